This design comes from an exercise in tuning for small area and a short achievable clock period on the open sky130 flow, not from production work. At most, simulation tests tie the RTL to the original design; equivalence was not proved. Order is by start time. A run may have started before the one above it ended, and the first run may already hold edits. Not every run is shown, and edits may drop behaviour that the tests do not exercise. The RTL of runs 2 to 5, 7 to 10 and 22 was laid out without a check of its function.

`flow/config.mk`:
```
export PLATFORM = sky130hd
export DESIGN_NAME = motion_command_word_parser_core
export DESIGN_NICKNAME = motion_command_word_parser_core
export VERILOG_FILES = /design/flow/design.v
export SDC_FILE = /design/flow/constraint.sdc
export NUM_CORES = 4
export LEC_CHECK = 0
export CAP_MARGIN = 20
export CORE_MARGIN = 2
export CORE_UTILIZATION = 40
export SLEW_MARGIN = 20
```
`flow/constraint.sdc`:
```
create_clock -name core_clock -period 10.0 [get_ports {aclk}]
set_input_delay 2.0000 -clock core_clock [delete_from_list [all_inputs] [get_ports {aclk}]]
set_output_delay 2.0000 -clock core_clock [all_outputs]
set_load 0.01 [all_outputs]
```
`flow/design.v`:
```
package mcwp_pkg;
    localparam int FIELD_LEN = 6;
    localparam int NUM_AXES  = 3;
    localparam int VAL_W     = 17;
    typedef logic [3:0]       code_t;
    typedef logic [VAL_W-1:0] val_t;
    typedef logic [FIELD_LEN-1:0][3:0] axis_codes_t;
    localparam code_t CODE_DOT   = 4'd10;
    localparam code_t CODE_EMPTY = 4'd15;
    localparam logic [2:0] FIELD_NONE = 3'd0;
    localparam logic [2:0] FIELD_X    = 3'd1;
    localparam logic [2:0] FIELD_Y    = 3'd2;
    localparam logic [2:0] FIELD_Z    = 3'd3;
    localparam logic [2:0] FIELD_F    = 3'd4;
    localparam logic [2:0] STATUS_OK       = 3'd0;
    localparam logic [2:0] STATUS_CANCEL   = 3'd1;
    localparam logic [2:0] STATUS_BAD_CHAR = 3'd2;
    localparam logic [2:0] STATUS_BAD_NUM  = 3'd3;
    localparam logic [2:0] STATUS_LIMIT    = 3'd4;
    localparam logic [1:0] AXIS_X = 2'd0;
    localparam logic [1:0] AXIS_Y = 2'd1;
    localparam logic [1:0] AXIS_Z = 2'd2;
    localparam logic [1:0] AXIS_F = 2'd3;
    localparam logic [2:0] REG_X_LIMIT = 3'd0;
    localparam logic [2:0] REG_Y_LIMIT = 3'd1;
    localparam logic [2:0] REG_Z_LIMIT = 3'd2;
    localparam logic [2:0] REG_X_HOLD  = 3'd3;
    localparam logic [2:0] REG_Y_HOLD  = 3'd4;
    localparam logic [2:0] REG_Z_HOLD  = 3'd5;
    localparam val_t LIMIT_RESET = 17'd99999;
    localparam logic [7:0] ASCII_CR    = 8'h0D;
    localparam logic [7:0] ASCII_ETX   = 8'h03;
    localparam logic [7:0] ASCII_SPACE = 8'h20;
    localparam logic [7:0] ASCII_DOT   = 8'h2E;
    localparam logic [7:0] ASCII_0     = 8'h30;
    localparam logic [7:0] ASCII_9     = 8'h39;
    localparam logic [7:0] ASCII_X_UP  = 8'h58;
    localparam logic [7:0] ASCII_X_LO  = 8'h78;
    localparam logic [7:0] ASCII_Y_UP  = 8'h59;
    localparam logic [7:0] ASCII_Y_LO  = 8'h79;
    localparam logic [7:0] ASCII_Z_UP  = 8'h5A;
    localparam logic [7:0] ASCII_Z_LO  = 8'h7A;
    localparam logic [7:0] ASCII_F_UP  = 8'h46;
    localparam logic [7:0] ASCII_F_LO  = 8'h66;
    typedef struct packed {
        logic       finish;
        logic       error;
        logic [2:0] status;
        logic [1:0] axis;
    } byte_evt_t;
    typedef struct packed {
        logic bad;
        logic over;
        val_t val;
    } axis_res_t;
endpackage
module mcwp_cmd_store (
    input  logic                             aclk,
    input  logic                             aresetn,
    input  logic                             byte_accept,
    input  logic [7:0]                       rx_byte,
    output logic [71:0]                      store,
    output mcwp_pkg::byte_evt_t              evt
);
    logic [mcwp_pkg::NUM_AXES*mcwp_pkg::FIELD_LEN*4-1:0] store_reg, store_next;
    logic [2:0]                  sel_reg, sel_next;
    logic [2:0]                  idx_reg, idx_next;
    logic                        discard_reg, discard_next;
    logic            is_char;
    mcwp_pkg::code_t code;
    always_comb begin
        is_char = 1'b0;
        code    = mcwp_pkg::CODE_EMPTY;
        if (rx_byte >= mcwp_pkg::ASCII_0 && rx_byte <= mcwp_pkg::ASCII_9) begin
            is_char = 1'b1;
            code    = 4'(rx_byte - mcwp_pkg::ASCII_0);
        end else if (rx_byte == mcwp_pkg::ASCII_DOT) begin
            is_char = 1'b1;
            code    = mcwp_pkg::CODE_DOT;
        end
    end
    always_comb begin
        store_next   = store_reg;
        sel_next     = sel_reg;
        idx_next     = idx_reg;
        discard_next = discard_reg;
        evt          = '0;
        if (byte_accept) begin
            if (discard_reg) begin
                if (rx_byte == mcwp_pkg::ASCII_CR) begin
                    store_next   = {(mcwp_pkg::NUM_AXES*mcwp_pkg::FIELD_LEN){mcwp_pkg::CODE_EMPTY}};
                    sel_next     = mcwp_pkg::FIELD_NONE;
                    idx_next     = '0;
                    discard_next = 1'b0;
                end
            end else if (rx_byte == mcwp_pkg::ASCII_CR) begin
                evt.finish   = 1'b1;
                store_next   = {(mcwp_pkg::NUM_AXES*mcwp_pkg::FIELD_LEN){mcwp_pkg::CODE_EMPTY}};
                sel_next     = mcwp_pkg::FIELD_NONE;
                idx_next     = '0;
            end else if (rx_byte == mcwp_pkg::ASCII_ETX) begin
                evt.error    = 1'b1;
                evt.status   = mcwp_pkg::STATUS_CANCEL;
                evt.axis     = mcwp_pkg::AXIS_X;
                discard_next = 1'b1;
            end else if (rx_byte == mcwp_pkg::ASCII_SPACE) begin
            end else if (rx_byte == mcwp_pkg::ASCII_X_UP || rx_byte == mcwp_pkg::ASCII_X_LO) begin
                sel_next = mcwp_pkg::FIELD_X;
                idx_next = '0;
            end else if (rx_byte == mcwp_pkg::ASCII_Y_UP || rx_byte == mcwp_pkg::ASCII_Y_LO) begin
                sel_next = mcwp_pkg::FIELD_Y;
                idx_next = '0;
            end else if (rx_byte == mcwp_pkg::ASCII_Z_UP || rx_byte == mcwp_pkg::ASCII_Z_LO) begin
                sel_next = mcwp_pkg::FIELD_Z;
                idx_next = '0;
            end else if (rx_byte == mcwp_pkg::ASCII_F_UP || rx_byte == mcwp_pkg::ASCII_F_LO) begin
                sel_next = mcwp_pkg::FIELD_F;
                idx_next = '0;
            end else if (sel_reg != mcwp_pkg::FIELD_NONE) begin
                if (!is_char) begin
                    evt.error    = 1'b1;
                    evt.status   = mcwp_pkg::STATUS_BAD_CHAR;
                    evt.axis     = 2'(sel_reg - 3'd1);
                    discard_next = 1'b1;
                end else if (idx_reg >= 3'(mcwp_pkg::FIELD_LEN)) begin
                    sel_next = mcwp_pkg::FIELD_NONE;
                end else begin
                    for (int f = 0; f < mcwp_pkg::NUM_AXES; f++) begin
                        for (int i = 0; i < mcwp_pkg::FIELD_LEN; i++) begin
                            if (sel_reg == 3'(f + 1) && idx_reg == 3'(i)) begin
                                store_next[(f*mcwp_pkg::FIELD_LEN+i)*4 +: 4] = code;
                            end
                        end
                    end
                    idx_next = 3'(idx_reg + 3'd1);
                end
            end
        end
    end
    always_ff @(posedge aclk) begin
        if (!aresetn) begin
            store_reg   <= {(mcwp_pkg::NUM_AXES*mcwp_pkg::FIELD_LEN){mcwp_pkg::CODE_EMPTY}};
            sel_reg     <= mcwp_pkg::FIELD_NONE;
            idx_reg     <= '0;
            discard_reg <= 1'b0;
        end else begin
            store_reg   <= store_next;
            sel_reg     <= sel_next;
            idx_reg     <= idx_next;
            discard_reg <= discard_next;
        end
    end
    assign store = store_reg;
endmodule
module mcwp_axis_eval (
    input  logic [23:0]           codes,
    input  mcwp_pkg::val_t        limit,
    input  mcwp_pkg::val_t        hold,
    output logic [18:0]           res
);
    function automatic logic is_dig(input logic [3:0] c);
        is_dig = (c <= 4'd9);
    endfunction
    function automatic logic dig_or_empty(input logic [3:0] c);
        dig_or_empty = (c <= 4'd9) || (c == mcwp_pkg::CODE_EMPTY);
    endfunction
    function automatic logic [16:0] dval(input logic [3:0] c);
        dval = (c <= 4'd9) ? {13'd0, c} : 17'd0;
    endfunction
    mcwp_pkg::code_t c0, c1, c2, c3, c4, c5;
    logic           res_bad;
    logic           res_over;
    mcwp_pkg::val_t res_val;
    logic           tail3;
    logic           rest_empty;
    logic           empty_axis;
    logic           shape_ok;
    mcwp_pkg::val_t mils;
    assign c0 = codes[3:0];
    assign c1 = codes[7:4];
    assign c2 = codes[11:8];
    assign c3 = codes[15:12];
    assign c4 = codes[19:16];
    assign c5 = codes[23:20];
    assign res = {res_bad, res_over, res_val};
    always_comb begin
        tail3 = dig_or_empty(c3) && dig_or_empty(c4) && dig_or_empty(c5);
        rest_empty = (c2 == mcwp_pkg::CODE_EMPTY) && (c3 == mcwp_pkg::CODE_EMPTY)
                  && (c4 == mcwp_pkg::CODE_EMPTY) && (c5 == mcwp_pkg::CODE_EMPTY);
        empty_axis = 1'b0;
        shape_ok   = 1'b1;
        mils       = '0;
        if (c0 == mcwp_pkg::CODE_DOT && is_dig(c1) && dig_or_empty(c2)
                && tail3) begin
            mils = dval(c1) * 17'd100 + dval(c2) * 17'd10 + dval(c3);
        end else if (is_dig(c0) && c1 == mcwp_pkg::CODE_DOT && is_dig(c2)
                && tail3) begin
            mils = dval(c0) * 17'd1000 + dval(c2) * 17'd100
                 + dval(c3) * 17'd10 + dval(c4);
        end else if (is_dig(c0) && is_dig(c1) && c2 == mcwp_pkg::CODE_DOT
                && tail3) begin
            mils = dval(c0) * 17'd10000 + dval(c1) * 17'd1000
                 + dval(c3) * 17'd100 + dval(c4) * 17'd10 + dval(c5);
        end else if (is_dig(c0) && dig_or_empty(c1) && rest_empty) begin
            mils = dval(c0) * 17'd10000 + dval(c1) * 17'd1000;
            if (c1 == mcwp_pkg::CODE_EMPTY) begin
                mils = dval(c0) * 17'd1000;
            end
        end else if (c0 == mcwp_pkg::CODE_EMPTY && c1 == mcwp_pkg::CODE_EMPTY
                && rest_empty) begin
            empty_axis = 1'b1;
        end else begin
            shape_ok = 1'b0;
        end
        res_bad  = !shape_ok;
        res_over = shape_ok && !empty_axis && (mils > limit);
        if (!shape_ok) begin
            res_val = '0;
        end else if (empty_axis) begin
            res_val = hold;
        end else begin
            res_val = mils;
        end
    end
endmodule
module motion_command_word_parser_core (
    input  logic        aclk,
    input  logic        aresetn,
    input  logic        s_valid,
    output logic        s_ready,
    input  logic [7:0]  s_rx_byte,
    output logic        m_valid,
    input  logic        m_ready,
    output logic [2:0]  m_status,
    output logic [1:0]  m_error_axis,
    output logic [16:0] m_x_mils,
    output logic [16:0] m_y_mils,
    output logic [16:0] m_z_mils,
    input  logic        cfg_valid,
    output logic        cfg_ready,
    input  logic [2:0]  cfg_index,
    input  logic [16:0] cfg_data
);
    mcwp_pkg::val_t [2:0] limit_reg;
    mcwp_pkg::val_t [2:0] hold_reg;
    logic                        byte_accept;
    logic [71:0]                 store;
    mcwp_pkg::byte_evt_t         evt;
    mcwp_pkg::axis_res_t         res0, res1, res2;
    logic       m_valid_reg, m_valid_next;
    logic [2:0] status_reg, status_next;
    logic [1:0] axis_reg, axis_next;
    mcwp_pkg::val_t [2:0] mils_reg, mils_next;
    assign cfg_ready   = 1'b1;
    assign s_ready     = !m_valid_reg || m_ready;
    assign byte_accept = s_valid && s_ready;
    always_ff @(posedge aclk) begin
        if (!aresetn) begin
            limit_reg <= {3{mcwp_pkg::LIMIT_RESET}};
            hold_reg  <= '0;
        end else if (cfg_valid) begin
            unique case (cfg_index)
                mcwp_pkg::REG_X_LIMIT: limit_reg[0] <= cfg_data;
                mcwp_pkg::REG_Y_LIMIT: limit_reg[1] <= cfg_data;
                mcwp_pkg::REG_Z_LIMIT: limit_reg[2] <= cfg_data;
                mcwp_pkg::REG_X_HOLD:  hold_reg[0]  <= cfg_data;
                mcwp_pkg::REG_Y_HOLD:  hold_reg[1]  <= cfg_data;
                mcwp_pkg::REG_Z_HOLD:  hold_reg[2]  <= cfg_data;
                default: ;
            endcase
        end
    end
    mcwp_cmd_store u_store (
        .aclk        (aclk),
        .aresetn     (aresetn),
        .byte_accept (byte_accept),
        .rx_byte     (s_rx_byte),
        .store       (store),
        .evt         (evt)
    );
    mcwp_axis_eval u_eval_x (
        .codes (store[23:0]),
        .limit (limit_reg[0]),
        .hold  (hold_reg[0]),
        .res   (res0)
    );
    mcwp_axis_eval u_eval_y (
        .codes (store[47:24]),
        .limit (limit_reg[1]),
        .hold  (hold_reg[1]),
        .res   (res1)
    );
    mcwp_axis_eval u_eval_z (
        .codes (store[71:48]),
        .limit (limit_reg[2]),
        .hold  (hold_reg[2]),
        .res   (res2)
    );
    always_comb begin
        m_valid_next = m_valid_reg && !m_ready;
        status_next  = status_reg;
        axis_next    = axis_reg;
        mils_next    = mils_reg;
        if (evt.error) begin
            m_valid_next = 1'b1;
            status_next  = evt.status;
            axis_next    = evt.axis;
            mils_next    = '0;
        end else if (evt.finish) begin
            m_valid_next = 1'b1;
            status_next  = mcwp_pkg::STATUS_OK;
            axis_next    = mcwp_pkg::AXIS_X;
            mils_next    = {res2.val, res1.val, res0.val};
            if (res0.bad || res1.bad || res2.bad) begin
                status_next = mcwp_pkg::STATUS_BAD_NUM;
                if (res2.bad) begin
                    axis_next = mcwp_pkg::AXIS_Z;
                end else if (res1.bad) begin
                    axis_next = mcwp_pkg::AXIS_Y;
                end
            end else if (res0.over || res1.over || res2.over) begin
                status_next = mcwp_pkg::STATUS_LIMIT;
                if (res2.over) begin
                    axis_next = mcwp_pkg::AXIS_Z;
                end else if (res1.over) begin
                    axis_next = mcwp_pkg::AXIS_Y;
                end
            end
            if (status_next != mcwp_pkg::STATUS_OK) begin
                mils_next = '0;
            end
        end
    end
    always_ff @(posedge aclk) begin
        if (!aresetn) begin
            m_valid_reg <= 1'b0;
        end else begin
            m_valid_reg <= m_valid_next;
        end
    end
    always_ff @(posedge aclk) begin
        status_reg <= status_next;
        axis_reg   <= axis_next;
        mils_reg   <= mils_next;
    end
    assign m_valid      = m_valid_reg;
    assign m_status     = status_reg;
    assign m_error_axis = axis_reg;
    assign m_x_mils     = mils_reg[0];
    assign m_y_mils     = mils_reg[1];
    assign m_z_mils     = mils_reg[2];
endmodule
```
`flow/run.sh`:
```
#!/bin/bash
# synth_recipe.tcl (not shown) runs the flow's synth.tcl, then flattens the netlist and writes it again
# the make line also repeats each setting of config.mk as NAME=value (left out here)
make -C /OpenROAD-flow-scripts/flow DESIGN_CONFIG=/design/flow/config.mk WORK_HOME=/design/flow/orfs CLKGATE_MAP_FILE= SYNTH_SCRIPT=/design/flow/synth_recipe.tcl finish
```
==> flow_summary.json, run 1 <==
{
  "drc": 0,
  "numCtsBuffers": 28,
  "drtIter0Drc": 1389,
  "ys_async_sr_fraction_pct": 0,
  "nNetsFinal": 4005,
  "fmax_mhz": 107,
  "port_buffers": 90,
  "h-tree-depth": 1,
  "synthesis.nets": 3968,
  "chipWidth_um": 266,
  "hp-class": "reg -> reg",
  "skew_ns": 0.0263,
  "grt-ovfl-total": 0,
  "die_area_um2": 70900,
  "fin_crit_sh_pct": 93.9,
  "wl_per_cell_um": 19.1,
  "antenna_found_initial": 0,
  "postRouteWirelength_um": 80800,
  "start_util_pct": 40.3,
  "core_um2": 68300,
  "cpMostUsedCell": "ha_1",
  "crit_arrival_ns": 9.88,
  "crit_path_end_kind": "flop",
  "r2r_start": "u_store.store_reg[5]",
  "rsz0062_at_grt": "false",
  "rows": 96,
  "grt_pass1_wl_um": 127000,
  "slowest_stage": "nor4_2",
  "syn_inst": 3303,
  "critPathMaxStageDelay_ns": 0.80,
  "ys_ff_latch": 238,
  "slew_viol_final": 0,
  "final_hold_viol_count": 0,
  "cap_viol_max_count": 0,
  "ys_seq_area_share_pct": 17.5,
  "drive_above_1_share_pct": 4.61,
  "synth_ff_type": "dfxtp_1",
  "via_count": 23300,
  "ios": 92,
  "cts_tree": "done",
  "grt_pass1_vias": 22200,
  "ys_warn_count": 3,
  "syn_area_um2": 27500,
  "cts_buffer_depth": 3,
  "gp_congestion": 0.893,
  "relSlewSlack_pct": 23.1,
  "drtPass1Iterations": 6,
  "setup.worst_path.class": "reg -> reg",
  "cp_max_fo": 8,
  "root_buffer": "clkbuf_16",
  "status": "no timing/DRC/antenna violations",
  "dp_hpwl_um": 65300,
  "critPathRequiredTime_ns": 10.49,
  "cp-startpoint": "u_store.store_reg[5]",
  "r2r_setup_slack_ns": 0.61,
  "hp-start": "mils_reg[29]",
  "largest_reg_flops": 72,
  "clock_sinks": 238,
  "cp-start-kind": "flop",
  "final_area_um2": 30200,
  "grt_max_degree": 101,
  "min_period_ns": 9.39,
  "setup_viol_count_final": 0,
  "chipHeight_um": 266,
  "area_growth_syn_to_layout_pct": 9.78,
  "synth_cell_types": 90,
  "diodes": 0,
  "worst_slew_pin_slew_ns": 1.15,
  "grt_usage_pct": 22.6,
  "antenna_left": 0,
  "placed_cell_area_um2": 29300,
  "clk_pin_slew_ns": 0.07,
  "routed_via_density": 5.49,
  "synth_edf_count": 5,
  "clkLatencyLatePin_ns": 0.56,
  "syn_avg_cell_area_um2": 8.33,
  "setup_tns_ns": 0,
  "post-cts-setup-buffers": 0
}
## critical path: cells and delay by family, from the launching register on
family / cells / cell delay, ns
adder cells (fa/ha/maj): 8 / 2.70
AO/OA/AOI/OAI: 13 / 3.24
AND/OR/NAND/NOR: 8 / 2.24
XOR/XNOR: 3 / 0.58
buffers and inverters: 2 / 0.20
flip-flops: 1 / 0.36
## final cells by class
cell class / instances / area, um^2
sequential: 238 / 4810
inverter: 305 / 1140
fill: 6834 / 38100
tap: 882 / 1100
multi-input combinational: 2659 / 21200
clock inverter: 13 / 135
clock buffer: 38 / 800
timing repair buffer: 108 / 1030
## final timing paths
check / to / cells after the start
max: mils_reg[33] / 34
min: mils_reg[29] / 2
max reg2reg: mils_reg[33] / 34
min reg2reg: mils_reg[29] / 2
## what timing repair did
item,4_1_cts,5_1_grt
endpoints found under the setup margin,0,44
hold buffers,0,0
gates resized for setup,0,2
## through the flow
stage / utilization, % / instances / hold WS [ns] / setup WS [ns]
CTS: 44.2 / 4242 / 0.450 / 0.626
global placement: 42.8 / 4191 / 0.440 / 0.808
finish: 44.2 / 4243 / 0.450 / 0.613
global route: 44.2 / 4243 / 0.469 / 0.0228
detailed placement: 42.8 / 4191 / 0.443 / 0.680
floorplan: - / 3303 / 0.438 / 2.04
## layer usage
layer	GRT usage (%)	vias to the layer above	part of all wire (%)
li1	-	11700	-
met1	32.3	11000	48
met2	37.3	505	46
met3	2.18	60	4.5
met4	3.55	0	1.4
met5	0	-	0
## cells in the mapped netlist (66+ instances only)
| cell type | number | area [um^2] |
|---|---|---|
| a21boi_0 | 81 | 608 |
| a21oi_1 | 206 | 1030 |
| clkbuf_1 | 80 | 300 |
| dfxtp_1 | 233 | 4660 |
| fa_1 | 116 | 2320 |
| ha_1 | 516 | 6460 |
| inv_1 | 305 | 1140 |
| mux2i_1 | 88 | 881 |
| nand2_1 | 444 | 1670 |
| nor2_1 | 144 | 541 |
| nor2b_1 | 66 | 413 |
| o21ai_0 | 108 | 541 |
| xnor2_1 | 120 | 1050 |
## kinds of logic (layout without fill, tap and decap cells)
| family | Yosys count | count (layout) | synth area share [%] |
|---|---|---|---|
| compound gates | 791 | 791 | 19.0 |
| xor+xnor | 176 | 176 | 5.60 |
| fa+ha+maj | 632 | 632 | 31.9 |
| buf+inv | 407 | 464 | 5.76 |
| flops | 238 | 238 | 17.5 |
| mux | 91 | 91 | 3.32 |
| other cells | 1 | 1 | 0.0136 |
| simple gates | 967 | 968 | 16.9 |
## cells in the final DEF (no fill, tap or decap), types with 88 or more instances in the layout
master | synthesis | final
a21oi_1 | 206 | 205
fa_1 | 116 | 116
inv_1 | 305 | 305
xnor2_1 | 120 | 120
clkdlybuf4s50_1 | 0 | 89
o21ai_0 | 108 | 108
mux2i_1 | 88 | 88
ha_1 | 516 | 516
nor2_1 | 144 | 143
nand2_1 | 444 | 444
dfxtp_1 | 233 | 233
Power of run 1 is not shown: the default activity estimate is doubtful for this run.
==> inputs of run 2 (changes only) <==
==> flow/design.v (replaced) <==
package mcwp_pkg;
    localparam logic [3:0] CODE_DOT   = 4'b1010;
    localparam logic [3:0] CODE_EMPTY = 4'b1100;
    localparam logic [2:0] STATUS_OK       = 3'd0;
    localparam logic [2:0] STATUS_CANCEL   = 3'd1;
    localparam logic [2:0] STATUS_BAD_CHAR = 3'd2;
    localparam logic [2:0] STATUS_BAD_NUM  = 3'd3;
    localparam logic [2:0] STATUS_LIMIT    = 3'd4;
    localparam logic [16:0] LIMIT_RESET = 17'd99999;
endpackage
module mcwp_axis_eval (
    input  logic [23:0] codes,
    input  logic [16:0] limit,
    output logic        bad,
    output logic        over,
    output logic        empty,
    output logic [16:0] mils
);
    logic [5:0] dot, emp, dig;
    logic [3:0] dv [6];
    always_comb begin
        for (int i = 0; i < 6; i++) begin
            dot[i] = codes[4*i+3] & codes[4*i+1];
            emp[i] = codes[4*i+3] & codes[4*i+2];
            dig[i] = !dot[i] && !emp[i];
            dv[i]  = {codes[4*i+3] & !codes[4*i+2], codes[4*i+2] & !codes[4*i+3],
                      codes[4*i+1], codes[4*i]};
        end
    end
    logic tail_ok, sh_a, sh_b, sh_c, sh_d;
    logic p0, p1, p2;
    logic [3:0] dT, dK, dH, dt, du;
    always_comb begin
        tail_ok = !dot[3] && !dot[4] && !dot[5];
        sh_a  = dot[0] && dig[1] && !dot[2] && tail_ok;
        sh_b  = dig[0] && dot[1] && dig[2] && tail_ok;
        sh_c  = dig[0] && dig[1] && dot[2] && tail_ok;
        sh_d  = dig[0] && !dot[1] && emp[2];
        empty = emp[0];
        bad   = !(sh_a || sh_b || sh_c || sh_d || empty);
        p0 = dot[0];
        p1 = dot[1] || emp[1];
        p2 = !p0 && !p1;
        dT = p2 ? dv[0] : 4'd0;
        dK = p2 ? dv[1] : p1 ? dv[0] : 4'd0;
        dH = p2 ? dv[3] : p1 ? dv[2] : dv[1];
        dt = p2 ? dv[4] : p1 ? dv[3] : dv[2];
        du = p2 ? dv[5] : p1 ? dv[4] : dv[3];
        mils = 17'(dT) * 17'd10000 + 17'(dK) * 17'd1000 + 17'(dH) * 17'd100
             + 17'(dt) * 17'd10 + 17'(du);
        over = mils > limit;
    end
endmodule
module motion_command_word_parser_core (
    input  logic        aclk,
    input  logic        aresetn,
    input  logic        s_valid,
    output logic        s_ready,
    input  logic [7:0]  s_rx_byte,
    output logic        m_valid,
    input  logic        m_ready,
    output logic [2:0]  m_status,
    output logic [1:0]  m_error_axis,
    output logic [16:0] m_x_mils,
    output logic [16:0] m_y_mils,
    output logic [16:0] m_z_mils,
    input  logic        cfg_valid,
    output logic        cfg_ready,
    input  logic [2:0]  cfg_index,
    input  logic [16:0] cfg_data
);
    logic [16:0] limit_reg [3];
    logic [16:0] hold_reg  [3];
    logic [71:0] st;           
    logic        sel_act;      
    logic [1:0]  sel_ax;       
    logic [2:0]  idx;          
    logic        discard;
    logic        mv;
    logic [2:0]  status_reg;
    logic [1:0]  axis_reg;
    logic [7:0] b;
    logic [7:0] bu;
    logic is_cr, is_etx, is_sp, is_letter, is_f, is_char, is_dot;
    logic [3:0] code;
    logic accept, act, finish, err_any, clr, wr;
    assign b  = s_rx_byte;
    assign bu = b & 8'hDF;
    always_comb begin
        is_cr     = (b == 8'h0D);
        is_etx    = (b == 8'h03);
        is_sp     = (b == 8'h20);
        is_f      = (bu == 8'h46);
        is_letter = (bu == 8'h58) || (bu == 8'h59) || (bu == 8'h5A) || is_f;
        is_dot    = (b == 8'h2E);
        is_char   = ((b >= 8'h30) && (b <= 8'h39)) || is_dot;
        code      = is_dot ? mcwp_pkg::CODE_DOT : b[3:0];
    end
    assign s_ready   = !mv || m_ready;
    assign cfg_ready = 1'b1;
    assign accept    = s_valid && s_ready;
    assign act       = accept && !discard;
    assign finish    = act && is_cr;
    assign err_any   = act && (is_etx || (sel_act && !is_cr && !is_sp && !is_letter && !is_char));
    assign clr       = mv && m_ready;
    assign wr        = act && sel_act && is_char && !(idx[2] && idx[1]);
    always_ff @(posedge aclk) begin
        if (!aresetn) begin
            for (int a = 0; a < 3; a++) begin
                limit_reg[a] <= mcwp_pkg::LIMIT_RESET;
                hold_reg[a]  <= '0;
            end
        end else if (cfg_valid) begin
            case (cfg_index)
                3'd0: limit_reg[0] <= cfg_data;
                3'd1: limit_reg[1] <= cfg_data;
                3'd2: limit_reg[2] <= cfg_data;
                3'd3: hold_reg[0]  <= cfg_data;
                3'd4: hold_reg[1]  <= cfg_data;
                3'd5: hold_reg[2]  <= cfg_data;
                default: ;
            endcase
        end
    end
    logic [2:0]  bad, over, empty;
    logic [16:0] mils [3];
    logic [16:0] val  [3];
    mcwp_axis_eval u_eval_x (.codes(st[23:0]),  .limit(limit_reg[0]), .bad(bad[0]), .over(over[0]), .empty(empty[0]), .mils(mils[0]));
    mcwp_axis_eval u_eval_y (.codes(st[47:24]), .limit(limit_reg[1]), .bad(bad[1]), .over(over[1]), .empty(empty[1]), .mils(mils[1]));
    mcwp_axis_eval u_eval_z (.codes(st[71:48]), .limit(limit_reg[2]), .bad(bad[2]), .over(over[2]), .empty(empty[2]), .mils(mils[2]));
    logic [2:0] bad_l, over_l;
    logic [2:0] fin_status;
    logic [1:0] fin_axis;
    always_comb begin
        for (int a = 0; a < 3; a++) begin
            bad_l[a]  = !mv && bad[a];
            over_l[a] = !mv && !empty[a] && over[a];
            val[a]    = (mv || empty[a]) ? hold_reg[a] : mils[a];
        end
        if (|bad_l) begin
            fin_status = mcwp_pkg::STATUS_BAD_NUM;
            fin_axis   = bad_l[2] ? 2'd2 : bad_l[1] ? 2'd1 : 2'd0;
        end else if (|over_l) begin
            fin_status = mcwp_pkg::STATUS_LIMIT;
            fin_axis   = over_l[2] ? 2'd2 : over_l[1] ? 2'd1 : 2'd0;
        end else begin
            fin_status = mcwp_pkg::STATUS_OK;
            fin_axis   = 2'd0;
        end
    end
    always_ff @(posedge aclk) begin
        for (int a = 0; a < 3; a++) begin
            for (int i = 0; i < 6; i++) begin
                for (int k = 0; k < 4; k++) begin
                    if (!aresetn) begin
                        st[a*24+i*4+k] <= mcwp_pkg::CODE_EMPTY[k];
                    end else if (finish && (i*4+k) < 17) begin
                        st[a*24+i*4+k] <= val[a][i*4+k];
                    end else if (wr && sel_ax == 2'(a) && idx == 3'(i)) begin
                        st[a*24+i*4+k] <= code[k];
                    end else if (clr) begin
                        st[a*24+i*4+k] <= mcwp_pkg::CODE_EMPTY[k];
                    end
                end
            end
        end
    end
    always_ff @(posedge aclk) begin
        if (!aresetn) begin
            sel_act <= 1'b0;
            discard <= 1'b0;
            mv      <= 1'b0;
        end else begin
            mv <= finish || err_any || (mv && !m_ready);
            if (accept) begin
                if (is_cr) begin
                    sel_act <= 1'b0;
                    discard <= 1'b0;
                end else if (!discard) begin
                    if (err_any) begin
                        discard <= 1'b1;
                    end else if (is_letter) begin
                        sel_act <= 1'b1;
                    end else if (sel_act && is_char && idx[2] && idx[1]) begin
                        sel_act <= 1'b0;
                    end
                end
            end
        end
    end
    always_ff @(posedge aclk) begin
        if (accept && is_letter) begin
            sel_ax <= {b[1] | is_f, b[0] | is_f};
            idx    <= 3'd0;
        end else if (wr) begin
            idx    <= idx + 3'd1;
        end
    end
    always_ff @(posedge aclk) begin
        if (s_ready) begin
            if (is_cr) begin
                status_reg <= fin_status;
                axis_reg   <= fin_axis;
            end else if (is_etx) begin
                status_reg <= mcwp_pkg::STATUS_CANCEL;
                axis_reg   <= 2'd0;
            end else begin
                status_reg <= mcwp_pkg::STATUS_BAD_CHAR;
                axis_reg   <= sel_ax;
            end
        end
    end
    logic res_ok;
    assign res_ok       = (status_reg == mcwp_pkg::STATUS_OK);
    assign m_valid      = mv;
    assign m_status     = status_reg;
    assign m_error_axis = axis_reg;
    assign m_x_mils     = st[16:0]  & {17{res_ok}};
    assign m_y_mils     = st[40:24] & {17{res_ok}};
    assign m_z_mils     = st[64:48] & {17{res_ok}};
endmodule
==> run 2 against run 1 <==
Compared with the run above: count of clock-buffer cells in the layout down 16; critical path type unchanged; synthesized area down 36%; sequential cell count is 51 lower; utilization is 0.62 points higher; setup slack better by 1.1 ns; still clean; global-route usage grew 1.1 points.
==> flow_summary.json, run 2 <==
{
  "wl_per_cell_um": 19.1,
  "grt_pass1_vias": 15300,
  "yosysTopAreaCellShare_pct": 20.3,
  "core_um2": 44000,
  "clk_pin_slew_ns": 0.07,
  "min_period_ns": 8.26,
  "placed_cell_area_um2": 19100,
  "synth_cell_types": 79,
  "slew_viol_final": 0,
  "cp-start-kind": "flop",
  "cts-resized-gates": 0,
  "final_cell_mix": "326 x nand2_1, 253 x ha_1, 229 x inv_1",
  "h-tree-depth": 4,
  "grt_usage_pct": 23.6,
  "ios": 92,
  "numCtsBuffers": 17,
  "slowest_stage": "fa_1",
  "critPathRequiredTime_ns": 10.18,
  "cts_hold_buf": 0,
  "yosysMostFrequentCell": "nand2_1",
  "dp_hpwl_um": 42900,
  "die_area_um2": 46000,
  "clock_sinks": 187,
  "cap_viol_max_count": 0,
  "cts_buffer_depth": 2,
  "cp_max_fo": 14,
  "synth_edf_count": 7,
  "skew_ns": 0.0146,
  "grt-ovfl-total": 0,
  "final_area_um2": 19700,
  "chipWidth_um": 215,
  "status": "no timing/DRC/antenna violations",
  "post-cts-setup-buffers": 0,
  "start_util_pct": 40.3,
  "final_hold_viol_count": 0,
  "via_count": 15900,
  "drc": 0,
  "port_buffers": 90,
  "drtIter0Drc": 1246,
  "chipHeight_um": 215,
  "netlist.top_cell.by_area": "dfxtp_1",
  "rsz0062_at_grt": "false",
  "ys_async_sr_fraction_pct": 0,
  "antenna_left": 0,
  "area_growth_syn_to_layout_pct": 11.3,
  "critPathMaxStageDelay_ns": 0.65,
  "grt_max_degree": 78,
  "syn_inst": 2253,
  "diodes": 0,
  "nNetsFinal": 2650,
  "largest_reg_flops": 72,
  "netlist_top_cells_area": "dfxtp_1 20%, ha_1 18%, fa_1 9.1%",
  "ys_ff_latch": 187,
  "crit_arrival_ns": 8.44,
  "clkLatencyLatePin_ns": 0.46,
  "rows": 77,
  "synth_ff_type": "dfxtp_1",
  "cts_tree": "done",
  "setup.worst_path.class": "reg -> reg",
  "antenna_found_initial": 2,
  "fin_crit_sh_pct": 82.6,
  "synthesis.nets": 2620,
  "syn_avg_cell_area_um2": 7.87,
  "hp-class": "reg -> reg",
  "ys_warn_count": 52,
  "fmax_mhz": 121,
  "postRouteWirelength_um": 55100,
  "synth_common_cells": "326 x nand2_1, 253 x ha_1, 229 x inv_1, 208 x a21oi_1, 180 x dfxtp_1",
  "ys_seq_area_share_pct": 21.5,
  "crit_path_end_kind": "flop",
  "root_buffer": "clkbuf_16",
  "routed_via_density": 5.49,
  "drtPass1Iterations": 6,
  "setup_viol_count_final": 0,
  "syn_area_um2": 17700,
  "drive_above_1_share_pct": 3.79,
  "gp_congestion": 0.903,
  "setup_tns_ns": 0,
  "grt_pass1_wl_um": 85800,
  "worst_slew_pin_slew_ns": 0.960,
  "final_common_cell": "nand2_1",
  "relSlewSlack_pct": 35.4
}
## run 2: cell types whose count changed after synthesis, sizes merged, moves of 54 or more
cell / change
mux2i: -54
o21ai: -65
xnor2: -72
inv: -76
nand2: -116
ha: -263
a21boi: -74
## run 2: area by class of cell
| class | count | area, um^2 |
|---|---|---|
| well taps | 592 | 741 |
| multi-input cells | 1739 | 12700 |
| inverters | 230 | 865 |
| flip-flops and latches | 187 | 3810 |
| fillers | 4419 | 24300 |
| clock buffers | 22 | 507 |
| clock inverters | 10 | 78.8 |
| repair buffers | 108 | 1030 |
## run 2: layer usage
layer | vias up | track usage (%) | wire [um]
li1 | 7762 | - | -
met4 | 2 | 6.11 | 1260
met3 | 75 | 3.66 | 2950
met5 | - | 0 | 13
met2 | 439 | 39.1 | 25400
met1 | 7573 | 32.1 | 25500
## run 2: critical path, delay by kind of cell, from the launching register on
kind,cells,cell delay (ns)
AO/OA/AOI/OAI,10,2.31
XOR/XNOR,2,0.24
adder cells (fa/ha/maj),7,2.99
buffers and inverters,4,0.37
flip-flops,1,0.51
AND/OR/NAND/NOR,5,1.55
## run 2: logic make-up (layout without fill, tap and decap cells)
logic type                 count (synthesis)  count (layout)  synth area share [%]
xor gates and xnor gates                  73              73                  3.61
AOI/OAI and AO/OA                        528             528                  18.7
and+or+nand+nor                          764             764                  19.9
DFF                                      187             187                  21.5
muxes                                     39              39                  2.24
adders and majority gates                334             334                  27.0
buffers and inverters                    327             370                  7.03
other                                      1               1                0.0211
## run 2: through the flow
| step | setup slack (ns) | hold WS (ns) | instances | utilization [%] |
|---|---|---|---|---|
| floorplan | 2.83 | 0.431 | 2253 | - |
| global placement | 2.08 | 0.443 | 2856 | 43.5 |
| detailed placement | 1.80 | 0.448 | 2856 | 43.5 |
| CTS | 1.76 | 0.457 | 2888 | 44.8 |
| global route | 1.20 | 0.474 | 2888 | 44.8 |
| finish | 1.74 | 0.458 | 2888 | 44.8 |
## run 2: worst paths after layout
| path | start | cells after the start | endpoint | slack (ns) |
|---|---|---|---|---|
| max | st[51] | 28 | axis_reg[0] | 1.74 |
| min | limit_reg[0][11] | 2 | limit_reg[0][11] | 0.46 |
| max reg2reg | st[51] | 28 | axis_reg[0] | 1.74 |
| min reg2reg | limit_reg[0][11] | 2 | limit_reg[0][11] | 0.46 |
Power of run 2 is not shown: the default activity estimate is doubtful for this run.
==> inputs of run 3 (changes only) <==
--- a/flow/design.v
+++ b/flow/design.v
@@ -46,10 +46,153 @@
         dH = p2 ? dv[3] : p1 ? dv[2] : dv[1];
         dt = p2 ? dv[4] : p1 ? dv[3] : dv[2];
         du = p2 ? dv[5] : p1 ? dv[4] : dv[3];
-        mils = 17'(dT) * 17'd10000 + 17'(dK) * 17'd1000 + 17'(dH) * 17'd100
-             + 17'(dt) * 17'd10 + 17'(du);
-        over = mils > limit;
-    end
+    end
+    function automatic logic [16:0] tab_dT(input logic [3:0] x);
+        case (x)
+            4'd0: tab_dT = 17'd0;
+            4'd1: tab_dT = 17'd10000;
+            4'd2: tab_dT = 17'd20000;
+            4'd3: tab_dT = 17'd30000;
+            4'd4: tab_dT = 17'd40000;
+            4'd5: tab_dT = 17'd50000;
+            4'd6: tab_dT = 17'd60000;
+            4'd7: tab_dT = 17'd70000;
+            4'd8: tab_dT = 17'd80000;
+            4'd9: tab_dT = 17'd90000;
+            default: tab_dT = 'x;
+        endcase
+    endfunction
+    logic [16:0] p_dT;
+    assign p_dT = tab_dT(dT);
+    function automatic logic [13:0] tab_dK(input logic [3:0] x);
+        case (x)
+            4'd0: tab_dK = 14'd0;
+            4'd1: tab_dK = 14'd1000;
+            4'd2: tab_dK = 14'd2000;
+            4'd3: tab_dK = 14'd3000;
+            4'd4: tab_dK = 14'd4000;
+            4'd5: tab_dK = 14'd5000;
+            4'd6: tab_dK = 14'd6000;
+            4'd7: tab_dK = 14'd7000;
+            4'd8: tab_dK = 14'd8000;
+            4'd9: tab_dK = 14'd9000;
+            default: tab_dK = 'x;
+        endcase
+    endfunction
+    logic [13:0] p_dK;
+    assign p_dK = tab_dK(dK);
+    function automatic logic [9:0] tab_dH(input logic [3:0] x);
+        case (x)
+            4'd0: tab_dH = 10'd0;
+            4'd1: tab_dH = 10'd100;
+            4'd2: tab_dH = 10'd200;
+            4'd3: tab_dH = 10'd300;
+            4'd4: tab_dH = 10'd400;
+            4'd5: tab_dH = 10'd500;
+            4'd6: tab_dH = 10'd600;
+            4'd7: tab_dH = 10'd700;
+            4'd8: tab_dH = 10'd800;
+            4'd9: tab_dH = 10'd900;
+            default: tab_dH = 'x;
+        endcase
+    endfunction
+    logic [9:0] p_dH;
+    assign p_dH = tab_dH(dH);
+    function automatic logic [6:0] tab_dt(input logic [3:0] x);
+        case (x)
+            4'd0: tab_dt = 7'd0;
+            4'd1: tab_dt = 7'd10;
+            4'd2: tab_dt = 7'd20;
+            4'd3: tab_dt = 7'd30;
+            4'd4: tab_dt = 7'd40;
+            4'd5: tab_dt = 7'd50;
+            4'd6: tab_dt = 7'd60;
+            4'd7: tab_dt = 7'd70;
+            4'd8: tab_dt = 7'd80;
+            4'd9: tab_dt = 7'd90;
+            default: tab_dt = 'x;
+        endcase
+    endfunction
+    logic [6:0] p_dt;
+    assign p_dt = tab_dt(dt);
+    logic cs1;
+    logic cs2;
+    assign cs1 = p_dK[3] ^ p_dH[3];
+    assign cs2 = p_dK[3] & p_dH[3];
+    logic cs3;
+    logic cs4;
+    assign cs3 = p_dT[4] ^ p_dK[4] ^ p_dH[4];
+    assign cs4 = (p_dT[4] & p_dK[4]) | (p_dT[4] & p_dH[4]) | (p_dK[4] & p_dH[4]);
+    logic cs5;
+    logic cs6;
+    assign cs5 = p_dT[5] ^ p_dK[5] ^ p_dH[5];
+    assign cs6 = (p_dT[5] & p_dK[5]) | (p_dT[5] & p_dH[5]) | (p_dK[5] & p_dH[5]);
+    logic cs7;
+    logic cs8;
+    assign cs7 = p_dT[6] ^ p_dK[6] ^ p_dH[6];
+    assign cs8 = (p_dT[6] & p_dK[6]) | (p_dT[6] & p_dH[6]) | (p_dK[6] & p_dH[6]);
+    logic cs9;
+    logic cs10;
+    assign cs9 = p_dT[7] ^ p_dK[7];
+    assign cs10 = p_dT[7] & p_dK[7];
+    logic cs11;
+    logic cs12;
+    assign cs11 = p_dT[8] ^ p_dK[8];
+    assign cs12 = p_dT[8] & p_dK[8];
+    logic cs13;
+    logic cs14;
+    assign cs13 = p_dT[9] ^ p_dK[9];
+    assign cs14 = p_dT[9] & p_dK[9];
+    logic cs15;
+    logic cs16;
+    assign cs15 = p_dH[2] ^ p_dt[2];
+    assign cs16 = p_dH[2] & p_dt[2];
+    logic cs17;
+    logic cs18;
+    assign cs17 = cs1 ^ p_dt[3] ^ du[3];
+    assign cs18 = (cs1 & p_dt[3]) | (cs1 & du[3]) | (p_dt[3] & du[3]);
+    logic cs19;
+    logic cs20;
+    assign cs19 = cs2 ^ cs3 ^ p_dt[4];
+    assign cs20 = (cs2 & cs3) | (cs2 & p_dt[4]) | (cs3 & p_dt[4]);
+    logic cs21;
+    logic cs22;
+    assign cs21 = cs4 ^ cs5 ^ p_dt[5];
+    assign cs22 = (cs4 & cs5) | (cs4 & p_dt[5]) | (cs5 & p_dt[5]);
+    logic cs23;
+    logic cs24;
+    assign cs23 = cs6 ^ cs7 ^ p_dt[6];
+    assign cs24 = (cs6 & cs7) | (cs6 & p_dt[6]) | (cs7 & p_dt[6]);
+    logic cs25;
+    logic cs26;
+    assign cs25 = cs8 ^ cs9 ^ p_dH[7];
+    assign cs26 = (cs8 & cs9) | (cs8 & p_dH[7]) | (cs9 & p_dH[7]);
+    logic cs27;
+    logic cs28;
+    assign cs27 = cs10 ^ cs11 ^ p_dH[8];
+    assign cs28 = (cs10 & cs11) | (cs10 & p_dH[8]) | (cs11 & p_dH[8]);
+    logic cs29;
+    logic cs30;
+    assign cs29 = cs12 ^ cs13 ^ p_dH[9];
+    assign cs30 = (cs12 & cs13) | (cs12 & p_dH[9]) | (cs13 & p_dH[9]);
+    logic cs31;
+    logic cs32;
+    assign cs31 = cs14 ^ p_dT[10] ^ p_dK[10];
+    assign cs32 = (cs14 & p_dT[10]) | (cs14 & p_dK[10]) | (p_dT[10] & p_dK[10]);
+    logic cs33;
+    logic cs34;
+    assign cs33 = p_dT[11] ^ p_dK[11];
+    assign cs34 = p_dT[11] & p_dK[11];
+    logic cs35;
+    logic cs36;
+    assign cs35 = p_dT[12] ^ p_dK[12];
+    assign cs36 = p_dT[12] & p_dK[12];
+    logic cs37;
+    logic cs38;
+    assign cs37 = p_dT[13] ^ p_dK[13];
+    assign cs38 = p_dT[13] & p_dK[13];
+    assign mils = {p_dT[16], p_dT[15], cs38, cs36, cs34, cs32, cs30, cs28, cs26, cs24, cs22, cs20, cs18, cs16, cs15, p_dt[1], du[0]} + {1'b0, 1'b0, p_dT[14], cs37, cs35, cs33, cs31, cs29, cs27, cs25, cs23, cs21, cs19, cs17, du[2], du[1], 1'b0};
+    assign over = mils > limit;
 endmodule
 module motion_command_word_parser_core (
     input  logic        aclk,
==> run 3 against run 2 <==
Compared with the run above: sequential share of layout area grew 1.7 points; global-route usage is 3.4 points higher; die area fell by 8.1%; via count rose by 1.1%; wire length rose by 3.8%; non-clock buffer count up 2; critical path depth fell by 7; worst hold slack about the same; setup slack gained 1.2 ns; synthesized area fell by 8.3%; highest routed layer is now met4.
==> flow_summary.json, run 3 <==
{
  "chipHeight_um": 206,
  "area_growth_syn_to_layout_pct": 11.5,
  "antenna_found_initial": 0,
  "r2r-end": "axis_reg[0]",
  "critPathMaxStageDelay_ns": 0.76,
  "synthesis.nets": 2405,
  "largest_reg_flops": 72,
  "core_um2": 39900,
  "grt-ovfl-total": 0,
  "gp_congestion": 0.920,
  "h-tree-depth": 4,
  "grt_pass1_vias": 15100,
  "min_period_ns": 7.10,
  "yosysTopAreaCellShare_pct": 22.2,
  "syn_avg_cell_area_um2": 7.45,
  "postRouteWirelength_um": 57200,
  "status": "no timing/DRC/antenna violations",
  "netlist_top_cells_area": "dfxtp_1 22%, ha_1 12%, nand2_1 8.7%",
  "cp_cell_sequence": "and2_0, nor3_1, a211oi_1, xnor2_1, fa_1, inv_1, fa_1, inv_1, ha_1, and3_1, a22o_1, o2111a_1, or2_2, a211o_1, ha_1, a21o_1, a21o_1, a22o_1, or4_1, nand4b_1, a21oi_1",
  "dp_hpwl_um": 43100,
  "nNetsFinal": 2419,
  "critPathRequiredTime_ns": 10.21,
  "fmax_mhz": 141,
  "drc": 0,
  "yosysMostFrequentCell": "nand2_1",
  "final_common_cell": "nand2_1",
  "diodes": 0,
  "cpLargestDelayFamily": "compound AO/OA/AOI/OAI gates",
  "crit_arrival_ns": 7.31,
  "via_count": 16000,
  "reg2reg_depth": 21,
  "clock_sinks": 187,
  "worst-path-stages": 21,
  "drtIter0Drc": 1494,
  "synth_ff_type": "dfxtp_1",
  "cap_viol_max_count": 0,
  "fin_crit_sh_pct": 71.0,
  "skew_ns": 0.0119,
  "chipWidth_um": 206,
  "final_hold_viol_count": 0,
  "wl_per_cell_um": 20.9,
  "ios": 92,
  "relSlewSlack_pct": 30.9,
  "synth_cell_types": 86,
  "setup_tns_ns": 0,
  "port_buffers": 90,
  "crit_end": "axis_reg[0]",
  "cp_num_buf_inv": 2,
  "final_cell_mix": "377 x nand2_1, 191 x a21oi_1, 180 x dfxtp_1",
  "cp-startpoint": "st[27]",
  "ys_warn_count": 52,
  "grt_pass1_wl_um": 88500,
  "ys_ff_latch": 187,
  "synth_edf_count": 7,
  "hp-class": "reg -> reg",
  "drtPass1Iterations": 8,
  "die_area_um2": 42300,
  "worst_slew_pin_slew_ns": 1.03,
  "routed_via_density": 5.86,
  "cts_tree": "done",
  "cts_buffer_depth": 2,
  "r2r_start": "st[27]",
  "antenna_left": 0,
  "setup_viol_count_final": 0,
  "syn_area_um2": 16300,
  "clkLatencyLatePin_ns": 0.46,
  "ys_async_sr_fraction_pct": 0,
  "syn_inst": 2183,
  "crit_path_end_kind": "flop",
  "slowest_stage": "and2_0",
  "ys_seq_area_share_pct": 23.4,
  "grt_max_degree": 83,
  "cts-resized-gates": 0,
  "setup.worst_path.class": "reg -> reg",
  "synth_common_cells": "377 x nand2_1, 192 x a21oi_1, 180 x dfxtp_1, 153 x ha_1, 142 x inv_1",
  "rsz0062_at_grt": "false",
  "r2r_setup_slack_ns": 2.90,
  "cp-start-kind": "flop",
  "netlist.top_cell.by_area": "dfxtp_1",
  "clk_pin_slew_ns": 0.08,
  "cp_max_fo": 16,
  "slew_viol_final": 0,
  "rows": 73,
  "start_util_pct": 40.8,
  "cts_hold_buf": 0,
  "grt_usage_pct": 27.1,
  "numCtsBuffers": 17,
  "post-cts-setup-buffers": 0,
  "drive_above_1_share_pct": 4.39,
  "root_buffer": "clkbuf_16"
}
-- run 3: area by class of cell --
cell class / count / area [um^2]
clock buffers: 17 / 425
clock inverters: 15 / 170
multi-input cells: 1737 / 11500
inverters: 144 / 542
repair buffers: 110 / 1050
flip-flops and latches: 187 / 3810
fillers: 3999 / 21800
well taps: 525 / 657
-- run 3: worst register-to-register path: stages (launching register included) --
cell,delay [ns]
dfxtp_1,0.60
and2_0,0.76
nor3_1,0.19
a211oi_1,0.70
xnor2_1,0.20
fa_1,0.52
inv_1,0.05
fa_1,0.50
inv_1,0.04
ha_1,0.33
and3_1,0.20
a22o_1,0.29
o2111a_1,0.30
or2_2,0.31
a211o_1,0.27
ha_1,0.31
a21o_1,0.17
a21o_1,0.17
a22o_1,0.17
or4_1,0.53
nand4b_1,0.16
a21oi_1,0.08
-- run 3: metal layers --
| layer | track usage, % | up-vias | part of all wire [%] |
|---|---|---|---|
| li1 | - | 7697 | - |
| met1 | 37.5 | 7629 | 46 |
| met2 | 43.5 | 596 | 45 |
| met3 | 3.98 | 99 | 7.0 |
| met4 | 7.84 | 0 | 2.6 |
| met5 | 0 | - | 0 |
-- run 3: cell families after synthesis --
family                     Yosys count  share of synthesized area [%]
DFF                                187                           23.4
buffers and inverters              259                           6.23
adders and majority gates          189                           16.2
xor gates and xnor gates            45                           2.42
other                                1                         0.0231
and+or+nand+nor                    867                           25.6
AOI/OAI and AO/OA                  588                           23.1
muxes                               47                           2.98
-- run 3: worst min path at each step --
stage               startpoint         endpoint  slack [ns]  cells after the start
2_1_floorplan   hold_reg[0][9]   hold_reg[0][9]        0.43                      2
3_3_place_gp    hold_reg[2][6]   hold_reg[2][6]        0.44                      2
3_5_place_dp   hold_reg[2][16]  hold_reg[2][16]        0.45                      2
4_1_cts        hold_reg[2][16]  hold_reg[2][16]        0.46                      2
5_1_grt        limit_reg[1][6]  limit_reg[1][6]        0.47                      2
6_report       limit_reg[1][5]  limit_reg[1][5]        0.46                      2
-- run 3: stage by stage --
stage | instances | setup WS [ns] | hold slack [ns] | utilization [%] | cell area, um^2
5_1_grt | 2735 | 2.20 | 0.474 | 45.4 | 18100
3_3_place_gp | 2702 | 3.05 | 0.443 | 43.9 | 17500
2_1_floorplan | 2183 | 3.90 | 0.432 | - | 16300
3_5_place_dp | 2703 | 3.00 | 0.446 | 43.9 | 17500
4_1_cts | 2735 | 2.98 | 0.457 | 45.4 | 18100
6_report | 2735 | 2.90 | 0.458 | 45.4 | 18100
Power of run 3 is not shown: the default activity estimate is doubtful for this run.
==> inputs of run 4 (changes only) <==
--- a/flow/config.mk
+++ b/flow/config.mk
@@ -5,7 +5,9 @@
 export SDC_FILE = /design/flow/constraint.sdc
 export NUM_CORES = 4
 export LEC_CHECK = 0
+export ABC_CLOCK_PERIOD_IN_PS = 4500
 export CAP_MARGIN = 20
 export CORE_MARGIN = 2
 export CORE_UTILIZATION = 40
+export SETUP_SLACK_MARGIN = 5
 export SLEW_MARGIN = 20
==> run 4 against run 3 <==
Compared with the run above: critical path type unchanged; sequential cell count is the same; sequential share of layout area shrank 1.2 points; count of clock-buffer cells in the layout grew 4; via count grew 4.1%; synthesized area is the same.
==> flow_summary.json, run 4 <==
{
  "status": "no timing/DRC/antenna violations",
  "synth-simple-area-share_pct": 25.6,
  "synthXorXnorAreaFrac_pct": 2.42,
  "antenna_found_initial": 0,
  "routed_via_density": 5.90,
  "slowest_stage": "or4_4",
  "final_area_um2": 19500,
  "netlist.top_cell.by_area": "dfxtp_1",
  "netlist_top_cells_area": "dfxtp_1 22%, ha_1 12%, nand2_1 8.7%",
  "setup_ws_ns": 4.26,
  "dp_hpwl_um": 43600,
  "synth_adder_area_share_pct": 16.2,
  "clock_sinks": 187,
  "setup.worst_path.class": "reg -> reg",
  "syn_area_um2": 16300,
  "synth_comb_area_leader": "simple AND/OR/NAND/NOR gates",
  "worst-path-stages": 24,
  "gp_congestion": 0.968,
  "synth_edf_count": 7,
  "port_buffers": 90,
  "drive_above_1_share_pct": 12.5,
  "syn_avg_cell_area_um2": 7.45,
  "synth_common_cells": "377 x nand2_1, 192 x a21oi_1, 180 x dfxtp_1, 153 x ha_1, 142 x inv_1",
  "cts_tree": "done",
  "ys_warn_count": 52,
  "setup_viol_count_final": 0,
  "grt_pass1_wl_um": 92100,
  "synth.mux.area_fraction_pct": 2.98,
  "slew_viol_final": 0,
  "ys_ff_latch": 187,
  "setup_tns_ns": 0,
  "synth-compound-area-share_pct": 23.1,
  "final_cell_mix": "373 x nand2_1, 179 x a21oi_1, 161 x dfxtp_1",
  "final_hold_viol_count": 0,
  "final_common_cell": "nand2_1",
  "cpMostUsedCell": "inv_2",
  "fmax_mhz": 174,
  "cp-start-kind": "flop",
  "wl_per_cell_um": 21.2,
  "ys_seq_area_share_pct": 23.4,
  "cp_max_fo": 5,
  "syn_inst": 2183,
  "ys_async_sr_fraction_pct": 0,
  "reg2reg_depth": 24,
  "placed_cell_area_um2": 17700,
  "h-tree-depth": 4,
  "crit_arrival_ns": 5.93,
  "cpLargestDelayFamily": "adder cells",
  "cap_viol_max_count": 0,
  "grt_max_degree": 73,
  "yosysMostFrequentCell": "nand2_1",
  "nNetsFinal": 2509,
  "hold_path_depth": 2,
  "root_buffer": "clkbuf_16",
  "synth_ff_type": "dfxtp_1",
  "crit_path_end_kind": "flop",
  "fillers": 3867,
  "cts_buffer_depth": 2,
  "postRouteWirelength_um": 59900,
  "fin_crit_sh_pct": 57.4,
  "hold-worst-slack_ns": 0.455,
  "rows": 73,
  "antenna_left": 0,
  "relSlewSlack_pct": 32.4,
  "die_area_um2": 42300,
  "drc": 0,
  "grt_pass1_vias": 15800,
  "clk_pin_slew_ns": 0.07,
  "drtPass1Iterations": 7,
  "skew_ns": 0.0111,
  "largest_reg_flops": 72,
  "yosysTopAreaCellShare_pct": 22.2,
  "chipHeight_um": 206,
  "via_count": 16700,
  "clkLatencyLatePin_ns": 0.44,
  "hp-class": "reg -> reg",
  "cp_num_buf_inv": 3,
  "core_um2": 39900,
  "grt_usage_pct": 28.3,
  "rsz0062_at_grt": "true",
  "cts_hold_buf": 0,
  "ios": 92,
  "start_util_pct": 40.8,
  "critPathMaxStageDelay_ns": 0.54,
  "cp_cell_sequence": "o21ai_4, and3_4, a21oi_4, inv_2, ha_4, a21oi_2, a22o_1, fa_1, inv_2, fa_1, inv_2, ha_4, o21a_1, o2111a_2, a2111oi_4, o41ai_2, xor2_1, ha_1, nand4_1, nor4_4, a21boi_2, or4_4, nand4b_1, a21oi_1",
  "area_growth_syn_to_layout_pct": 20.0,
  "min_period_ns": 5.74,
  "dpl_worst_slack_ns": 3.27,
  "numCtsBuffers": 17,
  "synthesis.nets": 2405,
  "grt-ovfl-total": 0,
  "chipWidth_um": 206,
  "critPathRequiredTime_ns": 10.19,
  "worst_slew_pin_slew_ns": 1.01,
  "drtIter0Drc": 1627,
  "synth_cell_types": 86
}
-- run 4: cell counts after synthesis --
No cell type changed its count.
-- run 4: final timing paths --
kind                        start  slack (ns)         endpoint
setup / recovery           st[29]        4.26      axis_reg[0]
hold / removal    limit_reg[1][8]        0.46  limit_reg[1][8]
setup reg to reg           st[29]        4.26      axis_reg[0]
hold reg to reg   limit_reg[1][8]        0.46  limit_reg[1][8]
-- run 4: tightest hold or removal path, stage by stage, from the launching register on --
cell and delay, ns:
dfxtp_1 0.31, nand2_1 0.05, a21oi_1 0.05
-- run 4: per-stage QoR --
stage / utilization (%) / std cells
2_1_floorplan: - / 2183
3_3_place_gp: 44.4 / 2702
3_5_place_dp: 44.4 / 2703
4_1_cts: 48.5 / 2818
5_1_grt: 48.9 / 2825
6_report: 48.9 / 2826
-- run 4: per-layer routing --
metal  vias up  wire (um)  GRT usage (%)
li1       7888          -              -
met1      7875      26400           39.2
met2       790      26900           45.5
met3       119       4970           4.12
met4         0       1640           8.25
met5         -          0              0
-- run 4: final cells by class --
type,instances,area (um^2),share of cell area (%)
Antenna cell,1,2.50,0.0128
Clock buffer,21,472,2.42
Clock inverter,11,110,0.564
Inverter,144,542,2.77
Multi-Input combinational cell,1740,12100,62.1
Sequential cell,187,3880,19.9
Tap cell,525,657,3.36
Timing Repair Buffer,197,1740,8.93
-- run 4: kinds of logic after synthesis --
family | Yosys count
buffers and inverters | 259
other | 1
DFF | 187
muxes | 47
and+or+nand+nor | 867
xor gates and xnor gates | 45
AOI/OAI and AO/OA | 588
adders and majority gates | 189
-- run 4: repair_timing --
| action | CTS | global route |
|---|---|---|
| endpoints found under the setup margin | 16 | 6 |
| setup buffers | 80 | 6 |
| pin swaps | 42 | 16 |
| resized for setup | 120 | 24 |
| gates cloned | 3 | 0 |
| hold endpoints to repair | 0 | 0 |
Power of run 4 is not shown: the default activity estimate is doubtful for this run.
==> inputs of run 5 (changes only) <==
--- a/flow/design.v
+++ b/flow/design.v
@@ -8,36 +8,47 @@
     localparam logic [2:0] STATUS_LIMIT    = 3'd4;
     localparam logic [16:0] LIMIT_RESET = 17'd99999;
 endpackage
-module mcwp_axis_eval (
+module mcwp_axis_shape (
     input  logic [23:0] codes,
-    input  logic [16:0] limit,
     output logic        bad,
-    output logic        over,
-    output logic        empty,
-    output logic [16:0] mils
+    output logic        empty
 );
     logic [5:0] dot, emp, dig;
-    logic [3:0] dv [6];
     always_comb begin
         for (int i = 0; i < 6; i++) begin
             dot[i] = codes[4*i+3] & codes[4*i+1];
             emp[i] = codes[4*i+3] & codes[4*i+2];
             dig[i] = !dot[i] && !emp[i];
-            dv[i]  = {codes[4*i+3] & !codes[4*i+2], codes[4*i+2] & !codes[4*i+3],
-                      codes[4*i+1], codes[4*i]};
         end
     end
     logic tail_ok, sh_a, sh_b, sh_c, sh_d;
-    logic p0, p1, p2;
-    logic [3:0] dT, dK, dH, dt, du;
     always_comb begin
         tail_ok = !dot[3] && !dot[4] && !dot[5];
-        sh_a  = dot[0] && dig[1] && !dot[2] && tail_ok;
-        sh_b  = dig[0] && dot[1] && dig[2] && tail_ok;
-        sh_c  = dig[0] && dig[1] && dot[2] && tail_ok;
-        sh_d  = dig[0] && !dot[1] && emp[2];
+        sh_a  = dot[0] && dig[1] && !dot[2] && tail_ok;    
+        sh_b  = dig[0] && dot[1] && dig[2] && tail_ok;     
+        sh_c  = dig[0] && dig[1] && dot[2] && tail_ok;     
+        sh_d  = dig[0] && !dot[1] && emp[2];               
         empty = emp[0];
         bad   = !(sh_a || sh_b || sh_c || sh_d || empty);
+    end
+endmodule
+module mcwp_axis_conv (
+    input  logic [23:0] codes,
+    output logic [16:0] mils
+);
+    logic [5:0] dot, emp;
+    logic [3:0] dv [6];
+    always_comb begin
+        for (int i = 0; i < 6; i++) begin
+            dot[i] = codes[4*i+3] & codes[4*i+1];
+            emp[i] = codes[4*i+3] & codes[4*i+2];
+            dv[i]  = {codes[4*i+3] & !codes[4*i+2], codes[4*i+2] & !codes[4*i+3],
+                      codes[4*i+1], codes[4*i]};
+        end
+    end
+    logic p0, p1, p2;
+    logic [3:0] dT, dK, dH, dt, du;
+    always_comb begin
         p0 = dot[0];
         p1 = dot[1] || emp[1];
         p2 = !p0 && !p1;
@@ -59,7 +70,7 @@
             4'd7: tab_dT = 17'd70000;
             4'd8: tab_dT = 17'd80000;
             4'd9: tab_dT = 17'd90000;
-            default: tab_dT = 'x;
+            default: tab_dT = '0;
         endcase
     endfunction
     logic [16:0] p_dT;
@@ -76,7 +87,7 @@
             4'd7: tab_dK = 14'd7000;
             4'd8: tab_dK = 14'd8000;
             4'd9: tab_dK = 14'd9000;
-            default: tab_dK = 'x;
+            default: tab_dK = '0;
         endcase
     endfunction
     logic [13:0] p_dK;
@@ -93,7 +104,7 @@
             4'd7: tab_dH = 10'd700;
             4'd8: tab_dH = 10'd800;
             4'd9: tab_dH = 10'd900;
-            default: tab_dH = 'x;
+            default: tab_dH = '0;
         endcase
     endfunction
     logic [9:0] p_dH;
@@ -110,7 +121,7 @@
             4'd7: tab_dt = 7'd70;
             4'd8: tab_dt = 7'd80;
             4'd9: tab_dt = 7'd90;
-            default: tab_dt = 'x;
+            default: tab_dt = '0;
         endcase
     endfunction
     logic [6:0] p_dt;
@@ -192,7 +203,6 @@
     assign cs37 = p_dT[13] ^ p_dK[13];
     assign cs38 = p_dT[13] & p_dK[13];
     assign mils = {p_dT[16], p_dT[15], cs38, cs36, cs34, cs32, cs30, cs28, cs26, cs24, cs22, cs20, cs18, cs16, cs15, p_dt[1], du[0]} + {1'b0, 1'b0, p_dT[14], cs37, cs35, cs33, cs31, cs29, cs27, cs25, cs23, cs21, cs19, cs17, du[2], du[1], 1'b0};
-    assign over = mils > limit;
 endmodule
 module motion_command_word_parser_core (
     input  logic        aclk,
@@ -212,9 +222,11 @@
     input  logic [2:0]  cfg_index,
     input  logic [16:0] cfg_data
 );
-    logic [16:0] limit_reg [3];
-    logic [16:0] hold_reg  [3];
+    logic [2:0][16:0] limit_reg;
+    logic [2:0][16:0] hold_reg;
     logic [71:0] st;           
+    logic [2:0][16:0] val_reg;   
+    logic [1:0]  lw;           
     logic        sel_act;      
     logic [1:0]  sel_ax;       
     logic [2:0]  idx;          
@@ -226,7 +238,7 @@
     logic [7:0] bu;
     logic is_cr, is_etx, is_sp, is_letter, is_f, is_char, is_dot;
     logic [3:0] code;
-    logic accept, act, finish, err_any, clr, wr;
+    logic accept, act, finish, err_any, wr;
     assign b  = s_rx_byte;
     assign bu = b & 8'hDF;
     always_comb begin
@@ -245,7 +257,6 @@
     assign act       = accept && !discard;
     assign finish    = act && is_cr;
     assign err_any   = act && (is_etx || (sel_act && !is_cr && !is_sp && !is_letter && !is_char));
-    assign clr       = mv && m_ready;
     assign wr        = act && sel_act && is_char && !(idx[2] && idx[1]);
     always_ff @(posedge aclk) begin
         if (!aresetn) begin
@@ -265,27 +276,32 @@
             endcase
         end
     end
-    logic [2:0]  bad, over, empty;
-    logic [16:0] mils [3];
-    logic [16:0] val  [3];
-    mcwp_axis_eval u_eval_x (.codes(st[23:0]),  .limit(limit_reg[0]), .bad(bad[0]), .over(over[0]), .empty(empty[0]), .mils(mils[0]));
-    mcwp_axis_eval u_eval_y (.codes(st[47:24]), .limit(limit_reg[1]), .bad(bad[1]), .over(over[1]), .empty(empty[1]), .mils(mils[1]));
-    mcwp_axis_eval u_eval_z (.codes(st[71:48]), .limit(limit_reg[2]), .bad(bad[2]), .over(over[2]), .empty(empty[2]), .mils(mils[2]));
-    logic [2:0] bad_l, over_l;
+    logic [2:0]  bad, empty, over, fresh;
+    logic [23:0] conv_codes;
+    logic [16:0] conv_mils;
+    logic [2:0][16:0] v;
+    mcwp_axis_shape u_shape_x (.codes(st[23:0]),  .bad(bad[0]), .empty(empty[0]));
+    mcwp_axis_shape u_shape_y (.codes(st[47:24]), .bad(bad[1]), .empty(empty[1]));
+    mcwp_axis_shape u_shape_z (.codes(st[71:48]), .bad(bad[2]), .empty(empty[2]));
+    always_comb begin
+        for (int a = 0; a < 3; a++) fresh[a] = (lw == 2'(a));
+        conv_codes = ({24{fresh[0]}} & st[23:0]) | ({24{fresh[1]}} & st[47:24])
+                   | ({24{fresh[2]}} & st[71:48]);
+    end
+    mcwp_axis_conv u_conv (.codes(conv_codes), .mils(conv_mils));
     logic [2:0] fin_status;
     logic [1:0] fin_axis;
     always_comb begin
         for (int a = 0; a < 3; a++) begin
-            bad_l[a]  = !mv && bad[a];
-            over_l[a] = !mv && !empty[a] && over[a];
-            val[a]    = (mv || empty[a]) ? hold_reg[a] : mils[a];
+            v[a]    = fresh[a] ? conv_mils : val_reg[a];
+            over[a] = !empty[a] && (v[a] > limit_reg[a]);
         end
-        if (|bad_l) begin
+        if (|bad) begin
             fin_status = mcwp_pkg::STATUS_BAD_NUM;
-            fin_axis   = bad_l[2] ? 2'd2 : bad_l[1] ? 2'd1 : 2'd0;
-        end else if (|over_l) begin
+            fin_axis   = bad[2] ? 2'd2 : bad[1] ? 2'd1 : 2'd0;
+        end else if (|over) begin
             fin_status = mcwp_pkg::STATUS_LIMIT;
-            fin_axis   = over_l[2] ? 2'd2 : over_l[1] ? 2'd1 : 2'd0;
+            fin_axis   = over[2] ? 2'd2 : over[1] ? 2'd1 : 2'd0;
         end else begin
             fin_status = mcwp_pkg::STATUS_OK;
             fin_axis   = 2'd0;
@@ -293,17 +309,29 @@
     end
     always_ff @(posedge aclk) begin
         for (int a = 0; a < 3; a++) begin
+            if (finish && empty[a]) begin
+                val_reg[a] <= hold_reg[a];
+            end else if (fresh[a]) begin
+                val_reg[a] <= conv_mils;
+            end
+        end
+    end
+    always_ff @(posedge aclk) begin
+        if (!aresetn) begin
+            lw <= 2'd3;
+        end else begin
+            lw <= wr ? sel_ax : 2'd3;
+        end
+    end
+    logic clr;
+    assign clr = accept && is_cr;
+    always_ff @(posedge aclk) begin
+        for (int a = 0; a < 3; a++) begin
             for (int i = 0; i < 6; i++) begin
-                for (int k = 0; k < 4; k++) begin
-                    if (!aresetn) begin
-                        st[a*24+i*4+k] <= mcwp_pkg::CODE_EMPTY[k];
-                    end else if (finish && (i*4+k) < 17) begin
-                        st[a*24+i*4+k] <= val[a][i*4+k];
-                    end else if (wr && sel_ax == 2'(a) && idx == 3'(i)) begin
-                        st[a*24+i*4+k] <= code[k];
-                    end else if (clr) begin
-                        st[a*24+i*4+k] <= mcwp_pkg::CODE_EMPTY[k];
-                    end
+                if (!aresetn || clr) begin
+                    st[a*24+i*4 +: 4] <= mcwp_pkg::CODE_EMPTY;
+                end else if (wr && sel_ax == 2'(a) && idx == 3'(i)) begin
+                    st[a*24+i*4 +: 4] <= code;
                 end
             end
         end
@@ -358,7 +386,7 @@
     assign m_valid      = mv;
     assign m_status     = status_reg;
     assign m_error_axis = axis_reg;
-    assign m_x_mils     = st[16:0]  & {17{res_ok}};
-    assign m_y_mils     = st[40:24] & {17{res_ok}};
-    assign m_z_mils     = st[64:48] & {17{res_ok}};
+    assign m_x_mils     = val_reg[0] & {17{res_ok}};
+    assign m_y_mils     = val_reg[1] & {17{res_ok}};
+    assign m_z_mils     = val_reg[2] & {17{res_ok}};
 endmodule
==> run 5 against run 4 <==
Compared with the run above: cell count fell by 17%; highest routed layer unchanged; synthesized area fell by 14%; sequential cell count rose by 53; clock skew rose by 0.025 ns; die area fell by 13%; first-iteration DRC count fell by 30%.
==> flow_summary.json, run 5 <==
{
  "status": "no timing/DRC/antenna violations",
  "cp-startpoint": "lw[0]",
  "drive_above_1_share_pct": 18.3,
  "grt_usage_pct": 25.1,
  "slowest_stage": "fa_1",
  "r2r-end": "axis_reg[1]",
  "core_um2": 34500,
  "postRouteWirelength_um": 47200,
  "syn_inst": 1743,
  "worst_slew_pin_slew_ns": 1.06,
  "reg2reg_depth": 25,
  "synth_cell_types": 73,
  "hp-start": "hold_reg[0]",
  "netlist_top_cells_area": "dfxtp_1 33%, nand2_1 10%, ha_1 8.6%",
  "critPathMaxStageDelay_ns": 0.57,
  "cp-start-kind": "flop",
  "grt_pass1_wl_um": 71200,
  "rsz0062_at_grt": "true",
  "setup.worst_path.class": "reg -> reg",
  "area_growth_syn_to_layout_pct": 28.9,
  "fmax_mhz": 154,
  "clock_sinks": 240,
  "synthesis.nets": 1885,
  "synth_ff_type": "dfxtp_1",
  "h-tree-depth": 1,
  "final_cell_mix": "369 x nand2_1, 228 x dfxtp_1, 88 x nor2_1, 88 x ha_1, 88 x clkdlybuf4s50_1",
  "cpLargestDelayFamily": "compound AO/OA/AOI/OAI gates",
  "crit_path_end_kind": "flop",
  "largest_reg_flops": 72,
  "synth_edf_count": 7,
  "slew_viol_final": 0,
  "syn_avg_cell_area_um2": 8.06,
  "yosysTopAreaCellShare_pct": 33.2,
  "r2r_setup_slack_ns": 3.51,
  "cp_max_fo": 8,
  "ys_ff_latch": 240,
  "relSlewSlack_pct": 29.2,
  "synth_common_cells": "373 x nand2_1, 233 x dfxtp_1, 97 x ha_1, 93 x nor2_1, 90 x inv_1",
  "clkLatencyLatePin_ns": 0.57,
  "root_buffer": "clkbuf_16",
  "port_buffers": 90,
  "dp_hpwl_um": 32200,
  "min_period_ns": 6.49,
  "syn_area_um2": 14000,
  "diodes": 0,
  "chipHeight_um": 191,
  "cp_num_buf_inv": 4,
  "ios": 92,
  "setup_tns_ns": 0,
  "ys_async_sr_fraction_pct": 0,
  "start_util_pct": 40.7,
  "ys_warn_count": 4,
  "skew_ns": 0.0364,
  "rows": 68,
  "critPathRequiredTime_ns": 10.30,
  "wl_per_cell_um": 20.1,
  "numCtsBuffers": 28,
  "grt_max_degree": 109,
  "nNetsFinal": 2013,
  "cts_tree": "done",
  "crit_arrival_ns": 6.79,
  "drtIter0Drc": 1145,
  "via_count": 13100,
  "routed_via_density": 5.57,
  "gp_congestion": 0.898,
  "drtPass1Iterations": 5,
  "final_hold_viol_count": 0,
  "cts_hold_buf": 0,
  "die_area_um2": 36600,
  "drc": 0,
  "netlist.top_cell.by_area": "dfxtp_1",
  "yosysMostFrequentCell": "nand2_1",
  "r2r_start": "lw[0]",
  "antenna_left": 0,
  "grt-ovfl-total": 0,
  "cap_viol_max_count": 0,
  "crit_end": "axis_reg[1]",
  "antenna_found_initial": 0,
  "final_common_cell": "nand2_1",
  "clk_pin_slew_ns": 0.07,
  "hp-class": "reg -> reg",
  "chipWidth_um": 191,
  "grt_pass1_vias": 12300,
  "cts_buffer_depth": 3,
  "setup_viol_count_final": 0,
  "fin_crit_sh_pct": 64.9,
  "worst-path-stages": 25,
  "ys_seq_area_share_pct": 34.7
}
==> run 5: cell count changes after synthesis, sizes merged, moves of 43 or more <==
cell,delta
inv,-49
ha,-56
a21oi,-126
o21ai,-43
dfxtp,+53
a21boi,+68
==> run 5: worst register-to-register path, cell delays in order (launching register included) <==
cell and delay [ns]:
dfxtp_4 0.39, buf_12 0.14, mux2i_2 0.30, a2bb2oi_2 0.30, buf_4 0.24, nand2_1 0.09, o32a_4 0.27, xor2_1 0.21
mux2i_2 0.12, fa_1 0.57, inv_2 0.04, fa_1 0.57, ha_4 0.23, a21oi_4 0.16, o211ai_1 0.25, a21o_1 0.28
o211ai_1 0.30, mux2i_4 0.34, buf_6 0.15, a31oi_4 0.10, ha_4 0.31, nand4_1 0.14, o41ai_2 0.39, a21oi_2 0.07
a31oi_1 0.19, o21ai_1 0.08
==> run 5: per-layer routing <==
layer / GRT usage [%] / vias to the layer above / share of wire (%)
met5: 0 / - / 0
li1: - / 6292 / -
met2: 39.4 / 429 / 44
met3: 3.60 / 94 / 6.5
met4: 8.31 / 0 / 3.4
met1: 35.3 / 6257 / 46
==> run 5: worst min-delay path by stage <==
stage | depth (start not counted) | to
2_1_floorplan | 2 | val_reg[0]
3_3_place_gp | 2 | st[28]
3_5_place_dp | 2 | st[28]
4_1_cts | 2 | val_reg[0]
5_1_grt | 2 | val_reg[0]
6_report | 2 | val_reg[0]
==> run 5: layout make-up <==
class	instances	area, um^2
clock buffers	36	801
clock inverters	16	241
multi-input cells	1313	9400
inverters	93	349
flip-flops and latches	240	4890
repair buffers	195	1860
well taps	455	569
fillers	3261	16400
==> run 5: cells by family (layout without fill, tap and decap cells) <==
| group | Yosys count | after routing | share of synthesized area [%] |
|---|---|---|---|
| simple gates | 688 | 688 | 21.9 |
| compound gates | 391 | 392 | 18.5 |
| flops | 240 | 240 | 34.7 |
| buf+inv | 191 | 340 | 5.34 |
| mux | 112 | 112 | 8.43 |
| fa+ha+maj | 109 | 109 | 10.4 |
| xor+xnor | 11 | 11 | 0.686 |
| other cells | 1 | 1 | 0.0267 |
==> run 5: through the flow <==
step | utilization (%) | hold WS (ns) | cell area [um^2] | setup WS [ns] | std cells
2_1_floorplan | - | 0.429 | 14100 | 3.78 | 1743
3_3_place_gp | 44.5 | 0.440 | 15400 | 1.93 | 2211
3_5_place_dp | 44.5 | 0.445 | 15400 | 1.77 | 2211
4_1_cts | 50.8 | 0.408 | 17500 | 3.65 | 2318
5_1_grt | 52.4 | 0.441 | 18100 | 3.22 | 2348
6_report | 52.4 | 0.423 | 18100 | 3.51 | 2348
==> run 5: what timing repair did <==
item	CTS	global route
setup buffers	52	29
cloned	3	0
gates resized for setup	140	65
pin swaps	52	39
endpoints found under the setup margin	49	40
Power of run 5 is not shown: the default activity estimate is doubtful for this run.
==> inputs of run 6 (changes only) <==
--- a/flow/design.v
+++ b/flow/design.v
@@ -32,12 +32,13 @@
         bad   = !(sh_a || sh_b || sh_c || sh_d || empty);
     end
 endmodule
-module mcwp_axis_conv (
+module mcwp_axis_align (
     input  logic [23:0] codes,
-    output logic [16:0] mils
+    output logic [19:0] digits      
 );
     logic [5:0] dot, emp;
     logic [3:0] dv [6];
+    logic p0, p1, p2;
     always_comb begin
         for (int i = 0; i < 6; i++) begin
             dot[i] = codes[4*i+3] & codes[4*i+1];
@@ -45,87 +46,81 @@
             dv[i]  = {codes[4*i+3] & !codes[4*i+2], codes[4*i+2] & !codes[4*i+3],
                       codes[4*i+1], codes[4*i]};
         end
-    end
-    logic p0, p1, p2;
-    logic [3:0] dT, dK, dH, dt, du;
-    always_comb begin
         p0 = dot[0];
         p1 = dot[1] || emp[1];
         p2 = !p0 && !p1;
-        dT = p2 ? dv[0] : 4'd0;
-        dK = p2 ? dv[1] : p1 ? dv[0] : 4'd0;
-        dH = p2 ? dv[3] : p1 ? dv[2] : dv[1];
-        dt = p2 ? dv[4] : p1 ? dv[3] : dv[2];
-        du = p2 ? dv[5] : p1 ? dv[4] : dv[3];
+        digits[19:16] = p2 ? dv[0] : 4'd0;
+        digits[15:12] = p2 ? dv[1] : p1 ? dv[0] : 4'd0;
+        digits[11:8]  = p2 ? dv[3] : p1 ? dv[2] : dv[1];
+        digits[7:4]   = p2 ? dv[4] : p1 ? dv[3] : dv[2];
+        digits[3:0]   = p2 ? dv[5] : p1 ? dv[4] : dv[3];
     end
-    function automatic logic [16:0] tab_dT(input logic [3:0] x);
-        case (x)
-            4'd0: tab_dT = 17'd0;
-            4'd1: tab_dT = 17'd10000;
-            4'd2: tab_dT = 17'd20000;
-            4'd3: tab_dT = 17'd30000;
-            4'd4: tab_dT = 17'd40000;
-            4'd5: tab_dT = 17'd50000;
-            4'd6: tab_dT = 17'd60000;
-            4'd7: tab_dT = 17'd70000;
-            4'd8: tab_dT = 17'd80000;
-            4'd9: tab_dT = 17'd90000;
-            default: tab_dT = '0;
-        endcase
-    endfunction
-    logic [16:0] p_dT;
-    assign p_dT = tab_dT(dT);
-    function automatic logic [13:0] tab_dK(input logic [3:0] x);
-        case (x)
-            4'd0: tab_dK = 14'd0;
-            4'd1: tab_dK = 14'd1000;
-            4'd2: tab_dK = 14'd2000;
-            4'd3: tab_dK = 14'd3000;
-            4'd4: tab_dK = 14'd4000;
-            4'd5: tab_dK = 14'd5000;
-            4'd6: tab_dK = 14'd6000;
-            4'd7: tab_dK = 14'd7000;
-            4'd8: tab_dK = 14'd8000;
-            4'd9: tab_dK = 14'd9000;
-            default: tab_dK = '0;
-        endcase
-    endfunction
-    logic [13:0] p_dK;
-    assign p_dK = tab_dK(dK);
-    function automatic logic [9:0] tab_dH(input logic [3:0] x);
-        case (x)
-            4'd0: tab_dH = 10'd0;
-            4'd1: tab_dH = 10'd100;
-            4'd2: tab_dH = 10'd200;
-            4'd3: tab_dH = 10'd300;
-            4'd4: tab_dH = 10'd400;
-            4'd5: tab_dH = 10'd500;
-            4'd6: tab_dH = 10'd600;
-            4'd7: tab_dH = 10'd700;
-            4'd8: tab_dH = 10'd800;
-            4'd9: tab_dH = 10'd900;
-            default: tab_dH = '0;
-        endcase
-    endfunction
-    logic [9:0] p_dH;
-    assign p_dH = tab_dH(dH);
-    function automatic logic [6:0] tab_dt(input logic [3:0] x);
-        case (x)
-            4'd0: tab_dt = 7'd0;
-            4'd1: tab_dt = 7'd10;
-            4'd2: tab_dt = 7'd20;
-            4'd3: tab_dt = 7'd30;
-            4'd4: tab_dt = 7'd40;
-            4'd5: tab_dt = 7'd50;
-            4'd6: tab_dt = 7'd60;
-            4'd7: tab_dt = 7'd70;
-            4'd8: tab_dt = 7'd80;
-            4'd9: tab_dt = 7'd90;
-            default: tab_dt = '0;
-        endcase
-    endfunction
-    logic [6:0] p_dt;
-    assign p_dt = tab_dt(dt);
+endmodule
+module mcwp_axis_conv (
+    input  logic [19:0] digits,
+    input  logic [16:0] limit,
+    output logic [16:0] mils,
+    output logic        over        
+);
+    logic [3:0] dT, dK, dH, dt, du;
+    logic [16:0] r0, r1;
+    assign dT = digits[19:16];
+    assign dK = digits[15:12];
+    assign dH = digits[11:8];
+    assign dt = digits[7:4];
+    assign du = digits[3:0];
+    logic [16:0] p_dT;    
+    assign p_dT[0] = 1'b0;
+    assign p_dT[1] = 1'b0;
+    assign p_dT[2] = 1'b0;
+    assign p_dT[3] = 1'b0;
+    assign p_dT[4] = (dT[0]);
+    assign p_dT[5] = (dT[1]);
+    assign p_dT[6] = (dT[2]);
+    assign p_dT[7] = (dT[3]);
+    assign p_dT[8] = (dT[0]);
+    assign p_dT[9] = (!dT[1] && dT[0]) || (dT[1] && !dT[0]);
+    assign p_dT[10] = (!dT[2] && dT[1]) || (!dT[2] && dT[0]) || (dT[2] && !dT[1] && !dT[0]);
+    assign p_dT[11] = (dT[3]) || (dT[2] && !dT[0]) || (dT[1] && !dT[0]);
+    assign p_dT[12] = (dT[3]) || (dT[2] && !dT[1] && !dT[0]) || (dT[1] && dT[0]);
+    assign p_dT[13] = (!dT[3] && !dT[2] && dT[0]) || (dT[3] && !dT[0]) || (dT[2] && dT[1] && !dT[0]);
+    assign p_dT[14] = (dT[3] && dT[0]) || (!dT[2] && dT[1]) || (dT[2] && !dT[1] && dT[0]) || (dT[1] && !dT[0]);
+    assign p_dT[15] = (dT[2] && !dT[1]) || (dT[2] && !dT[0]);
+    assign p_dT[16] = (dT[3]) || (dT[2] && dT[1] && dT[0]);
+    logic [13:0] p_dK;    
+    assign p_dK[0] = 1'b0;
+    assign p_dK[1] = 1'b0;
+    assign p_dK[2] = 1'b0;
+    assign p_dK[3] = (dK[0]);
+    assign p_dK[4] = (dK[1]);
+    assign p_dK[5] = (!dK[2] && dK[0]) || (dK[2] && !dK[0]);
+    assign p_dK[6] = (!dK[3] && !dK[2] && !dK[1] && dK[0]) || (dK[3] && !dK[0]) || (dK[2] && dK[1]) || (dK[1] && !dK[0]);
+    assign p_dK[7] = (!dK[3] && !dK[2] && dK[0]) || (!dK[2] && dK[1]) || (dK[2] && !dK[1]);
+    assign p_dK[8] = (dK[3]) || (dK[2]) || (dK[1]) || (dK[0]);
+    assign p_dK[9] = (dK[3]) || (dK[2]) || (dK[1]) || (dK[0]);
+    assign p_dK[10] = (dK[3] && !dK[0]) || (dK[2] && !dK[0]) || (dK[1] && !dK[0]);
+    assign p_dK[11] = (dK[3] && !dK[0]) || (dK[2] && !dK[1] && !dK[0]) || (dK[1] && dK[0]);
+    assign p_dK[12] = (dK[3] && !dK[0]) || (dK[2] && dK[1]) || (dK[2] && dK[0]);
+    assign p_dK[13] = (dK[3] && dK[0]);
+    logic [9:0] p_dH;    
+    assign p_dH[0] = 1'b0;
+    assign p_dH[1] = 1'b0;
+    assign p_dH[2] = (dH[0]);
+    assign p_dH[3] = (dH[1]);
+    assign p_dH[4] = (dH[2]);
+    assign p_dH[5] = (!dH[3] && dH[0]) || (dH[3] && !dH[0]);
+    assign p_dH[6] = (!dH[3] && !dH[1] && dH[0]) || (dH[1] && !dH[0]);
+    assign p_dH[7] = (dH[3] && dH[0]) || (!dH[2] && dH[1] && !dH[0]) || (dH[2] && !dH[1]) || (dH[2] && dH[0]);
+    assign p_dH[8] = (dH[3]) || (!dH[2] && dH[1] && dH[0]) || (dH[2] && !dH[1]);
+    assign p_dH[9] = (dH[3]) || (dH[2] && dH[1]);
+    logic [6:0] p_dt;    
+    assign p_dt[0] = 1'b0;
+    assign p_dt[1] = (dt[0]);
+    assign p_dt[2] = (dt[1]);
+    assign p_dt[3] = (!dt[2] && dt[0]) || (dt[2] && !dt[0]);
+    assign p_dt[4] = (dt[3]) || (!dt[2] && dt[1]) || (dt[2] && !dt[1] && dt[0]) || (dt[1] && !dt[0]);
+    assign p_dt[5] = (dt[2] && !dt[1]) || (dt[2] && !dt[0]);
+    assign p_dt[6] = (dt[3]) || (dt[2] && dt[1] && dt[0]);
     logic cs1;
     logic cs2;
     assign cs1 = p_dK[3] ^ p_dH[3];
@@ -202,7 +197,16 @@
     logic cs38;
     assign cs37 = p_dT[13] ^ p_dK[13];
     assign cs38 = p_dT[13] & p_dK[13];
-    assign mils = {p_dT[16], p_dT[15], cs38, cs36, cs34, cs32, cs30, cs28, cs26, cs24, cs22, cs20, cs18, cs16, cs15, p_dt[1], du[0]} + {1'b0, 1'b0, p_dT[14], cs37, cs35, cs33, cs31, cs29, cs27, cs25, cs23, cs21, cs19, cs17, du[2], du[1], 1'b0};
+    assign r0 = {p_dT[16], p_dT[15], cs38, cs36, cs34, cs32, cs30, cs28, cs26, cs24, cs22, cs20, cs18, cs16, cs15, p_dt[1], du[0]};
+    assign r1 = {1'b0, 1'b0, p_dT[14], cs37, cs35, cs33, cs31, cs29, cs27, cs25, cs23, cs21, cs19, cs17, du[2], du[1], 1'b0};
+    assign mils = r0 + r1;
+    logic [16:0] nl, cs_s, cs_c;
+    logic [17:0] cs_sum;
+    assign nl     = ~limit;
+    assign cs_s   = r0 ^ r1 ^ nl;
+    assign cs_c   = (r0 & r1) | (r0 & nl) | (r1 & nl);
+    assign cs_sum = {1'b0, cs_s} + {cs_c, 1'b0};
+    assign over   = cs_sum[17];
 endmodule
 module motion_command_word_parser_core (
     input  logic        aclk,
@@ -277,24 +281,43 @@
         end
     end
     logic [2:0]  bad, empty, over, fresh;
-    logic [23:0] conv_codes;
+    logic [23:0] wr_cur, wr_new;
+    logic [19:0] wr_digits;
+    logic [19:0] conv_in;
+    logic [16:0] conv_limit;
     logic [16:0] conv_mils;
-    logic [2:0][16:0] v;
+    logic        conv_over;
     mcwp_axis_shape u_shape_x (.codes(st[23:0]),  .bad(bad[0]), .empty(empty[0]));
     mcwp_axis_shape u_shape_y (.codes(st[47:24]), .bad(bad[1]), .empty(empty[1]));
     mcwp_axis_shape u_shape_z (.codes(st[71:48]), .bad(bad[2]), .empty(empty[2]));
     always_comb begin
+        case (sel_ax)
+            2'd0:    wr_cur = st[23:0];
+            2'd1:    wr_cur = st[47:24];
+            default: wr_cur = st[71:48];
+        endcase
+        for (int i = 0; i < 6; i++) begin
+            wr_new[4*i +: 4] = (idx == 3'(i)) ? code : wr_cur[4*i +: 4];
+        end
+    end
+    mcwp_axis_align u_align (.codes(wr_new), .digits(wr_digits));
+    always_ff @(posedge aclk) begin
+        conv_in <= wr_digits;
+    end
+    always_comb begin
         for (int a = 0; a < 3; a++) fresh[a] = (lw == 2'(a));
-        conv_codes = ({24{fresh[0]}} & st[23:0]) | ({24{fresh[1]}} & st[47:24])
-                   | ({24{fresh[2]}} & st[71:48]);
+        case (lw)
+            2'd0:    conv_limit = limit_reg[0];
+            2'd1:    conv_limit = limit_reg[1];
+            default: conv_limit = limit_reg[2];
+        endcase
     end
-    mcwp_axis_conv u_conv (.codes(conv_codes), .mils(conv_mils));
+    mcwp_axis_conv u_conv (.digits(conv_in), .limit(conv_limit), .mils(conv_mils), .over(conv_over));
     logic [2:0] fin_status;
     logic [1:0] fin_axis;
     always_comb begin
         for (int a = 0; a < 3; a++) begin
-            v[a]    = fresh[a] ? conv_mils : val_reg[a];
-            over[a] = !empty[a] && (v[a] > limit_reg[a]);
+            over[a] = !empty[a] && (fresh[a] ? conv_over : (val_reg[a] > limit_reg[a]));
         end
         if (|bad) begin
             fin_status = mcwp_pkg::STATUS_BAD_NUM;
==> run 6 against run 5 <==
Compared with the run above: still clean on timing, DRC and antenna; via count decreased by 1.7%; non-clock buffer count is 83 lower; first-iteration DRC count shrank 20%; setup slack improved by 1.6 ns; cell count is 2.7% higher; sequential cell count increased by 20; worst hold slack improved by 0.035 ns; design area down 2.6%; critical path type is now in -> out.
==> flow_summary.json, run 6 <==
{
  "start_util_pct": 40.5,
  "setup_tns_ns": 0,
  "netlist.top_cell.by_area": "dfxtp_1",
  "grt-busiest-layer": "met2",
  "critPathRequiredTime_ns": 8.00,
  "ys_async_sr_fraction_pct": 0,
  "grtUsageMet1_pct": 30.7,
  "numCtsBuffers": 31,
  "grt.met3_usage_pct": 2.85,
  "cp_max_fo": 9,
  "via_count": 12800,
  "grt_usage_pct": 22.6,
  "routed_via_density": 5.33,
  "placed_cell_area_um2": 16500,
  "dp_hpwl_um": 32800,
  "status": "no timing/DRC/antenna violations",
  "hp-class": "reg -> reg",
  "slew_viol_final": 0,
  "fin_util_pct": 46.9,
  "largest_reg_flops": 72,
  "use_met2_pct": 37.7,
  "drc": 0,
  "root_buffer": "clkbuf_16",
  "grt_pass1_wl_um": 69600,
  "multi_input_area_um2": 8720,
  "ys_seq_area_share_pct": 38.0,
  "drive_above_1_share_pct": 6.42,
  "diodes": 0,
  "skew_ns": 0.0146,
  "netlist_top_cells_area": "dfxtp_1 27%, edfxtp_1 11%, nand2_1 10%",
  "setup.worst_path.class": "in -> out",
  "h-tree-depth": 1,
  "setup_viol_count_final": 0,
  "r2r-end": "status_reg[2]",
  "nNetsFinal": 2035,
  "cts_tree": "done",
  "synth_ff_type": "dfxtp_1",
  "fillers": 3658,
  "rows": 71,
  "hp-start": "st[44]",
  "cts_buffer_depth": 3,
  "syn_inst": 1828,
  "clock_sinks": 260,
  "chipHeight_um": 199,
  "antenna_left": 0,
  "hold_path_depth": 2,
  "ys_ff_latch": 260,
  "synth_edf_count": 58,
  "drtPass1Iterations": 5,
  "clkLatencyLatePin_ns": 0.57,
  "synthesis.nets": 1987,
  "final_common_cell": "nand2_1",
  "area_growth_syn_to_layout_pct": 15.8,
  "drtIter0Drc": 912,
  "synth_common_cells": "415 x nand2_1, 202 x dfxtp_1, 109 x a21oi_1, 106 x nor2_1",
  "r2r_start": "conv_in[12]",
  "min_to": "st[44]",
  "yosysTopAreaCellShare_pct": 26.6,
  "port_buffers": 90,
  "core_um2": 37600,
  "crit_path_end_kind": "primary output",
  "relSlewSlack_pct": 26.4,
  "syn_area_um2": 15200,
  "final_cell_mix": "413 x nand2_1, 201 x dfxtp_1, 109 x a21oi_1",
  "syn_avg_cell_area_um2": 8.33,
  "r2r_setup_slack_ns": 5.33,
  "crit_arrival_ns": 2.92,
  "min_period_ns": 4.92,
  "yosysMostFrequentCell": "nand2_1",
  "final_hold_viol_count": 0,
  "fin_crit_sh_pct": 49.2,
  "cp-start-kind": "input pin",
  "gp_congestion": 0.887,
  "rsz0062_at_grt": "false",
  "ios": 92,
  "clk_pin_slew_ns": 0.06,
  "reg2reg_depth": 16,
  "worst_slew_pin_slew_ns": 1.10,
  "antenna_found_initial": 0,
  "die_area_um2": 39600,
  "grt_max_degree": 100,
  "cap_viol_max_count": 0,
  "wl_per_cell_um": 18.5,
  "grt-ovfl-total": 0,
  "regArea_um2": 5790,
  "postRouteWirelength_um": 44500,
  "fmax_mhz": 203,
  "synth_cell_types": 63,
  "grt_pass1_vias": 12400,
  "cts_hold_buf": 0,
  "ys_warn_count": 4,
  "final_area_um2": 17600,
  "chipWidth_um": 199
}
[run 6: cell types whose count changed after synthesis, moves of 8 or more]
cell | previous run | this run
edfxtp_1 | 7 | 58
a21oi_1 | 66 | 109
nand2_1 | 373 | 415
dfxtp_1 | 233 | 202
mux2_2 | 44 | 23
a21o_1 | 22 | 7
fa_1 | 12 | 26
mux2i_1 | 65 | 78
nor2_1 | 93 | 106
inv_1 | 90 | 100
o2bb2ai_1 | 10 | 1
a211oi_1 | 7 | 15
[run 6: cells by family after synthesis]
kind of cell	Yosys count	share of synthesized area [%]
AND/OR/NAND/NOR	748	21.9
XOR/XNOR	15	0.863
AO/OA/AOI/OAI	380	15.8
multiplexers	101	6.83
flip-flops	260	38.0
adder cells (fa/ha/maj)	126	11.6
other	1	0.0246
buffers and inverters	197	4.99
[run 6: worst max-delay path: stages]
cell	delay, ns
clkdlybuf4s50_1	0.45
nand2b_4	0.18
dlygate4sd2_1	0.29
[run 6: what timing repair did]
item	4_1_cts	5_1_grt
setup buffers	0	1
setup endpoints to repair	18	22
pin swaps	0	1
gates resized for setup	3	6
hold endpoints to repair	0	0
[run 6: cell type report]
| class | instances | share of cell area [%] |
|---|---|---|
| timing repair buffer | 112 | 6.08 |
| clock buffer | 42 | 5.10 |
| clock inverter | 15 | 0.759 |
| sequential | 260 | 32.8 |
| inverter | 100 | 2.13 |
| tap | 511 | 3.63 |
| multi-input combinational | 1371 | 49.5 |
[run 6: routing by layer]
layer,vias to the layer above,part of all wire [%]
met5,-,0
met4,0,2.4
met3,67,4.9
met2,330,47
met1,6066,46
li1,6381,-
[run 6: how the worst max path moves through the flow]
stage | start | end | slack, ns | cells after the start
floorplan | s_rx_byte[4] | val_reg[0] | 5.39 | 9
global placement | s_rx_byte[4] | val_reg[30] | 4.43 | 7
detailed placement | s_rx_byte[4] | val_reg[32] | 4.36 | 7
CTS | m_ready | s_ready | 5.02 | 3
global route | s_rx_byte[3] | st[30] | 5.02 | 12
finish | m_ready | s_ready | 5.08 | 3
[run 6: per-stage QoR]
stage | std cells | hold slack (ns) | setup WS (ns)
after floorplan | 1828 | 0.436 | 5.39
final | 2411 | 0.458 | 5.08
after global routing | 2411 | 0.481 | 5.02
after CTS | 2410 | 0.460 | 5.02
after detailed placement | 2353 | 0.448 | 4.36
after global placement | 2353 | 0.444 | 4.43
Power of run 6 is not shown: the default activity estimate is doubtful for this run.
==> inputs of run 7 (changes only) <==
--- a/flow/design.v
+++ b/flow/design.v
@@ -7,6 +7,14 @@
     localparam logic [2:0] STATUS_BAD_NUM  = 3'd3;
     localparam logic [2:0] STATUS_LIMIT    = 3'd4;
     localparam logic [16:0] LIMIT_RESET = 17'd99999;
+    function automatic logic gt17(input logic [16:0] a, input logic [16:0] b);
+        logic c;
+        c = 1'b0;
+        for (int i = 0; i < 17; i++) begin
+            c = (a[i] & ~b[i]) | ((a[i] | ~b[i]) & c);
+        end
+        gt17 = c;
+    endfunction
 endpackage
 module mcwp_axis_shape (
     input  logic [23:0] codes,
@@ -262,22 +270,19 @@
     assign finish    = act && is_cr;
     assign err_any   = act && (is_etx || (sel_act && !is_cr && !is_sp && !is_letter && !is_char));
     assign wr        = act && sel_act && is_char && !(idx[2] && idx[1]);
+    logic [16:0] cfg_limit_d, cfg_hold_d;
+    logic [5:0]  cfg_en;
+    always_comb begin
+        cfg_limit_d = aresetn ? cfg_data : mcwp_pkg::LIMIT_RESET;
+        cfg_hold_d  = aresetn ? cfg_data : 17'd0;
+        for (int k = 0; k < 6; k++) begin
+            cfg_en[k] = !aresetn || (cfg_valid && cfg_index == 3'(k));
+        end
+    end
     always_ff @(posedge aclk) begin
-        if (!aresetn) begin
-            for (int a = 0; a < 3; a++) begin
-                limit_reg[a] <= mcwp_pkg::LIMIT_RESET;
-                hold_reg[a]  <= '0;
-            end
-        end else if (cfg_valid) begin
-            case (cfg_index)
-                3'd0: limit_reg[0] <= cfg_data;
-                3'd1: limit_reg[1] <= cfg_data;
-                3'd2: limit_reg[2] <= cfg_data;
-                3'd3: hold_reg[0]  <= cfg_data;
-                3'd4: hold_reg[1]  <= cfg_data;
-                3'd5: hold_reg[2]  <= cfg_data;
-                default: ;
-            endcase
+        for (int a = 0; a < 3; a++) begin
+            if (cfg_en[a])     limit_reg[a] <= cfg_limit_d;
+            if (cfg_en[a + 3]) hold_reg[a]  <= cfg_hold_d;
         end
     end
     logic [2:0]  bad, empty, over, fresh;
@@ -317,7 +322,7 @@
     logic [1:0] fin_axis;
     always_comb begin
         for (int a = 0; a < 3; a++) begin
-            over[a] = !empty[a] && (fresh[a] ? conv_over : (val_reg[a] > limit_reg[a]));
+            over[a] = !empty[a] && (fresh[a] ? conv_over : mcwp_pkg::gt17(val_reg[a], limit_reg[a]));
         end
         if (|bad) begin
             fin_status = mcwp_pkg::STATUS_BAD_NUM;
@@ -346,15 +351,15 @@
             lw <= wr ? sel_ax : 2'd3;
         end
     end
-    logic clr;
-    assign clr = accept && is_cr;
+    logic       st_clr;
+    logic [3:0] st_d;
+    assign st_clr = !aresetn || (accept && is_cr);
+    assign st_d   = st_clr ? mcwp_pkg::CODE_EMPTY : code;
     always_ff @(posedge aclk) begin
         for (int a = 0; a < 3; a++) begin
             for (int i = 0; i < 6; i++) begin
-                if (!aresetn || clr) begin
-                    st[a*24+i*4 +: 4] <= mcwp_pkg::CODE_EMPTY;
-                end else if (wr && sel_ax == 2'(a) && idx == 3'(i)) begin
-                    st[a*24+i*4 +: 4] <= code;
+                if (st_clr || (wr && sel_ax == 2'(a) && idx == 3'(i))) begin
+                    st[a*24+i*4 +: 4] <= st_d;
                 end
             end
         end
==> run 7 against run 6 <==
Compared with the run above: global-route usage is 1.9 points lower; non-clock buffer count shrank 9; sequential cell count did not move; synthesized cell count shrank 30%; critical path type unchanged; largest cell class is now flip-flops and latches.
==> flow_summary.json, run 7 <==
{
  "grt_max_degree": 52,
  "cp_num_buf_inv": 2,
  "clk_pin_slew_ns": 0.06,
  "regArea_um2": 7530,
  "ios": 92,
  "start_util_pct": 40.5,
  "drtIter0Drc": 976,
  "crit_arrival_ns": 2.91,
  "synth_ff_type": "edfxtp_1",
  "antenna_found_initial": 0,
  "final_common_cell": "edfxtp_1",
  "drc": 0,
  "rsz0062_at_grt": "true",
  "slowest_stage": "clkdlybuf4s50_1",
  "cpLargestDelayFamily": "buffers and inverters",
  "stdcell_count": 1838,
  "skew_ns": 0.0299,
  "wl_per_cell_um": 20.3,
  "drive_above_1_share_pct": 6.36,
  "cts_tree": "done",
  "netlist.top_cell.by_area": "edfxtp_1",
  "ys_warn_count": 4,
  "cp_cell_sequence": "clkdlybuf4s50_1, nand2b_4, dlygate4sd2_1",
  "hp-class": "reg -> reg",
  "critPathRequiredTime_ns": 8.00,
  "synth_common_cells": "232 x edfxtp_1, 177 x nand2_1, 98 x o21ai_0, 86 x inv_1, 84 x nor2_1",
  "setup_tns_ns": 0,
  "ys_async_sr_fraction_pct": 0,
  "h-tree-depth": 1,
  "slew_viol_final": 0,
  "drtPass1Iterations": 6,
  "area_growth_syn_to_layout_pct": 16.8,
  "yosysMostFrequentCell": "edfxtp_1",
  "setup.worst_path.class": "in -> out",
  "place_inst": 1787,
  "gp_congestion": 0.841,
  "rows": 68,
  "numCtsBuffers": 27,
  "cts_hold_buf": 0,
  "grt_usage_pct": 20.7,
  "fillers": 3211,
  "final_cell_mix": "232 x edfxtp_1, 175 x nand2_1, 91 x o21ai_0",
  "synth_edf_count": 232,
  "antenna_left": 0,
  "netlist_top_cells_area": "edfxtp_1 50%, nand2_1 4.7%, ha_1 4.4%",
  "dp_hpwl_um": 27800,
  "cp-start-kind": "input pin",
  "cp_max_fo": 9,
  "grt_pass1_wl_um": 57200,
  "fin_crit_sh_pct": 49.1,
  "grt-ovfl-total": 0,
  "postRouteWirelength_um": 37400,
  "nNetsFinal": 1471,
  "synthesis.nets": 1386,
  "final_hold_viol_count": 0,
  "clkLatencyLatePin_ns": 0.56,
  "syn_avg_cell_area_um2": 11.0,
  "crit_path_end_kind": "primary output",
  "core_um2": 34500,
  "grt_pass1_vias": 9569,
  "largest_reg_flops": 72,
  "worst_slew_pin_slew_ns": 1.07,
  "via_count": 9848,
  "root_buffer": "clkbuf_16",
  "synth_cell_types": 74,
  "syn_inst": 1278,
  "fmax_mhz": 204,
  "fin_util_pct": 47.3,
  "cap_viol_max_count": 0,
  "ys_seq_area_share_pct": 53.8,
  "port_buffers": 90,
  "cts_buffer_depth": 3,
  "critPathMaxStageDelay_ns": 0.45,
  "yosysTopAreaCellShare_pct": 49.8,
  "multi_input_area_um2": 6070,
  "die_area_um2": 36500,
  "syn_area_um2": 14000,
  "chipHeight_um": 191,
  "diodes": 0,
  "min_period_ns": 4.91,
  "relSlewSlack_pct": 28.7,
  "status": "no timing/DRC/antenna violations",
  "chipWidth_um": 191,
  "ys_ff_latch": 260,
  "clock_sinks": 260,
  "setup_viol_count_final": 0,
  "routed_via_density": 5.36
}
==> run 7: cell count changes in the layout (fill, tap and decap cells not counted), sizes merged, moves of 44 or more <==
cell | previous run | this run
ha | 100 | 49
edfxtp | 58 | 232
nand3 | 80 | 13
dfxtp | 202 | 28
a21boi | 75 | 3
nand2 | 415 | 177
a21oi | 109 | 65
==> run 7: final timing paths <==
path / start / slack, ns / depth (start not counted) / endpoint
max: m_ready / 5.09 / 3 / s_ready
min: hold_reg[2] / 0.51 / 2 / val_reg[2]
max reg2reg: conv_in[16] / 5.22 / 16 / status_reg[2]
min reg2reg: hold_reg[2] / 0.51 / 2 / val_reg[2]
==> run 7: metal layers <==
metal / wire [um] / up-vias / global-route usage [%]
li1: - / 4716 / -
met1: 17100 / 4760 / 29.6
met2: 17300 / 340 / 34.0
met3: 2440 / 32 / 2.70
met4: 441 / 0 / 3.55
met5: 0 / - / 0
==> run 7: area by class of cell <==
type                            count  share of cell area [%]
Clock inverter                     18                   0.972
Multi-Input combinational cell    885                    37.1
Timing Repair Buffer              103                    6.17
Sequential cell                   260                    46.0
Clock buffer                       31                    4.23
Inverter                           86                    1.97
Tap cell                          455                    3.48
==> run 7: through the flow <==
step           setup slack (ns)  instance area (um^2)  hold slack, ns
6_report                   5.09                 16300           0.508
5_1_grt                    4.98                 16300           0.529
4_1_cts                    5.07                 16300           0.506
3_5_place_dp               4.13                 15400           0.490
3_3_place_gp               4.29                 15400           0.487
2_1_floorplan              5.51                 14000           0.461
==> run 7: worst register-to-register path, delay by kind of cell, from the launching register on <==
family | cells | cell delay [ns]
adder cells (fa/ha/maj) | 5 | 1.87
AO/OA/AOI/OAI | 6 | 1.33
XOR/XNOR | 1 | 0.35
buffers and inverters | 2 | 0.18
flip-flops | 1 | 0.54
AND/OR/NAND/NOR | 2 | 0.28
==> run 7: kinds of logic after synthesis <==
kind of cell,share of synthesized area [%]
AO/OA/AOI/OAI,11.4
XOR/XNOR,1.06
adder cells (fa/ha/maj),9.50
buffers and inverters,3.67
flip-flops,53.8
multiplexers,5.19
other,0.0268
AND/OR/NAND/NOR,15.3
==> run 7: timing repair <==
action	in CTS	in global routing
setup endpoints to repair	52	69
setup buffers	0	2
resized for setup	7	9
hold endpoints to repair	0	0
Power of run 7 is not shown: the default activity estimate is doubtful for this run.
==> inputs of run 8 (changes only) <==
--- a/flow/config.mk
+++ b/flow/config.mk
@@ -9,5 +9,6 @@
 export CAP_MARGIN = 20
 export CORE_MARGIN = 2
 export CORE_UTILIZATION = 40
+export CTS_BUF_LIST = sky130_fd_sc_hd__clkbuf_4
 export SETUP_SLACK_MARGIN = 5
 export SLEW_MARGIN = 20
==> run 8 against run 7 <==
Compared with the run above: still clean on timing, DRC and antenna; non-clock buffer count decreased by 2; fmax about the same; wire length increased by 1.3%.
==> flow_summary.json, run 8 <==
{
  "fmax_mhz": 204,
  "relSlewSlack_pct": 28.4,
  "cpLargestDelayFamily": "buffers and inverters",
  "cap_viol_max_count": 0,
  "yosysTopAreaCellShare_pct": 49.8,
  "cp_num_buf_inv": 2,
  "ys_seq_area_share_pct": 53.8,
  "netlist.top_cell.by_area": "edfxtp_1",
  "synthesis.nets": 1386,
  "postRouteWirelength_um": 37800,
  "worst_slew_pin_slew_ns": 1.07,
  "min_to": "val_reg[47]",
  "place_inst": 1787,
  "rsz0062_at_grt": "true",
  "hp-class": "reg -> reg",
  "ys_ff_latch": 260,
  "hp-start": "hold_reg[47]",
  "grt_max_degree": 52,
  "rows": 68,
  "post-cts-setup-buffers": 0,
  "cts_buffer_depth": 3,
  "area_growth_syn_to_layout_pct": 16.8,
  "antenna_left": 0,
  "status": "no timing/DRC/antenna violations",
  "critPathRequiredTime_ns": 8.00,
  "cp_cell_sequence": "clkdlybuf4s50_1, nand2b_4, dlygate4sd2_1",
  "core_um2": 34500,
  "fin_util_pct": 47.3,
  "chipHeight_um": 191,
  "grt-ovfl-total": 0,
  "setup_tns_ns": 0,
  "clock_sinks": 260,
  "grt-busiest-layer": "met2",
  "hold_path_depth": 2,
  "drtIter0Drc": 886,
  "port_buffers": 90,
  "synth_edf_count": 232,
  "slowest_stage": "clkdlybuf4s50_1",
  "crit_path_end_kind": "primary output",
  "drc": 0,
  "cp_max_fo": 9,
  "start_util_pct": 40.5,
  "dp_hpwl_um": 27800,
  "use_met2_pct": 34.2,
  "routed_via_density": 5.30,
  "clk_pin_slew_ns": 0.06,
  "final_hold_viol_count": 0,
  "r2r-end": "status_reg[2]",
  "via_count": 10100,
  "synth_cell_types": 74,
  "drtPass1Iterations": 5,
  "cts_hold_buf": 0,
  "skew_ns": 0.0730,
  "stdcell_count": 1905,
  "drive_above_1_share_pct": 10.2,
  "ios": 92,
  "clkLatencyLatePin_ns": 0.70,
  "grtUsageMet1_pct": 29.2,
  "critPathMaxStageDelay_ns": 0.45,
  "syn_avg_cell_area_um2": 11.0,
  "nNetsFinal": 1509,
  "final_cell_mix": "232 x edfxtp_1, 175 x nand2_1, 94 x o21ai_0, 94 x clkbuf_4, 88 x clkdlybuf4s50_1",
  "root_buffer": "clkbuf_4",
  "grt_pass1_vias": 9961,
  "syn_area_um2": 14000,
  "h-tree-depth": 3,
  "cp-start-kind": "input pin",
  "final_area_um2": 16300,
  "grt_pass1_wl_um": 57900,
  "final_common_cell": "edfxtp_1",
  "r2r_setup_slack_ns": 5.24,
  "chipWidth_um": 191,
  "yosysMostFrequentCell": "edfxtp_1",
  "cts_tree": "done",
  "numCtsBuffers": 67,
  "largest_reg_flops": 72,
  "fin_crit_sh_pct": 49.1,
  "grt_usage_pct": 21.1,
  "crit_arrival_ns": 2.91,
  "die_area_um2": 36500,
  "min_period_ns": 4.91,
  "ys_warn_count": 4,
  "netlist_top_cells_area": "edfxtp_1 50%, nand2_1 4.7%, ha_1 4.4%",
  "ys_async_sr_fraction_pct": 0,
  "synth_ff_type": "edfxtp_1",
  "setup.worst_path.class": "in -> out",
  "reg2reg_depth": 16,
  "slew_viol_final": 0,
  "grt.met3_usage_pct": 4.33,
  "gp_congestion": 0.841,
  "wl_per_cell_um": 19.9,
  "syn_inst": 1278,
  "synth_common_cells": "232 x edfxtp_1, 177 x nand2_1, 98 x o21ai_0, 86 x inv_1, 84 x nor2_1",
  "cts-resized-gates": 5,
  "setup_viol_count_final": 0,
  "r2r_start": "conv_in[16]",
  "antenna_found_initial": 1,
  "placed_cell_area_um2": 15400
}
[run 8: cells by family (layout without fill, tap and decap cells)]
family,Yosys count,in the layout,share of synthesized area [%]
AOI/OAI and AO/OA,258,258,11.4
buffers and inverters,133,304,3.67
and+or+nand+nor,444,444,15.3
xor gates and xnor gates,17,17,1.06
other,1,2,0.0268
DFF,260,260,53.8
adders and majority gates,94,94,9.50
muxes,71,71,5.19
[run 8: per-stage QoR]
stage | hold WS, ns | setup WS (ns)
after floorplan | 0.461 | 5.51
after global placement | 0.487 | 4.29
after detailed placement | 0.490 | 4.13
after CTS | 0.448 | 5.09
after global routing | 0.478 | 5.00
final | 0.451 | 5.09
[run 8: final cells by class]
cell class,count,area [um^2]
clock buffers,94,706
inverters,86,323
fillers,3243,18200
flip-flops and latches,260,7530
diodes,1,2.50
multi-input cells,885,6050
well taps,455,569
clock inverters,23,188
repair buffers,101,981
[run 8: layer usage]
metal  vias to the layer above  share of wire (%)
met5                         -                  0
met4                         0                1.4
met3                        50                7.1
met2                       362                 46
met1                      4844                 45
li1                       4840                  -
[run 8: worst max-delay path by stage]
| stage | depth (start not counted) | slack, ns | endpoint | startpoint |
|---|---|---|---|---|
| floorplan | 8 | 5.51 | val_reg[0] | s_rx_byte[2] |
| global placement | 7 | 4.29 | val_reg[25] | s_rx_byte[0] |
| detailed placement | 7 | 4.13 | val_reg[25] | s_rx_byte[0] |
| CTS | 7 | 5.09 | val_reg[2] | s_rx_byte[0] |
| global route | 15 | 5.00 | status_reg[2] | conv_in[13] |
| finish | 3 | 5.09 | s_ready | m_ready |
[run 8: worst register-to-register path: stages, from the launching register on]
cell     delay (ns)
dfxtp_1        0.54
inv_1          0.14
ha_1           0.30
inv_1          0.04
ha_1           0.30
fa_1           0.47
fa_1           0.48
ha_1           0.32
a21oi_1        0.14
nor2b_1        0.06
o21ai_0        0.28
and3_1         0.22
a31o_1         0.17
xor2_2         0.34
a221o_1        0.24
a31oi_1        0.10
o31a_1         0.40
Power of run 8 is not shown: the default activity estimate is doubtful for this run.
==> inputs of run 9 (changes only) <==
==> flow/flow/run.sh (new file) <==
#!/bin/bash
# Layout flow: the standard flow (standard synthesis unchanged), with the
# port buffers made from plain buffers instead of delay buffers, and the
# resizer allowed to pick any drive strength, not only cells of the same
# footprint. Each step's full output is in orfs/logs; make's own output is in
# make_finish.log here.
set -euo pipefail
bash standard.sh \
    "BUFFER_PORTS_ARGS=-buffer_cell sky130_fd_sc_hd__buf_2" \
    MATCH_CELL_FOOTPRINT=0 \
    finish > make_finish.log 2>&1
==> flow/standard.sh (new file) <==
#!/bin/bash
# synth_recipe.tcl (not shown) runs the flow's synth.tcl, then flattens the netlist and writes it again
# the make line also repeats each setting of config.mk as NAME=value (left out here)
make -C /OpenROAD-flow-scripts/flow DESIGN_CONFIG=/design/flow/config.mk WORK_HOME=/design/flow/orfs CLKGATE_MAP_FILE= SYNTH_SCRIPT=/design/flow/synth_recipe.tcl "${@:-finish}"
--- a/flow/config.mk
+++ b/flow/config.mk
@@ -9,6 +9,5 @@
 export CAP_MARGIN = 20
 export CORE_MARGIN = 2
 export CORE_UTILIZATION = 40
-export CTS_BUF_LIST = sky130_fd_sc_hd__clkbuf_4
 export SETUP_SLACK_MARGIN = 5
 export SLEW_MARGIN = 20
removed: flow/run.sh
==> run 9 against run 8 <==
Compared with the run above: still clean; cell count shrank 3.7%; worst hold slack improved by 0.055 ns; wire length fell by 1.7%; clock skew fell by 0.059 ns; utilization down 1.4 points; fmax up 5.1%; count of clock-buffer cells in the layout is 60 lower; critical path depth grew 12; register-to-register slack gained 0.09 ns.
==> flow_summary.json, run 9 <==
{
  "root_buffer": "clkbuf_16",
  "cap_viol_max_count": 0,
  "diodes": 0,
  "hold_path_depth": 2,
  "core_um2": 34500,
  "rows": 68,
  "fin_crit_sh_pct": 46.7,
  "netlist.top_cell.by_area": "edfxtp_1",
  "crit_path_end_kind": "flop",
  "chipWidth_um": 191,
  "gp_congestion": 0.865,
  "hp-class": "reg -> reg",
  "ys_seq_area_share_pct": 53.8,
  "clk_pin_slew_ns": 0.06,
  "antenna_found_initial": 2,
  "relSlewSlack_pct": 25.8,
  "regArea_um2": 7530,
  "yosysMostFrequentCell": "edfxtp_1",
  "synth_edf_count": 232,
  "antenna_left": 0,
  "slew_viol_final": 0,
  "r2r-end": "status_reg[2]",
  "ys_async_sr_fraction_pct": 0,
  "dp_hpwl_um": 27700,
  "post-cts-setup-buffers": 0,
  "via_count": 9866,
  "hp-start": "hold_reg[47]",
  "postRouteWirelength_um": 37200,
  "r2r_start": "conv_in[13]",
  "area_growth_syn_to_layout_pct": 13.3,
  "chipHeight_um": 191,
  "worst_slew_pin_slew_ns": 1.11,
  "ios": 92,
  "setup_viol_count_final": 0,
  "setup.worst_path.class": "reg -> reg",
  "clkLatencyLatePin_ns": 0.55,
  "clock_sinks": 260,
  "netlist_top_cells_area": "edfxtp_1 50%, nand2_1 4.7%, ha_1 4.4%",
  "ys_ff_latch": 260,
  "drtPass1Iterations": 6,
  "wl_per_cell_um": 20.3,
  "status": "no timing/DRC/antenna violations",
  "port_buffers": 90,
  "min_to": "val_reg[47]",
  "final_cell_mix": "232 x edfxtp_1, 177 x nand2_1, 94 x o21ai_0",
  "cts_tree": "done",
  "die_area_um2": 36500,
  "synth_cell_types": 74,
  "grt-ovfl-total": 0,
  "drive_above_1_share_pct": 12.1,
  "grt_pass1_vias": 9508,
  "final_common_cell": "edfxtp_1",
  "synth_common_cells": "232 x edfxtp_1, 177 x nand2_1, 98 x o21ai_0, 86 x inv_1, 84 x nor2_1",
  "drc": 0,
  "multi_input_area_um2": 6020,
  "crit_arrival_ns": 4.96,
  "grt_max_degree": 52,
  "final_hold_viol_count": 0,
  "min_period_ns": 4.67,
  "cp_max_fo": 8,
  "drtIter0Drc": 966,
  "fillers": 3233,
  "nNetsFinal": 1468,
  "syn_inst": 1278,
  "setup_tns_ns": 0,
  "critPathRequiredTime_ns": 10.29,
  "grt_usage_pct": 20.6,
  "reg2reg_depth": 15,
  "grt_pass1_wl_um": 57000,
  "syn_area_um2": 14000,
  "syn_avg_cell_area_um2": 11.0,
  "h-tree-depth": 1,
  "routed_via_density": 5.38,
  "cts_hold_buf": 0,
  "ys_warn_count": 4,
  "skew_ns": 0.0140,
  "fmax_mhz": 214,
  "yosysTopAreaCellShare_pct": 49.8,
  "cts_buffer_depth": 3,
  "synthesis.nets": 1386,
  "cp-start-kind": "flop",
  "r2r_setup_slack_ns": 5.33,
  "synth_ff_type": "edfxtp_1",
  "largest_reg_flops": 72,
  "rsz0062_at_grt": "false",
  "start_util_pct": 40.5,
  "numCtsBuffers": 27
}
-- run 9: cell counts after synthesis --
Identical to the previous run, type by type.
-- run 9: what timing repair did --
action / in CTS / in global routing
endpoints found under the setup margin: 0 / 3
endpoints found under the hold margin: 0 / 0
gates resized for setup: 0 / 2
-- run 9: worst max path at each step --
| stage | endpoint | slack [ns] | cells after the start | from |
|---|---|---|---|---|
| floorplan | val_reg[0] | 5.51 | 8 | s_rx_byte[2] |
| global placement | val_reg[24] | 4.87 | 7 | s_rx_byte[0] |
| detailed placement | val_reg[24] | 4.81 | 7 | s_rx_byte[0] |
| CTS | status_reg[2] | 5.18 | 16 | conv_in[16] |
| global route | status_reg[2] | 5.02 | 15 | conv_in[13] |
| finish | status_reg[2] | 5.33 | 15 | conv_in[13] |
-- run 9: kinds of logic (layout without fill, tap and decap cells) --
family	after synthesis	after routing	synth area share, %
and+or+nand+nor	444	444	15.3
DFF	260	260	53.8
AOI/OAI and AO/OA	258	258	11.4
buffers and inverters	133	235	3.67
adders and majority gates	94	94	9.50
muxes	71	71	5.19
xor gates and xnor gates	17	17	1.06
other	1	1	0.0268
-- run 9: through the flow --
stage | area (um^2) | cells | hold WS (ns) | setup WS (ns) | utilization [%]
floorplan | 14000 | 1278 | 0.461 | 5.51 | -
finish | 15900 | 1835 | 0.506 | 5.33 | 45.9
CTS | 15800 | 1835 | 0.506 | 5.18 | 45.8
detailed placement | 15000 | 1786 | 0.491 | 4.81 | 43.3
global placement | 15000 | 1786 | 0.487 | 4.87 | 43.3
global route | 15900 | 1835 | 0.526 | 5.02 | 45.9
-- run 9: per-layer routing --
metal  vias up  wire (um)  share of wire (%)  track usage (%)
li1       4720          -                  -                -
met1      4739      17000                 46             29.7
met2       340      16600                 45             32.1
met3        65       2580                6.9             3.40
met4         2        967                2.6             5.74
met5         -         12              0.032                0
-- run 9: worst max-delay path, cell delays in order (launching register included) --
cell	delay (ns)
dfxtp_1	0.48
nor3_1	0.10
a221oi_1	0.36
fa_1	0.49
inv_1	0.09
fa_1	0.46
fa_1	0.52
ha_1	0.33
a21oi_1	0.15
nor2b_1	0.06
o211ai_1	0.15
a31o_1	0.21
xor2_2	0.30
a221o_1	0.22
a31oi_1	0.09
o31a_1	0.41
-- run 9: cell type report --
class / count / share of cell area (%)
sequential: 260 / 47.5
timing repair buffer: 100 / 3.31
clock inverter: 15 / 1.03
tap: 455 / 3.59
inverter: 86 / 2.04
clock buffer: 34 / 4.55
multi-input combinational: 885 / 38.0
Power of run 9 is not shown: the default activity estimate is doubtful for this run.
==> inputs of run 10 (changes only) <==
--- a/flow/design.v
+++ b/flow/design.v
@@ -209,12 +209,18 @@
     assign r1 = {1'b0, 1'b0, p_dT[14], cs37, cs35, cs33, cs31, cs29, cs27, cs25, cs23, cs21, cs19, cs17, du[2], du[1], 1'b0};
     assign mils = r0 + r1;
     logic [16:0] nl, cs_s, cs_c;
-    logic [17:0] cs_sum;
-    assign nl     = ~limit;
-    assign cs_s   = r0 ^ r1 ^ nl;
-    assign cs_c   = (r0 & r1) | (r0 & nl) | (r1 & nl);
-    assign cs_sum = {1'b0, cs_s} + {cs_c, 1'b0};
-    assign over   = cs_sum[17];
+    logic [17:0] cy;
+    assign nl   = ~limit;
+    assign cs_s = r0 ^ r1 ^ nl;
+    assign cs_c = (r0 & r1) | (r0 & nl) | (r1 & nl);
+    always_comb begin
+        cy[0] = 1'b0;
+        cy[1] = 1'b0;
+        for (int i = 1; i < 17; i++) begin
+            cy[i+1] = (cs_s[i] & cs_c[i-1]) | ((cs_s[i] | cs_c[i-1]) & cy[i]);
+        end
+    end
+    assign over = cy[17] | cs_c[16];
 endmodule
 module motion_command_word_parser_core (
     input  logic        aclk,
@@ -337,7 +343,7 @@
     end
     always_ff @(posedge aclk) begin
         for (int a = 0; a < 3; a++) begin
-            if (finish && empty[a]) begin
+            if (s_ready && is_cr && empty[a]) begin
                 val_reg[a] <= hold_reg[a];
             end else if (fresh[a]) begin
                 val_reg[a] <= conv_mils;
==> flow/flow/run.sh (replaced) <==
#!/bin/bash
# Layout flow: the standard flow (standard synthesis unchanged), with the
# port buffers made from plain buffers instead of delay buffers, the resizer
# allowed to pick any drive strength (not only cells of the same footprint),
# and a larger setup margin for timing repair. Each step's full output is in
# orfs/logs; make's own output is in make_finish.log here.
set -euo pipefail
bash standard.sh \
    "BUFFER_PORTS_ARGS=-buffer_cell sky130_fd_sc_hd__buf_1" \
    MATCH_CELL_FOOTPRINT=0 \
    SETUP_SLACK_MARGIN=5.6 \
    finish > make_finish.log 2>&1
==> run 10 against run 9 <==
Compared with the run above: sequential cell count unchanged; design area grew 2.0%; sequential share of layout area is 0.86 points lower; wire length increased by 1.3%; worst hold slack got worse by 0.0027 ns; die area increased by 0.37%; via count grew 3.1%; clock skew is 0.0054 ns higher; register-to-register slack better by 0.32 ns; fmax up 5.9%; synthesized area increased by 0.38%; still clean on timing, DRC and antenna.
==> flow_summary.json, run 10 <==
{
  "cp_max_fo": 2,
  "final_hold_viol_count": 0,
  "r2r-end": "axis_reg[1]",
  "slowest_stage": "nor2b_2",
  "synth_edf_count": 232,
  "routed_via_density": 5.35,
  "drtIter0Drc": 867,
  "largest_reg_flops": 72,
  "relSlewSlack_pct": 46.0,
  "antenna_left": 0,
  "clock_sinks": 260,
  "yosysTopAreaCellShare_pct": 49.6,
  "clkLatencyLatePin_ns": 0.55,
  "fin_crit_sh_pct": 44.1,
  "wl_per_cell_um": 19.8,
  "via_count": 10200,
  "fmax_mhz": 227,
  "final_cell_mix": "232 x edfxtp_1, 213 x nand2_1, 96 x inv_1",
  "core_um2": 34500,
  "crit_arrival_ns": 2.41,
  "ys_async_sr_fraction_pct": 0,
  "yosysMostFrequentCell": "edfxtp_1",
  "netlist_top_cells_area": "edfxtp_1 50%, nand2_1 5.7%, mux2i_1 4.1%",
  "min_to": "val_reg[22]",
  "drc": 0,
  "critPathMaxStageDelay_ns": 0.15,
  "syn_avg_cell_area_um2": 10.6,
  "ios": 92,
  "setup_viol_count_final": 0,
  "ys_seq_area_share_pct": 53.6,
  "reg2reg_depth": 17,
  "netlist.top_cell.by_area": "edfxtp_1",
  "die_area_um2": 36600,
  "port_buffers": 90,
  "h-tree-depth": 1,
  "postRouteWirelength_um": 37700,
  "ys_warn_count": 5,
  "area_growth_syn_to_layout_pct": 15.1,
  "final_common_cell": "edfxtp_1",
  "fillers": 3321,
  "chipHeight_um": 191,
  "skew_ns": 0.0194,
  "hp-class": "reg -> reg",
  "multi_input_area_um2": 6190,
  "synth_common_cells": "232 x edfxtp_1, 214 x nand2_1, 100 x inv_1, 90 x o21ai_0, 75 x and2_1",
  "grt-ovfl-total": 0,
  "drtPass1Iterations": 5,
  "clk_pin_slew_ns": 0.06,
  "drive_above_1_share_pct": 10.0,
  "r2r_setup_slack_ns": 5.65,
  "grt-busiest-layer": "met2",
  "status": "no timing/DRC/antenna violations",
  "hold_path_depth": 2,
  "nNetsFinal": 1517,
  "worst_slew_pin_slew_ns": 0.810,
  "slew_viol_final": 0,
  "r2r_start": "conv_in[12]",
  "cts_buffer_depth": 3,
  "grtUsageMet1_pct": 29.7,
  "setup.worst_path.class": "in -> out",
  "cts_hold_buf": 0,
  "numCtsBuffers": 28,
  "syn_area_um2": 14000,
  "chipWidth_um": 191,
  "hp-start": "hold_reg[22]",
  "cts_tree": "done",
  "regArea_um2": 7540,
  "start_util_pct": 40.7,
  "synthesis.nets": 1413,
  "grt_usage_pct": 20.5,
  "grt.met3_usage_pct": 2.48,
  "dp_hpwl_um": 27600,
  "grt_max_degree": 52,
  "crit_path_end_kind": "primary output",
  "synth_cell_types": 74,
  "gp_congestion": 0.866,
  "critPathRequiredTime_ns": 8.00,
  "rows": 68,
  "grt_pass1_wl_um": 57000,
  "grt_pass1_vias": 9851,
  "cp_cell_sequence": "buf_1, nor2b_2, inv_2, buf_6",
  "rsz0062_at_grt": "true",
  "cp-start-kind": "input pin",
  "synth_ff_type": "edfxtp_1",
  "diodes": 0,
  "use_met2_pct": 32.5,
  "antenna_found_initial": 0,
  "min_period_ns": 4.41,
  "syn_inst": 1320,
  "cap_viol_max_count": 0,
  "setup_tns_ns": 0,
  "ys_ff_latch": 260,
  "root_buffer": "clkbuf_16"
}
run 10: changes by cell type after synthesis, moves of 5 or more:
cell     before  now
buf_2         8    1
mux2_2        1    7
mux2_1       12    1
nor2_1       84   70
nand3_1      10   15
o21ai_1       3   16
o21ai_0      98   90
inv_1        86  100
o22ai_1       2    8
ha_1         49   34
nand2_1     177  214
run 10: area by class of cell:
class                      count  share of cell area (%)
clock buffer                  31                    4.40
timing repair buffer         117                    3.50
tap                          455                    3.52
multi-input combinational    915                    38.3
sequential                   260                    46.6
clock inverter                21                    1.32
inverter                     102                    2.38
run 10: metal layers:
metal | up-vias | part of all wire, %
li1 | 4895 | -
met1 | 4897 | 47
met2 | 328 | 45
met3 | 56 | 5.3
met4 | 0 | 2.6
met5 | - | 0
run 10: cell families (layout without fill, tap and decap cells):
| kind of cell | count (synthesis) | after routing | synth area share, % |
|---|---|---|---|
| flops | 260 | 260 | 53.6 |
| simple gates | 480 | 480 | 16.4 |
| other cells | 1 | 1 | 0.0267 |
| buf+inv | 145 | 271 | 3.96 |
| xor+xnor | 17 | 17 | 1.06 |
| compound gates | 270 | 270 | 11.9 |
| mux | 66 | 66 | 4.77 |
| fa+ha+maj | 81 | 81 | 8.31 |
run 10: worst max path at each step:
stage	end	cells past startpoint	startpoint	slack, ns
detailed placement	val_reg[45]	7	s_rx_byte[0]	4.41
CTS	axis_reg[1]	17	conv_in[12]	5.57
floorplan	axis_reg[1]	17	conv_in[12]	5.61
global route	axis_reg[0]	17	conv_in[12]	5.43
finish	s_ready	4	m_ready	5.59
global placement	val_reg[43]	7	s_rx_byte[0]	4.62
run 10: repair_timing:
action | 4_1_cts | 5_1_grt
resized for setup | 29 | 25
endpoints found under the hold margin | 0 | 0
setup buffers | 4 | 8
endpoints found under the setup margin | 91 | 110
pin swaps | 7 | 17
run 10: through the flow:
| stage | instance area, um^2 | setup slack [ns] | hold WS, ns | instances | utilization (%) |
|---|---|---|---|---|---|
| 2_1_floorplan | 14000 | 5.61 | 0.461 | 1320 | - |
| 4_1_cts | 16000 | 5.57 | 0.507 | 1893 | 46.3 |
| 3_5_place_dp | 14900 | 4.41 | 0.493 | 1837 | 43.3 |
| 5_1_grt | 16200 | 5.43 | 0.519 | 1901 | 46.8 |
| 6_report | 16200 | 5.59 | 0.503 | 1901 | 46.8 |
| 3_3_place_gp | 14900 | 4.62 | 0.490 | 1837 | 43.3 |
run 10: worst max-delay path, delay by kind of cell:
kind / cells / cell delay (ns)
buf+inv: 3 / 0.27
simple gates: 1 / 0.15
Power of run 10 is not shown: the default activity estimate is doubtful for this run.
==> inputs of run 11 (changes only) <==
--- a/flow/design.v
+++ b/flow/design.v
@@ -243,7 +243,7 @@
     logic [2:0][16:0] limit_reg;
     logic [2:0][16:0] hold_reg;
     logic [71:0] st;           
-    logic [2:0][16:0] val_reg;   
+    logic [2:0][16:0] val_n;     
     logic [1:0]  lw;           
     logic        sel_act;      
     logic [1:0]  sel_ax;       
@@ -328,7 +328,7 @@
     logic [1:0] fin_axis;
     always_comb begin
         for (int a = 0; a < 3; a++) begin
-            over[a] = !empty[a] && (fresh[a] ? conv_over : mcwp_pkg::gt17(val_reg[a], limit_reg[a]));
+            over[a] = !empty[a] && (fresh[a] ? conv_over : mcwp_pkg::gt17(~val_n[a], limit_reg[a]));
         end
         if (|bad) begin
             fin_status = mcwp_pkg::STATUS_BAD_NUM;
@@ -344,9 +344,9 @@
     always_ff @(posedge aclk) begin
         for (int a = 0; a < 3; a++) begin
             if (s_ready && is_cr && empty[a]) begin
-                val_reg[a] <= hold_reg[a];
+                val_n[a] <= ~hold_reg[a];
             end else if (fresh[a]) begin
-                val_reg[a] <= conv_mils;
+                val_n[a] <= ~conv_mils;
             end
         end
     end
@@ -415,12 +415,12 @@
             end
         end
     end
-    logic res_ok;
-    assign res_ok       = (status_reg == mcwp_pkg::STATUS_OK);
+    logic res_bad;
+    assign res_bad      = (status_reg != mcwp_pkg::STATUS_OK);
     assign m_valid      = mv;
     assign m_status     = status_reg;
     assign m_error_axis = axis_reg;
-    assign m_x_mils     = val_reg[0] & {17{res_ok}};
-    assign m_y_mils     = val_reg[1] & {17{res_ok}};
-    assign m_z_mils     = val_reg[2] & {17{res_ok}};
+    assign m_x_mils     = ~(val_n[0] | {17{res_bad}});
+    assign m_y_mils     = ~(val_n[1] | {17{res_bad}});
+    assign m_z_mils     = ~(val_n[2] | {17{res_bad}});
 endmodule
--- a/flow/config.mk
+++ b/flow/config.mk
@@ -9,5 +9,7 @@
 export CAP_MARGIN = 20
 export CORE_MARGIN = 2
 export CORE_UTILIZATION = 40
+export CTS_CLUSTER_DIAMETER = 120
+export CTS_CLUSTER_SIZE = 30
 export SETUP_SLACK_MARGIN = 5
 export SLEW_MARGIN = 20
==> run 11 against run 10 <==
Compared with the run above: still clean; fmax down 0.33%; sequential share of layout area increased by 3.1 points; wire length decreased by 1.3%; cell count fell by 6.7%; critical path depth unchanged; synthesized area decreased by 1.7%; critical path type unchanged; largest cell class unchanged.
==> flow_summary.json, run 11 <==
{
  "status": "no timing/DRC/antenna violations",
  "worst_slew_pin_slew_ns": 1.15,
  "drtPass1Iterations": 7,
  "setup_tns_ns": 0,
  "via_count": 9938,
  "start_util_pct": 40.3,
  "rows": 68,
  "setup.worst_path.class": "in -> out",
  "clk_pin_slew_ns": 0.12,
  "hold_path_depth": 2,
  "cts_hold_buf": 0,
  "grt.met3_usage_pct": 2.40,
  "min_to": "sel_act",
  "place_inst": 1755,
  "die_area_um2": 36000,
  "hp-class": "reg -> reg",
  "regArea_um2": 7530,
  "gp_congestion": 0.893,
  "r2r_setup_slack_ns": 5.75,
  "cp_max_fo": 2,
  "core_um2": 34300,
  "diodes": 0,
  "skew_ns": 0.0222,
  "grt_pass1_wl_um": 55900,
  "grt-ovfl-total": 0,
  "critPathRequiredTime_ns": 8.00,
  "synth_ff_type": "edfxtp_1",
  "crit_arrival_ns": 2.43,
  "grtUsageMet1_pct": 29.3,
  "syn_area_um2": 13800,
  "relSlewSlack_pct": 23.5,
  "slew_viol_final": 0,
  "ys_seq_area_share_pct": 54.5,
  "fmax_mhz": 226,
  "final_common_cell": "edfxtp_1",
  "final_cell_mix": "232 x edfxtp_1, 141 x nor2_1, 111 x nand2_1",
  "antenna_found_initial": 1,
  "chipHeight_um": 190,
  "wl_per_cell_um": 21.0,
  "antenna_left": 0,
  "h-tree-depth": 1,
  "crit_path_end_kind": "primary output",
  "final_hold_viol_count": 0,
  "routed_via_density": 5.61,
  "drive_above_1_share_pct": 5.99,
  "netlist.top_cell.by_area": "edfxtp_1",
  "drtIter0Drc": 758,
  "chipWidth_um": 190,
  "grt_usage_pct": 20.5,
  "syn_avg_cell_area_um2": 11.1,
  "grt-busiest-layer": "met2",
  "ios": 92,
  "min_period_ns": 4.43,
  "largest_reg_flops": 72,
  "cap_viol_max_count": 0,
  "postRouteWirelength_um": 37200,
  "synth_common_cells": "232 x edfxtp_1, 141 x nor2_1, 112 x nand2_1, 111 x o21ai_0, 93 x mux2i_1",
  "netlist_top_cells_area": "edfxtp_1 50%, mux2i_1 6.7%, dfxtp_1 4.1%",
  "multi_input_area_um2": 6010,
  "hp-start": "sel_act",
  "area_growth_syn_to_layout_pct": 9.61,
  "stdcell_count": 1773,
  "clock_sinks": 260,
  "nNetsFinal": 1409,
  "drc": 0,
  "fin_util_pct": 44.1,
  "use_met2_pct": 33.3,
  "synth_cell_types": 79,
  "yosysTopAreaCellShare_pct": 50.5,
  "rsz0062_at_grt": "true",
  "synth_edf_count": 232,
  "reg2reg_depth": 14,
  "numCtsBuffers": 12,
  "r2r-end": "val_n[31]",
  "syn_inst": 1244,
  "grt_pass1_vias": 9297,
  "fillers": 3256,
  "r2r_start": "conv_in[12]",
  "clkLatencyLatePin_ns": 0.50,
  "grt_max_degree": 53,
  "cp-start-kind": "input pin",
  "ys_ff_latch": 260,
  "port_buffers": 90,
  "root_buffer": "clkbuf_16",
  "cts_buffer_depth": 3,
  "setup_viol_count_final": 0,
  "cts_tree": "done",
  "synthesis.nets": 1337,
  "fin_crit_sh_pct": 44.3,
  "ys_warn_count": 5,
  "dp_hpwl_um": 28100,
  "yosysMostFrequentCell": "edfxtp_1",
  "ys_async_sr_fraction_pct": 0
}
## run 11: worst max path at each step
stage                  from   endpoint  slack (ns)  cells past startpoint
2_1_floorplan       m_ready    s_ready        5.61                      2
5_1_grt        s_rx_byte[0]     st[33]        5.44                     10
6_report            m_ready    s_ready        5.57                      4
3_5_place_dp   s_rx_byte[1]  val_n[35]        4.66                      7
3_3_place_gp   s_rx_byte[1]  val_n[34]        4.75                      7
4_1_cts             m_ready    s_ready        5.58                      4
## run 11: repair_timing
action / 4_1_cts / 5_1_grt
pin swaps: 0 / 0
cloned: 0 / 0
setup endpoints to repair: 103 / 111
gates resized for setup: 19 / 18
setup buffers: 2 / 0
## run 11: per-stage QoR
stage | instance area (um^2) | hold slack (ns) | setup WS, ns
6_report | 15100 | 0.528 | 5.57
5_1_grt | 15100 | 0.558 | 5.44
3_5_place_dp | 14600 | 0.510 | 4.66
4_1_cts | 15100 | 0.527 | 5.58
3_3_place_gp | 14600 | 0.510 | 4.75
2_1_floorplan | 13800 | 0.469 | 5.61
## run 11: kinds of logic (layout without fill, tap and decap cells)
family	Yosys count	after routing	share of synthesized area, %
XOR/XNOR	14	14	0.888
other	1	1	0.0272
adder cells (fa/ha/maj)	67	67	7.36
flip-flops	260	260	54.5
multiplexers	94	94	6.82
buffers and inverters	105	179	3.07
AND/OR/NAND/NOR	393	393	13.3
AO/OA/AOI/OAI	310	310	14.0
## run 11: area by class of cell
type	instances	share of cell area (%)
Clock buffer	15	2.20
Clock inverter	1	0.0744
Inverter	62	1.57
Multi-Input combinational cell	879	39.7
Sequential cell	260	49.8
Tap cell	455	3.76
Timing Repair Buffer	101	2.92
## run 11: worst max-delay path, cell delays in order
cell      delay, ns
buf_6          0.10
nor2b_4        0.14
clkinv_4       0.07
buf_6          0.12
## run 11: routing by layer
metal	share of wire, %	wire, um
met5	0.038	14
met4	2.1	787
met3	5.9	2200
met2	47	17400
met1	45	16800
Power of run 11 is not shown: the default activity estimate is doubtful for this run.
==> inputs of run 12 (changes only) <==
--- a/flow/flow/run.sh
+++ b/flow/flow/run.sh
@@ -8,5 +8,5 @@
 bash standard.sh \
     "BUFFER_PORTS_ARGS=-buffer_cell sky130_fd_sc_hd__buf_1" \
     MATCH_CELL_FOOTPRINT=0 \
-    SETUP_SLACK_MARGIN=5.6 \
+    SETUP_SLACK_MARGIN=5.75 \
     finish > make_finish.log 2>&1
--- a/flow/config.mk
+++ b/flow/config.mk
@@ -5,6 +5,7 @@
 export SDC_FILE = /design/flow/constraint.sdc
 export NUM_CORES = 4
 export LEC_CHECK = 0
+export ABC_AREA = 1
 export ABC_CLOCK_PERIOD_IN_PS = 4500
 export CAP_MARGIN = 20
 export CORE_MARGIN = 2
==> run 12 against run 11 <==
Compared with the run above: clock skew shrank 0.0026 ns; synthesized area shrank 1.2%; worst hold slack lost 0.042 ns; die area shrank 1.1%; critical path type unchanged; largest cell class unchanged.
==> flow_summary.json, run 12 <==
{
  "crit_arrival_ns": 2.37,
  "nNetsFinal": 1640,
  "worst_slew_pin_slew_ns": 1.01,
  "slew_viol_final": 0,
  "drive_above_1_share_pct": 9.55,
  "numCtsBuffers": 12,
  "setup_viol_count_final": 0,
  "postRouteWirelength_um": 37400,
  "critPathRequiredTime_ns": 8.00,
  "cts_tree": "done",
  "skew_ns": 0.0196,
  "antenna_left": 0,
  "grt_pass1_vias": 9870,
  "chipWidth_um": 189,
  "fin_crit_sh_pct": 43.7,
  "cts_buffer_depth": 3,
  "final_hold_viol_count": 0,
  "ys_ff_latch": 260,
  "synth_cell_types": 57,
  "hp-class": "reg -> reg",
  "rows": 67,
  "via_count": 10400,
  "area_growth_syn_to_layout_pct": 11.5,
  "ys_async_sr_fraction_pct": 0,
  "status": "no timing/DRC/antenna violations",
  "clock_sinks": 260,
  "diodes": 0,
  "ys_warn_count": 5,
  "yosysMostFrequentCell": "nand2_1",
  "cp-start-kind": "input pin",
  "syn_avg_cell_area_um2": 9.35,
  "chipHeight_um": 189,
  "setup_tns_ns": 0,
  "antenna_found_initial": 0,
  "fillers": 3291,
  "cp_max_fo": 2,
  "syn_area_um2": 13600,
  "drtIter0Drc": 957,
  "port_buffers": 90,
  "drc": 0,
  "root_buffer": "clkbuf_16",
  "final_common_cell": "nand2_1",
  "synth-compound-area-share_pct": 12.4,
  "grt-ovfl-total": 0,
  "grt_usage_pct": 20.6,
  "dp_hpwl_um": 27700,
  "synth_edf_count": 232,
  "synth_adder_area_share_pct": 6.93,
  "routed_via_density": 5.23,
  "relSlewSlack_pct": 32.5,
  "core_um2": 33500,
  "dpl_worst_slack_ns": 5.11,
  "synth_comb_area_leader": "simple AND/OR/NAND/NOR gates",
  "synth_common_cells": "313 x nand2_1, 232 x edfxtp_1, 225 x inv_1, 147 x nor2_1, 74 x a21oi_1",
  "yosysTopAreaCellShare_pct": 51.0,
  "die_area_um2": 35600,
  "rsz0062_at_grt": "true",
  "synth.mux.area_fraction_pct": 0,
  "wl_per_cell_um": 18.7,
  "synthesis.nets": 1553,
  "synth-simple-area-share_pct": 16.5,
  "clk_pin_slew_ns": 0.12,
  "largest_reg_flops": 72,
  "grt_max_degree": 52,
  "synthXorXnorAreaFrac_pct": 0.899,
  "start_util_pct": 40.7,
  "min_period_ns": 4.37,
  "h-tree-depth": 1,
  "netlist_top_cells_area": "edfxtp_1 51%, nand2_1 8.6%, inv_1 6.2%",
  "grt_pass1_wl_um": 56400,
  "setup.worst_path.class": "in -> out",
  "crit_path_end_kind": "primary output",
  "netlist.top_cell.by_area": "edfxtp_1",
  "syn_inst": 1460,
  "final_cell_mix": "302 x nand2_1, 232 x edfxtp_1, 217 x inv_1",
  "drtPass1Iterations": 5,
  "ios": 92,
  "fmax_mhz": 229,
  "synth_ff_type": "edfxtp_1",
  "gp_congestion": 0.918,
  "cap_viol_max_count": 0,
  "setup_ws_ns": 5.63,
  "ys_seq_area_share_pct": 55.2,
  "clkLatencyLatePin_ns": 0.49
}
[run 12: what timing repair did]
action | in CTS | in global routing
setup buffers | 6 | 9
hold buffers | 0 | 0
gates resized for setup | 19 | 52
hold endpoints to repair | 0 | 0
pin swaps | 6 | 31
endpoints found under the setup margin | 55 | 124
[run 12: per-layer routing]
layer  share of wire (%)  GRT usage, %
met5                   0             0
met1                  45          29.5
met3                 7.4          2.94
met4                 2.8          6.07
met2                  45          32.6
[run 12: stage by stage]
step	std cells	hold slack, ns	utilization [%]	instance area, um^2
4_1_cts	1989	0.490	44.6	15000
3_5_place_dp	1966	0.465	43.2	14500
2_1_floorplan	1460	0.441	-	13700
3_3_place_gp	1966	0.458	43.2	14500
6_report	1998	0.485	45.4	15200
5_1_grt	1998	0.529	45.4	15200
[run 12: critical path, cell delays in order]
cell    delay (ns)
buf_1         0.08
nor2_2        0.12
inv_2         0.06
buf_1         0.12
[run 12: area by class of cell]
cell class	count	area, um^2	area share (%)
clock buffer	16	337	2.21
clock inverter	1	11.3	0.0740
inverter	246	936	6.15
multi-input combinational	913	5300	34.8
sequential	260	7540	49.5
tap	448	561	3.69
timing repair buffer	114	533	3.50
[run 12: cell families (layout without fill, tap and decap cells)]
group                      count (synthesis)  after routing
buffers and inverters                    287            377
adders and majority gates                 60             60
xor gates and xnor gates                  14             14
and+or+nand+nor                          547            547
other                                      1              1
DFF                                      260            260
AOI/OAI and AO/OA                        291            291
[run 12: path summary, 6_finish.rpt]
kind,startpoint,to,slack [ns],depth (start not counted)
max,m_ready,s_ready,5.63,4
min reg2reg,sel_act,sel_act,0.49,2
max reg2reg,conv_in[12],val_n[16],5.80,22
min,sel_act,sel_act,0.49,2
Power of run 12 is not shown: the default activity estimate is doubtful for this run.
==> inputs of run 13 (changes only) <==
--- a/flow/flow/run.sh
+++ b/flow/flow/run.sh
@@ -8,5 +8,5 @@
 bash standard.sh \
     "BUFFER_PORTS_ARGS=-buffer_cell sky130_fd_sc_hd__buf_1" \
     MATCH_CELL_FOOTPRINT=0 \
-    SETUP_SLACK_MARGIN=5.75 \
+    SETUP_SLACK_MARGIN=5.6 \
     finish > make_finish.log 2>&1
--- a/flow/config.mk
+++ b/flow/config.mk
@@ -9,8 +9,9 @@
 export ABC_CLOCK_PERIOD_IN_PS = 4500
 export CAP_MARGIN = 20
 export CORE_MARGIN = 2
-export CORE_UTILIZATION = 40
+export CORE_UTILIZATION = 65
 export CTS_CLUSTER_DIAMETER = 120
 export CTS_CLUSTER_SIZE = 30
+export PLACE_DENSITY = 0.75
 export SETUP_SLACK_MARGIN = 5
 export SLEW_MARGIN = 20
==> run 13 against run 12 <==
Compared with the run above: global-route usage is 12 points higher; clock skew increased by 0.0026 ns; critical path depth unchanged; worst hold slack better by 0.0066 ns; critical endpoint unchanged; still clean on timing, DRC and antenna; sequential cell count unchanged; cell count fell by 9.1%; first-iteration DRC count increased by 11%; highest routed layer unchanged; utilization grew 26 points; count of clock-buffer cells in the layout stayed put; fmax is 0.49% lower; sequential share of layout area up 1.2 points.
==> flow_summary.json, run 13 <==
{
  "syn_area_um2": 13600,
  "synth_cell_types": 57,
  "chipWidth_um": 149,
  "core_um2": 20800,
  "ys_warn_count": 5,
  "final_cell_mix": "308 x nand2_1, 232 x edfxtp_1, 221 x inv_1",
  "port_buffers": 90,
  "hold_path_depth": 2,
  "area_growth_syn_to_layout_pct": 8.87,
  "wl_per_cell_um": 20.0,
  "slew_viol_final": 0,
  "final_area_um2": 14900,
  "cts_hold_buf": 0,
  "fmax_mhz": 227,
  "synth_ff_type": "edfxtp_1",
  "wl_met1_um": 13800,
  "rsz0062_at_grt": "true",
  "clock_sinks": 260,
  "fin_crit_sh_pct": 44.0,
  "drtPass1Iterations": 5,
  "root_buffer": "clkbuf_16",
  "antenna_found_initial": 0,
  "start_util_pct": 65.5,
  "rows": 53,
  "gp_congestion": 0.926,
  "syn_avg_cell_area_um2": 9.35,
  "via_count": 10700,
  "die_area_um2": 22200,
  "crit_path_end_kind": "primary output",
  "synth_common_cells": "313 x nand2_1, 232 x edfxtp_1, 225 x inv_1, 147 x nor2_1, 74 x a21oi_1",
  "cp_max_fo": 7,
  "placed_cell_area_um2": 14300,
  "nNetsFinal": 1631,
  "clkLatencyLatePin_ns": 0.49,
  "min_to": "discard",
  "hp-start": "discard",
  "hold-worst-slack_ns": 0.492,
  "diodes": 0,
  "relSlewSlack_pct": 28.3,
  "status": "no timing/DRC/antenna violations",
  "final_common_cell": "nand2_1",
  "crit_arrival_ns": 2.40,
  "largest_reg_flops": 72,
  "final_hold_viol_count": 0,
  "dr_wl_met3_um": 3320,
  "syn_inst": 1460,
  "synth_edf_count": 232,
  "reg2reg_depth": 22,
  "yosysTopAreaCellShare_pct": 51.0,
  "cts_tree": "done",
  "fillers": 1605,
  "ys_ff_latch": 260,
  "setup_tns_ns": 0,
  "wl_met2_um": 17300,
  "cp-start-kind": "input pin",
  "ys_seq_area_share_pct": 55.2,
  "ios": 92,
  "netlist_top_cells_area": "edfxtp_1 51%, nand2_1 8.6%, inv_1 6.2%",
  "routed_via_density": 5.89,
  "chipHeight_um": 149,
  "ys_async_sr_fraction_pct": 0,
  "setup_viol_count_final": 0,
  "drc": 0,
  "critPathRequiredTime_ns": 8.00,
  "antenna_left": 0,
  "cap_viol_max_count": 0,
  "r2r_setup_slack_ns": 5.77,
  "numCtsBuffers": 12,
  "top_layer": "met4",
  "setup.worst_path.class": "in -> out",
  "multi_input_area_um2": 5220,
  "skew_ns": 0.0222,
  "grt_pass1_wl_um": 55200,
  "worst_slew_pin_slew_ns": 1.08,
  "synthesis.nets": 1553,
  "drtIter0Drc": 1066,
  "dp_hpwl_um": 26800,
  "min_period_ns": 4.40,
  "grt_max_degree": 52,
  "r2r-end": "val_n[50]",
  "cts_buffer_depth": 3,
  "netlist.top_cell.by_area": "edfxtp_1",
  "grt-ovfl-total": 0,
  "drive_above_1_share_pct": 7.59,
  "hp-class": "reg -> reg",
  "yosysMostFrequentCell": "nand2_1",
  "h-tree-depth": 1,
  "postRouteWirelength_um": 36400,
  "grt_pass1_vias": 10100,
  "regArea_um2": 7540,
  "grt_usage_pct": 32.9,
  "r2r_start": "conv_in[14]",
  "clk_pin_slew_ns": 0.11
}
-- run 13: cell counts after synthesis --
Identical to the previous run, type by type.
-- run 13: metal layers --
metal	GRT usage (%)	up-vias
met3	4.77	112
li1	-	5023
met5	0	-
met4	16.3	0
met1	43.2	4970
met2	54.4	592
-- run 13: worst max-delay path by stage --
| stage | start | to | slack, ns | depth (start not counted) |
|---|---|---|---|---|
| floorplan | s_rx_byte[6] | val_n[34] | 5.64 | 12 |
| global placement | s_rx_byte[0] | val_n[9] | 5.16 | 9 |
| detailed placement | s_rx_byte[0] | val_n[9] | 5.05 | 9 |
| CTS | m_ready | s_ready | 5.56 | 4 |
| global route | s_rx_byte[3] | st[61] | 5.43 | 10 |
| finish | m_ready | s_ready | 5.60 | 4 |
-- run 13: repair_timing --
action | in CTS | in global routing
pin swaps | 1 | 8
setup buffers | 1 | 7
endpoints found under the setup margin | 26 | 99
resized for setup | 6 | 48
-- run 13: area by class of cell --
type | instances | area share (%)
clock buffer | 16 | 2.27
clock inverter | 1 | 0.0758
inverter | 246 | 6.29
multi-input combinational | 913 | 35.2
sequential | 260 | 50.7
tap | 275 | 2.32
timing repair buffer | 105 | 3.14
-- run 13: stage by stage --
stage	setup slack [ns]	utilization (%)	std cells
3_5_place_dp	5.05	68.5	1791
4_1_cts	5.56	70.2	1809
5_1_grt	5.43	71.3	1816
2_1_floorplan	5.64	-	1460
6_report	5.60	71.3	1816
3_3_place_gp	5.16	68.5	1791
-- run 13: cell families (layout without fill, tap and decap cells) --
logic type	Yosys count	in the layout	share of synthesized area, %
flops	260	260	55.2
other cells	1	1	0.0275
fa+ha+maj	60	60	6.93
compound gates	291	291	12.4
buf+inv	287	368	8.07
xor+xnor	14	14	0.898
simple gates	547	547	16.5
-- run 13: critical path: stages --
cell    delay (ns)
buf_6         0.10
nor2_4        0.12
inv_4         0.06
buf_6         0.12
Power of run 13 is not shown: the default activity estimate is doubtful for this run.
==> inputs of run 14 (changes only) <==
--- a/flow/config.mk
+++ b/flow/config.mk
@@ -9,9 +9,8 @@
 export ABC_CLOCK_PERIOD_IN_PS = 4500
 export CAP_MARGIN = 20
 export CORE_MARGIN = 2
-export CORE_UTILIZATION = 65
+export CORE_UTILIZATION = 40
 export CTS_CLUSTER_DIAMETER = 120
 export CTS_CLUSTER_SIZE = 30
-export PLACE_DENSITY = 0.75
 export SETUP_SLACK_MARGIN = 5
 export SLEW_MARGIN = 20
==> run 14 against run 13 <==
Compared with the run above: utilization decreased by 26 points; fmax rose by 0.36%; sequential cell count is the same; synthesized area unchanged; critical path type unchanged; largest cell class unchanged.
==> flow_summary.json, run 14 <==
{
  "drc": 0,
  "status": "no timing/DRC/antenna violations",
  "wl_per_cell_um": 18.6,
  "synth.mux.area_fraction_pct": 0,
  "synth_ff_type": "edfxtp_1",
  "synth_adder_area_share_pct": 6.93,
  "cts_hold_buf": 0,
  "area_growth_syn_to_layout_pct": 10.4,
  "hp-class": "reg -> reg",
  "yosysMostFrequentCell": "nand2_1",
  "multi_input_area_um2": 5230,
  "cts_tree": "done",
  "min_to": "sel_act",
  "rsz0062_at_grt": "true",
  "ys_async_sr_fraction_pct": 0,
  "antenna_found_initial": 0,
  "nNetsFinal": 1632,
  "chipHeight_um": 189,
  "diodes": 0,
  "synth_common_cells": "313 x nand2_1, 232 x edfxtp_1, 225 x inv_1, 147 x nor2_1, 74 x a21oi_1",
  "numCtsBuffers": 12,
  "chipWidth_um": 189,
  "ys_seq_area_share_pct": 55.2,
  "h-tree-depth": 1,
  "gp_congestion": 0.930,
  "die_area_um2": 35600,
  "ys_ff_latch": 260,
  "final_hold_viol_count": 0,
  "grt_pass1_wl_um": 55800,
  "cap_viol_max_count": 0,
  "crit_arrival_ns": 2.38,
  "synthesis.nets": 1553,
  "setup_viol_count_final": 0,
  "dp_hpwl_um": 27500,
  "worst_slew_pin_slew_ns": 1.06,
  "synth_cell_types": 57,
  "netlist_top_cells_area": "edfxtp_1 51%, nand2_1 8.6%, inv_1 6.2%",
  "netlist.top_cell.by_area": "edfxtp_1",
  "syn_inst": 1460,
  "fmax_mhz": 228,
  "cp-start-kind": "input pin",
  "routed_via_density": 5.24,
  "skew_ns": 0.0247,
  "crit_path_end_kind": "primary output",
  "port_buffers": 90,
  "fin_crit_sh_pct": 43.8,
  "fillers": 3239,
  "grt_usage_pct": 20.4,
  "final_common_cell": "nand2_1",
  "hold_path_depth": 2,
  "synth-compound-area-share_pct": 12.4,
  "r2r_start": "conv_in[12]",
  "antenna_left": 0,
  "largest_reg_flops": 72,
  "drtIter0Drc": 1009,
  "clkLatencyLatePin_ns": 0.50,
  "r2r-end": "val_n[16]",
  "min_period_ns": 4.38,
  "relSlewSlack_pct": 29.3,
  "yosysTopAreaCellShare_pct": 51.0,
  "cp_max_fo": 2,
  "core_um2": 33500,
  "grt_max_degree": 52,
  "r2r_setup_slack_ns": 5.75,
  "root_buffer": "clkbuf_16",
  "synth_edf_count": 232,
  "rows": 67,
  "ys_warn_count": 5,
  "setup_tns_ns": 0,
  "reg2reg_depth": 22,
  "syn_avg_cell_area_um2": 9.35,
  "critPathRequiredTime_ns": 8.00,
  "final_cell_mix": "308 x nand2_1, 232 x edfxtp_1, 221 x inv_1",
  "synthXorXnorAreaFrac_pct": 0.899,
  "syn_area_um2": 13600,
  "synth-simple-area-share_pct": 16.5,
  "slew_viol_final": 0,
  "drive_above_1_share_pct": 7.79,
  "synth_comb_area_leader": "simple AND/OR/NAND/NOR gates",
  "grt_pass1_vias": 9785,
  "clk_pin_slew_ns": 0.12,
  "regArea_um2": 7530,
  "hp-start": "sel_act",
  "clock_sinks": 260,
  "drtPass1Iterations": 5,
  "postRouteWirelength_um": 37100,
  "start_util_pct": 40.7,
  "setup.worst_path.class": "in -> out",
  "ios": 92,
  "via_count": 10400,
  "grt-ovfl-total": 0,
  "cts_buffer_depth": 3
}
[run 14: how the worst max path moves through the flow]
stage / slack (ns) / endpoint / cells past startpoint / startpoint
after floorplan: 5.64 / val_n[34] / 12 / s_rx_byte[6]
after global placement: 5.26 / val_n[8] / 9 / s_rx_byte[0]
after detailed placement: 5.13 / val_n[8] / 9 / s_rx_byte[0]
after CTS: 5.58 / s_ready / 4 / m_ready
after global routing: 5.46 / val_n[50] / 22 / conv_in[12]
final: 5.62 / s_ready / 4 / m_ready
[run 14: cell families after synthesis]
family,Yosys count
buf+inv,287
flops,260
xor+xnor,14
other cells,1
compound gates,291
simple gates,547
fa+ha+maj,60
[run 14: cell type report]
cell class                 count  share of cell area (%)
multi-input combinational    913                    34.7
clock inverter                 1                  0.0747
timing repair buffer         106                    3.11
tap                          448                    3.72
sequential                   260                    50.0
inverter                     246                    6.19
clock buffer                  15                    2.21
[run 14: worst max-delay path: stages]
cell,delay (ns)
buf_1,0.08
nor2_2,0.12
inv_2,0.06
buf_6,0.12
[run 14: through the flow]
stage                     setup slack, ns  std cells  area [um^2]  utilization, %  hold slack [ns]
after detailed placement             5.13       1965        14500            43.2            0.464
after floorplan                      5.64       1460        13600               -            0.441
after global placement               5.26       1965        14500            43.2            0.457
after global routing                 5.46       1989        15100            44.9            0.511
after CTS                            5.58       1982        14900            44.3            0.485
final                                5.62       1989        15100            44.9            0.485
[run 14: repair_timing]
| action | 4_1_cts | 5_1_grt |
|---|---|---|
| resized for setup | 7 | 38 |
| endpoints found under the setup margin | 10 | 118 |
| pin swaps | 0 | 5 |
| setup buffers | 1 | 7 |
| gates cloned | 0 | 0 |
[run 14: metal layers]
| metal | track usage, % | vias to the layer above | wire [um] |
|---|---|---|---|
| li1 | - | 5017 | - |
| met1 | 29.8 | 4948 | 16900 |
| met2 | 32.2 | 413 | 16600 |
| met3 | 2.57 | 51 | 2770 |
| met4 | 5.41 | 0 | 807 |
| met5 | 0 | - | 0 |
Power of run 14 is not shown: the default activity estimate is doubtful for this run.
==> inputs of run 15 (changes only) <==
--- a/flow/config.mk
+++ b/flow/config.mk
@@ -10,7 +10,7 @@
 export CAP_MARGIN = 20
 export CORE_MARGIN = 2
 export CORE_UTILIZATION = 40
-export CTS_CLUSTER_DIAMETER = 120
-export CTS_CLUSTER_SIZE = 30
+export CTS_CLUSTER_DIAMETER = 100
+export CTS_CLUSTER_SIZE = 36
 export SETUP_SLACK_MARGIN = 5
 export SLEW_MARGIN = 20
==> run 15 against run 14 <==
Compared with the run above: critical path type unchanged; highest routed layer unchanged; synthesized cell count is the same; non-clock buffer count grew 1; cell count is the same; worst hold slack lost 0.00060 ns; count of clock-buffer cells in the layout shrank 4; setup slack is essentially flat.
==> flow_summary.json, run 15 <==
{
  "status": "no timing/DRC/antenna violations",
  "r2r_setup_slack_ns": 5.75,
  "core_um2": 33500,
  "area_growth_syn_to_layout_pct": 10.6,
  "synth_common_cells": "313 x nand2_1, 232 x edfxtp_1, 225 x inv_1, 147 x nor2_1, 74 x a21oi_1",
  "hp-class": "reg -> reg",
  "setup_tns_ns": 0,
  "drtIter0Drc": 977,
  "critPathRequiredTime_ns": 8.00,
  "drive_above_1_share_pct": 7.98,
  "wl_per_cell_um": 18.6,
  "antenna_left": 0,
  "synth_edf_count": 232,
  "cts_buffer_depth": 3,
  "cts_tree": "done",
  "chipHeight_um": 189,
  "syn_area_um2": 13600,
  "ys_async_sr_fraction_pct": 0,
  "crit_path_end_kind": "primary output",
  "chipWidth_um": 189,
  "postRouteWirelength_um": 37000,
  "syn_avg_cell_area_um2": 9.35,
  "cp_max_fo": 2,
  "min_period_ns": 4.38,
  "routed_via_density": 5.23,
  "port_buffers": 90,
  "ys_seq_area_share_pct": 55.2,
  "netlist_top_cells_area": "edfxtp_1 51%, nand2_1 8.6%, inv_1 6.2%",
  "gp_congestion": 0.930,
  "use_met2_pct": 32.3,
  "clk_pin_slew_ns": 0.12,
  "fmax_mhz": 228,
  "clkLatencyLatePin_ns": 0.49,
  "grt.met3_usage_pct": 2.44,
  "synth_ff_type": "edfxtp_1",
  "synth_cell_types": 57,
  "final_hold_viol_count": 0,
  "rsz0062_at_grt": "true",
  "nNetsFinal": 1632,
  "clock_sinks": 260,
  "h-tree-depth": 1,
  "synthesis.nets": 1553,
  "cp-start-kind": "input pin",
  "numCtsBuffers": 11,
  "grt_max_degree": 52,
  "die_area_um2": 35600,
  "ys_warn_count": 5,
  "rows": 67,
  "ios": 92,
  "antenna_found_initial": 0,
  "skew_ns": 0.0180,
  "yosysTopAreaCellShare_pct": 51.0,
  "grt_pass1_wl_um": 55800,
  "grt-ovfl-total": 0,
  "dp_hpwl_um": 27500,
  "largest_reg_flops": 72,
  "grtUsageMet1_pct": 29.9,
  "start_util_pct": 40.7,
  "fin_crit_sh_pct": 43.8,
  "dpl_worst_slack_ns": 5.13,
  "netlist.top_cell.by_area": "edfxtp_1",
  "place_inst": 1965,
  "slew_viol_final": 0,
  "setup_viol_count_final": 0,
  "crit_arrival_ns": 2.38,
  "setup.worst_path.class": "in -> out",
  "grt_pass1_vias": 9759,
  "worst_slew_pin_slew_ns": 1.06,
  "setup_ws_ns": 5.62,
  "relSlewSlack_pct": 29.2,
  "final_common_cell": "nand2_1",
  "diodes": 0,
  "grt_usage_pct": 20.4,
  "cap_viol_max_count": 0,
  "stdcell_count": 1989,
  "drtPass1Iterations": 5,
  "syn_inst": 1460,
  "grt-busiest-layer": "met2",
  "ys_ff_latch": 260,
  "root_buffer": "clkbuf_16",
  "yosysMostFrequentCell": "nand2_1",
  "via_count": 10400,
  "drc": 0,
  "final_cell_mix": "308 x nand2_1, 232 x edfxtp_1, 220 x inv_1"
}
-- run 15: final cells by class --
type,count,area [um^2]
well taps,448,561
flip-flops and latches,260,7530
inverters,246,936
clock inverters,4,85.1
repair buffers,107,475
fillers,3238,18400
clock buffers,11,275
multi-input cells,913,5230
-- run 15: logic make-up after synthesis --
group | after synthesis | synth area share, %
fa+ha+maj | 60 | 6.93
flops | 260 | 55.2
simple gates | 547 | 16.5
xor+xnor | 14 | 0.898
other cells | 1 | 0.0275
buf+inv | 287 | 8.07
compound gates | 291 | 12.4
-- run 15: through the flow --
stage               util, %  hold slack, ns  area [um^2]
finish                 45.0           0.484        15100
global placement       43.2           0.457        14500
global route           45.0           0.512        15100
detailed placement     43.2           0.464        14500
CTS                    44.4           0.485        14900
floorplan                 -           0.441        13600
-- run 15: critical path: stages --
cell	delay, ns
buf_1	0.08
nor2_2	0.12
inv_2	0.06
buf_6	0.12
-- run 15: final timing paths --
path | start | end | depth (start not counted)
setup / recovery | m_ready | s_ready | 4
hold reg to reg | sel_act | sel_act | 2
hold / removal | sel_act | sel_act | 2
setup reg to reg | conv_in[12] | val_n[16] | 22
-- run 15: timing repair --
action | 4_1_cts | 5_1_grt
hold buffers | 0 | 0
hold endpoints to repair | 0 | 0
setup endpoints to repair | 10 | 113
gates resized for setup | 7 | 40
pin swaps | 0 | 5
setup buffers | 1 | 8
-- run 15: per-layer routing --
| layer | wire [um] | up-vias |
|---|---|---|
| li1 | - | 5011 |
| met1 | 17000 | 4927 |
| met2 | 16600 | 409 |
| met3 | 2580 | 52 |
| met4 | 866 | 0 |
| met5 | 0 | - |
Power of run 15 is not shown: the default activity estimate is doubtful for this run.
==> inputs of run 16 (changes only) <==
--- a/flow/config.mk
+++ b/flow/config.mk
@@ -6,11 +6,10 @@
 export NUM_CORES = 4
 export LEC_CHECK = 0
 export ABC_AREA = 1
-export ABC_CLOCK_PERIOD_IN_PS = 4500
 export CAP_MARGIN = 20
 export CORE_MARGIN = 2
 export CORE_UTILIZATION = 40
-export CTS_CLUSTER_DIAMETER = 100
-export CTS_CLUSTER_SIZE = 36
+export CTS_CLUSTER_DIAMETER = 120
+export CTS_CLUSTER_SIZE = 30
 export SETUP_SLACK_MARGIN = 5
 export SLEW_MARGIN = 20
==> run 16 against run 15 <==
Compared with the run above: critical endpoint unchanged; still clean; clock skew is 0.0067 ns higher; design area is 0.17% lower; sequential share of layout area is 0.087 points higher; synthesized cell count stayed put; via count is 0.29% higher; non-clock buffer count is 1 lower; critical path depth stayed put; count of clock-buffer cells in the layout is 4 higher; global-route usage hardly changed.
==> flow_summary.json, run 16 <==
{
  "status": "no timing/DRC/antenna violations",
  "crit_path_end_kind": "primary output",
  "rsz0062_at_grt": "true",
  "grt_max_degree": 52,
  "cp-start-kind": "input pin",
  "drtIter0Drc": 1009,
  "h-tree-depth": 1,
  "via_count": 10400,
  "relSlewSlack_pct": 29.3,
  "slew_viol_final": 0,
  "final_hold_viol_count": 0,
  "drive_above_1_share_pct": 7.79,
  "crit_arrival_ns": 2.38,
  "hp-class": "reg -> reg",
  "grt_pass1_vias": 9785,
  "numCtsBuffers": 12,
  "cts_hold_buf": 0,
  "skew_ns": 0.0247,
  "area_growth_syn_to_layout_pct": 10.4,
  "rows": 67,
  "fin_crit_sh_pct": 43.8,
  "synthesis.nets": 1553,
  "postRouteWirelength_um": 37100,
  "root_buffer": "clkbuf_16",
  "r2r_start": "conv_in[12]",
  "syn_avg_cell_area_um2": 9.35,
  "clock_sinks": 260,
  "synth_cell_types": 57,
  "dp_hpwl_um": 27500,
  "synth_edf_count": 232,
  "port_buffers": 90,
  "grt_usage_pct": 20.4,
  "drtPass1Iterations": 5,
  "cts_tree": "done",
  "setup_viol_count_final": 0,
  "antenna_found_initial": 0,
  "fmax_mhz": 228,
  "grt-ovfl-total": 0,
  "worst_slew_pin_slew_ns": 1.06,
  "largest_reg_flops": 72,
  "cap_viol_max_count": 0,
  "critPathRequiredTime_ns": 8.00,
  "grt_pass1_wl_um": 55800,
  "ys_async_sr_fraction_pct": 0,
  "chipWidth_um": 189,
  "syn_area_um2": 13600,
  "clkLatencyLatePin_ns": 0.50,
  "die_area_um2": 35600,
  "chipHeight_um": 189,
  "cts_buffer_depth": 3,
  "r2r_setup_slack_ns": 5.75,
  "synth_ff_type": "edfxtp_1",
  "min_period_ns": 4.38,
  "yosysMostFrequentCell": "nand2_1",
  "antenna_left": 0,
  "nNetsFinal": 1632,
  "routed_via_density": 5.24,
  "reg2reg_depth": 22,
  "synth_common_cells": "313 x nand2_1, 232 x edfxtp_1, 225 x inv_1, 147 x nor2_1, 74 x a21oi_1",
  "setup.worst_path.class": "in -> out",
  "drc": 0,
  "min_to": "sel_act",
  "diodes": 0,
  "core_um2": 33500,
  "hold_path_depth": 2,
  "setup_tns_ns": 0,
  "netlist_top_cells_area": "edfxtp_1 51%, nand2_1 8.6%, inv_1 6.2%",
  "start_util_pct": 40.7,
  "ios": 92,
  "r2r-end": "val_n[16]",
  "ys_seq_area_share_pct": 55.2,
  "ys_ff_latch": 260,
  "hp-start": "sel_act",
  "gp_congestion": 0.930,
  "cp_max_fo": 2,
  "final_cell_mix": "308 x nand2_1, 232 x edfxtp_1, 221 x inv_1",
  "final_common_cell": "nand2_1",
  "ys_warn_count": 5,
  "clk_pin_slew_ns": 0.12,
  "yosysTopAreaCellShare_pct": 51.0,
  "netlist.top_cell.by_area": "edfxtp_1",
  "syn_inst": 1460,
  "wl_per_cell_um": 18.6
}
-- run 16: cell counts after synthesis --
No cell type changed its count.
-- run 16: logic make-up (layout without fill, tap and decap cells) --
| family | after synthesis | count (layout) | share of synthesized area (%) |
|---|---|---|---|
| compound gates | 291 | 291 | 12.4 |
| xor+xnor | 14 | 14 | 0.898 |
| fa+ha+maj | 60 | 60 | 6.93 |
| buf+inv | 287 | 368 | 8.07 |
| flops | 260 | 260 | 55.2 |
| other cells | 1 | 1 | 0.0275 |
| simple gates | 547 | 547 | 16.5 |
-- run 16: layout make-up --
cell class,count,area (um^2)
Inverter,246,933
Tap cell,448,561
Fill cell,3239,18500
Sequential cell,260,7530
Multi-Input combinational cell,913,5230
Clock inverter,1,11.3
Timing Repair Buffer,106,468
Clock buffer,15,333
-- run 16: per-stage QoR --
stage	worst slack, ns	instance area [um^2]	utilization [%]	cells	hold WS (ns)
final	5.62	15100	44.9	1989	0.485
after global routing	5.46	15100	44.9	1989	0.511
after CTS	5.58	14900	44.3	1982	0.485
after detailed placement	5.13	14500	43.2	1965	0.464
after global placement	5.26	14500	43.2	1965	0.457
after floorplan	5.64	13600	-	1460	0.441
-- run 16: worst max-delay path, cell delays in order --
cell,delay (ns)
buf_1,0.08
nor2_2,0.12
inv_2,0.06
buf_6,0.12
-- run 16: per-layer routing --
layer	up-vias	wire length [um]	track usage (%)
met5	-	0	0
met1	4948	16900	29.8
li1	5017	-	-
met2	413	16600	32.2
met3	51	2770	2.57
met4	0	807	5.41
-- run 16: worst max path at each step --
stage                       from        end  slack [ns]
CTS                      m_ready    s_ready        5.58
global placement    s_rx_byte[0]   val_n[8]        5.26
finish                   m_ready    s_ready        5.62
global route         conv_in[12]  val_n[50]        5.46
floorplan           s_rx_byte[6]  val_n[34]        5.64
detailed placement  s_rx_byte[0]   val_n[8]        5.13
-- run 16: what timing repair did --
action	4_1_cts	5_1_grt
gates resized for setup	7	38
setup buffers	1	7
pin swaps	0	5
setup endpoints to repair	10	118
Power of run 16 is not shown: the default activity estimate is doubtful for this run.
==> inputs of run 17 (changes only) <==
--- a/flow/design.v
+++ b/flow/design.v
@@ -66,7 +66,7 @@
 endmodule
 module mcwp_axis_conv (
     input  logic [19:0] digits,
-    input  logic [16:0] limit,
+    input  logic [16:0] limit_n,    
     output logic [16:0] mils,
     output logic        over        
 );
@@ -210,7 +210,7 @@
     assign mils = r0 + r1;
     logic [16:0] nl, cs_s, cs_c;
     logic [17:0] cy;
-    assign nl   = ~limit;
+    assign nl   = limit_n;
     assign cs_s = r0 ^ r1 ^ nl;
     assign cs_c = (r0 & r1) | (r0 & nl) | (r1 & nl);
     always_comb begin
@@ -240,7 +240,7 @@
     input  logic [2:0]  cfg_index,
     input  logic [16:0] cfg_data
 );
-    logic [2:0][16:0] limit_reg;
+    logic [2:0][16:0] limit_n;   
     logic [2:0][16:0] hold_reg;
     logic [71:0] st;           
     logic [2:0][16:0] val_n;     
@@ -276,10 +276,14 @@
     assign finish    = act && is_cr;
     assign err_any   = act && (is_etx || (sel_act && !is_cr && !is_sp && !is_letter && !is_char));
     assign wr        = act && sel_act && is_char && !(idx[2] && idx[1]);
+    logic       st_clr;
+    logic [3:0] st_d;
+    assign st_clr = !aresetn || (accept && is_cr);
+    assign st_d   = st_clr ? mcwp_pkg::CODE_EMPTY : code;
     logic [16:0] cfg_limit_d, cfg_hold_d;
     logic [5:0]  cfg_en;
     always_comb begin
-        cfg_limit_d = aresetn ? cfg_data : mcwp_pkg::LIMIT_RESET;
+        cfg_limit_d = aresetn ? ~cfg_data : ~mcwp_pkg::LIMIT_RESET;
         cfg_hold_d  = aresetn ? cfg_data : 17'd0;
         for (int k = 0; k < 6; k++) begin
             cfg_en[k] = !aresetn || (cfg_valid && cfg_index == 3'(k));
@@ -287,7 +291,7 @@
     end
     always_ff @(posedge aclk) begin
         for (int a = 0; a < 3; a++) begin
-            if (cfg_en[a])     limit_reg[a] <= cfg_limit_d;
+            if (cfg_en[a])     limit_n[a]   <= cfg_limit_d;
             if (cfg_en[a + 3]) hold_reg[a]  <= cfg_hold_d;
         end
     end
@@ -298,9 +302,9 @@
     logic [16:0] conv_limit;
     logic [16:0] conv_mils;
     logic        conv_over;
-    mcwp_axis_shape u_shape_x (.codes(st[23:0]),  .bad(bad[0]), .empty(empty[0]));
-    mcwp_axis_shape u_shape_y (.codes(st[47:24]), .bad(bad[1]), .empty(empty[1]));
-    mcwp_axis_shape u_shape_z (.codes(st[71:48]), .bad(bad[2]), .empty(empty[2]));
+    assign empty[0] = st[3]  & st[2];
+    assign empty[1] = st[27] & st[26];
+    assign empty[2] = st[51] & st[50];
     always_comb begin
         case (sel_ax)
             2'd0:    wr_cur = st[23:0];
@@ -312,23 +316,36 @@
         end
     end
     mcwp_axis_align u_align (.codes(wr_new), .digits(wr_digits));
+    logic       wr_bad, wr_empty_unused;
+    logic [2:0] bad_reg;
+    mcwp_axis_shape u_shape (.codes(wr_new), .bad(wr_bad), .empty(wr_empty_unused));
+    always_ff @(posedge aclk) begin
+        for (int a = 0; a < 3; a++) begin
+            if (st_clr) begin
+                bad_reg[a] <= 1'b0;
+            end else if (wr && sel_ax == 2'(a)) begin
+                bad_reg[a] <= wr_bad;
+            end
+        end
+    end
+    assign bad = bad_reg;
     always_ff @(posedge aclk) begin
         conv_in <= wr_digits;
     end
     always_comb begin
         for (int a = 0; a < 3; a++) fresh[a] = (lw == 2'(a));
         case (lw)
-            2'd0:    conv_limit = limit_reg[0];
-            2'd1:    conv_limit = limit_reg[1];
-            default: conv_limit = limit_reg[2];
+            2'd0:    conv_limit = limit_n[0];
+            2'd1:    conv_limit = limit_n[1];
+            default: conv_limit = limit_n[2];
         endcase
     end
-    mcwp_axis_conv u_conv (.digits(conv_in), .limit(conv_limit), .mils(conv_mils), .over(conv_over));
+    mcwp_axis_conv u_conv (.digits(conv_in), .limit_n(conv_limit), .mils(conv_mils), .over(conv_over));
     logic [2:0] fin_status;
     logic [1:0] fin_axis;
     always_comb begin
         for (int a = 0; a < 3; a++) begin
-            over[a] = !empty[a] && (fresh[a] ? conv_over : mcwp_pkg::gt17(~val_n[a], limit_reg[a]));
+            over[a] = !empty[a] && (fresh[a] ? conv_over : mcwp_pkg::gt17(~val_n[a], ~limit_n[a]));
         end
         if (|bad) begin
             fin_status = mcwp_pkg::STATUS_BAD_NUM;
@@ -357,10 +374,6 @@
             lw <= wr ? sel_ax : 2'd3;
         end
     end
-    logic       st_clr;
-    logic [3:0] st_d;
-    assign st_clr = !aresetn || (accept && is_cr);
-    assign st_d   = st_clr ? mcwp_pkg::CODE_EMPTY : code;
     always_ff @(posedge aclk) begin
         for (int a = 0; a < 3; a++) begin
             for (int i = 0; i < 6; i++) begin
--- a/flow/config.mk
+++ b/flow/config.mk
@@ -6,6 +6,7 @@
 export NUM_CORES = 4
 export LEC_CHECK = 0
 export ABC_AREA = 1
+export ABC_CLOCK_PERIOD_IN_PS = 4500
 export CAP_MARGIN = 20
 export CORE_MARGIN = 2
 export CORE_UTILIZATION = 40
==> run 17 against run 16 <==
Compared with the run above: clock skew shrank 0.0036 ns; worst hold slack gained 0.0057 ns; via count shrank 3.0%; first-iteration DRC count shrank 8.8%; wire length shrank 2.9%; fmax grew 0.44%; non-clock buffer count grew 3; synthesized area shrank 0.85%; sequential cell count grew 3; global-route usage shrank 0.41 points; design area shrank 0.19%; largest cell class unchanged; synthesized cell count shrank 2.8%.
==> flow_summary.json, run 17 <==
{
  "hold-worst-slack_ns": 0.490,
  "chipHeight_um": 188,
  "setup_tns_ns": 0,
  "largest_reg_flops": 72,
  "setup_viol_count_final": 0,
  "antenna_found_initial": 0,
  "synth_common_cells": "308 x nand2_1, 232 x edfxtp_1, 230 x inv_1, 132 x nor2_1, 112 x o21ai_0",
  "final_cell_mix": "299 x nand2_1, 232 x edfxtp_1, 225 x inv_1",
  "cap_viol_max_count": 0,
  "gp_congestion": 0.881,
  "cp-start-kind": "input pin",
  "wl_per_cell_um": 18.4,
  "port_buffers": 90,
  "synth_ff_type": "edfxtp_1",
  "routed_via_density": 5.16,
  "slew_viol_final": 0,
  "yosysTopAreaCellShare_pct": 51.5,
  "cp_max_fo": 2,
  "slowest_stage": "clkbuf_2",
  "syn_area_um2": 13500,
  "clkLatencyLatePin_ns": 0.49,
  "area_growth_syn_to_layout_pct": 11.2,
  "grt_pass1_vias": 9433,
  "crit_arrival_ns": 2.36,
  "critPathMaxStageDelay_ns": 0.12,
  "ios": 92,
  "numCtsBuffers": 12,
  "ys_async_sr_fraction_pct": 0,
  "synthesis.nets": 1512,
  "cp_cell_sequence": "buf_1, nor2_2, inv_2, clkbuf_2",
  "via_count": 10100,
  "relSlewSlack_pct": 28.2,
  "cp_num_buf_inv": 3,
  "final_common_cell": "nand2_1",
  "ys_warn_count": 5,
  "setup.worst_path.class": "in -> out",
  "nNetsFinal": 1601,
  "core_um2": 33400,
  "yosysMostFrequentCell": "nand2_1",
  "rows": 67,
  "grt_pass1_wl_um": 54500,
  "h-tree-depth": 1,
  "netlist.top_cell.by_area": "edfxtp_1",
  "grt-ovfl-total": 0,
  "root_buffer": "clkbuf_16",
  "die_area_um2": 35300,
  "final_hold_viol_count": 0,
  "fmax_mhz": 229,
  "postRouteWirelength_um": 36000,
  "clock_sinks": 263,
  "ys_seq_area_share_pct": 56.1,
  "fin_crit_sh_pct": 43.6,
  "grt_max_degree": 52,
  "chipWidth_um": 188,
  "grt_usage_pct": 20.0,
  "syn_inst": 1419,
  "drive_above_1_share_pct": 8.27,
  "crit_path_end_kind": "primary output",
  "place_inst": 1930,
  "dp_hpwl_um": 26600,
  "syn_avg_cell_area_um2": 9.54,
  "start_util_pct": 40.5,
  "cpLargestDelayFamily": "buffers and inverters",
  "status": "no timing/DRC/antenna violations",
  "rsz0062_at_grt": "true",
  "drtPass1Iterations": 5,
  "cts_buffer_depth": 3,
  "drtIter0Drc": 920,
  "critPathRequiredTime_ns": 8.00,
  "antenna_left": 0,
  "hp-class": "reg -> reg",
  "netlist_top_cells_area": "edfxtp_1 51%, nand2_1 8.5%, inv_1 6.4%",
  "ys_ff_latch": 263,
  "drc": 0,
  "skew_ns": 0.0211,
  "stdcell_count": 1960,
  "synth_cell_types": 54,
  "clk_pin_slew_ns": 0.11,
  "cts_tree": "done",
  "synth_edf_count": 232,
  "worst_slew_pin_slew_ns": 1.08,
  "min_period_ns": 4.36
}
run 17: changes by cell type in the layout (fill, tap and decap cells not counted), moves of 5 or more:
cell / delta
o21ai_0: +37
o221ai_1: +7
a21oi_1: -19
nand3_1: -11
o22ai_1: +5
nor2_1: -14
o21ai_1: -30
nand2_1: -9
or2_2: -9
nand2_2: +5
run 17: layout make-up:
class / instances / area (um^2)
fill: 3220 / 18400
sequential: 263 / 7600
multi-input combinational: 872 / 5100
inverter: 250 / 945
tap: 448 / 561
timing repair buffer: 109 / 488
clock buffer: 16 / 337
clock inverter: 1 / 8.76
antenna: 1 / 2.50
run 17: through the flow:
| step | setup WS [ns] | cell area (um^2) | utilization (%) |
|---|---|---|---|
| 2_1_floorplan | 5.70 | 13500 | - |
| 3_3_place_gp | 5.31 | 14400 | 43.0 |
| 6_report | 5.64 | 15000 | 45.0 |
| 3_5_place_dp | 5.16 | 14400 | 43.0 |
| 5_1_grt | 5.44 | 15000 | 45.0 |
| 4_1_cts | 5.58 | 14800 | 44.2 |
run 17: repair_timing:
item / in CTS / in global routing
hold buffers: 0 / 0
setup buffers: 2 / 10
setup endpoints to repair: 10 / 142
pin swaps: 2 / 25
gates resized for setup: 8 / 53
run 17: worst paths after layout:
kind | slack, ns | start | end | depth (start not counted)
setup / recovery | 5.64 | m_ready | s_ready | 4
hold / removal | 0.49 | sel_act | sel_act | 2
hold reg to reg | 0.49 | sel_act | sel_act | 2
setup reg to reg | 5.67 | conv_in[15] | val_n[50] | 24
run 17: worst reg2reg max path: cells and delay by family (launching register included):
family,cells,cell delay [ns]
flip-flops,1,0.34
XOR/XNOR,1,0.13
AND/OR/NAND/NOR,9,0.81
adder cells (fa/ha/maj),3,1.33
AO/OA/AOI/OAI,9,1.33
buffers and inverters,2,0.15
run 17: layer usage:
metal  up-vias  GRT usage (%)  wire, um
li1       4912              -         -
met2       382           31.2     16300
met5         -              0         0
met1      4775           29.2     16300
met3        44           3.14      2680
met4         0           5.18       782
run 17: kinds of logic after synthesis:
group                    synth area share, %
AO/OA/AOI/OAI                           12.6
XOR/XNOR                               0.906
flip-flops                              56.1
buffers and inverters                   7.94
adder cells (fa/ha/maj)                 6.99
other                                 0.0277
AND/OR/NAND/NOR                         15.4
Power of run 17 is not shown: the default activity estimate is doubtful for this run.
==> inputs of run 18 (changes only) <==
==> flow/flow/run.sh (replaced) <==
#!/bin/bash
# Layout flow: the standard flow, with
#  - synthesis by synth_recipe.tcl unchanged but with ABC mapping the logic
#    by flow/abc_area.script (flow/synth.tcl wraps the abc command);
#  - port buffers made from plain buffers instead of delay buffers;
#  - the resizer allowed to pick any drive strength (not only cells of the
#    same footprint), and a larger setup margin for timing repair.
# Each step's full output is in orfs/logs; make's own output is in
# make_finish.log here.
set -euo pipefail
W=$(pwd)
export MCWP_WORK=$W
export MCWP_ABC_SCRIPT=$W/flow/abc_area.script
bash standard.sh \
    SYNTH_SCRIPT=$W/flow/synth.tcl \
    "BUFFER_PORTS_ARGS=-buffer_cell sky130_fd_sc_hd__buf_1" \
    MATCH_CELL_FOOTPRINT=0 \
    SETUP_SLACK_MARGIN=5.6 \
    finish > make_finish.log 2>&1
==> flow/flow/abc_area.script (new file) <==
strash
dch
map -a
topo
buffer -c
upsize -c
dnsize -c
==> flow/flow/synth.tcl (new file) <==
# The standard flow's synthesis script (synth_recipe.tcl in the work folder) run unchanged,
# except that ABC maps the logic with flow/abc_area.script (area-oriented
# mapping). Registers are not touched by ABC.
proc abc {args} {
  set i [lsearch -exact $args -script]
  if { $i >= 0 } {
    lset args [expr {$i + 1}] $::env(MCWP_ABC_SCRIPT)
  }
  yosys abc {*}$args
}
source $::env(MCWP_WORK)/synth_recipe.tcl
==> run 18 against run 17 <==
Compared with the run above: sequential share of layout area up 0.77 points; utilization up 0.98 points; synthesized cell count down 12%; wire length about the same; design area down 1.4%; clock skew up 0.0093 ns.
==> flow_summary.json, run 18 <==
{
  "status": "no timing/DRC/antenna violations",
  "synth_cell_types": 50,
  "dp_hpwl_um": 25500,
  "synth_edf_count": 232,
  "cap_viol_max_count": 0,
  "grt_pass1_vias": 9214,
  "relSlewSlack_pct": 19.5,
  "worst_slew_pin_slew_ns": 1.21,
  "ys_seq_area_share_pct": 58.2,
  "syn_area_um2": 13000,
  "skew_ns": 0.0304,
  "netlist_top_cells_area": "edfxtp_1 53%, inv_1 5.2%, nor2_1 4.8%",
  "final_hold_viol_count": 0,
  "r2r-end": "axis_reg[0]",
  "grt_pass1_wl_um": 53300,
  "drtIter0Drc": 944,
  "clkLatencyLatePin_ns": 0.52,
  "grt_max_degree": 52,
  "area_growth_syn_to_layout_pct": 13.7,
  "syn_inst": 1247,
  "final_common_cell": "edfxtp_1",
  "cts_hold_buf": 0,
  "drtPass1Iterations": 5,
  "rsz0062_at_grt": "true",
  "ys_warn_count": 5,
  "grt.met3_usage_pct": 2.75,
  "fin_crit_sh_pct": 45.7,
  "cts_buffer_depth": 3,
  "synth_ff_type": "edfxtp_1",
  "ios": 92,
  "syn_avg_cell_area_um2": 10.5,
  "cp_max_fo": 4,
  "yosysTopAreaCellShare_pct": 53.4,
  "cp-start-kind": "flop",
  "via_count": 9736,
  "critPathRequiredTime_ns": 10.26,
  "die_area_um2": 34100,
  "antenna_found_initial": 0,
  "final_area_um2": 14800,
  "clock_sinks": 263,
  "diodes": 0,
  "chipWidth_um": 185,
  "postRouteWirelength_um": 36000,
  "port_buffers": 90,
  "use_met2_pct": 34.1,
  "numCtsBuffers": 12,
  "final_cell_mix": "232 x edfxtp_1, 169 x inv_1, 151 x nor2_1",
  "grt_usage_pct": 20.8,
  "setup_tns_ns": 0,
  "setup_viol_count_final": 0,
  "nNetsFinal": 1442,
  "start_util_pct": 40.4,
  "grt-ovfl-total": 0,
  "min_period_ns": 4.57,
  "largest_reg_flops": 72,
  "slew_viol_final": 0,
  "ys_ff_latch": 263,
  "chipHeight_um": 185,
  "yosysMostFrequentCell": "edfxtp_1",
  "clk_pin_slew_ns": 0.11,
  "fmax_mhz": 219,
  "cts_tree": "done",
  "reg2reg_depth": 22,
  "ys_async_sr_fraction_pct": 0,
  "r2r_start": "conv_in[13]",
  "crit_arrival_ns": 4.83,
  "synth_common_cells": "232 x edfxtp_1, 181 x inv_1, 166 x nor2_1, 141 x nand2_1, 91 x o21ai_0",
  "hold-worst-slack_ns": 0.487,
  "h-tree-depth": 1,
  "drive_above_1_share_pct": 10.8,
  "root_buffer": "clkbuf_16",
  "wl_per_cell_um": 20.1,
  "grt-busiest-layer": "met2",
  "netlist.top_cell.by_area": "edfxtp_1",
  "grtUsageMet1_pct": 29.1,
  "synthesis.nets": 1340,
  "crit_path_end_kind": "flop",
  "cp-startpoint": "conv_in[13]",
  "rows": 66,
  "antenna_left": 0,
  "routed_via_density": 5.43,
  "placed_cell_area_um2": 13900,
  "r2r_setup_slack_ns": 5.43,
  "core_um2": 32300,
  "hp-class": "reg -> reg",
  "crit_end": "axis_reg[0]",
  "gp_congestion": 0.922,
  "setup.worst_path.class": "reg -> reg",
  "drc": 0
}
==> run 18: cell types whose count changed in the layout (fill, tap and decap cells not counted), moves of 7 or more <==
cell	delta
inv_2	-17
inv_1	-56
o21ai_0	-15
mux2i_1	+15
nand2_1	-163
a22oi_1	+23
nand2_2	-7
clkinvlp_4	+8
nor2_1	+22
buf_4	+10
==> run 18: cell type report <==
cell class,count,area [um^2]
clock buffer,14,329
clock inverter,1,8.76
fill,3040,17500
inverter,187,739
multi-input combinational,763,5000
sequential,263,7610
tap,442,553
timing repair buffer,119,574
timing repair inverter,3,22.5
==> run 18: metal layers <==
metal  vias up  routed length (um)
met4         0                 804
li1       4559                   -
met3        50                2530
met5         -                   0
met2       372               16900
met1      4755               15800
==> run 18: per-stage QoR <==
stage / utilization, % / std cells / setup slack (ns)
after floorplan: - / 1247 / 5.60
after global routing: 45.9 / 1792 / 5.21
after detailed placement: 43.1 / 1753 / 4.84
after CTS: 44.8 / 1781 / 5.29
final: 45.9 / 1792 / 5.43
after global placement: 43.1 / 1753 / 4.97
==> run 18: worst min-delay path by stage <==
stage,from,end,slack [ns],depth (start not counted)
after floorplan,discard,discard,0.43,2
after global placement,discard,discard,0.46,2
after detailed placement,discard,discard,0.47,2
after CTS,discard,discard,0.49,2
after global routing,discard,discard,0.51,2
final,discard,discard,0.49,2
==> run 18: critical path: stages, from the launching register on <==
cell,delay [ns]
dfxtp_4,0.39
inv_6,0.08
nor2_4,0.05
nor4_4,0.29
fa_1,0.48
fa_1,0.55
fa_1,0.61
o22ai_2,0.10
o21ai_2,0.18
a21oi_2,0.07
o22ai_1,0.12
a21oi_1,0.09
o22ai_1,0.16
a21oi_1,0.11
a221oi_2,0.19
nor2_1,0.09
a211oi_2,0.15
buf_4,0.17
nand2_2,0.06
nand3_2,0.10
a31oi_1,0.06
a22oi_2,0.17
o21ai_2,0.07
==> run 18: cells by family (layout without fill, tap and decap cells) <==
| group | after synthesis | after routing | synth area share [%] |
|---|---|---|---|
| AO/OA/AOI/OAI | 317 | 317 | 15.0 |
| AND/OR/NAND/NOR | 353 | 353 | 10.8 |
| other | 1 | 1 | 0.0288 |
| adder cells (fa/ha/maj) | 62 | 62 | 7.42 |
| multiplexers | 15 | 15 | 1.15 |
| XOR/XNOR | 15 | 15 | 1.01 |
| flip-flops | 263 | 263 | 58.2 |
| buffers and inverters | 221 | 324 | 6.39 |
==> run 18: repair_timing <==
item / CTS / global route
resized for setup: 45 / 67
setup endpoints to repair: 114 / 79
cloned: 3 / 0
setup buffers: 10 / 11
hold endpoints to repair: 0 / 0
pin swaps: 22 / 30
Power of run 18 is not shown: the default activity estimate is doubtful for this run.
==> inputs of run 19 (changes only) <==
==> flow/flow/abc_area.script (replaced) <==
strash
dch
map -a
amap
topo
buffer -c
upsize -c
dnsize -c
==> run 19 against run 18 <==
Compared with the run above: still clean; cell count shrank 4.6%; utilization grew 2.0 points; sequential share of layout area fell by 1.1 points; synthesized area is 1.2% lower; die area fell by 1.2%.
==> flow_summary.json, run 19 <==
{
  "drtIter0Drc": 1192,
  "final_cell_mix": "232 x edfxtp_1, 166 x inv_1, 135 x nor2_1",
  "antenna_found_initial": 2,
  "grt_pass1_wl_um": 55000,
  "final_common_cell": "edfxtp_1",
  "grt-ovfl-total": 0,
  "gp_congestion": 0.887,
  "synth_ff_type": "edfxtp_1",
  "die_area_um2": 33700,
  "syn_area_um2": 12900,
  "ys_seq_area_share_pct": 58.9,
  "crit_path_end_kind": "flop",
  "port_buffers": 90,
  "syn_avg_cell_area_um2": 11.1,
  "fmax_mhz": 204,
  "regArea_um2": 7610,
  "clk_pin_slew_ns": 0.11,
  "crit_arrival_ns": 5.15,
  "cts_tree": "done",
  "hold-worst-slack_ns": 0.504,
  "netlist.top_cell.by_area": "edfxtp_1",
  "dp_hpwl_um": 26200,
  "grt_pass1_vias": 9478,
  "yosysTopAreaCellShare_pct": 54.1,
  "syn_inst": 1166,
  "postRouteWirelength_um": 36300,
  "ys_ff_latch": 263,
  "root_buffer": "clkbuf_16",
  "clkLatencyLatePin_ns": 0.50,
  "synth_comb_area_leader": "compound AO/OA/AOI/OAI gates",
  "rsz0062_at_grt": "true",
  "worst_slew_pin_slew_ns": 1.07,
  "cp-start-kind": "flop",
  "routed_via_density": 5.72,
  "ios": 92,
  "synth-compound-area-share_pct": 17.8,
  "slew_viol_final": 0,
  "wl_per_cell_um": 21.2,
  "diodes": 0,
  "h-tree-depth": 1,
  "final_hold_viol_count": 0,
  "antenna_left": 0,
  "synth_adder_area_share_pct": 7.34,
  "multi_input_area_um2": 5030,
  "synth_cell_types": 55,
  "clock_sinks": 263,
  "critPathRequiredTime_ns": 10.24,
  "setup_tns_ns": 0,
  "setup_viol_count_final": 0,
  "netlist_top_cells_area": "edfxtp_1 54%, inv_1 5.2%, dfxtp_1 4.8%",
  "min_period_ns": 4.91,
  "rows": 65,
  "status": "no timing/DRC/antenna violations",
  "chipWidth_um": 184,
  "critPathMaxStageDelay_ns": 0.53,
  "relSlewSlack_pct": 28.2,
  "synth-simple-area-share_pct": 9.39,
  "cts_buffer_depth": 3,
  "skew_ns": 0.0350,
  "yosysMostFrequentCell": "edfxtp_1",
  "synthXorXnorAreaFrac_pct": 0,
  "cp_max_fo": 4,
  "grt_usage_pct": 21.3,
  "start_util_pct": 40.7,
  "grt_max_degree": 52,
  "hp-class": "reg -> reg",
  "ys_async_sr_fraction_pct": 0,
  "slowest_stage": "fa_1",
  "cap_viol_max_count": 0,
  "chipHeight_um": 184,
  "area_growth_syn_to_layout_pct": 17.7,
  "drive_above_1_share_pct": 16.7,
  "drc": 0,
  "fillers": 2841,
  "largest_reg_flops": 72,
  "synth.mux.area_fraction_pct": 0,
  "cpMostUsedCell": "nor2_2",
  "synth_common_cells": "232 x edfxtp_1, 177 x inv_1, 149 x nor2_1, 94 x o21ai_0, 84 x nand2_1",
  "synth_edf_count": 232,
  "setup.worst_path.class": "reg -> reg",
  "via_count": 9772,
  "core_um2": 31600,
  "numCtsBuffers": 12,
  "drtPass1Iterations": 8,
  "fin_crit_sh_pct": 49.1,
  "cts_hold_buf": 0,
  "synthesis.nets": 1259,
  "ys_warn_count": 5,
  "nNetsFinal": 1394
}
[run 19: cell families after synthesis]
kind of cell,count (synthesis)
adders and majority gates,60
and+or+nand+nor,287
DFF,263
other,1
buffers and inverters,222
AOI/OAI and AO/OA,333
[run 19: path summary, 6_finish.rpt]
kind               endpoint         from  cells past startpoint  slack, ns
setup / recovery  val_n[33]  conv_in[12]                     29       5.09
hold / removal      discard      discard                      2       0.50
setup reg to reg  val_n[33]  conv_in[12]                     29       5.09
hold reg to reg     discard      discard                      2       0.50
[run 19: per-stage QoR]
step                      instances  utilization (%)  area, um^2  setup slack [ns]
after floorplan                1166                -       13000              5.54
after global placement         1632             43.6       13800              4.17
after detailed placement       1632             43.6       13800              4.06
after CTS                      1701             46.6       14800              5.27
after global routing           1709             47.9       15200              4.86
final                          1709             47.9       15200              5.09
[run 19: final cells by class]
class / count / area share, %
flip-flops and latches: 263 / 50.2
multi-input cells: 681 / 33.2
repair buffers: 154 / 6.10
inverters: 189 / 4.87
well taps: 402 / 3.32
clock buffers: 19 / 2.29
clock inverters: 1 / 0.0577
[run 19: critical path: cells and delay by family, from the launching register on]
| family | cells | cell delay, ns |
|---|---|---|
| AND/OR/NAND/NOR | 10 | 1.07 |
| adder cells (fa/ha/maj) | 4 | 1.43 |
| flip-flops | 1 | 0.38 |
| buffers and inverters | 8 | 0.70 |
| AO/OA/AOI/OAI | 7 | 1.11 |
[run 19: layer usage]
metal / up-vias / track usage [%] / share of wire [%]
li1: 4505 / - / -
met1: 4757 / 29.8 / 42
met2: 436 / 35.3 / 47
met5: - / 0 / 0.074
met3: 70 / 3.01 / 8.0
met4: 4 / 5.31 / 2.6
[run 19: what timing repair did]
action / in CTS / in global routing
setup buffers: 49 / 8
endpoints found under the setup margin: 195 / 119
pin swaps: 32 / 36
gates resized for setup: 65 / 93
Power of run 19 is not shown: the default activity estimate is doubtful for this run.
==> inputs of run 20 (changes only) <==
==> flow/flow/abc_area.script (replaced) <==
strash
&get -n
&st
&dch
&nf -R 20
&put
topo
stime -c
buffer -c
upsize -c
dnsize -c
==> run 20 against run 19 <==
Compared with the run above: critical path type unchanged; non-clock buffer count is 40 lower; synthesized area is 0.64% higher; die area is 0.62% higher; critical path depth is 6 lower; setup slack better by 0.27 ns; sequential share of layout area is 2.2 points higher; design area is 4.2% lower; fmax is 5.9% higher; clock skew is 0.014 ns lower; highest routed layer is now met4; register-to-register slack better by 0.27 ns.
==> flow_summary.json, run 20 <==
{
  "ios": 92,
  "cts_buffer_depth": 3,
  "root_buffer": "clkbuf_16",
  "clock_sinks": 263,
  "routed_via_density": 5.54,
  "ys_warn_count": 5,
  "crit_end": "axis_reg[0]",
  "drtIter0Drc": 854,
  "r2r-end": "axis_reg[0]",
  "reg2reg_depth": 23,
  "syn_inst": 1160,
  "yosysMostFrequentCell": "edfxtp_1",
  "r2r_setup_slack_ns": 5.36,
  "relSlewSlack_pct": 25.4,
  "chipHeight_um": 184,
  "largest_reg_flops": 72,
  "status": "no timing/DRC/antenna violations",
  "cp_max_fo": 3,
  "synthesis.nets": 1253,
  "hp-class": "reg -> reg",
  "syn_area_um2": 13000,
  "setup_viol_count_final": 0,
  "clk_pin_slew_ns": 0.11,
  "fin_crit_sh_pct": 46.4,
  "grt_pass1_vias": 8914,
  "chipWidth_um": 184,
  "core_um2": 31700,
  "final_hold_viol_count": 0,
  "ys_seq_area_share_pct": 58.5,
  "crit_path_end_kind": "flop",
  "fmax_mhz": 216,
  "synth_cell_types": 60,
  "final_common_cell": "edfxtp_1",
  "synth_common_cells": "232 x edfxtp_1, 149 x nor2_1, 105 x inv_1, 99 x a21oi_1, 81 x nand2_1",
  "diodes": 0,
  "ys_async_sr_fraction_pct": 0,
  "gp_congestion": 0.911,
  "cts_hold_buf": 0,
  "dp_hpwl_um": 25100,
  "start_util_pct": 40.9,
  "grt_pass1_wl_um": 52500,
  "via_count": 9164,
  "die_area_um2": 33900,
  "nNetsFinal": 1340,
  "h-tree-depth": 1,
  "critPathRequiredTime_ns": 10.35,
  "crit_arrival_ns": 4.99,
  "rows": 65,
  "grt_max_degree": 52,
  "clkLatencyLatePin_ns": 0.50,
  "netlist_top_cells_area": "edfxtp_1 54%, dfxtp_1 4.8%, nor2_1 4.3%",
  "antenna_left": 0,
  "wl_per_cell_um": 21.1,
  "postRouteWirelength_um": 34900,
  "netlist.top_cell.by_area": "edfxtp_1",
  "antenna_found_initial": 0,
  "setup_tns_ns": 0,
  "slew_viol_final": 0,
  "numCtsBuffers": 12,
  "r2r_start": "conv_in[12]",
  "synth_ff_type": "edfxtp_1",
  "cap_viol_max_count": 0,
  "yosysTopAreaCellShare_pct": 53.7,
  "fillers": 2937,
  "synth_edf_count": 232,
  "worst_slew_pin_slew_ns": 1.12,
  "final_cell_mix": "232 x edfxtp_1, 144 x nor2_1, 101 x inv_1",
  "ys_ff_latch": 263,
  "min_period_ns": 4.64,
  "cp-startpoint": "conv_in[12]",
  "cts_tree": "done",
  "drtPass1Iterations": 7,
  "skew_ns": 0.0206,
  "cp-start-kind": "flop",
  "grt-ovfl-total": 0,
  "syn_avg_cell_area_um2": 11.2,
  "drive_above_1_share_pct": 10.6,
  "rsz0062_at_grt": "true",
  "grt_usage_pct": 20.6,
  "area_growth_syn_to_layout_pct": 12.0,
  "port_buffers": 90,
  "setup.worst_path.class": "reg -> reg",
  "drc": 0
}
==> run 20: kinds of logic (layout without fill, tap and decap cells) <==
group	Yosys count	after routing	synth area share [%]
AO/OA/AOI/OAI	309	309	14.8
XOR/XNOR	16	16	1.08
adder cells (fa/ha/maj)	78	78	8.74
buffers and inverters	147	238	4.28
flip-flops	263	263	58.5
multiplexers	14	14	1.08
other	1	1	0.0289
AND/OR/NAND/NOR	332	332	11.5
==> run 20: final cells by class <==
| cell class | instances | area (um^2) | area share (%) |
|---|---|---|---|
| Multi-Input combinational cell | 750 | 5140 | 35.3 |
| Timing Repair Buffer | 114 | 536 | 3.68 |
| Sequential cell | 263 | 7610 | 52.4 |
| Clock buffer | 17 | 340 | 2.34 |
| Tap cell | 402 | 503 | 3.46 |
| Inverter | 106 | 398 | 2.74 |
| Clock inverter | 1 | 8.76 | 0.0603 |
==> run 20: repair_timing <==
action,in CTS,in global routing
setup buffers,7,4
gates resized for setup,66,38
gates cloned,0,0
endpoints found under the setup margin,93,108
pin swaps,32,20
==> run 20: worst min path at each step <==
stage	startpoint	endpoint	slack (ns)	cells after the start
CTS	discard	discard	0.52	1
global route	hold_reg[36]	val_n[36]	0.54	1
floorplan	discard	discard	0.46	1
detailed placement	discard	discard	0.49	1
global placement	discard	discard	0.48	1
finish	discard	discard	0.51	1
==> run 20: per-stage QoR <==
stage | cell area, um^2 | setup WS, ns | hold WS, ns | cells | utilization [%]
floorplan | 13000 | 5.49 | 0.463 | 1160 | -
global placement | 13800 | 4.82 | 0.481 | 1623 | 43.5
detailed placement | 13800 | 4.61 | 0.493 | 1623 | 43.5
CTS | 14400 | 5.28 | 0.516 | 1648 | 45.3
global route | 14500 | 5.08 | 0.544 | 1653 | 45.8
finish | 14500 | 5.36 | 0.511 | 1653 | 45.8
==> run 20: routing by layer <==
layer	routed length, um	part of all wire (%)	track usage (%)	up-vias
li1	-	-	-	4342
met4	735	2.1	4.96	0
met1	15500	45	29.2	4444
met3	1930	5.5	2.14	41
met5	0	0	0	-
met2	16700	48	34.2	337
==> run 20: critical path: stages, from the launching register on <==
cell	delay, ns
dfxtp_4	0.38
buf_6	0.13
ha_1	0.26
inv_1	0.05
fa_1	0.53
inv_2	0.06
fa_1	0.52
a22oi_2	0.17
o21ai_1	0.10
o221ai_1	0.09
a22oi_1	0.09
o21ai_1	0.16
a21oi_1	0.08
o22ai_1	0.12
a21oi_1	0.08
a221o_1	0.27
o21ai_2	0.07
a21oi_2	0.07
a221oi_2	0.16
o21a_1	0.24
mux2i_1	0.10
nand2_1	0.12
or4b_1	0.46
a31oi_1	0.17
Power of run 20 is not shown: the default activity estimate is doubtful for this run.
==> inputs of run 21 (changes only) <==
==> flow/flow/abc_area.script (replaced) <==
strash
&get -n
&st
&dch
&nf -R 10
&st
&syn2
&dch
&nf -R 10
&put
topo
stime -c
buffer -c
upsize -c
dnsize -c
==> run 21 against run 20 <==
Compared with the run above: worst hold slack better by 0.032 ns; synthesized area up 1.8%; global-route usage down 1.6 points; utilization down 0.44 points.
==> flow_summary.json, run 21 <==
{
  "status": "no timing/DRC/antenna violations",
  "antenna_left": 0,
  "root_buffer": "clkbuf_16",
  "chipWidth_um": 186,
  "cp-start-kind": "flop",
  "drtPass1Iterations": 5,
  "synth_ff_type": "edfxtp_1",
  "final_hold_viol_count": 0,
  "fin_crit_sh_pct": 46.7,
  "crit_path_end_kind": "flop",
  "wl_per_cell_um": 19.3,
  "min_to": "val_n[2]",
  "largest_reg_flops": 72,
  "port_buffers": 90,
  "skew_ns": 0.0194,
  "drtIter0Drc": 617,
  "slowest_stage": "fa_1",
  "die_area_um2": 34500,
  "grt-ovfl-total": 0,
  "ys_seq_area_share_pct": 57.4,
  "netlist.top_cell.by_area": "edfxtp_1",
  "rsz0062_at_grt": "true",
  "r2r_setup_slack_ns": 5.33,
  "worst_slew_pin_slew_ns": 1.09,
  "clkLatencyLatePin_ns": 0.49,
  "drc": 0,
  "synth_edf_count": 232,
  "yosysTopAreaCellShare_pct": 52.7,
  "r2r_start": "conv_in[12]",
  "ys_ff_latch": 263,
  "syn_avg_cell_area_um2": 11.2,
  "via_count": 9230,
  "h-tree-depth": 1,
  "setup_viol_count_final": 0,
  "drive_above_1_share_pct": 9.87,
  "slew_viol_final": 0,
  "gp_congestion": 0.911,
  "clk_pin_slew_ns": 0.11,
  "diodes": 0,
  "start_util_pct": 40.6,
  "ys_warn_count": 5,
  "yosysMostFrequentCell": "edfxtp_1",
  "nNetsFinal": 1355,
  "cap_viol_max_count": 0,
  "final_cell_mix": "232 x edfxtp_1, 131 x nor2_1, 99 x inv_1",
  "syn_inst": 1181,
  "chipHeight_um": 186,
  "reg2reg_depth": 19,
  "hp-class": "reg -> reg",
  "area_growth_syn_to_layout_pct": 11.8,
  "grt_usage_pct": 19.0,
  "setup_tns_ns": 0,
  "routed_via_density": 5.40,
  "synth_cell_types": 65,
  "ios": 92,
  "critPathRequiredTime_ns": 10.25,
  "min_period_ns": 4.67,
  "clock_sinks": 263,
  "hp-start": "hold_reg[2]",
  "cts_buffer_depth": 3,
  "final_common_cell": "edfxtp_1",
  "netlist_top_cells_area": "edfxtp_1 53%, dfxtp_1 4.7%, fa_1 3.9%",
  "r2r-end": "status_reg[2]",
  "synthesis.nets": 1274,
  "crit_arrival_ns": 4.92,
  "grt_max_degree": 52,
  "dp_hpwl_um": 24000,
  "cp_max_fo": 5,
  "grt_pass1_wl_um": 49900,
  "cp_cell_sequence": "inv_4, ha_4, fa_1, inv_2, fa_1, inv_1, fa_1, a221oi_2, o21ai_1, o21ai_1, a222oi_1, o21ai_1, a222oi_1, a2bb2oi_1, o21ai_1, a21o_1, o221a_1, a21oi_2, a21oi_2",
  "fmax_mhz": 214,
  "cts_hold_buf": 0,
  "hold_path_depth": 1,
  "synth_common_cells": "232 x edfxtp_1, 131 x nor2_1, 103 x inv_1, 83 x o21ai_0, 82 x nand2_1",
  "setup.worst_path.class": "reg -> reg",
  "numCtsBuffers": 12,
  "relSlewSlack_pct": 27.7,
  "rows": 66,
  "postRouteWirelength_um": 33000,
  "critPathMaxStageDelay_ns": 0.54,
  "cts_tree": "done",
  "grt_pass1_vias": 8782,
  "syn_area_um2": 13200,
  "cpMostUsedCell": "o21ai_1",
  "ys_async_sr_fraction_pct": 0,
  "core_um2": 32500,
  "antenna_found_initial": 0
}
## run 21: how the worst max path moves through the flow
stage	startpoint	depth (start not counted)	end
finish	conv_in[12]	19	status_reg[2]
global route	conv_in[12]	19	status_reg[2]
CTS	conv_in[12]	19	axis_reg[0]
detailed placement	s_rx_byte[0]	7	val_n[17]
global placement	s_rx_byte[0]	7	val_n[17]
floorplan	conv_in[12]	19	axis_reg[0]
## run 21: worst max-delay path, delay by kind of cell, from the launching register on
kind,cells,cell delay (ns)
buffers and inverters,3,0.14
adders and majority gates,4,1.79
DFF,1,0.40
AOI/OAI and AO/OA,12,2.10
## run 21: cell type report
class | count | area (um^2)
Inverter | 105 | 400
Sequential cell | 263 | 7610
Clock inverter | 1 | 8.76
Clock buffer | 17 | 340
Timing Repair Buffer | 113 | 528
Fill cell | 3087 | 17800
Tap cell | 442 | 553
Multi-Input combinational cell | 767 | 5320
## run 21: cell families after synthesis
| kind of cell | count (synthesis) | share of synthesized area (%) |
|---|---|---|
| and+or+nand+nor | 320 | 11.0 |
| AOI/OAI and AO/OA | 312 | 14.4 |
| DFF | 263 | 57.4 |
| buffers and inverters | 151 | 4.43 |
| adders and majority gates | 66 | 7.64 |
| muxes | 52 | 3.95 |
| xor gates and xnor gates | 16 | 1.06 |
| other | 1 | 0.0284 |
## run 21: metal layers
metal | track usage [%] | share of wire, %
met5 | 0 | 0
met4 | 3.87 | 1.6
met3 | 2.39 | 5.5
met2 | 31.9 | 47
met1 | 26.6 | 45
## run 21: what timing repair did
| action | in CTS | in global routing |
|---|---|---|
| gates resized for setup | 47 | 49 |
| pin swaps | 12 | 28 |
| setup buffers | 9 | 5 |
| setup endpoints to repair | 149 | 151 |
## run 21: through the flow
stage,setup WS (ns),cells,utilization (%),area (um^2),hold slack (ns)
2_1_floorplan,5.62,1181,-,13200,0.481
3_3_place_gp,4.33,1674,43.1,14000,0.525
3_5_place_dp,4.18,1674,43.1,14000,0.526
4_1_cts,5.25,1701,44.7,14500,0.543
5_1_grt,5.04,1708,45.4,14800,0.552
6_report,5.33,1708,45.4,14800,0.542
Power of run 21 is not shown: the default activity estimate is doubtful for this run.
==> inputs of run 22 (changes only) <==
--- a/flow/design.v
+++ b/flow/design.v
@@ -345,7 +345,7 @@
     logic [1:0] fin_axis;
     always_comb begin
         for (int a = 0; a < 3; a++) begin
-            over[a] = !empty[a] && (fresh[a] ? conv_over : mcwp_pkg::gt17(~val_n[a], ~limit_n[a]));
+            over[a] = !empty[a] && (fresh[a] ? conv_over : mcwp_pkg::gt17(limit_n[a], val_n[a]));
         end
         if (|bad) begin
             fin_status = mcwp_pkg::STATUS_BAD_NUM;
==> flow/flow/run.sh (replaced) <==
#!/bin/bash
# Layout flow: the standard flow (standard synthesis unchanged), with the
# port buffers made from plain buffers instead of delay buffers, the resizer
# allowed to pick any drive strength (not only cells of the same footprint),
# and a larger setup margin for timing repair. Each step's full output is in
# orfs/logs; make's own output is in make_finish.log here.
set -euo pipefail
bash standard.sh \
    "BUFFER_PORTS_ARGS=-buffer_cell sky130_fd_sc_hd__buf_1" \
    MATCH_CELL_FOOTPRINT=0 \
    SETUP_SLACK_MARGIN=5.6 \
    finish > make_finish.log 2>&1
removed: flow/flow/abc_area.script
removed: flow/flow/synth.tcl
==> run 22 against run 21 <==
Compared with the run above: synthesized cell count up 20%; setup slack improved by 0.32 ns; synthesized area increased by 2.0%; design area increased by 2.7%; wire length up 10%; fmax rose by 7.3%; via count grew 12%; sequential share of layout area decreased by 1.5 points; global-route usage up 1.0 points; non-clock buffer count increased by 11; die area up 2.0%; clock skew increased by 0.015 ns.
==> flow_summary.json, run 22 <==
{
  "via_count": 10300,
  "setup_viol_count_final": 0,
  "syn_inst": 1423,
  "wl_per_cell_um": 18.3,
  "r2r_start": "conv_in[12]",
  "chipHeight_um": 188,
  "grt-ovfl-total": 0,
  "grt_max_degree": 52,
  "syn_area_um2": 13500,
  "area_growth_syn_to_layout_pct": 12.5,
  "final_hold_viol_count": 0,
  "placed_cell_area_um2": 14400,
  "core_um2": 33400,
  "h-tree-depth": 1,
  "clock_sinks": 263,
  "rows": 67,
  "diodes": 0,
  "drc": 0,
  "cap_viol_max_count": 0,
  "die_area_um2": 35200,
  "slowest_stage": "clkbuf_2",
  "drtPass1Iterations": 5,
  "cts_buffer_depth": 3,
  "routed_via_density": 5.22,
  "r2r-end": "val_n[16]",
  "netlist.top_cell.by_area": "edfxtp_1",
  "crit_path_end_kind": "primary output",
  "ys_ff_latch": 263,
  "cp-start-kind": "input pin",
  "status": "no timing/DRC/antenna violations",
  "final_cell_mix": "299 x nand2_1, 233 x inv_1, 232 x edfxtp_1",
  "setup_tns_ns": 0,
  "ys_async_sr_fraction_pct": 0,
  "drive_above_1_share_pct": 8.35,
  "chipWidth_um": 188,
  "syn_avg_cell_area_um2": 9.47,
  "hp-class": "reg -> reg",
  "setup.worst_path.class": "in -> out",
  "r2r_setup_slack_ns": 5.72,
  "port_buffers": 90,
  "min_period_ns": 4.35,
  "antenna_left": 0,
  "critPathRequiredTime_ns": 8.00,
  "largest_reg_flops": 72,
  "ys_warn_count": 5,
  "synth_common_cells": "308 x nand2_1, 241 x inv_1, 232 x edfxtp_1, 142 x nor2_1, 117 x o21ai_0",
  "grt_pass1_vias": 9735,
  "reg2reg_depth": 23,
  "final_common_cell": "nand2_1",
  "cts_tree": "done",
  "fmax_mhz": 230,
  "rsz0062_at_grt": "true",
  "root_buffer": "clkbuf_16",
  "synth_cell_types": 50,
  "final_area_um2": 15200,
  "skew_ns": 0.0346,
  "hold_path_depth": 2,
  "cp_cell_sequence": "buf_1, nor2_2, inv_2, clkbuf_2",
  "worst_slew_pin_slew_ns": 0.997,
  "slew_viol_final": 0,
  "cp_num_buf_inv": 3,
  "grt_usage_pct": 20.1,
  "synth_edf_count": 232,
  "numCtsBuffers": 12,
  "nNetsFinal": 1620,
  "clkLatencyLatePin_ns": 0.51,
  "relSlewSlack_pct": 33.6,
  "postRouteWirelength_um": 36300,
  "ios": 92,
  "yosysMostFrequentCell": "nand2_1",
  "fin_util_pct": 45.5,
  "fillers": 3264,
  "antenna_found_initial": 0,
  "dp_hpwl_um": 26000,
  "grt_pass1_wl_um": 54900,
  "critPathMaxStageDelay_ns": 0.12,
  "drtIter0Drc": 1087,
  "synth_ff_type": "edfxtp_1",
  "cpLargestDelayFamily": "buffers and inverters",
  "yosysTopAreaCellShare_pct": 51.7,
  "hp-start": "discard",
  "netlist_top_cells_area": "edfxtp_1 52%, nand2_1 8.6%, inv_1 6.7%",
  "clk_pin_slew_ns": 0.11,
  "crit_arrival_ns": 2.35,
  "ys_seq_area_share_pct": 56.3,
  "min_to": "discard",
  "gp_congestion": 0.866,
  "synthesis.nets": 1516,
  "fin_crit_sh_pct": 43.5,
  "start_util_pct": 40.4,
  "cp_max_fo": 2
}
-- run 22: cell types whose count changed after synthesis, moves of 17 or more --
cell      change
nand2_1     +226
inv_1       +138
a21oi_1      -21
mux2i_1      -51
nand3_1      +24
nor2b_1      -31
o21ai_0      +34
and2_1       -18
nand2b_1     -25
o22ai_1      +17
-- run 22: cell type report --
class | count | area (um^2) | area share [%]
well taps | 448 | 561 | 3.70
flip-flops and latches | 263 | 7600 | 50.1
inverters | 251 | 957 | 6.31
repair inverters | 2 | 15.0 | 0.0990
multi-input cells | 873 | 5070 | 33.4
clock buffers | 19 | 348 | 2.29
repair buffers | 124 | 611 | 4.03
clock inverters | 1 | 8.76 | 0.0578
-- run 22: worst max path at each step --
stage,start,end,cells past startpoint
floorplan,m_ready,s_ready,2
global placement,s_rx_byte[0],val_n[10],9
detailed placement,s_rx_byte[0],val_n[8],9
CTS,s_rx_byte[0],val_n[16],9
global route,conv_in[12],val_n[16],23
finish,m_ready,s_ready,4
-- run 22: logic make-up (layout without fill, tap and decap cells) --
kind of cell	after synthesis	in the layout	share of synthesized area, %
xor gates and xnor gates	14	14	0.910
AOI/OAI and AO/OA	289	289	12.5
buffers and inverters	287	397	8.08
adders and majority gates	60	60	7.02
DFF	263	263	56.3
and+or+nand+nor	509	509	15.1
other	1	1	0.0278
-- run 22: what timing repair did --
| action | CTS | global route |
|---|---|---|
| setup buffers | 9 | 13 |
| hold endpoints to repair | 0 | 0 |
| resized for setup | 29 | 54 |
| hold buffers | 0 | 0 |
| cloned | 1 | 1 |
| setup endpoints to repair | 165 | 186 |
| pin swaps | 5 | 24 |
-- run 22: worst reg2reg max path, cell delays in order (launching register included) --
cell	delay [ns]
dfxtp_4	0.43
nor2_4	0.06
nor2_2	0.11
o21ai_1	0.08
a31oi_2	0.19
fa_1	0.48
fa_1	0.59
inv_2	0.06
ha_4	0.29
nand2_4	0.05
nor3_2	0.11
nand2_1	0.08
o211ai_1	0.14
a21oi_1	0.14
o21bai_1	0.19
a21oi_1	0.10
o21bai_1	0.18
nand3_1	0.12
nand2_1	0.09
nand2_2	0.08
a21oi_4	0.21
xnor2_4	0.13
nand2_1	0.09
o21ai_1	0.06
-- run 22: per-layer routing --
layer / vias up / GRT usage (%) / share of wire [%] / wire, um
met5: - / 0 / 0 / 0
met1: 4993 / 28.8 / 45 / 16500
li1: 4945 / - / - / -
met3: 50 / 2.47 / 6.3 / 2300
met4: 0 / 5.54 / 2.4 / 870
met2: 356 / 32.1 / 46 / 16700
-- run 22: through the flow --
| step | setup slack, ns | hold slack (ns) | std cells |
|---|---|---|---|
| after floorplan | 5.70 | 0.441 | 1423 |
| after global placement | 4.26 | 0.457 | 1937 |
| after detailed placement | 4.09 | 0.485 | 1937 |
| after CTS | 5.53 | 0.505 | 1967 |
| after global routing | 5.38 | 0.541 | 1981 |
| final | 5.65 | 0.502 | 1981 |
Power of run 22 is not shown: the default activity estimate is doubtful for this run.
==> inputs of run 23 (changes only) <==
--- a/flow/design.v
+++ b/flow/design.v
@@ -131,82 +131,82 @@
     assign p_dt[6] = (dt[3]) || (dt[2] && dt[1] && dt[0]);
     logic cs1;
     logic cs2;
-    assign cs1 = p_dK[3] ^ p_dH[3];
-    assign cs2 = p_dK[3] & p_dH[3];
+    assign cs1 = p_dH[2] ^ p_dt[2] ^ du[2];
+    assign cs2 = (p_dH[2] & p_dt[2]) | (p_dH[2] & du[2]) | (p_dt[2] & du[2]);
     logic cs3;
     logic cs4;
-    assign cs3 = p_dT[4] ^ p_dK[4] ^ p_dH[4];
-    assign cs4 = (p_dT[4] & p_dK[4]) | (p_dT[4] & p_dH[4]) | (p_dK[4] & p_dH[4]);
+    assign cs3 = p_dK[3] ^ p_dH[3] ^ p_dt[3];
+    assign cs4 = (p_dK[3] & p_dH[3]) | (p_dK[3] & p_dt[3]) | (p_dH[3] & p_dt[3]);
     logic cs5;
     logic cs6;
-    assign cs5 = p_dT[5] ^ p_dK[5] ^ p_dH[5];
-    assign cs6 = (p_dT[5] & p_dK[5]) | (p_dT[5] & p_dH[5]) | (p_dK[5] & p_dH[5]);
+    assign cs5 = p_dT[4] ^ p_dK[4] ^ p_dH[4];
+    assign cs6 = (p_dT[4] & p_dK[4]) | (p_dT[4] & p_dH[4]) | (p_dK[4] & p_dH[4]);
     logic cs7;
     logic cs8;
-    assign cs7 = p_dT[6] ^ p_dK[6] ^ p_dH[6];
-    assign cs8 = (p_dT[6] & p_dK[6]) | (p_dT[6] & p_dH[6]) | (p_dK[6] & p_dH[6]);
+    assign cs7 = p_dT[5] ^ p_dK[5] ^ p_dH[5];
+    assign cs8 = (p_dT[5] & p_dK[5]) | (p_dT[5] & p_dH[5]) | (p_dK[5] & p_dH[5]);
     logic cs9;
     logic cs10;
-    assign cs9 = p_dT[7] ^ p_dK[7];
-    assign cs10 = p_dT[7] & p_dK[7];
+    assign cs9 = p_dT[6] ^ p_dK[6] ^ p_dH[6];
+    assign cs10 = (p_dT[6] & p_dK[6]) | (p_dT[6] & p_dH[6]) | (p_dK[6] & p_dH[6]);
     logic cs11;
     logic cs12;
-    assign cs11 = p_dT[8] ^ p_dK[8];
-    assign cs12 = p_dT[8] & p_dK[8];
+    assign cs11 = p_dT[7] ^ p_dK[7] ^ p_dH[7];
+    assign cs12 = (p_dT[7] & p_dK[7]) | (p_dT[7] & p_dH[7]) | (p_dK[7] & p_dH[7]);
     logic cs13;
     logic cs14;
-    assign cs13 = p_dT[9] ^ p_dK[9];
-    assign cs14 = p_dT[9] & p_dK[9];
+    assign cs13 = p_dT[8] ^ p_dK[8] ^ p_dH[8];
+    assign cs14 = (p_dT[8] & p_dK[8]) | (p_dT[8] & p_dH[8]) | (p_dK[8] & p_dH[8]);
     logic cs15;
     logic cs16;
-    assign cs15 = p_dH[2] ^ p_dt[2];
-    assign cs16 = p_dH[2] & p_dt[2];
+    assign cs15 = p_dT[9] ^ p_dK[9] ^ p_dH[9];
+    assign cs16 = (p_dT[9] & p_dK[9]) | (p_dT[9] & p_dH[9]) | (p_dK[9] & p_dH[9]);
     logic cs17;
     logic cs18;
-    assign cs17 = cs1 ^ p_dt[3] ^ du[3];
-    assign cs18 = (cs1 & p_dt[3]) | (cs1 & du[3]) | (p_dt[3] & du[3]);
+    assign cs17 = cs2 ^ cs3 ^ du[3];
+    assign cs18 = (cs2 & cs3) | (cs2 & du[3]) | (cs3 & du[3]);
     logic cs19;
     logic cs20;
-    assign cs19 = cs2 ^ cs3 ^ p_dt[4];
-    assign cs20 = (cs2 & cs3) | (cs2 & p_dt[4]) | (cs3 & p_dt[4]);
+    assign cs19 = cs4 ^ cs5 ^ p_dt[4];
+    assign cs20 = (cs4 & cs5) | (cs4 & p_dt[4]) | (cs5 & p_dt[4]);
     logic cs21;
     logic cs22;
-    assign cs21 = cs4 ^ cs5 ^ p_dt[5];
-    assign cs22 = (cs4 & cs5) | (cs4 & p_dt[5]) | (cs5 & p_dt[5]);
+    assign cs21 = cs6 ^ cs7 ^ p_dt[5];
+    assign cs22 = (cs6 & cs7) | (cs6 & p_dt[5]) | (cs7 & p_dt[5]);
     logic cs23;
     logic cs24;
-    assign cs23 = cs6 ^ cs7 ^ p_dt[6];
-    assign cs24 = (cs6 & cs7) | (cs6 & p_dt[6]) | (cs7 & p_dt[6]);
+    assign cs23 = cs8 ^ cs9 ^ p_dt[6];
+    assign cs24 = (cs8 & cs9) | (cs8 & p_dt[6]) | (cs9 & p_dt[6]);
     logic cs25;
     logic cs26;
-    assign cs25 = cs8 ^ cs9 ^ p_dH[7];
-    assign cs26 = (cs8 & cs9) | (cs8 & p_dH[7]) | (cs9 & p_dH[7]);
+    assign cs25 = cs16 ^ p_dT[10] ^ p_dK[10];
+    assign cs26 = (cs16 & p_dT[10]) | (cs16 & p_dK[10]) | (p_dT[10] & p_dK[10]);
     logic cs27;
     logic cs28;
-    assign cs27 = cs10 ^ cs11 ^ p_dH[8];
-    assign cs28 = (cs10 & cs11) | (cs10 & p_dH[8]) | (cs11 & p_dH[8]);
+    assign cs27 = cs24 ^ cs10 ^ cs11;
+    assign cs28 = (cs24 & cs10) | (cs24 & cs11) | (cs10 & cs11);
     logic cs29;
     logic cs30;
-    assign cs29 = cs12 ^ cs13 ^ p_dH[9];
-    assign cs30 = (cs12 & cs13) | (cs12 & p_dH[9]) | (cs13 & p_dH[9]);
+    assign cs29 = cs26 ^ p_dT[11] ^ p_dK[11];
+    assign cs30 = (cs26 & p_dT[11]) | (cs26 & p_dK[11]) | (p_dT[11] & p_dK[11]);
     logic cs31;
     logic cs32;
-    assign cs31 = cs14 ^ p_dT[10] ^ p_dK[10];
-    assign cs32 = (cs14 & p_dT[10]) | (cs14 & p_dK[10]) | (p_dT[10] & p_dK[10]);
+    assign cs31 = cs28 ^ cs12 ^ cs13;
+    assign cs32 = (cs28 & cs12) | (cs28 & cs13) | (cs12 & cs13);
     logic cs33;
     logic cs34;
-    assign cs33 = p_dT[11] ^ p_dK[11];
-    assign cs34 = p_dT[11] & p_dK[11];
+    assign cs33 = cs30 ^ p_dT[12] ^ p_dK[12];
+    assign cs34 = (cs30 & p_dT[12]) | (cs30 & p_dK[12]) | (p_dT[12] & p_dK[12]);
     logic cs35;
     logic cs36;
-    assign cs35 = p_dT[12] ^ p_dK[12];
-    assign cs36 = p_dT[12] & p_dK[12];
+    assign cs35 = cs32 ^ cs14 ^ cs15;
+    assign cs36 = (cs32 & cs14) | (cs32 & cs15) | (cs14 & cs15);
     logic cs37;
     logic cs38;
-    assign cs37 = p_dT[13] ^ p_dK[13];
-    assign cs38 = p_dT[13] & p_dK[13];
-    assign r0 = {p_dT[16], p_dT[15], cs38, cs36, cs34, cs32, cs30, cs28, cs26, cs24, cs22, cs20, cs18, cs16, cs15, p_dt[1], du[0]};
-    assign r1 = {1'b0, 1'b0, p_dT[14], cs37, cs35, cs33, cs31, cs29, cs27, cs25, cs23, cs21, cs19, cs17, du[2], du[1], 1'b0};
+    assign cs37 = cs34 ^ p_dT[13] ^ p_dK[13];
+    assign cs38 = (cs34 & p_dT[13]) | (cs34 & p_dK[13]) | (p_dT[13] & p_dK[13]);
+    assign r0 = {p_dT[16], p_dT[15], cs38, cs37, cs33, cs29, cs36, cs35, cs31, cs27, cs22, cs20, cs18, cs17, cs1, p_dt[1], du[0]};
+    assign r1 = {1'b0, 1'b0, p_dT[14], 1'b0, 1'b0, 1'b0, cs25, 1'b0, 1'b0, 1'b0, cs23, cs21, cs19, 1'b0, 1'b0, du[1], 1'b0};
     assign mils = r0 + r1;
     logic [16:0] nl, cs_s, cs_c;
     logic [17:0] cy;
==> run 23 against run 22 <==
Compared with the run above: wire length shrank 4.6%; register-to-register slack barely moved; sequential share of layout area grew 1.1 points; first-iteration DRC count shrank 15%; critical path depth unchanged; sequential cell count unchanged; clock skew decreased by 0.0051 ns; utilization decreased by 0.80 points; fmax down 0.51%; non-clock buffer count shrank 18; largest cell class unchanged; highest routed layer unchanged.
==> flow_summary.json, run 23 <==
{
  "status": "no timing/DRC/antenna violations",
  "largest_reg_flops": 72,
  "netlist.top_cell.by_area": "edfxtp_1",
  "cp_max_fo": 2,
  "setup_tns_ns": 0,
  "port_buffers": 90,
  "cts_tree": "done",
  "chipWidth_um": 187,
  "final_common_cell": "nand2_1",
  "clock_sinks": 263,
  "nNetsFinal": 1579,
  "core_um2": 33300,
  "syn_inst": 1408,
  "drtIter0Drc": 924,
  "grt_pass1_wl_um": 53800,
  "final_cell_mix": "310 x nand2_1, 232 x edfxtp_1, 226 x inv_1",
  "fillers": 3208,
  "cts_hold_buf": 0,
  "crit_path_end_kind": "primary output",
  "multi_input_area_um2": 4920,
  "ios": 92,
  "skew_ns": 0.0295,
  "wl_per_cell_um": 17.8,
  "root_buffer": "clkbuf_16",
  "gp_congestion": 0.903,
  "slew_viol_final": 0,
  "cts_buffer_depth": 3,
  "fmax_mhz": 229,
  "die_area_um2": 35000,
  "yosysTopAreaCellShare_pct": 51.9,
  "antenna_left": 0,
  "numCtsBuffers": 12,
  "synth_ff_type": "edfxtp_1",
  "grt_max_degree": 52,
  "start_util_pct": 40.3,
  "chipHeight_um": 187,
  "synthesis.nets": 1493,
  "ys_async_sr_fraction_pct": 0,
  "hp-class": "reg -> reg",
  "fin_crit_sh_pct": 43.8,
  "routed_via_density": 5.12,
  "area_growth_syn_to_layout_pct": 10.8,
  "syn_area_um2": 13400,
  "postRouteWirelength_um": 34700,
  "relSlewSlack_pct": 28.7,
  "clkLatencyLatePin_ns": 0.51,
  "cp-start-kind": "input pin",
  "clk_pin_slew_ns": 0.11,
  "grt-ovfl-total": 0,
  "netlist_top_cells_area": "edfxtp_1 52%, nand2_1 8.9%, inv_1 6.5%",
  "via_count": 9961,
  "drtPass1Iterations": 5,
  "regArea_um2": 7610,
  "ys_seq_area_share_pct": 56.6,
  "crit_arrival_ns": 2.38,
  "cp_num_buf_inv": 3,
  "slowest_stage": "nor2_4",
  "setup.worst_path.class": "in -> out",
  "rsz0062_at_grt": "true",
  "ys_warn_count": 5,
  "grt_usage_pct": 19.6,
  "dp_hpwl_um": 25400,
  "syn_avg_cell_area_um2": 9.52,
  "yosysMostFrequentCell": "nand2_1",
  "setup_viol_count_final": 0,
  "rows": 67,
  "cp_cell_sequence": "clkbuf_2, nor2_4, inv_2, buf_6",
  "cap_viol_max_count": 0,
  "worst_slew_pin_slew_ns": 1.07,
  "diodes": 0,
  "ys_ff_latch": 263,
  "min_period_ns": 4.38,
  "synth_cell_types": 57,
  "critPathRequiredTime_ns": 8.00,
  "synth_edf_count": 232,
  "antenna_found_initial": 0,
  "grt_pass1_vias": 9737,
  "synth_common_cells": "318 x nand2_1, 234 x inv_1, 232 x edfxtp_1, 132 x nor2_1, 127 x o21ai_0",
  "drc": 0,
  "critPathMaxStageDelay_ns": 0.12,
  "h-tree-depth": 1,
  "final_hold_viol_count": 0,
  "cpLargestDelayFamily": "buffers and inverters",
  "drive_above_1_share_pct": 8.88
}
run 23: path summary, 6_finish.rpt:
kind	to	slack, ns	cells after the start	from
max reg2reg	axis_reg[0]	5.73	29	conv_in[12]
min reg2reg	sel_act	0.50	2	sel_act
max	s_ready	5.62	4	m_ready
min	sel_act	0.50	2	sel_act
run 23: cell families (layout without fill, tap and decap cells):
kind of cell	after synthesis	count (layout)	share of synthesized area [%]
simple gates	521	521	16.1
compound gates	274	274	12.1
xor+xnor	12	12	0.784
flops	263	263	56.6
other cells	1	1	0.0280
fa+ha+maj	52	52	6.25
buf+inv	285	374	8.18
run 23: timing repair:
item / in CTS / in global routing
gates resized for setup: 22 / 50
setup buffers: 8 / 2
setup endpoints to repair: 53 / 134
pin swaps: 12 / 9
run 23: layer usage:
metal / GRT usage, % / wire length, um / vias to the layer above
met1: 26.5 / 15000 / 4750
met5: 0 / 0 / -
li1: - / - / 4832
met2: 33.5 / 16700 / 326
met3: 2.38 / 2120 / 53
met4: 5.07 / 923 / 0
run 23: area by class of cell:
type	instances	area share, %
flip-flops and latches	263	51.2
clock inverters	1	0.0589
clock buffers	16	2.26
inverters	251	6.44
well taps	448	3.77
repair buffers	106	3.20
multi-input cells	860	33.1
run 23: metrics by stage:
stage               instances  worst slack [ns]  cell area, um^2  util, %  hold WS (ns)
floorplan                1408              5.64            13400        -         0.449
global placement         1918              5.12            14300     42.9         0.482
detailed placement       1918              4.99            14300     42.9         0.486
CTS                      1943              5.61            14700     44.3         0.501
global route             1945              5.42            14900     44.7         0.531
finish                   1945              5.62            14900     44.7         0.498
run 23: worst register-to-register path, delay by kind of cell (launching register included):
kind	cells	cell delay, ns
buf+inv	5	0.33
fa+ha+maj	6	2.17
flops	1	0.39
simple gates	15	0.94
compound gates	3	0.32
Power of run 23 is not shown: the default activity estimate is doubtful for this run.
==> inputs of run 24 (changes only) <==
--- a/flow/config.mk
+++ b/flow/config.mk
@@ -10,7 +10,7 @@
 export CAP_MARGIN = 20
 export CORE_MARGIN = 2
 export CORE_UTILIZATION = 40
-export CTS_CLUSTER_DIAMETER = 120
-export CTS_CLUSTER_SIZE = 30
+export CTS_CLUSTER_DIAMETER = 100
+export CTS_CLUSTER_SIZE = 24
 export SETUP_SLACK_MARGIN = 5
 export SLEW_MARGIN = 20
==> run 24 against run 23 <==
Compared with the run above: synthesized cell count unchanged; clock skew up 0.0076 ns; count of clock-buffer cells in the layout is 7 higher; synthesized area did not move; design area up 0.60%; first-iteration DRC count up 8.2%; worst hold slack about the same.
==> flow_summary.json, run 24 <==
{
  "final_hold_viol_count": 0,
  "cp-start-kind": "input pin",
  "netlist.top_cell.by_area": "edfxtp_1",
  "cts_hold_buf": 0,
  "via_count": 9979,
  "synth_ff_type": "edfxtp_1",
  "slew_viol_final": 0,
  "syn_avg_cell_area_um2": 9.52,
  "fillers": 3199,
  "syn_inst": 1408,
  "crit_arrival_ns": 2.37,
  "cts_buffer_depth": 3,
  "grt_pass1_wl_um": 53800,
  "gp_congestion": 0.903,
  "grt_usage_pct": 19.6,
  "fin_util_pct": 44.9,
  "hp-class": "reg -> reg",
  "fmax_mhz": 229,
  "clock_sinks": 263,
  "ys_seq_area_share_pct": 56.6,
  "postRouteWirelength_um": 34700,
  "critPathRequiredTime_ns": 8.00,
  "start_util_pct": 40.3,
  "clkLatencyLatePin_ns": 0.51,
  "fin_crit_sh_pct": 43.7,
  "netlist_top_cells_area": "edfxtp_1 52%, nand2_1 8.9%, inv_1 6.5%",
  "ios": 92,
  "chipWidth_um": 187,
  "dp_hpwl_um": 25400,
  "ys_warn_count": 5,
  "routed_via_density": 5.11,
  "core_um2": 33300,
  "setup.worst_path.class": "in -> out",
  "cp_max_fo": 2,
  "yosysMostFrequentCell": "nand2_1",
  "status": "no timing/DRC/antenna violations",
  "h-tree-depth": 1,
  "drc": 0,
  "root_buffer": "clkbuf_16",
  "numCtsBuffers": 15,
  "min_period_ns": 4.37,
  "synth_cell_types": 57,
  "cts_tree": "done",
  "syn_area_um2": 13400,
  "grt_max_degree": 52,
  "rsz0062_at_grt": "true",
  "synthesis.nets": 1493,
  "drtPass1Iterations": 5,
  "final_cell_mix": "311 x nand2_1, 232 x edfxtp_1, 228 x inv_1",
  "area_growth_syn_to_layout_pct": 11.5,
  "clk_pin_slew_ns": 0.08,
  "wl_per_cell_um": 17.8,
  "ys_async_sr_fraction_pct": 0,
  "antenna_left": 0,
  "rows": 67,
  "drtIter0Drc": 1000,
  "largest_reg_flops": 72,
  "final_common_cell": "nand2_1",
  "crit_path_end_kind": "primary output",
  "worst_slew_pin_slew_ns": 1.07,
  "cap_viol_max_count": 0,
  "ys_ff_latch": 263,
  "drive_above_1_share_pct": 8.76,
  "synth_edf_count": 232,
  "synth_common_cells": "318 x nand2_1, 234 x inv_1, 232 x edfxtp_1, 132 x nor2_1, 127 x o21ai_0",
  "nNetsFinal": 1582,
  "diodes": 0,
  "grt-ovfl-total": 0,
  "chipHeight_um": 187,
  "port_buffers": 90,
  "setup_viol_count_final": 0,
  "die_area_um2": 35000,
  "yosysTopAreaCellShare_pct": 51.9,
  "grt_pass1_vias": 9774,
  "relSlewSlack_pct": 28.5,
  "antenna_found_initial": 0,
  "skew_ns": 0.0371,
  "setup_tns_ns": 0
}
==> run 24: routing by layer <==
metal / vias to the layer above / global-route usage (%) / share of wire (%)
met1: 4764 / 26.3 / 44
met2: 324 / 33.5 / 48
met5: - / 0 / 0
met3: 51 / 2.74 / 5.9
li1: 4840 / - / -
met4: 0 / 5.16 / 2.4
==> run 24: metrics by stage <==
step	hold slack, ns	area (um^2)	std cells	setup slack (ns)
finish	0.498	15000	1954	5.63
floorplan	0.449	13400	1408	5.64
global placement	0.482	14300	1918	5.12
detailed placement	0.486	14300	1918	4.99
CTS	0.497	14800	1950	5.61
global route	0.526	15000	1954	5.42
==> run 24: cell type report <==
class	count	area [um^2]	share of cell area (%)
clock inverters	3	41.3	0.276
well taps	448	561	3.75
clock buffers	23	405	2.71
flip-flops and latches	263	7600	50.9
inverters	251	957	6.40
repair buffers	106	475	3.18
multi-input cells	860	4910	32.8
==> run 24: worst max-delay path: stages <==
cell,delay (ns)
clkbuf_2,0.10
nor2_4,0.12
inv_2,0.05
buf_6,0.11
==> run 24: final timing paths <==
path	startpoint	end	slack, ns	depth (start not counted)
max	m_ready	s_ready	5.63	4
min	sel_act	sel_act	0.50	2
max reg2reg	conv_in[12]	axis_reg[1]	5.72	27
min reg2reg	sel_act	sel_act	0.50	2
==> run 24: cell families after synthesis <==
kind of cell    Yosys count  share of synthesized area, %
compound gates          274                          12.1
xor+xnor                 12                         0.784
fa+ha+maj                52                          6.25
buf+inv                 285                          8.18
flops                   263                          56.6
other cells               1                        0.0280
simple gates            521                          16.1
==> run 24: repair_timing <==
action                     CTS  global route
setup endpoints to repair   39           142
setup buffers                6             4
pin swaps                   12             6
cloned                       0             0
gates resized for setup     16            51
Power of run 24 is not shown: the default activity estimate is doubtful for this run.
==> inputs of run 25 (changes only) <==
--- a/flow/config.mk
+++ b/flow/config.mk
@@ -10,7 +10,7 @@
 export CAP_MARGIN = 20
 export CORE_MARGIN = 2
 export CORE_UTILIZATION = 40
-export CTS_CLUSTER_DIAMETER = 100
-export CTS_CLUSTER_SIZE = 24
+export CTS_CLUSTER_DIAMETER = 90
+export CTS_CLUSTER_SIZE = 30
 export SETUP_SLACK_MARGIN = 5
 export SLEW_MARGIN = 20
==> run 25 against run 24 <==
Compared with the run above: still clean; cell count down 0.36%; die area did not move; worst hold slack improved by 0.0047 ns; via count is 0.36% lower; wire length decreased by 0.61%; clock skew shrank 0.017 ns.
==> flow_summary.json, run 25 <==
{
  "chipWidth_um": 187,
  "synth_adder_area_share_pct": 6.25,
  "ys_seq_area_share_pct": 56.6,
  "synth.mux.area_fraction_pct": 0,
  "area_growth_syn_to_layout_pct": 11.0,
  "synth_common_cells": "318 x nand2_1, 234 x inv_1, 232 x edfxtp_1, 132 x nor2_1, 127 x o21ai_0",
  "fmax_mhz": 229,
  "cp-startpoint": "m_ready",
  "r2r_start": "conv_in[12]",
  "min_period_ns": 4.37,
  "chipHeight_um": 187,
  "hp-start": "sel_act",
  "ys_warn_count": 5,
  "syn_inst": 1408,
  "postRouteWirelength_um": 34500,
  "nNetsFinal": 1580,
  "synth_comb_area_leader": "simple AND/OR/NAND/NOR gates",
  "cp_max_fo": 2,
  "synth-compound-area-share_pct": 12.1,
  "critPathRequiredTime_ns": 8.00,
  "synthesis.nets": 1493,
  "cp-start-kind": "input pin",
  "cts_buffer_depth": 3,
  "crit_arrival_ns": 2.37,
  "ys_async_sr_fraction_pct": 0,
  "multi_input_area_um2": 4920,
  "largest_reg_flops": 72,
  "skew_ns": 0.0206,
  "diodes": 0,
  "final_cell_mix": "309 x nand2_1, 232 x edfxtp_1, 225 x inv_1",
  "via_count": 9943,
  "hp-class": "reg -> reg",
  "core_um2": 33300,
  "clkLatencyLatePin_ns": 0.49,
  "drtIter0Drc": 1032,
  "root_buffer": "clkbuf_16",
  "stdcell_count": 1947,
  "final_hold_viol_count": 0,
  "yosysMostFrequentCell": "nand2_1",
  "synth_edf_count": 232,
  "slew_viol_final": 0,
  "port_buffers": 90,
  "grt_max_degree": 52,
  "grt_pass1_vias": 9704,
  "synth-simple-area-share_pct": 16.1,
  "rsz0062_at_grt": "true",
  "worst_slew_pin_slew_ns": 1.10,
  "wl_per_cell_um": 17.7,
  "dp_hpwl_um": 25400,
  "grt_usage_pct": 19.5,
  "clock_sinks": 263,
  "clk_pin_slew_ns": 0.11,
  "synth_ff_type": "edfxtp_1",
  "grt-ovfl-total": 0,
  "cts_tree": "done",
  "antenna_found_initial": 0,
  "cts_hold_buf": 0,
  "grt_pass1_wl_um": 53600,
  "place_inst": 1918,
  "relSlewSlack_pct": 26.4,
  "fin_crit_sh_pct": 43.7,
  "crit_path_end_kind": "primary output",
  "status": "no timing/DRC/antenna violations",
  "h-tree-depth": 1,
  "ios": 92,
  "routed_via_density": 5.11,
  "rows": 67,
  "antenna_left": 0,
  "setup_tns_ns": 0,
  "netlist.top_cell.by_area": "edfxtp_1",
  "numCtsBuffers": 13,
  "netlist_top_cells_area": "edfxtp_1 52%, nand2_1 8.9%, inv_1 6.5%",
  "syn_avg_cell_area_um2": 9.52,
  "syn_area_um2": 13400,
  "final_common_cell": "nand2_1",
  "drtPass1Iterations": 6,
  "setup.worst_path.class": "in -> out",
  "drive_above_1_share_pct": 9.21,
  "synth_cell_types": 57,
  "start_util_pct": 40.3,
  "gp_congestion": 0.903,
  "setup_viol_count_final": 0,
  "die_area_um2": 35000,
  "cap_viol_max_count": 0,
  "synthXorXnorAreaFrac_pct": 0.784,
  "yosysTopAreaCellShare_pct": 51.9,
  "ys_ff_latch": 263,
  "drc": 0,
  "regArea_um2": 7610,
  "fillers": 3224
}
run 25: cell counts after synthesis:
Identical to the previous run, type by type.
run 25: kinds of logic (layout without fill, tap and decap cells):
family / Yosys count / after routing
xor+xnor: 12 / 12
fa+ha+maj: 52 / 52
other cells: 1 / 1
buf+inv: 285 / 376
simple gates: 521 / 521
flops: 263 / 263
compound gates: 274 / 274
run 25: layer usage:
metal / GRT usage (%) / wire [um]
met2: 33.4 / 16500
met5: 0 / 0
met3: 2.53 / 2400
met4: 5.01 / 913
met1: 26.3 / 14700
run 25: layout make-up:
| class | instances | area share, % |
|---|---|---|
| inverters | 251 | 6.45 |
| repair buffers | 106 | 3.14 |
| well taps | 448 | 3.76 |
| clock buffers | 14 | 2.21 |
| clock inverters | 5 | 0.328 |
| multi-input cells | 860 | 33.0 |
| flip-flops and latches | 263 | 51.1 |
run 25: path summary, 6_finish.rpt:
check | to | slack [ns] | cells after the start
setup / recovery | s_ready | 5.63 | 4
setup reg to reg | axis_reg[0] | 5.72 | 29
hold reg to reg | sel_act | 0.50 | 2
hold / removal | sel_act | 0.50 | 2
run 25: worst max-delay path, stage by stage:
cell and delay (ns):
clkbuf_2 0.10, nor2_4 0.12, inv_2 0.05, buf_6 0.11
run 25: repair_timing:
item,4_1_cts,5_1_grt
resized for setup,22,51
setup buffers,7,3
pin swaps,12,10
setup endpoints to repair,56,129
run 25: through the flow:
stage | worst slack (ns) | utilization [%] | area, um^2 | hold WS [ns]
final | 5.63 | 44.7 | 14900 | 0.503
after global routing | 5.44 | 44.7 | 14900 | 0.530
after floorplan | 5.64 | - | 13400 | 0.449
after CTS | 5.61 | 44.3 | 14800 | 0.501
after global placement | 5.12 | 42.9 | 14300 | 0.482
after detailed placement | 4.99 | 42.9 | 14300 | 0.486
Power of run 25 is not shown: the default activity estimate is doubtful for this run.
==> inputs of run 26 (changes only) <==
--- a/flow/config.mk
+++ b/flow/config.mk
@@ -10,7 +10,7 @@
 export CAP_MARGIN = 20
 export CORE_MARGIN = 2
 export CORE_UTILIZATION = 40
-export CTS_CLUSTER_DIAMETER = 90
-export CTS_CLUSTER_SIZE = 30
+export CTS_CLUSTER_DIAMETER = 120
+export CTS_CLUSTER_SIZE = 27
 export SETUP_SLACK_MARGIN = 5
 export SLEW_MARGIN = 20
==> run 26 against run 25 <==
Compared with the run above: still clean on timing, DRC and antenna; die area unchanged; synthesized cell count unchanged; global-route usage about the same; utilization about the same; fmax about the same; non-clock buffer count up 1; largest cell class unchanged.
==> flow_summary.json, run 26 <==
{
  "drtPass1Iterations": 5,
  "final_common_cell": "nand2_1",
  "cp_max_fo": 2,
  "area_growth_syn_to_layout_pct": 10.9,
  "drtIter0Drc": 883,
  "postRouteWirelength_um": 34500,
  "slew_viol_final": 0,
  "rsz0062_at_grt": "true",
  "final_cell_mix": "308 x nand2_1, 232 x edfxtp_1, 226 x inv_1",
  "largest_reg_flops": 72,
  "setup.worst_path.class": "in -> out",
  "relSlewSlack_pct": 30.5,
  "ios": 92,
  "netlist.top_cell.by_area": "edfxtp_1",
  "ys_ff_latch": 263,
  "die_area_um2": 35000,
  "numCtsBuffers": 13,
  "crit_arrival_ns": 2.37,
  "synth.mux.area_fraction_pct": 0,
  "synth_ff_type": "edfxtp_1",
  "netlist_top_cells_area": "edfxtp_1 52%, nand2_1 8.9%, inv_1 6.5%",
  "synth_comb_area_leader": "simple AND/OR/NAND/NOR gates",
  "start_util_pct": 40.3,
  "antenna_left": 0,
  "final_area_um2": 14900,
  "hp-class": "reg -> reg",
  "grt_pass1_wl_um": 53600,
  "cts_hold_buf": 0,
  "critPathRequiredTime_ns": 8.00,
  "chipWidth_um": 187,
  "skew_ns": 0.0380,
  "gp_congestion": 0.903,
  "status": "no timing/DRC/antenna violations",
  "final_hold_viol_count": 0,
  "synthesis.nets": 1493,
  "root_buffer": "clkbuf_16",
  "cap_viol_max_count": 0,
  "drive_above_1_share_pct": 9.05,
  "clkLatencyLatePin_ns": 0.51,
  "cp-start-kind": "input pin",
  "grt-ovfl-total": 0,
  "antenna_found_initial": 0,
  "port_buffers": 90,
  "synthXorXnorAreaFrac_pct": 0.784,
  "nNetsFinal": 1581,
  "clock_sinks": 263,
  "synth-simple-area-share_pct": 16.1,
  "worst_slew_pin_slew_ns": 1.04,
  "synth_cell_types": 57,
  "setup_viol_count_final": 0,
  "syn_inst": 1408,
  "synth-compound-area-share_pct": 12.1,
  "chipHeight_um": 187,
  "via_count": 9938,
  "wl_per_cell_um": 17.7,
  "dp_hpwl_um": 25400,
  "syn_area_um2": 13400,
  "diodes": 0,
  "routed_via_density": 5.10,
  "min_period_ns": 4.37,
  "ys_warn_count": 5,
  "synth_adder_area_share_pct": 6.25,
  "yosysTopAreaCellShare_pct": 51.9,
  "ys_seq_area_share_pct": 56.6,
  "synth_common_cells": "318 x nand2_1, 234 x inv_1, 232 x edfxtp_1, 132 x nor2_1, 127 x o21ai_0",
  "clk_pin_slew_ns": 0.09,
  "grt_max_degree": 52,
  "fin_crit_sh_pct": 43.7,
  "core_um2": 33300,
  "setup_tns_ns": 0,
  "cts_buffer_depth": 3,
  "syn_avg_cell_area_um2": 9.52,
  "cts_tree": "done",
  "h-tree-depth": 1,
  "grt_pass1_vias": 9727,
  "placed_cell_area_um2": 14300,
  "synth_edf_count": 232,
  "rows": 67,
  "grt_usage_pct": 19.5,
  "fmax_mhz": 229,
  "yosysMostFrequentCell": "nand2_1",
  "drc": 0,
  "ys_async_sr_fraction_pct": 0,
  "crit_path_end_kind": "primary output"
}
run 26: cell types whose count changed in the layout (fill, tap and decap cells not counted), sizes merged:
cell      delta
inv          +1
buf          +1
clkbuf       +5
clkinvlp     -2
clkinv       -2
run 26: cells by family (layout without fill, tap and decap cells):
| kind of cell | count (synthesis) | in the layout |
|---|---|---|
| and+or+nand+nor | 521 | 521 |
| buffers and inverters | 285 | 379 |
| AOI/OAI and AO/OA | 274 | 274 |
| DFF | 263 | 263 |
| adders and majority gates | 52 | 52 |
| xor gates and xnor gates | 12 | 12 |
| other | 1 | 1 |
run 26: layout make-up:
class | count | area, um^2
Multi-Input combinational cell | 860 | 4910
Timing Repair Buffer | 107 | 483
Fill cell | 3206 | 18400
Inverter | 251 | 957
Sequential cell | 263 | 7600
Clock buffer | 19 | 348
Clock inverter | 2 | 17.5
Tap cell | 448 | 561
run 26: metrics by stage:
| stage | utilization [%] | setup WS, ns | hold WS (ns) | std cells |
|---|---|---|---|---|
| 2_1_floorplan | - | 5.64 | 0.449 | 1408 |
| 6_report | 44.7 | 5.63 | 0.494 | 1950 |
| 3_3_place_gp | 42.9 | 5.12 | 0.482 | 1918 |
| 3_5_place_dp | 42.9 | 4.99 | 0.486 | 1918 |
| 5_1_grt | 44.7 | 5.48 | 0.529 | 1950 |
| 4_1_cts | 44.2 | 5.61 | 0.499 | 1945 |
run 26: critical path, cell delays in order:
cell and delay, ns:
clkbuf_2 0.10, nor2_4 0.12, inv_2 0.05, buf_6 0.11
run 26: layer usage:
metal  vias to the layer above  global-route usage (%)  routed length, um
li1                       4842                       -                  -
met1                      4726                    26.2              15000
met3                        50                    2.96               2240
met2                       320                    33.3              16400
met5                         -                       0                  0
met4                         0                    4.85                907
run 26: path summary, 6_finish.rpt:
path,endpoint,slack [ns],startpoint,depth (start not counted)
max reg2reg,axis_reg[1],5.76,conv_in[13],27
min reg2reg,sel_act,0.49,sel_act,2
min,sel_act,0.49,sel_act,2
max,s_ready,5.63,m_ready,4
run 26: timing repair:
| action | CTS | global route |
|---|---|---|
| setup buffers | 6 | 5 |
| endpoints found under the setup margin | 49 | 126 |
| resized for setup | 18 | 54 |
| pin swaps | 12 | 9 |
Power of run 26 is not shown: the default activity estimate is doubtful for this run.
==> inputs of run 27 (changes only) <==
--- a/flow/flow/run.sh
+++ b/flow/flow/run.sh
@@ -8,5 +8,5 @@
 bash standard.sh \
     "BUFFER_PORTS_ARGS=-buffer_cell sky130_fd_sc_hd__buf_1" \
     MATCH_CELL_FOOTPRINT=0 \
-    SETUP_SLACK_MARGIN=5.6 \
+    SETUP_SLACK_MARGIN=5.5 \
     finish > make_finish.log 2>&1
==> run 27 against run 26 <==
Compared with the run above: setup slack got worse by 0.033 ns; worst hold slack improved by 0.00089 ns; critical endpoint unchanged; clock skew barely moved; cell count barely moved; count of clock-buffer cells in the layout did not move; non-clock buffer count fell by 1; global-route usage barely moved; via count rose by 0.10%; critical path depth did not move; fmax fell by 0.75%; synthesized area did not move; utilization fell by 0.12 points.
==> flow_summary.json, run 27 <==
{
  "status": "no timing/DRC/antenna violations",
  "chipHeight_um": 187,
  "syn_avg_cell_area_um2": 9.52,
  "cts_hold_buf": 0,
  "synth_common_cells": "318 x nand2_1, 234 x inv_1, 232 x edfxtp_1, 132 x nor2_1, 127 x o21ai_0",
  "ys_warn_count": 5,
  "yosysMostFrequentCell": "nand2_1",
  "h-tree-depth": 1,
  "synth_cell_types": 57,
  "cap_viol_max_count": 0,
  "synth.mux.area_fraction_pct": 0,
  "synthesis.nets": 1493,
  "netlist_top_cells_area": "edfxtp_1 52%, nand2_1 8.9%, inv_1 6.5%",
  "largest_reg_flops": 72,
  "nNetsFinal": 1580,
  "grt_usage_pct": 19.5,
  "slew_viol_final": 0,
  "synth_comb_area_leader": "simple AND/OR/NAND/NOR gates",
  "final_common_cell": "nand2_1",
  "grt_max_degree": 52,
  "postRouteWirelength_um": 34500,
  "start_util_pct": 40.3,
  "setup.worst_path.class": "in -> out",
  "syn_inst": 1408,
  "dp_hpwl_um": 25400,
  "gp_congestion": 0.903,
  "worst_slew_pin_slew_ns": 1.05,
  "placed_cell_area_um2": 14300,
  "netlist.top_cell.by_area": "edfxtp_1",
  "relSlewSlack_pct": 29.9,
  "port_buffers": 90,
  "crit_path_end_kind": "primary output",
  "drtPass1Iterations": 6,
  "ys_ff_latch": 263,
  "synth-compound-area-share_pct": 12.1,
  "core_um2": 33300,
  "synth-simple-area-share_pct": 16.1,
  "fmax_mhz": 227,
  "wl_per_cell_um": 17.7,
  "setup_tns_ns": 0,
  "final_cell_mix": "311 x nand2_1, 232 x edfxtp_1, 227 x inv_1",
  "clock_sinks": 263,
  "die_area_um2": 35000,
  "cts_buffer_depth": 3,
  "diodes": 0,
  "via_count": 9948,
  "hp-class": "reg -> reg",
  "grt-ovfl-total": 0,
  "rsz0062_at_grt": "true",
  "cp_max_fo": 2,
  "final_area_um2": 14800,
  "fin_crit_sh_pct": 44.1,
  "numCtsBuffers": 13,
  "cp-start-kind": "input pin",
  "cts_tree": "done",
  "antenna_left": 0,
  "ys_async_sr_fraction_pct": 0,
  "antenna_found_initial": 0,
  "ys_seq_area_share_pct": 56.6,
  "syn_area_um2": 13400,
  "root_buffer": "clkbuf_16",
  "critPathRequiredTime_ns": 8.00,
  "area_growth_syn_to_layout_pct": 10.7,
  "rows": 67,
  "setup_viol_count_final": 0,
  "grt_pass1_wl_um": 53600,
  "clk_pin_slew_ns": 0.09,
  "yosysTopAreaCellShare_pct": 51.9,
  "synth_ff_type": "edfxtp_1",
  "ios": 92,
  "chipWidth_um": 187,
  "grt_pass1_vias": 9720,
  "drtIter0Drc": 978,
  "final_hold_viol_count": 0,
  "synth_edf_count": 232,
  "synth_adder_area_share_pct": 6.25,
  "synthXorXnorAreaFrac_pct": 0.784,
  "drc": 0,
  "routed_via_density": 5.10,
  "clkLatencyLatePin_ns": 0.51,
  "drive_above_1_share_pct": 8.33,
  "min_period_ns": 4.41,
  "skew_ns": 0.0382,
  "crit_arrival_ns": 2.41
}
run 27: kinds of logic (layout without fill, tap and decap cells):
| family | after synthesis | in the layout |
|---|---|---|
| other | 1 | 1 |
| and+or+nand+nor | 521 | 521 |
| xor gates and xnor gates | 12 | 12 |
| DFF | 263 | 263 |
| AOI/OAI and AO/OA | 274 | 274 |
| adders and majority gates | 52 | 52 |
| buffers and inverters | 285 | 378 |
run 27: layout make-up:
cell class,count,area [um^2]
Inverter,251,957
Clock buffer,19,348
Sequential cell,263,7600
Multi-Input combinational cell,860,4890
Tap cell,448,561
Clock inverter,2,17.5
Fill cell,3209,18400
Timing Repair Buffer,106,467
run 27: what timing repair did:
| action | in CTS | in global routing |
|---|---|---|
| setup endpoints to repair | 17 | 116 |
| setup buffers | 6 | 4 |
| cloned | 0 | 0 |
| resized for setup | 13 | 44 |
| pin swaps | 8 | 8 |
run 27: path summary, 6_finish.rpt:
| check | start | to | slack [ns] | cells after the start |
|---|---|---|---|---|
| worst max-delay path | m_ready | s_ready | 5.59 | 4 |
| worst min-delay path | sel_act | sel_act | 0.49 | 2 |
| worst max register to register | conv_in[13] | axis_reg[1] | 5.72 | 27 |
| worst min register to register | sel_act | sel_act | 0.49 | 2 |
run 27: worst max-delay path: stages:
cell and delay (ns):
buf_1 0.08, nor2_2 0.15, inv_2 0.05, buf_1 0.12
run 27: layer usage:
layer  routed length [um]  part of all wire, %  global-route usage [%]
met1                14800                   43                    26.2
met2                16500                   48                    33.3
met3                 2380                  6.9                    2.96
met4                  901                  2.6                    4.85
met5                    0                    0                       0
run 27: through the flow:
stage                     hold slack (ns)  utilization (%)  setup slack, ns  cells
after floorplan                     0.449                -             5.64   1408
after global placement              0.482             42.9             5.12   1918
after detailed placement            0.486             42.9             4.99   1918
after CTS                           0.499             44.2             5.55   1945
after global routing                0.529             44.6             5.43   1949
final                               0.495             44.6             5.59   1949
Power of run 27 is not shown: the default activity estimate is doubtful for this run.
==> inputs of run 28 (changes only) <==
--- a/flow/flow/run.sh
+++ b/flow/flow/run.sh
@@ -8,5 +8,5 @@
 bash standard.sh \
     "BUFFER_PORTS_ARGS=-buffer_cell sky130_fd_sc_hd__buf_1" \
     MATCH_CELL_FOOTPRINT=0 \
-    SETUP_SLACK_MARGIN=5.5 \
+    SETUP_SLACK_MARGIN=5.65 \
     finish > make_finish.log 2>&1
==> run 28 against run 27 <==
Compared with the run above: synthesized cell count stayed put; non-clock buffer count is 4 higher; count of clock-buffer cells in the layout is 3 lower; fmax is 1.3% higher; global-route usage is 0.13 points lower; wire length hardly changed; register-to-register slack better by 0.05 ns; die area stayed put; worst hold slack better by 0.0071 ns; first-iteration DRC count is 9.2% lower; largest cell class unchanged.
==> flow_summary.json, run 28 <==
{
  "grt_usage_pct": 19.4,
  "hold_path_depth": 2,
  "cap_viol_max_count": 0,
  "ys_warn_count": 5,
  "yosysMostFrequentCell": "nand2_1",
  "grt-ovfl-total": 0,
  "numCtsBuffers": 13,
  "yosysTopAreaCellShare_pct": 51.9,
  "hp-class": "reg -> reg",
  "clk_pin_slew_ns": 0.11,
  "clock_sinks": 263,
  "relSlewSlack_pct": 42.3,
  "clkLatencyLatePin_ns": 0.48,
  "ys_seq_area_share_pct": 56.6,
  "syn_inst": 1408,
  "cts_buffer_depth": 3,
  "via_count": 9858,
  "slew_viol_final": 0,
  "status": "no timing/DRC/antenna violations",
  "ios": 92,
  "gp_congestion": 0.870,
  "grt_pass1_vias": 9551,
  "r2r_start": "conv_in[12]",
  "dp_hpwl_um": 25300,
  "ys_async_sr_fraction_pct": 0,
  "cp-start-kind": "input pin",
  "synth_cell_types": 57,
  "reg2reg_depth": 29,
  "final_cell_mix": "311 x nand2_1, 232 x edfxtp_1, 227 x inv_1",
  "start_util_pct": 40.3,
  "nNetsFinal": 1584,
  "largest_reg_flops": 72,
  "chipWidth_um": 187,
  "critPathRequiredTime_ns": 8.00,
  "cp-startpoint": "m_ready",
  "min_to": "sel_act",
  "drive_above_1_share_pct": 9.46,
  "synth_ff_type": "edfxtp_1",
  "synthesis.nets": 1493,
  "antenna_found_initial": 0,
  "fin_crit_sh_pct": 43.5,
  "ys_ff_latch": 263,
  "rows": 67,
  "fin_util_pct": 44.8,
  "crit_arrival_ns": 2.35,
  "rsz0062_at_grt": "true",
  "min_period_ns": 4.35,
  "h-tree-depth": 1,
  "port_buffers": 90,
  "area_growth_syn_to_layout_pct": 11.2,
  "chipHeight_um": 187,
  "drtPass1Iterations": 6,
  "r2r-end": "status_reg[2]",
  "skew_ns": 0.0189,
  "cts_hold_buf": 0,
  "root_buffer": "clkbuf_16",
  "worst_slew_pin_slew_ns": 0.865,
  "drc": 0,
  "synth_edf_count": 232,
  "r2r_setup_slack_ns": 5.77,
  "final_common_cell": "nand2_1",
  "core_um2": 33300,
  "grt_pass1_wl_um": 52700,
  "diodes": 0,
  "cp_max_fo": 2,
  "fmax_mhz": 230,
  "cts_tree": "done",
  "setup_viol_count_final": 0,
  "final_hold_viol_count": 0,
  "antenna_left": 0,
  "syn_area_um2": 13400,
  "netlist_top_cells_area": "edfxtp_1 52%, nand2_1 8.9%, inv_1 6.5%",
  "hp-start": "sel_act",
  "routed_via_density": 5.06,
  "setup_tns_ns": 0,
  "synth_common_cells": "318 x nand2_1, 234 x inv_1, 232 x edfxtp_1, 132 x nor2_1, 127 x o21ai_0",
  "drtIter0Drc": 888,
  "crit_path_end_kind": "primary output",
  "netlist.top_cell.by_area": "edfxtp_1",
  "die_area_um2": 35000,
  "setup.worst_path.class": "in -> out",
  "grt_max_degree": 52,
  "postRouteWirelength_um": 34500,
  "syn_avg_cell_area_um2": 9.52,
  "wl_per_cell_um": 17.7,
  "hold-worst-slack_ns": 0.502
}
run 28: cells by family (layout without fill, tap and decap cells):
family / count (synthesis) / in the layout / share of synthesized area (%)
xor+xnor: 12 / 12 / 0.784
fa+ha+maj: 52 / 52 / 6.25
flops: 263 / 263 / 56.6
other cells: 1 / 1 / 0.0280
buf+inv: 285 / 378 / 8.18
compound gates: 274 / 274 / 12.1
simple gates: 521 / 521 / 16.1
run 28: layout make-up:
cell class	instances	area [um^2]
fillers	3206	18400
flip-flops and latches	263	7610
multi-input cells	860	4930
inverters	251	957
well taps	448	561
repair buffers	110	515
clock buffers	16	337
clock inverters	1	8.76
run 28: how the worst max path moves through the flow:
stage                    end  depth (start not counted)
4_1_cts        status_reg[2]                         30
2_1_floorplan  status_reg[2]                         29
3_5_place_dp       val_n[35]                          9
5_1_grt               st[43]                         13
3_3_place_gp       val_n[34]                         12
6_report             s_ready                          4
run 28: timing repair:
item,4_1_cts,5_1_grt
endpoints found under the setup margin,50,199
pin swaps,13,10
setup buffers,9,2
resized for setup,23,58
run 28: critical path: stages:
cell and delay, ns:
buf_6 0.10, nor2_4 0.10, inv_2 0.05, buf_6 0.11
run 28: layer usage:
layer  share of wire (%)  track usage (%)  wire length [um]
met4                 2.2             4.91               755
met3                 5.3             1.88              1820
met5                   0                0                 0
met1                  43             25.8             15000
met2                  49             34.1             17000
run 28: per-stage QoR:
step	cell area, um^2	std cells	setup slack, ns
after floorplan	13400	1408	5.67
after global placement	14300	1920	5.16
after detailed placement	14300	1920	5.06
after CTS	14700	1946	5.64
after global routing	14900	1949	5.48
final	14900	1949	5.65
Power of run 28 is not shown: the default activity estimate is doubtful for this run.

-- port drivers added, routing unchanged --
The results above use ideal ports. As a check the final layouts listed here were re-extracted and re-timed, cells and wires unchanged.
Step 1 assumes that a clkbuf_16 drives the clock port and a buf_2 every other input.
Step 2, shift: input delay + t, output delay - t, t = (earliest + latest rising clock arrival at the registers) / 2. This alone moves slack from input paths to output paths.
a / b / c = ideal / step 1 / step 2; a / b = the first two.
run | t (ns) | setup slack, ns | hold WS [ns]
run 1 | 0.612 | 0.613 / 0.613 / 0.613 | 0.450 / 0.450 / 0.450
run 2 | 0.502 | 1.745 / 1.745 / 1.745 | 0.458 / 0.458 / 0.458
run 3 | 0.508 | 2.899 / 2.899 / 2.899 | 0.458 / 0.458 / 0.458
run 4 | 0.489 | 4.262 / 4.262 / 4.262 | 0.455 / 0.455 / 0.455
run 5 | 0.609 | 3.506 / 3.506 / 3.506 | 0.423 / 0.423 / 0.423
run 6 | 0.613 | 5.080 / 5.058 / 4.678 | 0.458 / 0.458 / 0.458
run 7 | 0.594 | 5.089 / 5.066 / 4.522 | 0.508 / 0.508 / 0.508
run 8 | 0.708 | 5.089 / 5.065 / 4.458 | 0.451 / 0.451 / 0.451
run 9 | 0.598 | 5.326 / 5.326 / 4.789 | 0.506 / 0.506 / 0.506
run 10 | 0.592 | 5.587 / 5.564 / 5.203 | 0.503 / 0.503 / 0.503
run 11 | 0.536 | 5.573 / 5.540 / 5.131 | 0.528 / 0.528 / 0.528
run 12 | 0.532 | 5.625 / 5.603 / 5.489 | 0.485 / 0.485 / 0.485
run 13 | 0.530 | 5.603 / 5.571 / 5.179 | 0.492 / 0.492 / 0.492
run 14 | 0.536 | 5.619 / 5.600 / 5.321 | 0.485 / 0.485 / 0.485
run 15 | 0.532 | 5.619 / 5.600 / 5.341 | 0.484 / 0.484 / 0.484
run 16 | 0.536 | 5.619 / 5.600 / 5.321 | 0.485 / 0.485 / 0.485
run 17 | 0.528 | 5.638 / 5.617 / 5.395 | 0.490 / 0.490 / 0.490
run 18 | 0.550 | 5.431 / 5.431 / 5.052 | 0.487 / 0.487 / 0.487
run 19 | 0.534 | 5.090 / 5.090 / 5.090 | 0.504 / 0.504 / 0.504
run 20 | 0.540 | 5.362 / 5.361 / 5.360 | 0.511 / 0.511 / 0.511
run 21 | 0.536 | 5.327 / 5.327 / 5.255 | 0.542 / 0.542 / 0.542
run 22 | 0.545 | 5.646 / 5.626 / 5.233 | 0.502 / 0.502 / 0.502
run 23 | 0.541 | 5.624 / 5.602 / 5.255 | 0.498 / 0.498 / 0.498
run 24 | 0.544 | 5.625 / 5.604 / 5.272 | 0.498 / 0.498 / 0.498
run 25 | 0.530 | 5.625 / 5.604 / 5.285 | 0.503 / 0.503 / 0.503
run 26 | 0.540 | 5.625 / 5.604 / 5.227 | 0.494 / 0.494 / 0.494
run 27 | 0.541 | 5.592 / 5.571 / 5.186 | 0.495 / 0.495 / 0.495
run 28 | 0.529 | 5.647 / 5.616 / 5.167 | 0.502 / 0.502 / 0.502
After both steps setup and hold are still met in every run listed. The setup slack of run 8, which loses most, moves by -0.024 ns with the drivers and by -0.631 ns with both steps.
